What follows belongs to an exercise in optimizing a design on an open flow for small area and a short achievable clock period; a production flow would make more cautious choices. Where RTL was checked, it was by simulation tests only, not by an equivalence proof against the original. Runs are listed by start time; runs that overlapped did not see each other's results, and the first one shown may already differ from the original design. Not every run is shown, and edits may drop behaviour that the tests do not exercise. Function not checked in runs 3 to 5: the RTL went through the layout flow alone. Power and IR drop assume default switching activity.

File: flow/design.v
module data_mem_responder #(
  parameter int DEPTH       = 128,
  parameter int WAIT_CYCLES = 2
) (
  input  logic        clk_i,
  input  logic        rst_i,
  input  logic        req_i,
  input  logic        we_i,
  input  logic [31:0] addr_i,
  input  logic [31:0] data_i,
  output logic        ack_o,
  output logic [31:0] data_o,
  output logic        err_o,
  output logic        busy_o
);
  localparam int         IDX_W     = $clog2(DEPTH);
  localparam logic [3:0] WAIT_LAST = (WAIT_CYCLES == 0) ? 4'd0 : 4'(WAIT_CYCLES - 1);
  typedef enum logic [1:0] {
    IDLE,
    WAIT,
    RESP
  } state_t;
  state_t            state, next_state;
  logic [3:0]        wait_cnt;
  logic              req_we;
  logic [31:0]       req_addr;
  logic [31:0]       req_data;
  logic              cur_we;
  logic [31:0]       cur_addr;
  logic [31:0]       cur_data;
  logic [IDX_W-1:0]  idx;
  logic              addr_err;
  logic              accept;
  logic              commit;
  logic [31:0]       mem [DEPTH];
  always_comb begin
    next_state = state;
    accept     = 1'b0;
    case (state)
      IDLE: begin
        if (req_i) begin
          accept     = 1'b1;
          next_state = (WAIT_CYCLES > 0) ? WAIT : RESP;
        end
      end
      WAIT:    if (wait_cnt == WAIT_LAST) next_state = RESP;
      RESP:    next_state = IDLE;
      default: next_state = IDLE;
    endcase
  end
  always_comb begin
    cur_we   = req_we;
    cur_addr = req_addr;
    cur_data = req_data;
    if (state == IDLE) begin
      cur_we   = we_i;
      cur_addr = addr_i;
      cur_data = data_i;
    end
  end
  assign idx    = cur_addr[IDX_W+1:2];
  assign commit = (next_state == RESP);
  assign addr_err = (|cur_addr[1:0]) || (|cur_addr[31:IDX_W+2]);
  always_ff @(posedge clk_i or posedge rst_i) begin
    if (rst_i) begin
      state    <= IDLE;
      wait_cnt <= 4'd0;
      req_we   <= 1'b0;
      req_addr <= '0;
      req_data <= '0;
    end else begin
      state <= next_state;
      if (accept) begin
        wait_cnt <= 4'd0;
        req_we   <= we_i;
        req_addr <= addr_i;
        req_data <= data_i;
      end else if (state == WAIT) begin
        wait_cnt <= wait_cnt + 4'd1;
      end
    end
  end
  always_ff @(posedge clk_i or posedge rst_i) begin
    if (rst_i) begin
      ack_o  <= 1'b0;
      err_o  <= 1'b0;
      data_o <= '0;
    end else begin
      ack_o <= commit;
      err_o <= commit && addr_err;
      if (commit && !cur_we && !addr_err) data_o <= mem[idx];
    end
  end
  always_ff @(posedge clk_i or posedge rst_i) begin
    if (rst_i) begin
      for (int i = 0; i < DEPTH; i++) mem[i] <= '0;
    end else if (commit && cur_we && !addr_err) begin
      mem[idx] <= cur_data;
    end
  end
  assign busy_o = (state != IDLE);
endmodule
File: flow/run.sh
#!/bin/bash
# synth_recipe.tcl (not shown) runs the flow's synth.tcl, then flattens the netlist and writes it again
# the make line also repeats each setting of config.mk as NAME=value (left out here)
make -C /OpenROAD-flow-scripts/flow DESIGN_CONFIG=/design/flow/config.mk WORK_HOME=/design/flow/orfs CLKGATE_MAP_FILE= SYNTH_SCRIPT=/design/flow/synth_recipe.tcl finish
File: flow/config.mk
export PLATFORM = sky130hd
export DESIGN_NAME = data_mem_responder
export DESIGN_NICKNAME = data_mem_responder
export VERILOG_FILES = /design/flow/design.v
export SDC_FILE = /design/flow/constraint.sdc
export NUM_CORES = 4
export LEC_CHECK = 0
export CAP_MARGIN = 20
export CORE_MARGIN = 2
export CORE_UTILIZATION = 30
export PLACE_DENSITY = 0.5
export SLEW_MARGIN = 20
File: flow/constraint.sdc
create_clock -name core_clock -period 6.0 [get_ports {clk_i}]
set_input_delay 1.2000 -clock core_clock [delete_from_list [all_inputs] [get_ports {clk_i}]]
set_output_delay 1.2000 -clock core_clock [all_outputs]
set_load 0.01 [all_outputs]
==> flow_summary.ini, run 1 <==
[synth]
synth_top_area_cell = dfrtp_1
synth-compound-area-share_pct = 22.0
synth_xor_area_share_pct = 0.00509
muxShareOfSynthArea_pct = 0.257
syn_area_per_cell_um2 = 9.89
synth-simple-area-share_pct = 12.6
yosysWarnings = 2
yosysSeqAreaShare_pct = 61.1
synthesis.nets = 17500
yosysUniqueCellTypes = 62
synth-main-ff-cell = dfrtp_1
ys_ff_latch = 4201
synth_area_um2 = 172000
synth_comb_area_leader = compound AO/OA/AOI/OAI gates
synth_edf_count = 0
async_flop_share_pct = 100
synthTopCellsByArea = dfrtp_1 (61%), o21ai_0 (12%), nand2_1 (9.8%), a22oi_1 (3.3%), clkbuf_1 (3.1%)
synth-adder-area-share_pct = 0.0146
synth_top_area_share_pct = 61.1
netlist_instances = 17400

[min_path]
hold_path.class = reg -> reg
hold_depth = 2
holdCritStartpoint = mem[61][29]
whs_endpoint = mem[61][29]

[critical_path]
crit_type = reg -> reg
r2r-end = data_o[22]
cp.required_ps = 6930
regToRegSetupSlack_ps = 490
startpoint_type = register
end_kind = register
r2r-start = state[1]
worst-r2r-cell-count = 13
crit_fanout = 16
cp_data_arrival_time_ps = 6440

[flow_run]
max_cap_violations = 0

[routing]
drt-total-wl_mm = 735
postRouteAntennaNets = 0
avgRoutedWirePerCell_um = 29.3
vias_per_cell = 5.49
drc = 0
vias = 138000
firstDrtPassIters = 9
drt_iter0_drc = 15400

[clocking]
cts_root_buffer = clkbuf_16
clkLatencyLatePin_ps = 1070
ctsHtreeMaxLevel = 5
clk_pin_slew_ps = 60
postCtsSetupBuffers = 0
cts-resized-gates = 0
holdBufCountCts = 0
clockBufferDepth = 4
tritoncts = done
clock-sinks = 4201
cts_buffers = 445

[sta]
max_freq_mhz = 181
worst_pin_slew_ps = 1280
fin_hold_ws_ps = 478
finalCritPeriodShare_pct = 91.8
setup_viol = 0
setup_tns_ps = 0
grt_setup_unrepaired = false
fin_skew_ps = 75.5
maxSlewHeadroom_pct = 14.7
finalMaxSlewViolations = 0
fin_crit_ps = 5510
hold_viol_final = 0
setup_slack_ps = 489

[global_route]
grt_pass1_wl_mm = 1040
grt_max_degree = 146
grt_usage_pct = 24.8
grt_pass1_vias = 131000
grt.overflow.total = 0
grt_antenna_before_repair = 84

[placed_design]
gp_congestion = 0.967
place_inst = 24200
postPlaceCellArea_um2 = 187000
dp_slack_ps = -202
port_buffers = 102
place_hpwl_mm = 489

[floorplan]
coreArea_um2 = 572000
die_height_um = 761
rows = 278
initial_core_util_pct = 30.1
ioPinCount = 103
dieArea_um2 = 579000
die_w_um = 761

[cells_and_area]
fin_nets = 17200
drive_gt1_share_pct = 10.9
fin_cells = 25100
fin_area_um2 = 202000
area_growth_syn_to_layout_pct = 17.3
final_util_pct = 35.3

[power_and_ir_drop]
ir_worst_vdd_mv = 0.947
power_mw = 71.7
powerDensity_nw_per_um2 = 355
leakage_nw = 86.7

[outcome]
status = timing/DRC/antenna clean
## worst max-delay path: stages (launching register included)
cell and delay, ps:
dfrtp_1 390, nor2_4 70, inv_2 370, mux2i_4 1000
buf_4 300, nor4_4 100, buf_8 190, buf_4 210
a221oi_1 560, nand4_1 450, nor4_1 990, buf_4 320
and4_1 250, o21ai_1 100
## flip-flops by register name, summed over array words and instances (netlist names)
signal    flops
data_o       32
state         2
req_addr     32
mem        4096
req_data     32
ack_o         1
wait_cnt      4
req_we        1
err_o         1
## worst max path at each step
stage	startpoint	endpoint	cells past startpoint
floorplan	rst_i	ack_o	1
global placement	addr_i[5]	data_o[2]	13
detailed placement	addr_i[7]	data_o[22]	12
CTS	state[1]	data_o[22]	13
global route	state[1]	data_o[22]	12
finish	state[1]	data_o[22]	13
## layer usage
layer  wire, um  vias up  share of wire (%)  GRT usage [%]
li1           -    61000                  -              -
met5        250        -              0.034              0
met3      61700     1276                8.4           5.39
met4      35500       40                4.8           10.5
met1     319000    69900                 43           34.8
met2     318000     5499                 43           37.1
## cells by family (layout without fill, tap and decap cells)
kind of cell,Yosys count,in the layout
compound gates,6199,6199
buf+inv,1727,1774
fa+ha+maj,2,2
mux,42,42
other cells,0,106
simple gates,5222,5222
flops,4201,4201
xor+xnor,1,1
## synthesized netlist by cell type, drive strengths merged, types with 3 or more instances
cell type  number
nand2        4492
dfrtp        4201
o21ai        4165
clkbuf       1443
a22oi         758
a22o          545
a221oi        538
nand4         319
buf           272
nor4          222
a222oi        103
nand3          67
mux2i          38
nor3           35
o31ai          33
and4           27
nor2           25
a21oi          12
or4            12
a31oi          11
inv            11
a211oi          9
a21o            8
nor4b           6
mux2            4
and2            3
nor4bb          3
## where the power goes
group	internal (mW)	total (mW)	leakage (nW)	switching, mW
registers	28.6	28.8	58.6	0.211
clock network	15.9	28.1	7.23	12.2
logic	2.52	14.8	20.9	12.3
## final cells by class
| type | instances | area [um^2] |
|---|---|---|
| Tap cell | 7560 | 9460 |
| Clock buffer | 685 | 13300 |
| Antenna cell | 106 | 265 |
| Inverter | 12 | 48.8 |
| Sequential cell | 4201 | 105000 |
| Multi-Input combinational cell | 11500 | 62000 |
| Fill cell | 57900 | 370000 |
| Timing Repair Buffer | 956 | 10200 |
| Clock inverter | 121 | 1430 |
## placed cells by master, fill, tap and decap left out, types with 7 or more instances in the layout
master	count
bufinv_16	15
clkbuf_1	117
clkinvlp_4	10
nand4_1	319
clkdlybuf4s50_1	102
clkinv_2	69
a22o_1	545
inv_1	9
diode_2	106
dfrtp_1	4201
nand3_1	67
a31oi_4	11
clkinv_16	12
nor2_1	23
nand2_1	4364
o21ai_0	4141
a221oi_1	538
clkbuf_16	446
nand2_2	127
a222oi_1	103
mux2i_4	34
nor4_4	56
buf_4	630
a21oi_1	11
o31ai_1	33
buf_12	215
inv_6	7
a22oi_1	758
nor4_2	100
a21o_1	8
nor3_1	34
and4_1	27
or4_1	12
clkbuf_8	122
nor4_1	66
o21ai_1	24
==> run 2, diff against run 1 <==
==> flow/design.v (replaced) <==
module data_mem_responder #(
  parameter int DEPTH       = 128,
  parameter int WAIT_CYCLES = 2
) (
  input  logic        clk_i,
  input  logic        rst_i,
  input  logic        req_i,
  input  logic        we_i,
  input  logic [31:0] addr_i,
  input  logic [31:0] data_i,
  output logic        ack_o,
  output logic [31:0] data_o,
  output logic        err_o,
  output logic        busy_o
);
  localparam int NW = 128;   
  localparam int NT = 64;    
  localparam int NP = 32;    
  logic       busy_q, st1_q, st2_q, st4_q;
  logic       accept;
  logic [6:0] rot_q;         
  logic        we_q, err_q;
  logic [31:0] wd_q;
  logic [6:0]  s_q;          
  logic [NW-1:0][31:0] ring_d;
  logic [NW-1:0]       ring_v;
  logic [NP-1:0] wr_port;
  logic [NT-1:0] rd_sel;
  logic [31:0]   rd_data;
  logic          wr_live;
  assign accept = req_i & ~busy_q;
  assign busy_o = busy_q;
  always_ff @(posedge clk_i or posedge rst_i) begin
    if (rst_i) begin
      busy_q <= 1'b0;
      st1_q  <= 1'b0;
      st2_q  <= 1'b0;
      ack_o  <= 1'b0;
      st4_q  <= 1'b0;
      err_o  <= 1'b0;
      rot_q  <= '0;
    end else begin
      busy_q <= accept | st1_q | st2_q;
      st1_q  <= accept;
      st2_q  <= st1_q;
      ack_o  <= st2_q;
      st4_q  <= ack_o;
      err_o  <= st2_q & err_q;
      rot_q  <= rot_q + 7'd1;
    end
  end
  always_ff @(posedge clk_i) begin
    if (!busy_q) begin
      we_q  <= we_i;
      err_q <= (|addr_i[1:0]) | (|addr_i[31:9]);
      wd_q  <= data_i;
      s_q   <= addr_i[8:2] + rot_q + 7'd2;
    end else begin
      s_q   <= s_q + 7'd1;
    end
  end
  assign wr_live = (st1_q | st2_q | ack_o | st4_q) & we_q & ~err_q & (s_q[1:0] == 2'd0);
  always_comb
    for (int q = 0; q < NP; q++) wr_port[q] = wr_live & (s_q[6:2] == 5'(q));
  always_ff @(posedge clk_i) begin
    for (int p = 0; p < NW; p++) begin
      if (p % 4 == 0 && wr_port[p/4]) ring_d[p] <= wd_q;
      else                            ring_d[p] <= ring_d[(p + NW - 1) % NW];
    end
  end
  always_ff @(posedge clk_i or posedge rst_i) begin
    if (rst_i) begin
      ring_v <= '0;
    end else begin
      for (int p = 0; p < NW; p++) begin
        if (p % 4 == 0 && wr_port[p/4]) ring_v[p] <= 1'b1;
        else                            ring_v[p] <= ring_v[(p + NW - 1) % NW];
      end
    end
  end
  always_comb begin
    rd_data = '0;
    for (int j = 0; j < NT; j++) begin
      rd_sel[j] = (s_q[6:1] == 6'(j)) & ring_v[2*j];
      rd_data   = rd_data | ({32{rd_sel[j]}} & ring_d[2*j]);
    end
  end
  always_ff @(posedge clk_i) begin
    if (s_q[0]) data_o <= rd_data;
  end
endmodule
==> run 2 against run 1 <==
Register-to-register slack gained 950 ps. Combinational power shrank 86%. Synthesized cell count shrank 57%. First-iteration DRC count shrank 37%.
==> flow_summary.ini, run 2 <==
[outcome]
status = timing/DRC/antenna clean

[flow_run]
max_cap_violations = 0

[routing]
postRouteAntennaNets = 0
drt_iter0_drc = 9780
avgRoutedWirePerCell_um = 36.3
drt-total-wl_mm = 479
firstDrtPassIters = 8
vias_per_cell = 5.21
drc = 0
vias = 68800

[synth]
synth_top_area_share_pct = 72.3
synth_area_um2 = 114000
synth_edf_count = 66
yosysSeqAreaShare_pct = 77.1
async_flop_share_pct = 3.27
synth_top_area_cell = dfxtp_1
yosysUniqueCellTypes = 59
synthTopCellsByArea = dfxtp_1 (72%), mux2_2 (10%), a22oi_1 (3.2%), dfrtp_1 (3.1%), edfxtp_1 (1.7%)
synth_most_common_cell = dfxtp_1
syn_area_per_cell_um2 = 15.1
ys_top_cells_by_count = dfxtp_1 (4103), mux2_2 (1026), a22oi_1 (492), clkbuf_1 (290), a22o_1 (204)
netlist_instances = 7543
ys_ff_latch = 4310
synth-main-ff-cell = dfxtp_1
synthesis.nets = 7626
yosysWarnings = 1

[global_route]
grt_usage_pct = 24.1
grt_pass1_vias = 66400
grt.overflow.total = 0
grt_pass1_wl_mm = 623
grt_antenna_before_repair = 56
grt_max_degree = 82

[floorplan]
dieArea_um2 = 384000
rows = 226
die_height_um = 620
ioPinCount = 103
die_w_um = 620
initial_core_util_pct = 30.1
coreArea_um2 = 378000

[min_path]
holdCritStartpoint = ring_d[3488]
hold_path.class = reg -> reg

[power_and_ir_drop]
ir_worst_vdd_mv = 0.264
leakage_nw = 54.6
powerDensity_nw_per_um2 = 433

[sta]
worst_pin_slew_ps = 1290
finalMaxSlewViolations = 0
max_freq_mhz = 219
fin_skew_ps = 61.5
maxSlewHeadroom_pct = 13.9
fin_hold_ws_ps = 292
grt_setup_unrepaired = false
fin_crit_ps = 4560
hold_viol_final = 0
finalCritPeriodShare_pct = 76.0
setup_viol = 0
setup_tns_ps = 0

[critical_path]
r2r-start = s_q[2]
crit_fanout = 17
worst-r2r-cell-count = 9
startpoint = s_q[2]
crit_path_end = data_o[24]
regToRegSetupSlack_ps = 1440
cp_data_arrival_time_ps = 5230
crit_type = reg -> reg
end_kind = register
r2r-end = data_o[24]
cp.required_ps = 6680
startpoint_type = register

[cells_and_area]
top_regs = ring_d (4096), ring_v (128)
drive_gt1_share_pct = 25.2
area_growth_syn_to_layout_pct = 20.0
fin_nets = 7910
final_cell_mix = dfxtp_1 (4098), mux2_2 (1026), a22oi_1 (492)
largest_reg_flops = 4096
largest-register = ring_d
layout_commonest_cell = dfxtp_1

[placed_design]
gp_congestion = 0.903
place_hpwl_mm = 284
port_buffers = 102

[clocking]
clockBufferDepth = 4
ctsHtreeMaxLevel = 5
cts_buffers = 419
cts_root_buffer = clkbuf_16
cts-resized-gates = 0
clock-sinks = 4310
clkLatencyLatePin_ps = 950
postCtsSetupBuffers = 0
clk_pin_slew_ps = 60
holdBufCountCts = 0
tritoncts = done
==> run 2: worst max-delay path, cell delays in order, from the launching register on <==
cell and delay, ps:
dfxtp_1 750, buf_4 350, nor4bb_4 70, buf_4 240
and3_4 420, buf_4 420, a2111oi_0 790, nand3_1 170
or4_1 490, or4_1 520
==> run 2: cells by family after synthesis <==
logic type	Yosys count	share of synthesized area [%]
muxes	1026	10.2
DFF	4310	77.1
xor gates and xnor gates	15	0.116
buffers and inverters	468	1.66
AOI/OAI and AO/OA	1008	7.14
adders and majority gates	15	0.172
and+or+nand+nor	701	3.63
==> run 2: metrics by stage <==
step | setup WS, ps | util, % | total power [mW] | instance area (um^2) | cells
floorplan | 1020 | - | 30.5 | 114000 | 7543
global placement | 1530 | 32.1 | 31.9 | 121000 | 12400
detailed placement | 1470 | 32.2 | 32.0 | 122000 | 12400
CTS | 1520 | 36.0 | 59.0 | 136000 | 13200
global route | 1530 | 36.1 | 60.3 | 136000 | 13200
finish | 1440 | 36.1 | 59.0 | 136000 | 13200
==> run 2: how the worst min path moves through the flow <==
stage | depth (start not counted) | end | slack (ps)
2_1_floorplan | 0 | ring_d[1088] | 310
3_3_place_gp | 0 | ring_d[1474] | 310
3_5_place_dp | 0 | ring_d[1877] | 310
4_1_cts | 0 | ring_d[3520] | 290
5_1_grt | 0 | ring_d[468] | 300
6_report | 0 | ring_d[3520] | 290
==> run 2: routing by layer <==
metal	routed length [um]	GRT usage, %	part of all wire [%]
met5	70	0	0.015
met4	26100	11.8	5.5
met3	44600	5.14	9.3
met2	210000	37.1	44
met1	198000	32.1	41
==> run 2: cell type report <==
| type | count | area, um^2 |
|---|---|---|
| clock inverters | 160 | 2160 |
| repair buffers | 316 | 3050 |
| flip-flops and latches | 4310 | 87700 |
| well taps | 5016 | 6280 |
| multi-input cells | 2765 | 24800 |
| fillers | 35600 | 242000 |
| diodes | 14 | 35.0 |
| inverters | 15 | 63.8 |
| clock buffers | 605 | 12300 |
==> run 2: power breakdown <==
part / internal (mW) / switching (mW) / total (mW)
Combinational: 0.546 / 1.51 / 2.06
Sequential: 28.9 / 0.491 / 29.4
Clock: 16.0 / 11.5 / 27.5
==> run 3, diff against run 2 <==
==> flow/design.v (replaced) <==
module data_mem_responder #(
  parameter int DEPTH       = 128,
  parameter int WAIT_CYCLES = 2
) (
  input  logic        clk_i,
  input  logic        rst_i,
  input  logic        req_i,
  input  logic        we_i,
  input  logic [31:0] addr_i,
  input  logic [31:0] data_i,
  output logic        ack_o,
  output logic [31:0] data_o,
  output logic        err_o,
  output logic        busy_o
);
  localparam int NW = 128;   
  localparam int NT = 64;    
  localparam int NP = 32;    
  logic       busy_q, st1_q, st2_q;
  logic       accept;
  logic [6:0] rot_q;         
  logic        we_q, err_q, err_in;
  logic [31:0] wd_q;
  logic [6:0]  s_q, s_nx;    
  logic [NW-1:0][31:0] ring_d;
  logic [NW-1:0]       ring_v, ring_v_nx;
  logic          wlive_nx;
  logic [NP-1:0] wr_q, wrn_q, wr_nx;
  logic [NT-1:0] rd_sel_q;
  logic [31:0]   rd_data;
  assign accept = req_i & ~busy_q;
  assign busy_o = busy_q;
  assign err_in = (|addr_i[1:0]) | (|addr_i[31:9]);
  always_ff @(posedge clk_i or posedge rst_i) begin
    if (rst_i) begin
      busy_q <= 1'b0;
      st1_q  <= 1'b0;
      st2_q  <= 1'b0;
      ack_o  <= 1'b0;
      err_o  <= 1'b0;
      rot_q  <= '0;
    end else begin
      busy_q <= accept | st1_q | st2_q;
      st1_q  <= accept;
      st2_q  <= st1_q;
      ack_o  <= st2_q;
      err_o  <= st2_q & err_q;
      rot_q  <= rot_q + 7'd1;
    end
  end
  assign s_nx = busy_q ? s_q + 7'd1 : addr_i[8:2] + rot_q + 7'd2;
  always_ff @(posedge clk_i) begin
    s_q <= s_nx;
    if (!busy_q) begin
      we_q  <= we_i;
      err_q <= err_in;
      wd_q  <= data_i;
    end
  end
  assign wlive_nx = busy_q ? (we_q & ~err_q) : (accept & we_i & ~err_in);
  always_comb
    for (int q = 0; q < NP; q++)
      wr_nx[q] = wlive_nx & (s_nx[1:0] == 2'd0) & (s_nx[6:2] == 5'(q));
  always_ff @(posedge clk_i or posedge rst_i) begin
    if (rst_i) wr_q <= '0;
    else       wr_q <= wr_nx;
  end
  always_ff @(posedge clk_i) wrn_q <= ~wr_nx;
  always_ff @(posedge clk_i) begin
    for (int p = 0; p < NW; p++) begin
      if (p % 4 == 0) ring_d[p] <= ({32{wr_q[p/4]}} & wd_q) | ({32{wrn_q[p/4]}} & ring_d[(p + NW - 1) % NW]);
      else            ring_d[p] <= ring_d[(p + NW - 1) % NW];
    end
  end
  always_comb begin
    for (int p = 0; p < NW; p++) begin
      if (p % 4 == 0) ring_v_nx[p] = wr_q[p/4] | ring_v[(p + NW - 1) % NW];
      else            ring_v_nx[p] = ring_v[(p + NW - 1) % NW];
    end
  end
  always_ff @(posedge clk_i or posedge rst_i) begin
    if (rst_i) ring_v <= '0;
    else       ring_v <= ring_v_nx;
  end
  always_ff @(posedge clk_i) begin
    for (int j = 0; j < NT; j++) rd_sel_q[j] <= (s_nx[6:1] == 6'(j)) & ring_v_nx[2*j];
  end
  always_comb begin
    rd_data = '0;
    for (int j = 0; j < NT; j++) rd_data = rd_data | ({32{rd_sel_q[j]}} & ring_d[2*j]);
  end
  always_ff @(posedge clk_i) begin
    if (s_q[0]) data_o <= rd_data;
  end
endmodule
--- a/flow/config.mk
+++ b/flow/config.mk
@@ -11,2 +11,3 @@
 export PLACE_DENSITY = 0.5
+export SETUP_SLACK_MARGIN = 3.0
 export SLEW_MARGIN = 20
==> run 3 against run 2 <==
Clock skew rose by 24 ps. Count of clock-buffer cells in the layout rose by 38. Die area rose by 0.11%. Fmax rose by 50%. Final cell count fell by 0.60%. Combinational power rose by 7%. Design area fell by 0.19%. Sequential share of layout area rose by 2.5 points.
==> flow_summary.ini, run 3 <==
[power_and_ir_drop]
ir_worst_vdd_mv = 0.283
p_int_mw = 46.0
comb_power_share_pct = 3.7
p_sw_mw = 13.4
switching_share_pct = 22.6
power_mw = 59.4
power_frac_clock_pct = 46.0
powerDensity_nw_per_um2 = 437
leakage_nw = 52.4
power_frac_seq_pct = 50.3

[clocking]
tritoncts = done
ctsHtreeMaxLevel = 5
clock-sinks = 4437
holdBufCountCts = 0
clockBufferDepth = 4
clkLatencyLatePin_ps = 960
clk_pin_slew_ps = 60
cts_buffers = 427
cts_root_buffer = clkbuf_16

[cells_and_area]
final_cell_mix = dfxtp_1 (4102), a22o_1 (1536), a221oi_1 (512)
fin_cells = 13100
layout_commonest_cell = dfxtp_1
top_regs = ring_d (4096), ring_v (128), rd_sel_q (64)
largest-register = ring_d
area_growth_syn_to_layout_pct = 19.6
drive_gt1_share_pct = 14.3
fin_nets = 7804
largest_reg_flops = 4096

[synth]
yosysWarnings = 1
yosysSeqAreaShare_pct = 79.4
ys_top_cells_by_count = dfxtp_1 (4199), a22o_1 (1536), a221oi_1 (512), clkbuf_1 (511), dfrtp_1 (172)
yosysUniqueCellTypes = 49
synthTopCellsByArea = dfxtp_1 (74%), a22o_1 (12%), a221oi_1 (3.9%), dfrtp_1 (3.8%), edfxtp_1 (1.7%)
syn_area_per_cell_um2 = 15.1
synth_edf_count = 66
synth_area_um2 = 114000
async_flop_share_pct = 3.88
synth_most_common_cell = dfxtp_1
synth_top_area_cell = dfxtp_1
netlist_instances = 7537
synth_top_area_share_pct = 73.9
synthesis.nets = 7619
synth-main-ff-cell = dfxtp_1
ys_ff_latch = 4437

[floorplan]
coreArea_um2 = 378000
ioPinCount = 103
die_w_um = 620
initial_core_util_pct = 30.1
dieArea_um2 = 384000
die_height_um = 620
rows = 226

[routing]
vias_per_cell = 5.65
drt-total-wl_mm = 521
firstDrtPassIters = 7
vias = 74100
postRouteAntennaNets = 0
drt_iter0_drc = 11100
drc = 0
avgRoutedWirePerCell_um = 39.7

[critical_path]
regToRegSetupSlack_ps = 2970
r2r-end = data_o[17]
r2r-start = rd_sel_q[38]
startpoint_type = register
crit_fanout = 20
worst-r2r-cell-count = 5
end_kind = register
cp.required_ps = 6590
crit_type = reg -> reg
cp_data_arrival_time_ps = 3630

[placed_design]
place_hpwl_mm = 278
port_buffers = 102
place_inst = 12300
gp_congestion = 0.869

[sta]
grt_setup_unrepaired = false
finalCritPeriodShare_pct = 50.6
worst_pin_slew_ps = 1230
fin_skew_ps = 85.8
setup_tns_ps = 0
fin_crit_ps = 3040
maxSlewHeadroom_pct = 18.3
setup_viol = 0
hold_viol_final = 0
max_freq_mhz = 329
finalMaxSlewViolations = 0

[min_path]
hold_path.class = reg -> reg
hold_depth = 0
whs_endpoint = ring_d[3654]
holdCritStartpoint = ring_d[3622]

[global_route]
grt_pass1_vias = 70400
grt.overflow.total = 0
grt_pass1_wl_mm = 672
grt_usage_pct = 26.2
grt_antenna_before_repair = 57
grt_max_degree = 173

[flow_run]
max_cap_violations = 0

[outcome]
status = timing/DRC/antenna clean
run 3: changes by cell type after synthesis, sizes merged, moves of 37 or more:
cell,change
mux2,-1025
a211oi,+40
clkbuf,+220
a22o,+1332
nand3,-58
dfxtp,+96
nand4,-37
a221oi,+331
buf,-129
a22oi,-492
nand2,-89
and3,-82
run 3: what timing repair did:
item	in CTS	in global routing
gates resized for setup	81	39
setup buffers	19	7
setup endpoints to repair	163	116
pin swaps	10	16
gates cloned	3	0
hold endpoints to repair	0	0
run 3: worst max path at each step:
stage | startpoint | end | slack (ps) | cells past startpoint
after global routing | busy_q | busy_o | 3010 | 2
after detailed placement | addr_i[3] | wrn_q[19] | 1030 | 12
after global placement | addr_i[3] | wrn_q[17] | 1040 | 12
final | rd_sel_q[38] | data_o[17] | 2970 | 5
after floorplan | rst_i | ack_o | 2600 | 1
after CTS | addr_i[2] | rd_sel_q[42] | 3000 | 10
run 3: power by group through the flow:
stage               Combinational (mW)  Sequential [mW]  Clock (mW)
finish                            2.20             29.9        27.4
detailed placement                1.89             30.5           0
global route                      2.31             29.9        28.6
floorplan                         1.02             30.6           0
global placement                  1.87             30.5           0
CTS                               2.11             29.9        27.3
run 3: cell families after synthesis:
| family | count (synthesis) | synth area share (%) |
|---|---|---|
| and+or+nand+nor | 344 | 1.97 |
| adders and majority gates | 14 | 0.161 |
| buffers and inverters | 569 | 1.91 |
| DFF | 4437 | 79.4 |
| xor gates and xnor gates | 13 | 0.100 |
| muxes | 1 | 0.00990 |
| AOI/OAI and AO/OA | 2159 | 16.5 |
run 3: per-stage QoR:
stage	worst slack [ps]	utilization, %	area, um^2	hold WS, ps
3_3_place_gp	1040	32.0	121000	310
3_5_place_dp	1030	32.0	121000	312
2_1_floorplan	2600	-	114000	310
6_report	2970	36.0	136000	299
5_1_grt	3010	36.0	136000	308
4_1_cts	3000	35.9	136000	297
run 3: final cells by class:
cell class,count,area [um^2]
well taps,5016,6280
clock inverters,146,1470
repair inverters,1,7.51
fillers,36000,242000
inverters,25,111
flip-flops and latches,4437,90800
diodes,24,60.1
clock buffers,643,12800
multi-input cells,2531,22000
repair buffers,299,2610
run 3: layer usage:
metal	routed length, um	GRT usage, %	share of wire (%)	up-vias
met5	67	0	0.013	-
met4	34200	15.5	6.6	10
met3	56100	6.49	11	1441
met2	226000	39.8	43	5625
met1	204000	33.6	39	38600
li1	-	-	-	28400
run 3: critical path, cell delays in order, from the launching register on:
cell and delay (ps):
dfxtp_4 560, buf_4 510, a22o_1 320, a221oi_1 420, nand4_1 190, or4_1 690
==> run 4, diff against run 3 <==
--- a/flow/design.v
+++ b/flow/design.v
@@ -18,3 +18,3 @@
   localparam int NP = 32;    
-  logic       busy_q, st1_q, st2_q;
+  logic       busy_q, idle_q, st1_q, st2_q;   
   logic       accept;
@@ -30,3 +30,3 @@
   logic [31:0]   rd_data;
-  assign accept = req_i & ~busy_q;
+  assign accept = req_i & idle_q;
   assign busy_o = busy_q;
@@ -36,2 +36,3 @@
       busy_q <= 1'b0;
+      idle_q <= 1'b1;
       st1_q  <= 1'b0;
@@ -40,5 +41,6 @@
       err_o  <= 1'b0;
-      rot_q  <= '0;
+      rot_q  <= 7'd2;
     end else begin
       busy_q <= accept | st1_q | st2_q;
+      idle_q <= ~(accept | st1_q | st2_q);
       st1_q  <= accept;
@@ -50,6 +52,6 @@
   end
-  assign s_nx = busy_q ? s_q + 7'd1 : addr_i[8:2] + rot_q + 7'd2;
+  assign s_nx = idle_q ? addr_i[8:2] + rot_q : s_q + 7'd1;
   always_ff @(posedge clk_i) begin
     s_q <= s_nx;
-    if (!busy_q) begin
+    if (idle_q) begin
       we_q  <= we_i;
@@ -59,3 +61,3 @@
   end
-  assign wlive_nx = busy_q ? (we_q & ~err_q) : (accept & we_i & ~err_in);
+  assign wlive_nx = idle_q ? (accept & we_i & ~err_in) : (we_q & ~err_q);
   always_comb
--- a/flow/config.mk
+++ b/flow/config.mk
@@ -9,5 +9,8 @@
 export CORE_MARGIN = 2
-export CORE_UTILIZATION = 30
-export PLACE_DENSITY = 0.5
-export SETUP_SLACK_MARGIN = 3.0
+export CORE_UTILIZATION = 40
+export CTS_BUF_LIST = sky130_fd_sc_hd__clkbuf_8
+export CTS_CLUSTER_DIAMETER = 50
+export CTS_CLUSTER_SIZE = 14
+export PLACE_DENSITY = 0.6
+export SETUP_SLACK_MARGIN = 3.4
 export SLEW_MARGIN = 20
==> run 4 against run 3 <==
Wire length down 5.6%. Core utilization up 9.8 points. Sequential power about the same. Synthesized area about the same. Clock skew down 14 ps. Synthesized cell count down 0.24%. Global-route usage up 6.7 points. Via count up 1.4%. First-iteration DRC count up 23%. Register-to-register slack better by 280 ps. Die area down 25%. Largest cell class unchanged. Highest routed layer unchanged.
==> flow_summary.ini, run 4 <==
[routing]
drt_iter0_drc = 13600
drt-total-wl_mm = 492
vias = 75100
wl_met3_mm = 71.7
avgRoutedWirePerCell_um = 42.0
highest_layer = met5
vias_per_cell = 6.42
postRouteAntennaNets = 0
drc = 0
firstDrtPassIters = 6
met2_length_mm = 203
drt-met1-wl_mm = 181

[synth]
yosysSeqAreaShare_pct = 79.4
synthesis.nets = 7596
synth_most_common_cell = dfxtp_1
yosysUniqueCellTypes = 66
async_flop_share_pct = 3.90
synth_top_area_cell = dfxtp_1
synth_xor_area_share_pct = 0.0692
synth-adder-area-share_pct = 0.105
synth_comb_area_leader = compound AO/OA/AOI/OAI gates
synth-compound-area-share_pct = 16.1
ys_ff_latch = 4438
synth_edf_count = 66
syn_area_per_cell_um2 = 15.1
muxShareOfSynthArea_pct = 0.0407
synth-main-ff-cell = dfxtp_1
synth_top_area_share_pct = 73.8
yosysWarnings = 1
synth_area_um2 = 114000
netlist_instances = 7519
ys_top_cells_by_count = dfxtp_1 (4199), a22o_1 (1536), a221oi_1 (512), clkbuf_1 (501), dfrtp_1 (171)
synth-simple-area-share_pct = 2.42
synthTopCellsByArea = dfxtp_1 (74%), a22o_1 (12%), a221oi_1 (3.9%), dfrtp_1 (3.8%), edfxtp_1 (1.7%)

[sta]
max_freq_mhz = 317
setup_viol = 0
fin_crit_ps = 3150
worst_pin_slew_ps = 1350
setup_tns_ps = 0
hold_viol_final = 0
grt_setup_unrepaired = true
finalMaxSlewViolations = 0
fin_skew_ps = 72.0
finalCritPeriodShare_pct = 52.5
maxSlewHeadroom_pct = 10.2

[cells_and_area]
area_growth_syn_to_layout_pct = 13.6
register_area_um2 = 90900
top_regs = ring_d (4096), ring_v (128), rd_sel_q (64)
drive_gt1_share_pct = 14.5
layout_commonest_cell = dfxtp_1
fin_nets = 7858
largest_reg_flops = 4096
fillers = 24400
largest-register = ring_d
multi_input_area_um2 = 22700
final_cell_mix = dfxtp_1 (4102), a22o_1 (1536), a221oi_1 (507)

[critical_path]
crit_type = reg -> out
crit_buf_inv = 1
startpoint_type = register
startpoint = data_o[30]
crit_fanout = 1
critical-path-top-delay-family = flip-flops
slowest_delay_ps = 580
cp_data_arrival_time_ps = 1950
r2r-start = rot_q[0]
cp.required_ps = 4800
end_kind = output port
cp_cell_sequence = buf_2
slowest_stage = edfxtp_1

[global_route]
grt.overflow.total = 0
grt_pass1_wl_mm = 635
grt_max_degree = 93
grt_pass1_vias = 69700
grt_usage_pct = 32.9
grt_antenna_before_repair = 45

[clocking]
clock-sinks = 4438
clkLatencyLatePin_ps = 1160
clockBufferDepth = 4
tritoncts = done
holdBufCountCts = 0
cts_buffers = 390
cts_root_buffer = clkbuf_8
clk_pin_slew_ps = 100
ctsHtreeMaxLevel = 5

[floorplan]
rows = 195
initial_core_util_pct = 40.3
ioPinCount = 103
die_height_um = 538
coreArea_um2 = 283000
die_w_um = 538
dieArea_um2 = 289000

[placed_design]
port_buffers = 102
gp_congestion = 0.894
place_hpwl_mm = 255

[min_path]
hold_path.class = reg -> reg
holdCritStartpoint = ring_d[4025]

[flow_run]
max_cap_violations = 0

[power_and_ir_drop]
powerDensity_nw_per_um2 = 385
leakage_nw = 50.1
power_mw = 49.8
ir_worst_vdd_mv = 0.306

[outcome]
status = timing/DRC/antenna clean
run 4: cell types whose count changed in the layout (fill, tap and decap cells not counted), sizes merged, moves of 27 or more:
cell	delta
clkinv	-75
buf	+135
dlygate4sd2	-27
a211oi	-34
inv	+59
nor3	+29
clkbuf	-225
run 4: final cells by class:
type,instances,area share [%]
clock inverters,122,0.746
well taps,3743,3.62
diodes,36,0.0696
flip-flops and latches,4438,70.2
multi-input cells,2523,17.5
repair buffers,409,3.38
inverters,19,0.0774
clock buffers,409,4.35
run 4: cell families after synthesis:
logic type | after synthesis
DFF | 4438
AOI/OAI and AO/OA | 2094
buffers and inverters | 563
and+or+nand+nor | 402
xor gates and xnor gates | 9
adders and majority gates | 9
muxes | 4
run 4: per-layer routing:
metal / up-vias / track usage (%)
met5: - / 0
met4: 25 / 21.4
met3: 1645 / 12.2
met2: 6939 / 46.3
met1: 38200 / 42.2
li1: 28300 / -
run 4: stage by stage:
stage	instances	hold WS (ps)	setup slack, ps	utilization, %	cell area, um^2
5_1_grt	11700	304	2860	45.7	129000
3_5_place_dp	11000	312	1760	42.4	120000
3_3_place_gp	11000	310	1810	42.3	120000
4_1_cts	11600	301	2810	45.0	127000
6_report	11700	291	2850	45.7	129000
2_1_floorplan	7519	310	2590	-	114000
run 4: worst paths after layout:
path / end / cells past startpoint / slack, ps
worst max-delay path: data_o[30] / 1 / 2850
worst min-delay path: ring_d[4057] / 0 / 290
worst max register to register: wrn_q[0] / 11 / 3240
worst min register to register: ring_d[4057] / 0 / 290
max in group asynchronous: wr_q[8] / 3 / 4350
min in group asynchronous: ring_v[72] / 2 / 530
run 4: what timing repair did:
action,CTS,global route
pin swaps,11,70
gates resized for setup,271,212
setup endpoints to repair,191,172
setup buffers,54,69
endpoints found under the hold margin,0,0
gates cloned,5,15
run 4: where the power goes:
group	internal [mW]	total [mW]	switching, mW
Clock	6.75	16.6	9.85
Combinational	1.14	3.30	2.17
Sequential	29.7	29.9	0.209
Total	37.5	49.8	12.2
==> run 5, diff against run 4 <==
--- a/flow/config.mk
+++ b/flow/config.mk
@@ -7,2 +7,3 @@
 export LEC_CHECK = 0
+export ABC_CLOCK_PERIOD_IN_PS = 2500
 export CAP_MARGIN = 20
@@ -10,5 +11,4 @@
 export CORE_UTILIZATION = 40
-export CTS_BUF_LIST = sky130_fd_sc_hd__clkbuf_8
-export CTS_CLUSTER_DIAMETER = 50
-export CTS_CLUSTER_SIZE = 14
+export CTS_CLUSTER_DIAMETER = 80
+export CTS_CLUSTER_SIZE = 24
 export PLACE_DENSITY = 0.6
==> run 5 against run 4 <==
Largest cell class unchanged. Non-clock buffer count unchanged. Setup slack improved by 170 ps. Sequential power hardly changed. Die area unchanged. Still clean.
==> flow_summary.ini, run 5 <==
[synth]
yosysUniqueCellTypes = 66
synth_top_area_share_pct = 73.8
ys_top_cells_by_count = dfxtp_1 (4199), a22o_1 (1536), a221oi_1 (512), clkbuf_1 (501), dfrtp_1 (171)
async_flop_share_pct = 3.90
netlist_instances = 7519
yosysSeqAreaShare_pct = 79.4
synthesis.nets = 7596
syn_area_per_cell_um2 = 15.1
yosysWarnings = 1
synth-main-ff-cell = dfxtp_1
synth_area_um2 = 114000
synth_most_common_cell = dfxtp_1
synthTopCellsByArea = dfxtp_1 (74%), a22o_1 (12%), a221oi_1 (3.9%), dfrtp_1 (3.8%), edfxtp_1 (1.7%)
synth_top_area_cell = dfxtp_1
ys_ff_latch = 4438
synth_edf_count = 66

[critical_path]
cp_data_arrival_time_ps = 1780
cp_cell_sequence = buf_2
critical-path-top-delay-family = flip-flops
crit_type = reg -> out
crit_fanout = 1
end_kind = output port
crit_buf_inv = 1
slowest_stage = edfxtp_1
startpoint_type = register
cp.required_ps = 4800
slowest_delay_ps = 640

[global_route]
met3_usage_pct = 11.5
grt_usage_pct = 32.6
grt_pass1_vias = 67900
use_met1_pct = 42.1
busiest_layer = met2
grt.overflow.total = 0
grt_pass1_wl_mm = 629
grt_max_degree = 93
grt_util_met2_pct = 46.3
grt_antenna_before_repair = 49

[routing]
vias = 73700
firstDrtPassIters = 6
vias_per_cell = 6.44
postRouteAntennaNets = 0
drt_iter0_drc = 13400
drt-total-wl_mm = 487
avgRoutedWirePerCell_um = 42.5
drc = 0

[clocking]
holdBufCountCts = 0
cts_buffers = 206
cts_root_buffer = clkbuf_16
tritoncts = done
clk_pin_slew_ps = 100
clock-sinks = 4438
clockBufferDepth = 3
clkLatencyLatePin_ps = 930
ctsHtreeMaxLevel = 4

[cells_and_area]
fin_cells = 11500
drive_gt1_share_pct = 12.0
layout_commonest_cell = dfxtp_1
largest_reg_flops = 4096
register_area_um2 = 90900
fillers = 24400
fin_nets = 7674
final_util_pct = 45.4
multi_input_area_um2 = 22600
top_regs = ring_d (4096), ring_v (128), rd_sel_q (64)
largest-register = ring_d
final_cell_mix = dfxtp_1 (4102), a22o_1 (1536), a221oi_1 (504)
area_growth_syn_to_layout_pct = 12.7

[sta]
setup_slack_ps = 3020
worst_pin_slew_ps = 1380
finalCritPeriodShare_pct = 49.7
setup_viol = 0
maxSlewHeadroom_pct = 7.73
max_freq_mhz = 336
fin_crit_ps = 2980
finalMaxSlewViolations = 0
grt_setup_unrepaired = true
hold_viol_final = 0
fin_hold_ws_ps = 313
setup_tns_ps = 0
fin_skew_ps = 42.1

[floorplan]
rows = 195
ioPinCount = 103
die_w_um = 538
dieArea_um2 = 289000
die_height_um = 538
coreArea_um2 = 283000
initial_core_util_pct = 40.3

[power_and_ir_drop]
power_frac_clock_pct = 32.3
p_sw_mw = 11.5
comb_power_share_pct = 6.4
p_int_mw = 37.2
power_frac_seq_pct = 61.3
ir_worst_vdd_mv = 0.335
powerDensity_nw_per_um2 = 380
switching_share_pct = 23.6
leakage_nw = 49.1

[min_path]
hold_path.class = reg -> reg

[placed_design]
place_inst = 11000
gp_congestion = 0.894
place_hpwl_mm = 255
port_buffers = 102
dp_slack_ps = 1760

[outcome]
status = timing/DRC/antenna clean

[flow_run]
max_cap_violations = 0
[run 5: cell types whose count changed in the layout (fill, tap and decap cells not counted), sizes merged, moves of 7 or more]
cell	previous run	this run
bufinv	11	0
clkbuf	419	267
buf	332	339
inv	100	30
clkinv	23	7
[run 5: through the flow]
stage,area (um^2),power [mW]
after detailed placement,120000,32.5
after CTS,127000,47.9
after floorplan,114000,31.7
after global routing,128000,49.8
after global placement,120000,32.4
final,128000,48.8
[run 5: worst paths after layout]
check	start	endpoint	slack, ps	cells after the start
worst min register to register	ring_d[1590]	ring_d[1622]	310	0
worst max-delay path	data_o[30]	data_o[30]	3020	1
worst max register to register	rot_q[0]	wr_q[10]	3270	12
min in group asynchronous	rst_i	ring_v[8]	790	2
max in group asynchronous	rst_i	wr_q[12]	4110	3
worst min-delay path	ring_d[1590]	ring_d[1622]	310	0
[run 5: logic make-up (layout without fill, tap and decap cells)]
logic type	after synthesis	count (layout)	synth area share, %
AOI/OAI and AO/OA	2094	2097	16.1
xor gates and xnor gates	9	9	0.0692
adders and majority gates	9	9	0.105
buffers and inverters	563	709	1.91
DFF	4438	4438	79.4
muxes	4	4	0.0407
other	0	42	0
and+or+nand+nor	402	404	2.42
[run 5: area by class of cell]
type                    count  area share, %
well taps                3743           3.65
flip-flops and latches   4438           70.8
clock inverters            19          0.209
repair buffers            409           3.28
inverters                  19         0.0741
clock buffers             262           4.27
diodes                     42         0.0819
multi-input cells        2523           17.6
[run 5: what timing repair did]
action | CTS | global route
setup buffers | 57 | 70
pin swaps | 27 | 75
gates cloned | 9 | 8
endpoints found under the setup margin | 193 | 170
resized for setup | 286 | 171
[run 5: power groups by stage]
| stage | logic, mW | clock network, mW | registers, mW |
|---|---|---|---|
| 3_5_place_dp | 1.85 | 0 | 30.6 |
| 4_1_cts | 2.39 | 15.6 | 29.9 |
| 5_1_grt | 3.23 | 16.7 | 29.9 |
| 3_3_place_gp | 1.68 | 0 | 30.7 |
| 2_1_floorplan | 1.20 | 0 | 30.5 |
| 6_report | 3.14 | 15.7 | 29.9 |
[run 5: metal layers]
layer / vias up / share of wire (%) / routed length [um]
li1: 27900 / - / -
met1: 37500 / 37 / 180000
met2: 6724 / 41 / 200000
met3: 1570 / 14 / 70100
met4: 14 / 7.4 / 36300
met5: - / 0.049 / 238
==> run 6, diff against run 5 <==
==> flow/design.v (replaced) <==
module data_mem_responder #(
  parameter int DEPTH       = 128,
  parameter int WAIT_CYCLES = 2
) (
  input  logic        clk_i,
  input  logic        rst_i,
  input  logic        req_i,
  input  logic        we_i,
  input  logic [31:0] addr_i,
  input  logic [31:0] data_i,
  output logic        ack_o,
  output logic [31:0] data_o,
  output logic        err_o,
  output logic        busy_o
);
  localparam int NG = 32;    
  logic       busy_q, idle_q, st1_q, st2_q;   
  logic       accept;
  logic [1:0] rot_q;         
  logic        we_q, err_q, err_in;
  logic [31:0] wd_q;
  logic [4:0]  g_q, g_nx;    
  logic [1:0]  ph_q, ph_nx;  
  logic [NG-1:0][3:0][31:0] mem_d;
  logic [NG-1:0][3:0]       mem_v, mem_v_nx;
  logic            wlive_nx;
  logic [NG-1:0]   wr_q, wrn_q, wr_nx;
  logic [2*NG-1:0] rd_sel_q;
  logic [31:0]     rd_data, rd_prev_q;
  assign accept = req_i & idle_q;
  assign busy_o = busy_q;
  assign err_in = (|addr_i[1:0]) | (|addr_i[31:9]);
  always_ff @(posedge clk_i or posedge rst_i) begin
    if (rst_i) begin
      busy_q <= 1'b0;
      idle_q <= 1'b1;
      st1_q  <= 1'b0;
      st2_q  <= 1'b0;
      ack_o  <= 1'b0;
      err_o  <= 1'b0;
      rot_q  <= '0;
    end else begin
      busy_q <= accept | st1_q | st2_q;
      idle_q <= ~(accept | st1_q | st2_q);
      st1_q  <= accept;
      st2_q  <= st1_q;
      ack_o  <= st2_q;
      err_o  <= st2_q & err_q;
      rot_q  <= rot_q + 2'd1;
    end
  end
  assign g_nx  = idle_q ? addr_i[8:4] : g_q;
  assign ph_nx = idle_q ? addr_i[3:2] + rot_q + 2'd1 : ph_q + 2'd1;
  always_ff @(posedge clk_i) begin
    g_q  <= g_nx;
    ph_q <= ph_nx;
    if (idle_q) begin
      we_q  <= we_i;
      err_q <= err_in;
      wd_q  <= data_i;
    end
  end
  assign wlive_nx = idle_q ? (accept & we_i & ~err_in) : (we_q & ~err_q);
  always_comb
    for (int g = 0; g < NG; g++) wr_nx[g] = wlive_nx & (ph_nx == 2'd3) & (g_nx == 5'(g));
  always_ff @(posedge clk_i or posedge rst_i) begin
    if (rst_i) wr_q <= '0;
    else       wr_q <= wr_nx;
  end
  always_ff @(posedge clk_i) wrn_q <= ~wr_nx;
  always_ff @(posedge clk_i) begin
    for (int g = 0; g < NG; g++) begin
      mem_d[g][0] <= ({32{wr_q[g]}} & wd_q) | ({32{wrn_q[g]}} & mem_d[g][3]);
      mem_d[g][1] <= mem_d[g][0];
      mem_d[g][2] <= mem_d[g][1];
      mem_d[g][3] <= mem_d[g][2];
    end
  end
  always_comb begin
    for (int g = 0; g < NG; g++) begin
      mem_v_nx[g][0] = wr_q[g] | mem_v[g][3];
      mem_v_nx[g][1] = mem_v[g][0];
      mem_v_nx[g][2] = mem_v[g][1];
      mem_v_nx[g][3] = mem_v[g][2];
    end
  end
  always_ff @(posedge clk_i or posedge rst_i) begin
    if (rst_i) mem_v <= '0;
    else       mem_v <= mem_v_nx;
  end
  always_ff @(posedge clk_i) begin
    for (int g = 0; g < NG; g++) begin
      rd_sel_q[2*g]   <= (g_nx == 5'(g)) & (ph_nx == 2'd0) & mem_v_nx[g][0];
      rd_sel_q[2*g+1] <= (g_nx == 5'(g)) & (ph_nx == 2'd2) & mem_v_nx[g][2];
    end
  end
  always_comb begin
    rd_data = '0;
    for (int g = 0; g < NG; g++)
      rd_data = rd_data | ({32{rd_sel_q[2*g]}} & mem_d[g][0]) | ({32{rd_sel_q[2*g+1]}} & mem_d[g][2]);
  end
  always_ff @(posedge clk_i) begin
    rd_prev_q <= rd_data;
    data_o    <= ph_q[0] ? rd_prev_q : rd_data;
  end
endmodule
==> run 6 against run 5 <==
Synthesized cell count up 0.17%. Register-to-register slack better by 30 ps. Design area down 2.1%. Clock skew up 10 ps. Clock power about the same. Combinational power down 61%. Total power down 3.9%. Setup slack better by 280 ps. Sequential cell count up 27. Wire length down 13%. Critical path depth up 5. Sequential share of layout area up 1.6 points. Largest power group unchanged.
==> flow_summary.ini, run 6 <==
[sta]
fin_skew_ps = 52.2
fin_hold_ws_ps = 308
finalCritPeriodShare_pct = 45.0
setup_viol = 0
setup_slack_ps = 3300
worst_pin_slew_ps = 1370
finalMaxSlewViolations = 0
hold_viol_final = 0
fin_crit_ps = 2700
max_freq_mhz = 370
grt_setup_unrepaired = true
setup_tns_ps = 0
maxSlewHeadroom_pct = 8.68

[synth]
syn_area_per_cell_um2 = 15.1
synth_top_area_cell = dfxtp_1
yosysUniqueCellTypes = 35
synth-adder-area-share_pct = 0.0110
synth-main-ff-cell = dfxtp_1
synth_most_common_cell = dfxtp_1
yosysWarnings = 1
muxShareOfSynthArea_pct = 0.369
yosysSeqAreaShare_pct = 79.5
synth_edf_count = 34
synth_area_um2 = 114000
netlist_instances = 7532
async_flop_share_pct = 3.76
synth-simple-area-share_pct = 2.20
synth-compound-area-share_pct = 15.8
ys_top_cells_by_count = dfxtp_1 (4263), a22o_1 (1510), a221oi_1 (512), clkbuf_1 (464), dfrtp_1 (167)
synth_top_area_share_pct = 74.9
synthesis.nets = 7601
synthTopCellsByArea = dfxtp_1 (75%), a22o_1 (12%), a221oi_1 (3.9%), dfrtp_1 (3.7%), clkbuf_1 (1.5%)
ys_ff_latch = 4465
synth_xor_area_share_pct = 0.0351
synth_comb_area_leader = compound AO/OA/AOI/OAI gates

[routing]
drt_iter0_drc = 9586
drt-total-wl_mm = 425
vias = 67800
drc = 0
vias_per_cell = 6.01
avgRoutedWirePerCell_um = 37.6
postRouteAntennaNets = 0
firstDrtPassIters = 6

[power_and_ir_drop]
power_frac_seq_pct = 63.7
comb_power_share_pct = 2.6
ir_worst_vdd_mv = 0.340
power_frac_clock_pct = 33.7
switching_share_pct = 22.1
leakage_nw = 48.4
p_int_mw = 36.5
powerDensity_nw_per_um2 = 373
p_sw_mw = 10.3

[global_route]
grt_usage_pct = 28.6
grt_util_met2_pct = 44.4
grt_max_degree = 169
grt_antenna_before_repair = 44
grt_pass1_wl_mm = 563
met3_usage_pct = 8.97
grt.overflow.total = 0
grt_pass1_vias = 65200
busiest_layer = met2
use_met1_pct = 35.1

[critical_path]
crit_fanout = 32
r2r-start = rd_sel_q[43]
slowest_stage = or4_4
cp.required_ps = 6810
slowest_delay_ps = 610
worst-r2r-cell-count = 6
regToRegSetupSlack_ps = 3300
cp_cell_sequence = buf_6, a22o_1, a221oi_1, nand4_1, or4_4, mux2_2
crit_type = reg -> reg
startpoint_type = register
cp_data_arrival_time_ps = 3510
r2r-end = data_o[14]
end_kind = register

[flow_run]
max_cap_violations = 0

[clocking]
ctsHtreeMaxLevel = 4
clkLatencyLatePin_ps = 930
clk_pin_slew_ps = 100
tritoncts = done
clockBufferDepth = 3
cts_root_buffer = clkbuf_16
cts_buffers = 209
clock-sinks = 4465

[min_path]
hold_path.class = reg -> reg
hold_depth = 0
holdCritStartpoint = mem_v[100]
whs_endpoint = mem_v[101]

[floorplan]
dieArea_um2 = 289000
rows = 195
initial_core_util_pct = 40.3
ioPinCount = 103
die_height_um = 538
die_w_um = 538
coreArea_um2 = 283000

[cells_and_area]
final_cell_mix = dfxtp_1 (4137), a22o_1 (1510), a221oi_1 (453)
top_regs = mem_d (4096), mem_v (128), rd_sel_q (64)
largest-register = mem_d
fin_cells = 11300
fillers = 24600
fin_nets = 7546
area_growth_syn_to_layout_pct = 10.2
largest_reg_flops = 4096
layout_commonest_cell = dfxtp_1
drive_gt1_share_pct = 10.4

[placed_design]
gp_congestion = 0.862
place_inst = 11000
place_hpwl_mm = 207
port_buffers = 102
dp_slack_ps = 2340

[outcome]
status = timing/DRC/antenna clean
[run 6: cell types whose count changed in the layout (fill, tap and decap cells not counted), sizes merged, moves of 32 or more]
cell    previous run  this run
nor2               6        81
nor3              35         2
buf              339       197
nor4b             49         0
dfxtp           4199      4263
nand2             17        82
nor3b              0        33
edfxtp            66        34
[run 6: kinds of logic after synthesis]
group           after synthesis
flops                      4465
compound gates             2051
buf+inv                     539
simple gates                435
mux                          38
xor+xnor                      3
fa+ha+maj                     1
[run 6: stage by stage]
step / utilization (%) / cell area (um^2) / power, mW
floorplan: - / 114000 / 31.1
global placement: 41.9 / 119000 / 31.6
detailed placement: 42.0 / 119000 / 31.7
CTS: 44.2 / 125000 / 46.8
global route: 44.4 / 126000 / 48.0
finish: 44.4 / 126000 / 46.8
[run 6: worst max-delay path, delay by kind of cell, from the launching register on]
kind / cells / cell delay, ps
compound gates: 2 / 750
mux: 1 / 280
simple gates: 2 / 780
buf+inv: 1 / 260
flops: 1 / 330
[run 6: power by group through the flow]
| stage | Combinational (mW) | Clock [mW] | Sequential (mW) |
|---|---|---|---|
| final | 1.23 | 15.8 | 29.8 |
| after global routing | 1.28 | 16.9 | 29.9 |
| after CTS | 1.19 | 15.8 | 29.8 |
| after detailed placement | 1.08 | 0 | 30.6 |
| after global placement | 1.05 | 0 | 30.6 |
| after floorplan | 0.617 | 0 | 30.5 |
[run 6: worst max-delay path by stage]
| stage | startpoint | end | slack (ps) |
|---|---|---|---|
| floorplan | rst_i | ack_o | 2660 |
| global placement | addr_i[2] | rd_sel_q[13] | 2280 |
| detailed placement | addr_i[2] | wrn_q[2] | 2340 |
| CTS | data_o[8] | data_o[8] | 3150 |
| global route | data_o[8] | data_o[8] | 3290 |
| finish | rd_sel_q[43] | data_o[14] | 3300 |
[run 6: metal layers]
metal	up-vias	wire (um)
met5	-	325
li1	27400	-
met2	4560	189000
met3	1238	49300
met1	34600	158000
met4	33	27700
[run 6: final cells by class]
type	instances	area, um^2	share of cell area (%)
sequential	4465	90900	72.4
multi-input combinational	2528	21400	17.0
clock buffer	243	5420	4.32
tap	3743	4680	3.73
timing repair buffer	264	2710	2.15
clock inverter	21	344	0.274
inverter	9	37.5	0.0299
antenna	15	37.5	0.0299
[run 6: timing repair]
action / 4_1_cts / 5_1_grt
endpoints found under the hold margin: 0 / 0
setup buffers: 14 / 10
setup endpoints to repair: 197 / 79
gates resized for setup: 291 / 64
hold buffers: 0 / 0
==> run 7, diff against run 6 <==
--- a/flow/config.mk
+++ b/flow/config.mk
@@ -10,7 +10,7 @@
 export CORE_MARGIN = 2
-export CORE_UTILIZATION = 40
-export CTS_CLUSTER_DIAMETER = 80
-export CTS_CLUSTER_SIZE = 24
-export PLACE_DENSITY = 0.6
-export SETUP_SLACK_MARGIN = 3.4
+export CORE_UTILIZATION = 45
+export CTS_CLUSTER_DIAMETER = 100
+export CTS_CLUSTER_SIZE = 30
+export PLACE_DENSITY = 0.65
+export SETUP_SLACK_MARGIN = 3.6
 export SLEW_MARGIN = 20
==> run 7 against run 6 <==
Still clean on timing, DRC and antenna. Synthesized area unchanged. Final cell count is 3.6% lower. Critical path depth stayed put. Wire length decreased by 4.3%. First-iteration DRC count decreased by 10%. Setup slack improved by 49 ps. Register-to-register slack gained 50 ps. Clock power fell by 11%. Fmax increased by 1.8%. Via count shrank 0.59%. Largest power group unchanged.
==> flow_summary.ini, run 7 <==
[synth]
syn_area_per_cell_um2 = 15.1
synth_top_area_cell = dfxtp_1
synth_edf_count = 34
netlist_instances = 7532
synth_most_common_cell = dfxtp_1
synth-main-ff-cell = dfxtp_1
synth_top_area_share_pct = 74.9
ys_top_cells_by_count = dfxtp_1 (4263), a22o_1 (1510), a221oi_1 (512), clkbuf_1 (464), dfrtp_1 (167)
yosysUniqueCellTypes = 35
synth_area_um2 = 114000
async_flop_share_pct = 3.76
yosysWarnings = 1
synthTopCellsByArea = dfxtp_1 (75%), a22o_1 (12%), a221oi_1 (3.9%), dfrtp_1 (3.7%), clkbuf_1 (1.5%)
yosysSeqAreaShare_pct = 79.5
ys_ff_latch = 4465
synthesis.nets = 7601

[clocking]
clk_pin_slew_ps = 110
cts_buffers = 167
clkLatencyLatePin_ps = 900
clockBufferDepth = 3
ctsHtreeMaxLevel = 4
clock-sinks = 4465
holdBufCountCts = 0
cts_root_buffer = clkbuf_16
tritoncts = done

[sta]
finalMaxSlewViolations = 0
fin_hold_ws_ps = 318
setup_tns_ps = 0
maxSlewHeadroom_pct = 13.6
hold_viol_final = 0
finalCritPeriodShare_pct = 44.2
worst_pin_slew_ps = 1300
fin_crit_ps = 2650
max_freq_mhz = 377
fin_skew_ps = 43.5
grt_setup_unrepaired = true
setup_viol = 0

[power_and_ir_drop]
power_frac_seq_pct = 65.9
power_mw = 45.3
p_sw_mw = 9.96
leakage_nw = 48.4
power_frac_clock_pct = 31.1
switching_share_pct = 22.0
p_int_mw = 35.3
ir_worst_vdd_mv = 0.314
powerDensity_nw_per_um2 = 361
comb_power_share_pct = 2.9

[critical_path]
startpoint = rd_sel_q[36]
r2r-start = rd_sel_q[36]
crit_fanout = 32
cp.required_ps = 6770
end_kind = register
worst-r2r-cell-count = 6
slowest_delay_ps = 630
crit_type = reg -> reg
critical-path-top-delay-family = simple AND/OR/NAND/NOR gates
regToRegSetupSlack_ps = 3350
crit_buf_inv = 1
slowest_stage = or4_4
cp_data_arrival_time_ps = 3420
cp_cell_sequence = buf_12, a22o_1, a221oi_2, nand4_1, or4_4, mux2_2
startpoint_type = register
r2r-end = data_o[30]
cp.depth = 6

[cells_and_area]
area_growth_syn_to_layout_pct = 10.1
largest_reg_flops = 4096
drive_gt1_share_pct = 12.1
final_cell_mix = dfxtp_1 (4135), a22o_1 (1510), a221oi_1 (343)
largest-register = mem_d
fin_nets = 7534
final_util_pct = 49.8
layout_commonest_cell = dfxtp_1
top_regs = mem_d (4096), mem_v (128), rd_sel_q (64)

[min_path]
whs_endpoint = mem_d[3800]
hold_depth = 0
holdCritStartpoint = mem_d[3768]
hold_path.class = reg -> reg

[placed_design]
place_hpwl_mm = 195
gp_congestion = 0.844
port_buffers = 102

[routing]
postRouteAntennaNets = 0
firstDrtPassIters = 8
avgRoutedWirePerCell_um = 37.4
drt-total-wl_mm = 407
vias_per_cell = 6.19
drc = 0
vias = 67400
drt_iter0_drc = 8630

[floorplan]
die_height_um = 507
die_w_um = 507
rows = 184
dieArea_um2 = 257000
coreArea_um2 = 252000
initial_core_util_pct = 45.3
ioPinCount = 103

[global_route]
grt_pass1_vias = 64700
grt_pass1_wl_mm = 540
grt.overflow.total = 0
grt_max_degree = 169
grt_usage_pct = 30.6
grt_antenna_before_repair = 26

[outcome]
status = timing/DRC/antenna clean

[flow_run]
max_cap_violations = 0
run 7: cell counts after synthesis:
Identical to the previous run, type by type.
run 7: through the flow:
step	instances	cell area, um^2	setup slack, ps
floorplan	7532	114000	2660
global placement	10600	118000	2290
detailed placement	10600	118000	2350
CTS	10800	125000	3330
global route	10900	125000	3350
finish	10900	125000	3350
run 7: area by class of cell:
class,count,area (um^2)
Tap cell,3348,4190
Fill cell,20900,126000
Inverter,9,37.5
Antenna cell,19,47.5
Clock buffer,203,4360
Sequential cell,4465,90800
Timing Repair Buffer,293,3240
Multi-Input combinational cell,2529,22400
Clock inverter,16,254
run 7: kinds of logic after synthesis:
family | after synthesis | synth area share, %
multiplexers | 38 | 0.369
adder cells (fa/ha/maj) | 1 | 0.0110
AO/OA/AOI/OAI | 2051 | 15.8
AND/OR/NAND/NOR | 435 | 2.20
XOR/XNOR | 3 | 0.0351
flip-flops | 4465 | 79.5
buffers and inverters | 539 | 2.09
run 7: power by group through the flow:
stage | logic, mW | registers, mW | clock network (mW)
after floorplan | 0.700 | 30.5 | 0
after global routing | 1.37 | 29.9 | 15.1
after global placement | 1.06 | 30.6 | 0
after detailed placement | 1.11 | 30.6 | 0
final | 1.33 | 29.9 | 14.1
after CTS | 1.24 | 29.9 | 14.1
run 7: what timing repair did:
item / CTS / global route
endpoints found under the setup margin: 226 / 150
setup buffers: 14 / 13
gates resized for setup: 474 / 92
pin swaps: 0 / 4
cloned: 0 / 2
run 7: metal layers:
layer  GRT usage, %  part of all wire (%)  vias up  wire length (um)
met5          0.148                 0.046        -               186
met4           19.1                   7.1       16             28800
met3           9.15                    11     1362             45600
met2           48.5                    46     4547            186000
met1           36.5                    36    34100            146000
li1               -                     -    27400                 -
run 7: worst max-delay path by stage:
stage / to / slack, ps
2_1_floorplan: ack_o / 2660
3_3_place_gp: wrn_q[15] / 2290
5_1_grt: data_o[18] / 3350
4_1_cts: data_o[18] / 3330
3_5_place_dp: wrn_q[9] / 2350
6_report: data_o[30] / 3350
==> run 8, diff against run 7 <==
--- a/flow/design.v
+++ b/flow/design.v
@@ -27,3 +27,3 @@
   logic [NG-1:0]   wr_q, wrn_q, wr_nx;
-  logic [2*NG-1:0] rd_sel_q;
+  logic [2*NG-1:0] rd_sel_q, rd_sel2_q;   
   logic [31:0]     rd_data, rd_prev_q;
@@ -92,4 +92,6 @@
     for (int g = 0; g < NG; g++) begin
-      rd_sel_q[2*g]   <= (g_nx == 5'(g)) & (ph_nx == 2'd0) & mem_v_nx[g][0];
-      rd_sel_q[2*g+1] <= (g_nx == 5'(g)) & (ph_nx == 2'd2) & mem_v_nx[g][2];
+      rd_sel_q[2*g]    <= (g_nx == 5'(g)) & (ph_nx == 2'd0) & mem_v_nx[g][0];
+      rd_sel_q[2*g+1]  <= (g_nx == 5'(g)) & (ph_nx == 2'd2) & mem_v_nx[g][2];
+      rd_sel2_q[2*g]   <= (g_nx == 5'(g)) & ~ph_nx[1] & mem_v_nx[g][0];
+      rd_sel2_q[2*g+1] <= (g_nx == 5'(g)) &  ph_nx[1] & mem_v_nx[g][2];
     end
@@ -98,4 +100,8 @@
     rd_data = '0;
-    for (int g = 0; g < NG; g++)
-      rd_data = rd_data | ({32{rd_sel_q[2*g]}} & mem_d[g][0]) | ({32{rd_sel_q[2*g+1]}} & mem_d[g][2]);
+    for (int g = 0; g < NG; g++) begin
+      rd_data[15:0]  = rd_data[15:0]  | ({16{rd_sel_q[2*g]}}  & mem_d[g][0][15:0])
+                                      | ({16{rd_sel_q[2*g+1]}}  & mem_d[g][2][15:0]);
+      rd_data[31:16] = rd_data[31:16] | ({16{rd_sel2_q[2*g]}} & mem_d[g][0][31:16])
+                                      | ({16{rd_sel2_q[2*g+1]}} & mem_d[g][2][31:16]);
+    end
   end
--- a/flow/config.mk
+++ b/flow/config.mk
@@ -12,3 +12,3 @@
 export CTS_CLUSTER_DIAMETER = 100
-export CTS_CLUSTER_SIZE = 30
+export CTS_CLUSTER_SIZE = 28
 export PLACE_DENSITY = 0.65
==> run 8 against run 7 <==
Via count shrank 0.50%. Design area grew 0.42%. Critical path type is now reg -> out. Global-route usage shrank 1.6 points. Final cell count grew 0.87%.
==> flow_summary.ini, run 8 <==
[cells_and_area]
final_cell_mix = dfxtp_1 (4169), a22o_1 (1535), a221oi_1 (378)
area_growth_syn_to_layout_pct = 8.80
largest_reg_flops = 4096
drive_gt1_share_pct = 10.6
fin_nets = 7596
top_regs = mem_d (4096), mem_v (128)
final_util_pct = 49.1
layout_commonest_cell = dfxtp_1
largest-register = mem_d
fin_cells = 11000

[global_route]
grt_max_degree = 73
grt_usage_pct = 29.1
grt.overflow.total = 0
grt_antenna_before_repair = 27
grt_pass1_vias = 64100
grt_pass1_wl_mm = 529

[critical_path]
crit_fanout = 1
end_kind = output port
crit_type = reg -> out
critical-path-top-delay-family = flip-flops
crit_buf_inv = 1
cp_data_arrival_time_ps = 1450
cp_cell_sequence = buf_6
slowest_stage = dfxtp_4
slowest_delay_ps = 440
startpoint_type = register
cp.required_ps = 4800

[sta]
setup_viol = 0
setup_tns_ps = 0
maxSlewHeadroom_pct = 19.3
finalCritPeriodShare_pct = 44.2
grt_setup_unrepaired = true
max_freq_mhz = 377
setup_slack_ps = 3350
hold_viol_final = 0
finalMaxSlewViolations = 0
fin_skew_ps = 48.4
fin_crit_ps = 2650
worst_pin_slew_ps = 1210
fin_hold_ws_ps = 313

[synth]
synth_top_area_share_pct = 74.9
muxShareOfSynthArea_pct = 0.364
synthesis.nets = 7817
netlist_instances = 7748
synth_most_common_cell = dfxtp_1
synth_edf_count = 34
synth-adder-area-share_pct = 0.0108
synthTopCellsByArea = dfxtp_1 (75%), a22o_1 (12%), a221oi_1 (3.9%), dfrtp_1 (3.6%), clkbuf_1 (1.6%)
yosysUniqueCellTypes = 35
yosysWarnings = 1
synth-compound-area-share_pct = 15.5
synth_comb_area_leader = compound AO/OA/AOI/OAI gates
synth-main-ff-cell = dfxtp_1
synth_top_area_cell = dfxtp_1
synth_xor_area_share_pct = 0.0346
synth_area_um2 = 116000
syn_area_per_cell_um2 = 14.9
yosysSeqAreaShare_pct = 79.4
async_flop_share_pct = 3.71
ys_ff_latch = 4529
ys_top_cells_by_count = dfxtp_1 (4327), a22o_1 (1536), a221oi_1 (512), clkbuf_1 (480), dfrtp_1 (167)
synth-simple-area-share_pct = 2.25

[floorplan]
die_height_um = 511
initial_core_util_pct = 45.2
die_w_um = 511
coreArea_um2 = 256000
ioPinCount = 103
rows = 186
dieArea_um2 = 261000

[clocking]
cts_buffers = 180
clk_pin_slew_ps = 100
tritoncts = done
clkLatencyLatePin_ps = 900
clock-sinks = 4529
cts_root_buffer = clkbuf_16
ctsHtreeMaxLevel = 4
clockBufferDepth = 3

[routing]
drc = 0
firstDrtPassIters = 5
postRouteAntennaNets = 0
vias = 67100
avgRoutedWirePerCell_um = 35.6
drt_iter0_drc = 8181
vias_per_cell = 6.11
drt-total-wl_mm = 391

[power_and_ir_drop]
leakage_nw = 48.4
powerDensity_nw_per_um2 = 368
ir_worst_vdd_mv = 0.319

[placed_design]
place_hpwl_mm = 209
dp_slack_ps = 1780
place_inst = 10700
gp_congestion = 0.874
port_buffers = 102

[min_path]
hold_path.class = reg -> reg

[outcome]
status = timing/DRC/antenna clean

[flow_run]
max_cap_violations = 0
==> run 8: cell types whose count changed after synthesis, moves of 22 or more <==
cell | previous run | this run
nor3b_1 | 33 | 1
and3_1 | 32 | 0
buf_2 | 26 | 52
nor2_1 | 81 | 161
a22o_2 | 26 | 0
buf_6 | 31 | 59
nor3_1 | 2 | 34
a22o_1 | 1510 | 1536
dfxtp_1 | 4263 | 4327
nand2_1 | 82 | 104
==> run 8: final cells by class <==
type                       count  area [um^2]
inverter                      11         83.8
clock buffer                 220         4740
multi-input combinational   2605        22400
tap                         3384         4230
clock inverter                13          166
antenna                       15         37.5
fill                       21300       130000
timing repair buffer         200         1880
sequential                  4529        92400
==> run 8: worst paths after layout <==
check                                  start     endpoint  slack [ps]  cells after the start
worst min-delay path             mem_d[1470]  mem_d[1502]         310                      0
worst max-delay path              data_o[15]   data_o[15]        3350                      1
worst min register to register   mem_d[1470]  mem_d[1502]         310                      0
min in group asynchronous              rst_i        err_o         830                      2
max in group asynchronous              rst_i    mem_v[95]        3930                      3
worst max register to register  rd_sel_q[55]    data_o[1]        3540                      4
==> run 8: timing repair <==
| item | in CTS | in global routing |
|---|---|---|
| hold buffers | 0 | 0 |
| resized for setup | 361 | 96 |
| endpoints found under the setup margin | 265 | 263 |
| pin swaps | 2 | 3 |
| setup buffers | 6 | 2 |
| cloned | 3 | 1 |
==> run 8: through the flow <==
step / instance area [um^2] / power [mW]
6_report: 126000 / 46.3
5_1_grt: 126000 / 47.4
4_1_cts: 125000 / 46.2
3_5_place_dp: 119000 / 32.2
3_3_place_gp: 119000 / 32.2
2_1_floorplan: 116000 / 31.6
==> run 8: power breakdown <==
part	switching [mW]	internal (mW)	total, mW
logic	1.20	0.329	1.52
clock network	8.93	5.66	14.6
registers	0.0532	30.1	30.2
==> run 8: routing by layer <==
metal / vias to the layer above / GRT usage [%] / wire length (um)
met4: 12 / 16.4 / 26500
met2: 4219 / 43.8 / 168000
met5: - / 0.639 / 429
li1: 27600 / - / -
met3: 1101 / 8.34 / 44500
met1: 34200 / 37.3 / 151000
==> run 8: kinds of logic (layout without fill, tap and decap cells) <==
kind of cell,Yosys count,after routing
buffers and inverters,615,444
AO/OA/AOI/OAI,2051,2051
other,0,15
AND/OR/NAND/NOR,511,512
XOR/XNOR,3,3
adder cells (fa/ha/maj),1,1
flip-flops,4529,4529
multiplexers,38,38
==> run 9, diff against run 8 <==
--- a/flow/design.v
+++ b/flow/design.v
@@ -27,3 +27,3 @@
   logic [NG-1:0]   wr_q, wrn_q, wr_nx;
-  logic [2*NG-1:0] rd_sel_q, rd_sel2_q;   
+  logic [2*NG-1:0] rd_sel_q;
   logic [31:0]     rd_data, rd_prev_q;
@@ -92,6 +92,4 @@
     for (int g = 0; g < NG; g++) begin
-      rd_sel_q[2*g]    <= (g_nx == 5'(g)) & (ph_nx == 2'd0) & mem_v_nx[g][0];
-      rd_sel_q[2*g+1]  <= (g_nx == 5'(g)) & (ph_nx == 2'd2) & mem_v_nx[g][2];
-      rd_sel2_q[2*g]   <= (g_nx == 5'(g)) & ~ph_nx[1] & mem_v_nx[g][0];
-      rd_sel2_q[2*g+1] <= (g_nx == 5'(g)) &  ph_nx[1] & mem_v_nx[g][2];
+      rd_sel_q[2*g]   <= (g_nx == 5'(g)) & (ph_nx == 2'd0) & mem_v_nx[g][0];
+      rd_sel_q[2*g+1] <= (g_nx == 5'(g)) & (ph_nx == 2'd2) & mem_v_nx[g][2];
     end
@@ -100,8 +98,4 @@
     rd_data = '0;
-    for (int g = 0; g < NG; g++) begin
-      rd_data[15:0]  = rd_data[15:0]  | ({16{rd_sel_q[2*g]}}  & mem_d[g][0][15:0])
-                                      | ({16{rd_sel_q[2*g+1]}}  & mem_d[g][2][15:0]);
-      rd_data[31:16] = rd_data[31:16] | ({16{rd_sel2_q[2*g]}} & mem_d[g][0][31:16])
-                                      | ({16{rd_sel2_q[2*g+1]}} & mem_d[g][2][31:16]);
-    end
+    for (int g = 0; g < NG; g++)
+      rd_data = rd_data | ({32{rd_sel_q[2*g]}} & mem_d[g][0]) | ({32{rd_sel_q[2*g+1]}} & mem_d[g][2]);
   end
--- a/flow/config.mk
+++ b/flow/config.mk
@@ -10,6 +10,6 @@
 export CORE_MARGIN = 2
-export CORE_UTILIZATION = 45
+export CORE_UTILIZATION = 55
 export CTS_CLUSTER_DIAMETER = 100
 export CTS_CLUSTER_SIZE = 28
-export PLACE_DENSITY = 0.65
+export PLACE_DENSITY = 0.7
 export SETUP_SLACK_MARGIN = 3.6
==> run 9 against run 8 <==
Still clean. Wire length up 2.1%. First-iteration DRC count increased by 21%. Fmax is 1.0% higher. Sequential share of layout area decreased by 0.31 points. Critical endpoint is now data_o[1]. Largest cell class unchanged.
==> flow_summary.ini, run 9 <==
[clocking]
tritoncts = done
clockBufferDepth = 3
cts_buffers = 177
clkLatencyLatePin_ps = 890
cts_root_buffer = clkbuf_16
clk_pin_slew_ps = 110
clock-sinks = 4465
ctsHtreeMaxLevel = 4

[synth]
syn_area_per_cell_um2 = 15.1
synth_top_area_share_pct = 74.9
yosysUniqueCellTypes = 35
synth_top_area_cell = dfxtp_1
synth-main-ff-cell = dfxtp_1
synthTopCellsByArea = dfxtp_1 (75%), a22o_1 (12%), a221oi_1 (3.9%), dfrtp_1 (3.7%), clkbuf_1 (1.5%)
yosysWarnings = 1
netlist_instances = 7532
async_flop_share_pct = 3.76
yosysSeqAreaShare_pct = 79.5
synth_most_common_cell = dfxtp_1
synthesis.nets = 7601
ys_ff_latch = 4465
synth_area_um2 = 114000
ys_top_cells_by_count = dfxtp_1 (4263), a22o_1 (1510), a221oi_1 (512), clkbuf_1 (464), dfrtp_1 (167)
synth_edf_count = 34

[cells_and_area]
largest_reg_flops = 4096
drive_gt1_share_pct = 11.6
largest-register = mem_d
final_cell_mix = dfxtp_1 (4135), a22o_1 (1510), a221oi_1 (387)
fin_nets = 7538
top_regs = mem_d (4096), mem_v (128), rd_sel_q (64)
area_growth_syn_to_layout_pct = 9.15
layout_commonest_cell = dfxtp_1

[critical_path]
slowest_delay_ps = 420
startpoint_type = register
r2r-start = rd_sel_q[57]
regToRegSetupSlack_ps = 3510
slowest_stage = dfxtp_4
startpoint = data_o[1]
worst-r2r-cell-count = 5
end_kind = output port
critical-path-top-delay-family = flip-flops
cp_cell_sequence = buf_6
crit_buf_inv = 1
cp_data_arrival_time_ps = 1430
cp.depth = 1
r2r-end = data_o[2]
crit_type = reg -> out
cp.required_ps = 4800
crit_path_end = data_o[1]
crit_fanout = 1

[min_path]
hold_path.class = reg -> reg
hold_depth = 0

[sta]
fin_crit_ps = 2630
grt_setup_unrepaired = true
hold_viol_final = 0
setup_viol = 0
worst_pin_slew_ps = 1260
fin_skew_ps = 38.6
max_freq_mhz = 381
maxSlewHeadroom_pct = 16.2
setup_tns_ps = 0
finalMaxSlewViolations = 0
finalCritPeriodShare_pct = 43.8

[global_route]
grt_max_degree = 122
grt_antenna_before_repair = 35
grt_usage_pct = 37.0
grt_pass1_wl_mm = 534
grt_pass1_vias = 65500
grt.overflow.total = 0

[floorplan]
ioPinCount = 103
initial_core_util_pct = 55.2
dieArea_um2 = 211000
rows = 167
die_w_um = 459
die_height_um = 459
coreArea_um2 = 206000

[power_and_ir_drop]
leakage_nw = 48.3
power_mw = 45.6
powerDensity_nw_per_um2 = 366
ir_worst_vdd_mv = 0.362

[routing]
drc = 0
postRouteAntennaNets = 0
drt_iter0_drc = 9863
vias_per_cell = 6.70
drt-total-wl_mm = 399
avgRoutedWirePerCell_um = 38.9
firstDrtPassIters = 6
vias = 68600

[outcome]
status = timing/DRC/antenna clean

[placed_design]
port_buffers = 102
place_hpwl_mm = 194
gp_congestion = 0.857

[flow_run]
max_cap_violations = 0
## run 9: logic make-up after synthesis
kind of cell	count (synthesis)	synth area share (%)
flip-flops	4465	79.5
AO/OA/AOI/OAI	2051	15.8
buffers and inverters	539	2.09
AND/OR/NAND/NOR	435	2.20
multiplexers	38	0.369
XOR/XNOR	3	0.0351
adder cells (fa/ha/maj)	1	0.0110
## run 9: per-layer routing
metal | vias to the layer above | wire (um) | global-route usage [%]
met5 | - | 238 | 0.390
met4 | 18 | 30700 | 25.5
met3 | 1506 | 52300 | 12.4
met2 | 5468 | 172000 | 54.1
met1 | 34300 | 144000 | 46.3
li1 | 27400 | - | -
## run 9: worst min path at each step
stage,start,end,slack (ps)
2_1_floorplan,mem_d[1056],mem_d[1088],310
3_3_place_gp,mem_d[1210],mem_d[1242],310
3_5_place_dp,mem_d[2226],mem_d[2258],310
4_1_cts,mem_d[558],mem_d[590],310
5_1_grt,mem_d[567],mem_d[599],320
6_report,mem_d[558],mem_d[590],300
## run 9: cell type report
| class | count | area (um^2) |
|---|---|---|
| clock buffer | 214 | 4700 |
| fill | 15300 | 82100 |
| sequential | 4465 | 90800 |
| antenna | 31 | 77.6 |
| timing repair buffer | 285 | 2980 |
| clock inverter | 11 | 149 |
| inverter | 9 | 37.5 |
| tap | 2704 | 3380 |
| multi-input combinational | 2531 | 22200 |
## run 9: repair_timing
item / in CTS / in global routing
pin swaps: 0 / 4
setup buffers: 11 / 10
hold buffers: 0 / 0
endpoints found under the setup margin: 227 / 180
gates resized for setup: 393 / 108
gates cloned: 0 / 3
endpoints found under the hold margin: 0 / 0
## run 9: metrics by stage
stage / area, um^2 / cells / setup slack (ps) / hold WS, ps / utilization [%]
floorplan: 114000 / 7532 / 2660 / 310 / -
global placement: 118000 / 9967 / 2160 / 310 / 56.9
detailed placement: 118000 / 9969 / 2290 / 312 / 57.0
CTS: 124000 / 10200 / 3340 / 313 / 59.8
global route: 124000 / 10200 / 3350 / 323 / 60.2
finish: 124000 / 10300 / 3370 / 304 / 60.2
## run 9: where the power goes
part	internal (mW)	switching [mW]	total [mW]	leakage [nW]
registers	29.8	0.0801	29.8	37.0
clock network	5.61	8.78	14.4	2.36
logic	0.284	1.05	1.33	8.94
total	35.6	9.91	45.6	48.3
==> run 10, diff against run 9 <==
--- a/flow/config.mk
+++ b/flow/config.mk
@@ -10,7 +10,7 @@
 export CORE_MARGIN = 2
-export CORE_UTILIZATION = 55
+export CORE_UTILIZATION = 65
 export CTS_CLUSTER_DIAMETER = 100
 export CTS_CLUSTER_SIZE = 28
-export PLACE_DENSITY = 0.7
-export SETUP_SLACK_MARGIN = 3.6
+export PLACE_DENSITY = 0.75
+export SETUP_SLACK_MARGIN = 3.7
 export SLEW_MARGIN = 20
==> run 10 against run 9 <==
Synthesized cell count is the same. Sequential power is essentially flat. Critical path type unchanged. Combinational power is essentially flat. Setup slack worse by 3.4 ps. Largest power group unchanged. Fmax is 0.13% lower.
==> flow_summary.ini, run 10 <==
[power_and_ir_drop]
leakage_nw = 49.4
ir_worst_vdd_mv = 0.368
power_frac_clock_pct = 31.5
p_sw_mw = 9.91
power_frac_seq_pct = 65.5
powerDensity_nw_per_um2 = 361
p_int_mw = 35.7
switching_share_pct = 21.7
comb_power_share_pct = 3.0

[synth]
yosysUniqueCellTypes = 35
synth_top_area_cell = dfxtp_1
ys_top_cells_by_count = dfxtp_1 (4263), a22o_1 (1510), a221oi_1 (512), clkbuf_1 (464), dfrtp_1 (167)
yosysSeqAreaShare_pct = 79.5
synth_most_common_cell = dfxtp_1
async_flop_share_pct = 3.76
synth_area_um2 = 114000
synth-main-ff-cell = dfxtp_1
netlist_instances = 7532
syn_area_per_cell_um2 = 15.1
synthTopCellsByArea = dfxtp_1 (75%), a22o_1 (12%), a221oi_1 (3.9%), dfrtp_1 (3.7%), clkbuf_1 (1.5%)
synth_edf_count = 34
synth_top_area_share_pct = 74.9
yosysWarnings = 1
synthesis.nets = 7601
ys_ff_latch = 4465

[cells_and_area]
fin_area_um2 = 126000
final_util_pct = 72.6
largest_reg_flops = 4096
top_regs = mem_d (4096), mem_v (128), rd_sel_q (64)
fin_nets = 7641
layout_commonest_cell = dfxtp_1
final_cell_mix = dfxtp_1 (4140), a22o_1 (1505), a221oi_1 (270)
largest-register = mem_d
drive_gt1_share_pct = 14.4
area_growth_syn_to_layout_pct = 10.8

[sta]
setup_viol = 0
maxSlewHeadroom_pct = 12.6
fin_skew_ps = 53.1
max_freq_mhz = 380
hold_viol_final = 0
setup_slack_ps = 3370
worst_pin_slew_ps = 1310
grt_setup_unrepaired = true
setup_tns_ps = 0
fin_crit_ps = 2630
finalCritPeriodShare_pct = 43.8
finalMaxSlewViolations = 0
fin_hold_ws_ps = 294

[outcome]
status = timing/DRC/antenna clean

[routing]
drt-total-wl_mm = 394
avgRoutedWirePerCell_um = 39.5
postRouteAntennaNets = 0
firstDrtPassIters = 7
vias = 69700
vias_per_cell = 6.99
drt_iter0_drc = 10100
drc = 0

[floorplan]
die_height_um = 423
rows = 153
coreArea_um2 = 174000
dieArea_um2 = 179000
initial_core_util_pct = 65.5
die_w_um = 423
ioPinCount = 103

[critical_path]
cp_cell_sequence = buf_6
critical-path-top-delay-family = flip-flops
startpoint_type = register
crit_fanout = 1
slowest_delay_ps = 420
end_kind = output port
crit_buf_inv = 1
cp_data_arrival_time_ps = 1430
slowest_stage = dfxtp_4
cp.required_ps = 4800
crit_type = reg -> out

[global_route]
grt_antenna_before_repair = 30
grt_pass1_vias = 66400
grt_usage_pct = 42.5
grt_pass1_wl_mm = 521
grt_max_degree = 76
grt.overflow.total = 0

[placed_design]
dp_slack_ps = 2480
place_hpwl_mm = 200
postPlaceCellArea_um2 = 117000
gp_congestion = 0.905
port_buffers = 102

[clocking]
clk_pin_slew_ps = 100
ctsHtreeMaxLevel = 4
cts_root_buffer = clkbuf_16
clkLatencyLatePin_ps = 910
clock-sinks = 4465
cts_buffers = 177
clockBufferDepth = 3
tritoncts = done

[min_path]
hold_path.class = reg -> reg

[flow_run]
max_cap_violations = 0
## run 10: path summary, 6_finish.rpt
path / from / end / slack [ps] / cells after the start
min in group asynchronous: rst_i / rot_q[1] / 680 / 2
hold reg to reg: mem_d[546] / mem_d[578] / 290 / 0
max in group asynchronous: rst_i / wr_q[18] / 4000 / 3
hold / removal: mem_d[546] / mem_d[578] / 290 / 0
setup / recovery: data_o[12] / data_o[12] / 3370 / 1
setup reg to reg: rd_sel_q[19] / data_o[30] / 3550 / 6
## run 10: logic make-up after synthesis
family / share of synthesized area, %
DFF: 79.5
AOI/OAI and AO/OA: 15.8
buffers and inverters: 2.09
and+or+nand+nor: 2.20
muxes: 0.369
xor gates and xnor gates: 0.0351
adders and majority gates: 0.0110
## run 10: power groups by stage
| stage | clock network, mW | logic [mW] | registers (mW) |
|---|---|---|---|
| after detailed placement | 0 | 0.998 | 30.7 |
| after global routing | 15.3 | 1.39 | 29.9 |
| after CTS | 14.2 | 1.13 | 29.9 |
| after floorplan | 0 | 0.712 | 30.5 |
| after global placement | 0 | 0.933 | 30.7 |
| final | 14.4 | 1.36 | 29.8 |
## run 10: final cells by class
type | instances | area [um^2]
fill | 10600 | 47700
timing repair buffer | 387 | 4480
tap | 2325 | 2910
multi-input combinational | 2532 | 23100
sequential | 4465 | 90900
clock buffer | 219 | 4690
antenna | 21 | 52.6
clock inverter | 12 | 158
inverter | 9 | 37.5
## run 10: per-layer routing
layer  share of wire (%)  track usage [%]  wire length (um)
met4                 8.7             29.1             34200
met3                  14             15.1             56700
met5               0.022                0                86
met1                  35             54.1            139000
met2                  42             60.8            163000
## run 10: through the flow
step / power, mW / cells
floorplan: 31.2 / 7532
global placement: 31.6 / 9586
detailed placement: 31.7 / 9591
CTS: 45.2 / 9903
global route: 46.5 / 9949
finish: 45.6 / 9970
## run 10: repair_timing
item,in CTS,in global routing
hold buffers,0,0
setup buffers,77,30
setup endpoints to repair,228,157
pin swaps,24,36
gates cloned,4,12
gates resized for setup,506,185
==> run 11, diff against run 10 <==
--- a/flow/config.mk
+++ b/flow/config.mk
@@ -9,7 +9,8 @@
 export CAP_MARGIN = 20
+export CORE_ASPECT_RATIO = 0.5
 export CORE_MARGIN = 2
-export CORE_UTILIZATION = 65
+export CORE_UTILIZATION = 55
 export CTS_CLUSTER_DIAMETER = 100
 export CTS_CLUSTER_SIZE = 28
-export PLACE_DENSITY = 0.75
+export PLACE_DENSITY = 0.7
 export SETUP_SLACK_MARGIN = 3.7
==> run 11 against run 10 <==
Via count grew 4.1%. Synthesized area did not move. Core utilization fell by 10 points. Fmax is 0.90% lower. Non-clock buffer count decreased by 2. Worst hold slack improved by 23 ps. Largest power group unchanged.
==> flow_summary.ini, run 11 <==
[synth]
ys_top_cells_by_count = dfxtp_1 (4263), a22o_1 (1510), a221oi_1 (512), clkbuf_1 (464), dfrtp_1 (167)
yosysSeqAreaShare_pct = 79.5
yosysUniqueCellTypes = 35
synth_top_area_cell = dfxtp_1
synthesis.nets = 7601
synth_most_common_cell = dfxtp_1
syn_area_per_cell_um2 = 15.1
synth_area_um2 = 114000
async_flop_share_pct = 3.76
synth_top_area_share_pct = 74.9
synthTopCellsByArea = dfxtp_1 (75%), a22o_1 (12%), a221oi_1 (3.9%), dfrtp_1 (3.7%), clkbuf_1 (1.5%)
synth_edf_count = 34
synth-main-ff-cell = dfxtp_1
ys_ff_latch = 4465
netlist_instances = 7532
yosysWarnings = 1

[critical_path]
crit_type = reg -> out
crit_buf_inv = 1
end_kind = output port
crit_fanout = 1
cp_data_arrival_time_ps = 1450
slowest_delay_ps = 430
startpoint_type = register
critical-path-top-delay-family = flip-flops
cp.required_ps = 4800
slowest_stage = dfxtp_4
cp_cell_sequence = buf_6

[outcome]
status = timing/DRC/antenna clean

[floorplan]
rows = 118
die_w_um = 648
initial_core_util_pct = 55.2
dieArea_um2 = 211000
coreArea_um2 = 206000
ioPinCount = 103
die_height_um = 326

[sta]
max_freq_mhz = 377
worst_pin_slew_ps = 1320
setup_tns_ps = 0
finalCritPeriodShare_pct = 44.2
hold_viol_final = 0
fin_skew_ps = 42.2
grt_setup_unrepaired = true
finalMaxSlewViolations = 0
maxSlewHeadroom_pct = 11.9
setup_viol = 0
fin_crit_ps = 2650

[power_and_ir_drop]
powerDensity_nw_per_um2 = 359
ir_worst_vdd_mv = 0.282
power_mw = 46.0
leakage_nw = 49.7

[routing]
vias_per_cell = 6.94
firstDrtPassIters = 7
drt-total-wl_mm = 439
vias = 72600
avgRoutedWirePerCell_um = 42.0
drt_iter0_drc = 12500
postRouteAntennaNets = 0
drc = 0

[clocking]
holdBufCountCts = 0
cts_root_buffer = clkbuf_16
cts_buffers = 185
clockBufferDepth = 4
clk_pin_slew_ps = 100
tritoncts = done
clkLatencyLatePin_ps = 910
ctsHtreeMaxLevel = 4
clock-sinks = 4465

[global_route]
grt_max_degree = 169
grt.overflow.total = 0
grt_usage_pct = 39.7
grt_antenna_before_repair = 56
grt_pass1_wl_mm = 562
grt_pass1_vias = 65000

[cells_and_area]
fin_cells = 10500
fin_nets = 7648
layout_commonest_cell = dfxtp_1
drive_gt1_share_pct = 14.2
largest_reg_flops = 4096
top_regs = mem_d (4096), mem_v (128), rd_sel_q (64)
area_growth_syn_to_layout_pct = 12.5
largest-register = mem_d
final_cell_mix = dfxtp_1 (4141), a22o_1 (1509), a221oi_1 (294)

[flow_run]
max_cap_violations = 0

[placed_design]
place_inst = 9943
place_hpwl_mm = 192
gp_congestion = 0.842
port_buffers = 102

[min_path]
hold_path.class = reg -> reg
==> run 11: logic make-up after synthesis <==
group,share of synthesized area [%]
compound gates,15.8
xor+xnor,0.0351
fa+ha+maj,0.0110
buf+inv,2.09
flops,79.5
mux,0.369
simple gates,2.20
==> run 11: repair_timing <==
item / CTS / global route
resized for setup: 425 / 154
gates cloned: 7 / 10
pin swaps: 13 / 32
setup buffers: 152 / 40
endpoints found under the setup margin: 217 / 193
==> run 11: worst paths after layout <==
| path | from | depth (start not counted) | slack [ps] | endpoint |
|---|---|---|---|---|
| max | data_o[2] | 1 | 3350 | data_o[2] |
| min | mem_d[3760] | 0 | 320 | mem_d[3792] |
| max reg2reg | rd_sel_q[20] | 8 | 3490 | data_o[11] |
| min reg2reg | mem_d[3760] | 0 | 320 | mem_d[3792] |
| max in group asynchronous | rst_i | 3 | 4140 | wr_q[25] |
| min in group asynchronous | rst_i | 3 | 740 | rot_q[0] |
==> run 11: power breakdown <==
part,internal [mW],switching (mW)
registers,29.7,0.0883
logic,0.358,1.17
clock network,5.79,8.89
==> run 11: per-layer routing <==
metal  global-route usage (%)  wire length [um]
met3                     18.2             76700
met4                     23.5             32600
met1                     51.6            157000
met2                     53.8            171000
met5                     3.08              1220
==> run 11: final cells by class <==
class                      count  area (um^2)
timing repair buffer         385         5380
antenna                       73          183
inverter                       9         37.5
sequential                  4465        91100
tap                         2760         3450
fill                       14700        78200
clock inverter                 4         42.5
multi-input combinational   2533        23100
clock buffer                 230         4880
==> run 11: through the flow <==
step | util (%) | cell area [um^2] | hold slack [ps] | setup WS (ps)
CTS | 61.2 | 126000 | 315 | 3330
global route | 62.0 | 128000 | 313 | 3340
floorplan | - | 114000 | 310 | 2660
finish | 62.1 | 128000 | 317 | 3350
detailed placement | 56.8 | 117000 | 312 | 2350
global placement | 56.8 | 117000 | 309 | 2370
==> run 12, diff against run 11 <==
--- a/flow/config.mk
+++ b/flow/config.mk
@@ -9,3 +9,2 @@
 export CAP_MARGIN = 20
-export CORE_ASPECT_RATIO = 0.5
 export CORE_MARGIN = 2
@@ -15,3 +14,3 @@
 export PLACE_DENSITY = 0.7
-export SETUP_SLACK_MARGIN = 3.7
+export SETUP_SLACK_MARGIN = 3.45
 export SLEW_MARGIN = 20
==> run 12 against run 11 <==
Via count decreased by 4.8%. Wire length fell by 8.6%. Critical path type is now reg -> reg. Final cell count down 2.2%. Count of clock-buffer cells in the layout down 16. Sequential power barely moved. Clock skew fell by 7.1 ps. Still clean. Combinational power down about 20%. Critical endpoint is now data_o[0]. Die area fell by 0.10%. Sequential cell count unchanged.
==> flow_summary.ini, run 12 <==
[outcome]
status = timing/DRC/antenna clean

[floorplan]
ioPinCount = 103
die_w_um = 459
coreArea_um2 = 206000
dieArea_um2 = 211000
initial_core_util_pct = 55.2
die_height_um = 459
rows = 167

[placed_design]
gp_congestion = 0.865
postPlaceCellArea_um2 = 117000
port_buffers = 102
place_hpwl_mm = 190

[sta]
fin_crit_ps = 2670
max_freq_mhz = 375
fin_skew_ps = 35.1
setup_tns_ps = 0
finalMaxSlewViolations = 0
worst_pin_slew_ps = 1300
setup_viol = 0
grt_setup_unrepaired = true
finalCritPeriodShare_pct = 44.4
maxSlewHeadroom_pct = 13.2
hold_viol_final = 0

[clocking]
clkLatencyLatePin_ps = 880
cts_root_buffer = clkbuf_16
clk_pin_slew_ps = 110
cts_buffers = 177
clock-sinks = 4465
ctsHtreeMaxLevel = 4
clockBufferDepth = 3
tritoncts = done

[global_route]
grt_max_degree = 169
grt.overflow.total = 0
busiest_layer = met2
met3_usage_pct = 13.0
grt_usage_pct = 37.0
grt_pass1_vias = 65300
grt_antenna_before_repair = 46
use_met1_pct = 46.3
grt_util_met2_pct = 55.0
grt_pass1_wl_mm = 534

[cells_and_area]
layout_commonest_cell = dfxtp_1
final_util_pct = 59.7
area_growth_syn_to_layout_pct = 8.21
top_regs = mem_d (4096), mem_v (128), rd_sel_q (64)
fin_area_um2 = 123000
drive_gt1_share_pct = 9.67
multi_input_area_um2 = 21300
largest-register = mem_d
fillers = 15500
register_area_um2 = 90900
final_cell_mix = dfxtp_1 (4138), a22o_1 (1510), a221oi_1 (468)
fin_nets = 7516
largest_reg_flops = 4096

[routing]
drt-total-wl_mm = 401
vias = 69100
drc = 0
postRouteAntennaNets = 0
avgRoutedWirePerCell_um = 39.2
vias_per_cell = 6.75
firstDrtPassIters = 8
drt_iter0_drc = 11400

[critical_path]
end_kind = register
cp_data_arrival_time_ps = 3430
startpoint_type = register
slowest_stage = a221oi_1
crit_type = reg -> reg
cp.required_ps = 6770
crit_fanout = 20
slowest_delay_ps = 630
cp_cell_sequence = buf_6, a221oi_1, nand4_1, or4_4, mux2_2

[synth]
synth_area_um2 = 114000
syn_area_per_cell_um2 = 15.1
netlist_instances = 7532
yosysSeqAreaShare_pct = 79.5
ys_ff_latch = 4465
ys_top_cells_by_count = dfxtp_1 (4263), a22o_1 (1510), a221oi_1 (512), clkbuf_1 (464), dfrtp_1 (167)
async_flop_share_pct = 3.76
synth_top_area_cell = dfxtp_1
synth_most_common_cell = dfxtp_1
yosysWarnings = 1
synth_top_area_share_pct = 74.9
synth-main-ff-cell = dfxtp_1
synthTopCellsByArea = dfxtp_1 (75%), a22o_1 (12%), a221oi_1 (3.9%), dfrtp_1 (3.7%), clkbuf_1 (1.5%)
yosysUniqueCellTypes = 35
synth_edf_count = 34
synthesis.nets = 7601

[min_path]
hold_path.class = reg -> reg

[flow_run]
max_cap_violations = 0

[power_and_ir_drop]
ir_worst_vdd_mv = 0.343
leakage_nw = 47.9
powerDensity_nw_per_um2 = 368
[run 12: cell count changes in the layout (fill, tap and decap cells not counted), sizes merged]
cell / delta
inv: +1
clkdlybuf4s50: +1
clkinv: +1
o211a: -3
dlymetal6s2s: -1
or2: -1
clkbuf: -24
diode: -37
buf: -112
[run 12: metrics by stage]
stage,hold slack (ps),power [mW],setup slack [ps],instances
after floorplan,310,31.1,2660,7532
after global placement,310,31.6,2320,9930
after detailed placement,312,31.6,2240,9935
after CTS,320,45.2,3310,10200
after global routing,330,46.3,3350,10200
final,318,45.3,3330,10200
[run 12: final timing paths]
kind	start	endpoint	slack, ps	cells past startpoint
setup / recovery	rd_sel_q[59]	data_o[0]	3330	5
hold / removal	mem_d[1841]	mem_d[1873]	320	0
setup reg to reg	rd_sel_q[59]	data_o[0]	3330	5
hold reg to reg	mem_d[1841]	mem_d[1873]	320	0
max in group asynchronous	rst_i	wr_q[30]	4290	3
min in group asynchronous	rst_i	mem_v[54]	900	3
[run 12: final cells by class]
cell class	instances	area share, %
Sequential cell	4465	73.7
Multi-Input combinational cell	2529	17.3
Clock buffer	214	3.79
Tap cell	2704	2.74
Timing Repair Buffer	265	2.26
Antenna cell	36	0.0731
Clock inverter	6	0.0548
Inverter	9	0.0305
[run 12: kinds of logic after synthesis]
| group | share of synthesized area, % |
|---|---|
| buffers and inverters | 2.09 |
| adder cells (fa/ha/maj) | 0.0110 |
| XOR/XNOR | 0.0351 |
| flip-flops | 79.5 |
| multiplexers | 0.369 |
| AND/OR/NAND/NOR | 2.20 |
| AO/OA/AOI/OAI | 15.8 |
[run 12: repair_timing]
action / CTS / global route
hold buffers: 0 / 0
pin swaps: 0 / 0
setup endpoints to repair: 196 / 147
resized for setup: 249 / 54
setup buffers: 14 / 22
cloned: 1 / 0
[run 12: routing by layer]
metal | vias up | share of wire [%]
li1 | 27300 | -
met1 | 34300 | 36
met2 | 5858 | 43
met3 | 1561 | 14
met4 | 12 | 7.0
met5 | - | 0.042
[run 12: worst max-delay path, delay by kind of cell, from the launching register on]
| kind | cells | cell delay [ps] |
|---|---|---|
| AND/OR/NAND/NOR | 2 | 710 |
| AO/OA/AOI/OAI | 1 | 630 |
| flip-flops | 1 | 540 |
| buffers and inverters | 1 | 360 |
| multiplexers | 1 | 270 |
[run 12: power by group]
group | leakage [nW] | internal [mW] | switching [mW] | total (mW)
Sequential | 37.0 | 29.7 | 0.0944 | 29.8
Clock | 2.31 | 5.56 | 8.73 | 14.3
Combinational | 8.59 | 0.261 | 0.965 | 1.23
Total | 47.9 | 35.6 | 9.78 | 45.3
==> run 13, diff against run 12 <==
--- a/flow/design.v
+++ b/flow/design.v
@@ -28,3 +28,3 @@
   logic [2*NG-1:0] rd_sel_q;
-  logic [31:0]     rd_data, rd_prev_q;
+  logic [31:0]     rd_data;
   assign accept = req_i & idle_q;
@@ -102,4 +102,3 @@
   always_ff @(posedge clk_i) begin
-    rd_prev_q <= rd_data;
-    data_o    <= ph_q[0] ? rd_prev_q : rd_data;
+    data_o <= rd_data | ({32{ph_q[0]}} & data_o);
   end
--- a/flow/config.mk
+++ b/flow/config.mk
@@ -14,3 +14,3 @@
 export PLACE_DENSITY = 0.7
-export SETUP_SLACK_MARGIN = 3.45
+export SETUP_SLACK_MARGIN = 3.5
 export SLEW_MARGIN = 20
==> run 13 against run 12 <==
Core utilization increased by 1.1 points. Global-route usage increased by 4.8 points. Sequential cell count decreased by 32. Die area decreased by 0.93%. Via count increased by 6.7%. Final cell count increased by 1.8%. Highest routed layer unchanged.
==> flow_summary.ini, run 13 <==
[critical_path]
startpoint_type = register
crit_type = reg -> out
slowest_stage = dfxtp_4
cp.required_ps = 4800
critical-path-top-delay-family = flip-flops
cp_cell_sequence = buf_6
crit_buf_inv = 1
slowest_delay_ps = 430
cp_data_arrival_time_ps = 1450
crit_fanout = 2
end_kind = output port

[placed_design]
gp_congestion = 0.908
dp_slack_ps = 2140
place_inst = 9995
postPlaceCellArea_um2 = 117000
place_hpwl_mm = 226
port_buffers = 102

[clocking]
clock-sinks = 4433
clockBufferDepth = 3
cts_root_buffer = clkbuf_16
clk_pin_slew_ps = 110
cts_buffers = 176
clkLatencyLatePin_ps = 900
holdBufCountCts = 0
ctsHtreeMaxLevel = 4
tritoncts = done

[floorplan]
initial_core_util_pct = 55.2
die_w_um = 457
ioPinCount = 103
dieArea_um2 = 209000
rows = 166
die_height_um = 457
coreArea_um2 = 204000

[cells_and_area]
layout_commonest_cell = dfxtp_1
register_area_um2 = 90500
area_growth_syn_to_layout_pct = 10.0
fin_cells = 10400
top_regs = mem_d (4096), mem_v (128), rd_sel_q (64)
multi_input_area_um2 = 21000
drive_gt1_share_pct = 9.75
final_util_pct = 60.8
final_cell_mix = dfxtp_1 (4102), a22o_1 (1308), a22oi_1 (422)
fin_nets = 7694
fillers = 15100
largest-register = mem_d
largest_reg_flops = 4096
fin_area_um2 = 124000

[sta]
fin_skew_ps = 40.3
setup_slack_ps = 3350
finalCritPeriodShare_pct = 44.1
worst_pin_slew_ps = 1400
fin_crit_ps = 2650
maxSlewHeadroom_pct = 6.71
finalMaxSlewViolations = 0
hold_viol_final = 0
grt_setup_unrepaired = true
setup_tns_ps = 0
max_freq_mhz = 378
setup_viol = 0

[routing]
drc = 0
vias_per_cell = 7.08
postRouteAntennaNets = 0
avgRoutedWirePerCell_um = 43.2
drt-total-wl_mm = 450
firstDrtPassIters = 9
vias = 73700
drt_iter0_drc = 13100

[synth]
synth_most_common_cell = dfxtp_1
synth-main-ff-cell = dfxtp_1
ys_ff_latch = 4433
async_flop_share_pct = 3.79
netlist_instances = 7593
synthTopCellsByArea = dfxtp_1 (75%), a22o_1 (10%), dfrtp_1 (3.7%), a22oi_1 (2.8%), a221oi_1 (2.1%)
synth_edf_count = 34
yosysWarnings = 1
synth_top_area_cell = dfxtp_1
synth_area_um2 = 113000
ys_top_cells_by_count = dfxtp_1 (4231), a22o_1 (1308), a22oi_1 (424), clkbuf_1 (422), a221oi_1 (269)
yosysSeqAreaShare_pct = 79.7
yosysUniqueCellTypes = 34
synthesis.nets = 7662
syn_area_per_cell_um2 = 14.9
synth_top_area_share_pct = 75.1

[global_route]
grt_pass1_wl_mm = 591
grt_max_degree = 169
grt_usage_pct = 41.8
grt.overflow.total = 0
grt_antenna_before_repair = 39
grt_pass1_vias = 67600

[power_and_ir_drop]
leakage_nw = 48.4
ir_worst_vdd_mv = 0.313
powerDensity_nw_per_um2 = 365

[flow_run]
max_cap_violations = 0

[outcome]
status = timing/DRC/antenna clean

[min_path]
hold_path.class = reg -> reg
run 13: timing repair:
action,CTS,global route
endpoints found under the setup margin,195,129
cloned,1,5
setup buffers,69,63
pin swaps,3,5
gates resized for setup,351,56
run 13: metal layers:
metal  GRT usage, %  vias up  share of wire [%]
met3           17.3     1938                 17
li1               -    27800                  -
met1           54.1    36600                 35
met2           56.0     7404                 39
met5          0.666        -               0.12
met4           29.7       24                8.8
run 13: worst paths after layout:
kind                              start     endpoint  slack [ps]  depth (start not counted)
max                          data_o[31]   data_o[31]        3350                          1
min in group asynchronous         rst_i    mem_v[24]         900                          3
min                         mem_d[3491]  mem_d[3523]         320                          0
min reg2reg                 mem_d[3491]  mem_d[3523]         320                          0
max in group asynchronous         rst_i      wr_q[1]        4250                          3
max reg2reg                rd_sel_q[22]   data_o[15]        3440                          5
run 13: report_power, final:
part | internal [mW] | switching (mW)
clock network | 5.56 | 8.84
logic | 0.284 | 1.08
registers | 29.5 | 0.114
run 13: through the flow:
| stage | power (mW) | hold WS, ps |
|---|---|---|
| 2_1_floorplan | 30.9 | 310 |
| 3_3_place_gp | 31.4 | 310 |
| 3_5_place_dp | 31.4 | 312 |
| 4_1_cts | 45.1 | 321 |
| 5_1_grt | 46.2 | 329 |
| 6_report | 45.4 | 318 |
run 13: cells by family after synthesis:
family | synth area share [%]
muxes | 0.0632
AOI/OAI and AO/OA | 15.6
DFF | 79.7
and+or+nand+nor | 2.73
adders and majority gates | 0.0111
xor gates and xnor gates | 0.0355
buffers and inverters | 1.91
run 13: layout make-up:
cell class / count / area share (%)
antenna: 53 / 0.107
clock buffer: 214 / 3.75
clock inverter: 11 / 0.131
inverter: 11 / 0.0363
multi-input combinational: 2620 / 16.9
sequential: 4433 / 72.9
tap: 2688 / 2.71
timing repair buffer: 383 / 3.50
==> run 14, diff against run 13 <==
--- a/flow/design.v
+++ b/flow/design.v
@@ -96,10 +96,61 @@
   end
-  always_comb begin
-    rd_data = '0;
-    for (int g = 0; g < NG; g++)
-      rd_data = rd_data | ({32{rd_sel_q[2*g]}} & mem_d[g][0]) | ({32{rd_sel_q[2*g+1]}} & mem_d[g][2]);
+  logic [64:0] rd_s;
+  assign rd_s = {ph_q[0], rd_sel_q};
+  for (genvar b = 0; b < 32; b++) begin : g_rd
+    logic [64:0] rd_d;
+    logic [21:0] l1;
+    logic [5:0]  l2;
+    logic [1:0]  l3;
+    for (genvar g = 0; g < NG; g++) begin : g_tap
+      assign rd_d[2*g]   = mem_d[g][0][b];
+      assign rd_d[2*g+1] = mem_d[g][2][b];
+    end
+    assign rd_d[64] = data_o[b];
+    for (genvar i = 0; i < 21; i++) begin : g_l1
+      dmr_aoi222 u_aoi (.a0(rd_s[3*i]),   .b0(rd_d[3*i]),
+                        .a1(rd_s[3*i+1]), .b1(rd_d[3*i+1]),
+                        .a2(rd_s[3*i+2]), .b2(rd_d[3*i+2]), .y(l1[i]));
+    end
+    dmr_aoi22 u_aoi_last (.a0(rd_s[63]), .b0(rd_d[63]), .a1(rd_s[64]), .b1(rd_d[64]), .y(l1[21]));
+    for (genvar i = 0; i < 5; i++) begin : g_l2
+      dmr_nand4 u_nand (.a(l1[4*i+3:4*i]), .y(l2[i]));
+    end
+    dmr_nand2 u_nand_last (.a(l1[21:20]), .y(l2[5]));
+    dmr_nor3 u_nor_lo (.a(l2[2:0]), .y(l3[0]));
+    dmr_nor3 u_nor_hi (.a(l2[5:3]), .y(l3[1]));
+    dmr_nand2 u_out (.a(l3), .y(rd_data[b]));
   end
   always_ff @(posedge clk_i) begin
-    data_o <= rd_data | ({32{ph_q[0]}} & data_o);
+    data_o <= rd_data;
   end
 endmodule
+module dmr_aoi222 (
+  input  logic a0, b0, a1, b1, a2, b2,
+  output logic y
+);
+  assign y = ~((a0 & b0) | (a1 & b1) | (a2 & b2));
+endmodule
+module dmr_aoi22 (
+  input  logic a0, b0, a1, b1,
+  output logic y
+);
+  assign y = ~((a0 & b0) | (a1 & b1));
+endmodule
+module dmr_nand4 (
+  input  logic [3:0] a,
+  output logic       y
+);
+  assign y = ~&a;
+endmodule
+module dmr_nand2 (
+  input  logic [1:0] a,
+  output logic       y
+);
+  assign y = ~&a;
+endmodule
+module dmr_nor3 (
+  input  logic [2:0] a,
+  output logic       y
+);
+  assign y = ~|a;
+endmodule
--- a/flow/config.mk
+++ b/flow/config.mk
@@ -7,3 +7,2 @@
 export LEC_CHECK = 0
-export ABC_CLOCK_PERIOD_IN_PS = 2500
 export CAP_MARGIN = 20
@@ -14,3 +13,5 @@
 export PLACE_DENSITY = 0.7
-export SETUP_SLACK_MARGIN = 3.5
+export SETUP_SLACK_MARGIN = 3.6
 export SLEW_MARGIN = 20
+export SYNTH_HIERARCHICAL = 1
+export SYNTH_MINIMUM_KEEP_SIZE = 0
==> run 14 against run 13 <==
Clock power decreased by 3%. Largest power group unchanged. Highest routed layer unchanged. Register-to-register slack better by 60 ps. Via count decreased by 15%. Critical path depth is the same. Setup slack better by 9.4 ps.
==> flow_summary.ini, run 14 <==
[outcome]
status = timing/DRC/antenna clean

[synth]
async_flop_share_pct = 3.79
synth_area_um2 = 111000
syn_area_per_cell_um2 = 15.6
synth-main-ff-cell = dfxtp_1
yosysSeqAreaShare_pct = 80.7
ys_top_cells_by_count = dfxtp_1 (4231), a22o_1 (1024), a222oi_1 (672), clkbuf_1 (343), dfrtp_1 (167)
synth_edf_count = 34
synth_top_area_cell = dfxtp_1
synthTopCellsByArea = dfxtp_1 (76%), a22o_1 (8.1%), a222oi_1 (6.0%), dfrtp_1 (3.8%), clkbuf_1 (1.2%)
synth_top_area_share_pct = 76.0
netlist_instances = 7144
yosysUniqueCellTypes = 47
synthesis.nets = 7213
ys_ff_latch = 4433
synth_most_common_cell = dfxtp_1
yosysWarnings = 7

[cells_and_area]
area_growth_syn_to_layout_pct = 8.97
top_regs = mem_d (4096), mem_v (128), rd_sel_q (64)
final_cell_mix = dfxtp_1 (4191), a22o_1 (1024), a222oi_1 (672)
drive_gt1_share_pct = 9.47
largest_reg_flops = 4096
layout_commonest_cell = dfxtp_1
fin_cells = 9968
largest-register = mem_d
fin_nets = 7321

[global_route]
grt_pass1_wl_mm = 434
grt_antenna_before_repair = 9
grt_pass1_vias = 62800
grt.overflow.total = 0
grt_usage_pct = 28.7
grt_max_degree = 169

[sta]
grt_setup_unrepaired = true
setup_slack_ps = 3360
setup_tns_ps = 0
max_freq_mhz = 379
maxSlewHeadroom_pct = 17.3
fin_crit_ps = 2640
hold_viol_final = 0
finalCritPeriodShare_pct = 43.9
worst_pin_slew_ps = 1240
setup_viol = 0
fin_skew_ps = 35.1
finalMaxSlewViolations = 0

[routing]
vias_per_cell = 6.28
drc = 0
postRouteAntennaNets = 0
drt_iter0_drc = 9172
drt-total-wl_mm = 303
vias = 62600
avgRoutedWirePerCell_um = 30.4
firstDrtPassIters = 9

[clocking]
clockBufferDepth = 3
tritoncts = done
holdBufCountCts = 0
clkLatencyLatePin_ps = 870
clock-sinks = 4433
cts_root_buffer = clkbuf_16
clk_pin_slew_ps = 110
cts_buffers = 176
ctsHtreeMaxLevel = 4

[critical_path]
crit_buf_inv = 1
cp_data_arrival_time_ps = 1440
crit_fanout = 2
worst-r2r-cell-count = 5
startpoint_type = register
r2r-start = rd_sel_q[20]
crit_type = reg -> out
critical-path-top-delay-family = flip-flops
startpoint = data_o[25]
cp_cell_sequence = buf_6
cp.depth = 1
crit_path_end = data_o[25]
slowest_delay_ps = 450
slowest_stage = dfxtp_4
regToRegSetupSlack_ps = 3500
r2r-end = data_o[20]
end_kind = output port
cp.required_ps = 4800

[power_and_ir_drop]
power_mw = 46.4
leakage_nw = 47.3
powerDensity_nw_per_um2 = 382
ir_worst_vdd_mv = 0.286

[placed_design]
gp_congestion = 0.858
place_inst = 9697
place_hpwl_mm = 159
port_buffers = 102
dp_slack_ps = 1890

[floorplan]
die_height_um = 454
rows = 165
ioPinCount = 103
dieArea_um2 = 206000
die_w_um = 454
initial_core_util_pct = 55.2
coreArea_um2 = 202000

[flow_run]
max_cap_violations = 0

[min_path]
holdCritStartpoint = mem_d[1440]
hold_path.class = reg -> reg
## run 14: cell count changes after synthesis, moves of 59 or more
cell / before / now
a22o_1: 1308 / 1024
nand2_1: 57 / 116
nand3_1: 143 / 10
nor3_2: 0 / 64
a222oi_1: 32 / 672
nand4_1: 99 / 161
a221oi_1: 269 / 21
a22oi_1: 424 / 0
clkbuf_1: 422 / 343
## run 14: worst min path at each step
stage | end | depth (start not counted) | slack, ps
floorplan | mem_d[1088] | 0 | 310
global placement | mem_d[4047] | 0 | 310
detailed placement | mem_d[3926] | 0 | 310
CTS | mem_d[2249] | 0 | 310
global route | mem_d[1472] | 0 | 320
finish | mem_d[1472] | 0 | 320
## run 14: report_power, final
| part | switching, mW | internal (mW) | leakage, nW | total [mW] |
|---|---|---|---|---|
| sequential | 0.255 | 29.6 | 37.1 | 29.9 |
| clock | 8.48 | 5.57 | 2.32 | 14.0 |
| combinational | 1.78 | 0.635 | 7.92 | 2.41 |
## run 14: per-layer routing
layer | share of wire (%) | GRT usage (%)
met1 | 42 | 40.0
met3 | 11 | 7.36
met5 | 0.0030 | 0
met2 | 43 | 42.1
met4 | 4.7 | 13.0
## run 14: layout make-up
| cell class | instances | area (um^2) |
|---|---|---|
| Sequential cell | 4433 | 90000 |
| Inverter | 8 | 37.5 |
| Fill cell | 14700 | 80300 |
| Timing Repair Buffer | 311 | 2790 |
| Timing Repair inverter | 1 | 7.51 |
| Clock inverter | 6 | 75.1 |
| Tap cell | 2672 | 3340 |
| Multi-Input combinational cell | 2321 | 20400 |
| Clock buffer | 210 | 4680 |
| Antenna cell | 6 | 15.0 |
## run 14: stage by stage
| stage | hold WS, ps | instance area, um^2 | utilization, % |
|---|---|---|---|
| finish | 318 | 121000 | 60.2 |
| global route | 315 | 121000 | 60.2 |
| CTS | 312 | 121000 | 60.0 |
| detailed placement | 312 | 116000 | 57.3 |
| global placement | 310 | 116000 | 57.3 |
| floorplan | 310 | 112000 | - |
## run 14: repair_timing
item | in CTS | in global routing
setup buffers | 30 | 12
setup endpoints to repair | 172 | 134
resized for setup | 279 | 44
pin swaps | 10 | 22
cloned | 4 | 2
## run 14: per-module statistics from Yosys, one instance, submodules excluded
module / flops+latches / cells inside
data_mem_responder: 4433 / 6152
dmr_aoi22: 0 / 1
dmr_aoi222: 0 / 1
dmr_nor3: 0 / 1
dmr_nand4: 0 / 1
dmr_nand2: 0 / 1
## run 14: cells by family (layout without fill, tap and decap cells)
logic type      count (synthesis)  count (layout)  share of synthesized area [%]
compound gates               1826            1826                           15.1
xor+xnor                        3               3                         0.0371
fa+ha+maj                       1               1                         0.0112
buf+inv                       395             536                           1.46
flops                        4433            4433                           80.7
mux                             5               5                         0.0528
other cells                     0               6                              0
simple gates                  481             486                           2.66
==> run 15, diff against run 14 <==
--- a/flow/config.mk
+++ b/flow/config.mk
@@ -9,6 +9,6 @@
 export CORE_MARGIN = 2
-export CORE_UTILIZATION = 55
+export CORE_UTILIZATION = 65
 export CTS_CLUSTER_DIAMETER = 100
 export CTS_CLUSTER_SIZE = 28
-export PLACE_DENSITY = 0.7
+export PLACE_DENSITY = 0.75
 export SETUP_SLACK_MARGIN = 3.6
==> run 15 against run 14 <==
Still clean on timing, DRC and antenna. Via count is 1.8% higher. Total power down 0.18%. Register-to-register slack improved by 30 ps. Final cell count is 4.6% lower. Die area shrank 15%. Critical path depth stayed put. Critical path type unchanged. Largest power group unchanged. Highest routed layer unchanged.
==> flow_summary.ini, run 15 <==
[critical_path]
crit_buf_inv = 1
end_kind = output port
cp.required_ps = 4800
crit_fanout = 1
slowest_stage = dfrtp_2
startpoint_type = register
slowest_delay_ps = 480
cp_cell_sequence = buf_6
cp_data_arrival_time_ps = 1490
critical-path-top-delay-family = flip-flops
crit_type = reg -> out

[cells_and_area]
drive_gt1_share_pct = 9.97
final_cell_mix = dfxtp_1 (4156), a22o_1 (1024), a222oi_1 (672)
fin_area_um2 = 121000
layout_commonest_cell = dfxtp_1
fillers = 10600
fin_nets = 7317
largest_reg_flops = 4096
largest-register = mem_d
fin_cells = 9508
top_regs = mem_d (4096), mem_v (128), rd_sel_q (64)
area_growth_syn_to_layout_pct = 8.71
final_util_pct = 71.3

[routing]
vias_per_cell = 6.70
postRouteAntennaNets = 0
drc = 0
firstDrtPassIters = 9
drt_iter0_drc = 10400
avgRoutedWirePerCell_um = 32.3
drt-total-wl_mm = 307
vias = 63700

[global_route]
grt.overflow.total = 0
grt_pass1_wl_mm = 438
grt_pass1_vias = 63300
grt_max_degree = 91
grt_usage_pct = 34.4
grt_antenna_before_repair = 10

[synth]
synth-main-ff-cell = dfxtp_1
yosysSeqAreaShare_pct = 80.7
synthTopCellsByArea = dfxtp_1 (76%), a22o_1 (8.1%), a222oi_1 (6.0%), dfrtp_1 (3.8%), clkbuf_1 (1.2%)
synth_top_area_cell = dfxtp_1
netlist_instances = 7144
synthesis.nets = 7213
syn_area_per_cell_um2 = 15.6
synth_edf_count = 34
synth_top_area_share_pct = 76.0
async_flop_share_pct = 3.79
yosysUniqueCellTypes = 47
yosysWarnings = 7
synth_area_um2 = 111000
ys_top_cells_by_count = dfxtp_1 (4231), a22o_1 (1024), a222oi_1 (672), clkbuf_1 (343), dfrtp_1 (167)
synth_most_common_cell = dfxtp_1
ys_ff_latch = 4433

[sta]
setup_viol = 0
fin_crit_ps = 2690
worst_pin_slew_ps = 1280
maxSlewHeadroom_pct = 14.6
fin_skew_ps = 33.5
max_freq_mhz = 372
hold_viol_final = 0
finalCritPeriodShare_pct = 44.8
setup_slack_ps = 3310
finalMaxSlewViolations = 0
grt_setup_unrepaired = true
setup_tns_ps = 0
fin_hold_ws_ps = 328

[power_and_ir_drop]
ir_worst_vdd_mv = 0.378
powerDensity_nw_per_um2 = 382
leakage_nw = 47.4
power_mw = 46.3

[clocking]
tritoncts = done
clkLatencyLatePin_ps = 860
holdBufCountCts = 0
cts_buffers = 176
clock-sinks = 4433
clockBufferDepth = 3
ctsHtreeMaxLevel = 4
clk_pin_slew_ps = 100
cts_root_buffer = clkbuf_16

[floorplan]
initial_core_util_pct = 65.6
die_w_um = 418
ioPinCount = 103
rows = 151
coreArea_um2 = 170000
die_height_um = 418
dieArea_um2 = 175000

[placed_design]
place_hpwl_mm = 160
gp_congestion = 0.863
postPlaceCellArea_um2 = 115000
port_buffers = 102
place_inst = 9232
dp_slack_ps = 1940

[min_path]
hold_path.class = reg -> reg

[flow_run]
max_cap_violations = 0

[outcome]
status = timing/DRC/antenna clean
[run 15: per-layer routing]
metal | share of wire [%] | GRT usage [%] | vias up
li1 | - | - | 27000
met1 | 40 | 49.0 | 32200
met2 | 42 | 49.5 | 3914
met3 | 12 | 8.42 | 646
met4 | 5.1 | 16.5 | 4
met5 | 0.019 | 0 | -
[run 15: power by group]
group	switching [mW]	internal (mW)	total, mW	leakage, nW
Sequential	0.287	29.6	29.9	37.1
Clock	8.42	5.52	13.9	2.30
Combinational	1.77	0.643	2.41	7.98
[run 15: what timing repair did]
item	4_1_cts	5_1_grt
gates cloned	5	5
pin swaps	12	28
setup buffers	23	22
resized for setup	276	96
endpoints found under the setup margin	182	112
[run 15: per-module statistics from Yosys, one instance, submodules excluded]
module / times used / cells / cell area [um^2]
dmr_aoi22: 32 / 1 / 12.5
dmr_nand4: 160 / 1 / 6.26
dmr_nand2: 64 / 1 / 3.75
dmr_nor3: 64 / 1 / 10.0
data_mem_responder: 1 / 6152 / 102000
dmr_aoi222: 672 / 1 / 10.0
[run 15: area by class of cell]
cell class	instances	area [um^2]	share of cell area, %
Sequential cell	4433	90100	74.4
Multi-Input combinational cell	2320	20500	16.9
Clock buffer	208	4630	3.82
Timing Repair Buffer	309	3020	2.50
Tap cell	2218	2780	2.29
Clock inverter	7	72.6	0.0599
Inverter	8	37.5	0.0310
Antenna cell	5	12.5	0.0103
[run 15: worst paths after layout]
check	from	endpoint	slack (ps)	cells after the start
max	err_o	err_o	3310	1
min	mem_d[1959]	mem_d[1991]	330	0
max reg2reg	rd_sel_q[24]	data_o[1]	3530	6
min reg2reg	mem_d[1959]	mem_d[1991]	330	0
max in group asynchronous	rst_i	err_o	4290	4
min in group asynchronous	rst_i	st1_q	630	2
[run 15: cell families (layout without fill, tap and decap cells)]
group           Yosys count  count (layout)  share of synthesized area, %
buf+inv                 395             532                          1.46
simple gates            481             485                          2.66
compound gates         1826            1826                          15.1
fa+ha+maj                 1               1                        0.0112
xor+xnor                  3               3                        0.0371
mux                       5               5                        0.0528
other cells               0               5                             0
flops                  4433            4433                          80.7
==> run 16, diff against run 15 <==
--- a/flow/design.v
+++ b/flow/design.v
@@ -96,6 +96,4 @@
   end
-  logic [64:0] rd_s;
-  assign rd_s = {ph_q[0], rd_sel_q};
   for (genvar b = 0; b < 32; b++) begin : g_rd
-    logic [64:0] rd_d;
+    logic [63:0] rd_d;
     logic [21:0] l1;
@@ -103,2 +101,3 @@
     logic [1:0]  l3;
+    logic        hold_n;
     for (genvar g = 0; g < NG; g++) begin : g_tap
@@ -107,9 +106,8 @@
     end
-    assign rd_d[64] = data_o[b];
     for (genvar i = 0; i < 21; i++) begin : g_l1
-      dmr_aoi222 u_aoi (.a0(rd_s[3*i]),   .b0(rd_d[3*i]),
-                        .a1(rd_s[3*i+1]), .b1(rd_d[3*i+1]),
-                        .a2(rd_s[3*i+2]), .b2(rd_d[3*i+2]), .y(l1[i]));
+      dmr_aoi222 u_aoi (.a0(rd_sel_q[3*i]),   .b0(rd_d[3*i]),
+                        .a1(rd_sel_q[3*i+1]), .b1(rd_d[3*i+1]),
+                        .a2(rd_sel_q[3*i+2]), .b2(rd_d[3*i+2]), .y(l1[i]));
     end
-    dmr_aoi22 u_aoi_last (.a0(rd_s[63]), .b0(rd_d[63]), .a1(rd_s[64]), .b1(rd_d[64]), .y(l1[21]));
+    dmr_nand2 u_aoi_last (.a({rd_sel_q[63], rd_d[63]}), .y(l1[21]));
     for (genvar i = 0; i < 5; i++) begin : g_l2
@@ -120,3 +118,4 @@
     dmr_nor3 u_nor_hi (.a(l2[5:3]), .y(l3[1]));
-    dmr_nand2 u_out (.a(l3), .y(rd_data[b]));
+    dmr_nand2 u_hold (.a({ph_q[0], data_o[b]}), .y(hold_n));
+    dmr_nand3 u_out (.a({hold_n, l3}), .y(rd_data[b]));
   end
@@ -132,7 +131,7 @@
 endmodule
-module dmr_aoi22 (
-  input  logic a0, b0, a1, b1,
-  output logic y
+module dmr_nand3 (
+  input  logic [2:0] a,
+  output logic       y
 );
-  assign y = ~((a0 & b0) | (a1 & b1));
+  assign y = ~&a;
 endmodule
--- a/flow/config.mk
+++ b/flow/config.mk
@@ -9,6 +9,6 @@
 export CORE_MARGIN = 2
-export CORE_UTILIZATION = 65
+export CORE_UTILIZATION = 55
 export CTS_CLUSTER_DIAMETER = 100
 export CTS_CLUSTER_SIZE = 28
-export PLACE_DENSITY = 0.75
+export PLACE_DENSITY = 0.7
 export SETUP_SLACK_MARGIN = 3.6
==> run 16 against run 15 <==
Clock power about the same. Core utilization is 11 points lower. Sequential power barely moved. Wire length is 0.20% higher. Final cell count rose by 4.6%. First-iteration DRC count fell by 9.8%. Fmax up 2.6%. Clock skew rose by 16 ps. Worst hold slack lost 26 ps. Synthesized area fell by 0.32%. Non-clock buffer count fell by 42. Combinational power down 2%. Largest cell class unchanged. Largest power group unchanged.
==> flow_summary.ini, run 16 <==
[routing]
drt_iter0_drc = 9394
drc = 0
vias_per_cell = 6.33
firstDrtPassIters = 7
vias = 62900
avgRoutedWirePerCell_um = 31.0
postRouteAntennaNets = 0
drt-total-wl_mm = 308

[synth]
ys_top_cells_by_count = dfxtp_1 (4231), a22o_1 (1024), a222oi_1 (672), clkbuf_1 (343), dfrtp_1 (167)
yosysSeqAreaShare_pct = 81.0
yosysUniqueCellTypes = 46
synth_most_common_cell = dfxtp_1
ys_ff_latch = 4433
netlist_instances = 7144
syn_area_per_cell_um2 = 15.5
synth_area_um2 = 111000
synthTopCellsByArea = dfxtp_1 (76%), a22o_1 (8.1%), a222oi_1 (6.1%), dfrtp_1 (3.8%), clkbuf_1 (1.2%)
synth-main-ff-cell = dfxtp_1
synthesis.nets = 7213
synth_edf_count = 34
async_flop_share_pct = 3.79
synth_top_area_cell = dfxtp_1
synth_top_area_share_pct = 76.3
yosysWarnings = 7

[sta]
setup_viol = 0
setup_tns_ps = 0
fin_skew_ps = 49.6
finalCritPeriodShare_pct = 43.6
setup_slack_ps = 3380
max_freq_mhz = 382
worst_pin_slew_ps = 1190
grt_setup_unrepaired = true
finalMaxSlewViolations = 0
hold_viol_final = 0
maxSlewHeadroom_pct = 20.7
fin_crit_ps = 2620

[cells_and_area]
area_growth_syn_to_layout_pct = 9.17
fin_nets = 7309
top_regs = mem_d (4096), mem_v (128), rd_sel_q (64)
final_cell_mix = dfxtp_1 (4155), a22o_1 (1024), a222oi_1 (672)
largest-register = mem_d
largest_reg_flops = 4096
final_util_pct = 60.5
drive_gt1_share_pct = 9.10
layout_commonest_cell = dfxtp_1

[critical_path]
crit_type = reg -> out
cp_cell_sequence = buf_6
slowest_delay_ps = 410
startpoint = data_o[27]
end_kind = output port
crit_buf_inv = 1
r2r-start = rd_sel_q[21]
critical-path-top-delay-family = flip-flops
crit_fanout = 2
slowest_stage = dfxtp_4
startpoint_type = register
cp_data_arrival_time_ps = 1420
cp.required_ps = 4800

[placed_design]
place_hpwl_mm = 161
dp_slack_ps = 1880
gp_congestion = 0.871
port_buffers = 102

[power_and_ir_drop]
power_frac_seq_pct = 64.4
power_frac_clock_pct = 30.5
powerDensity_nw_per_um2 = 382
switching_share_pct = 22.7
ir_worst_vdd_mv = 0.338
leakage_nw = 47.1
p_sw_mw = 10.5
p_int_mw = 35.8
comb_power_share_pct = 5.1

[global_route]
grt_pass1_vias = 63000
grt_pass1_wl_mm = 442
grt.overflow.total = 0
grt_usage_pct = 29.2
grt_max_degree = 164
grt_antenna_before_repair = 8

[floorplan]
initial_core_util_pct = 55.4
die_w_um = 453
coreArea_um2 = 200000
ioPinCount = 103
dieArea_um2 = 206000
die_height_um = 453
rows = 164

[outcome]
status = timing/DRC/antenna clean

[clocking]
cts_root_buffer = clkbuf_16
clkLatencyLatePin_ps = 890
tritoncts = done
clockBufferDepth = 3
holdBufCountCts = 0
clk_pin_slew_ps = 100
ctsHtreeMaxLevel = 4
clock-sinks = 4433
cts_buffers = 176

[min_path]
hold_path.class = reg -> reg
holdCritStartpoint = mem_d[315]

[flow_run]
max_cap_violations = 0
run 16: final cells by class:
cell class                      instances  area (um^2)
Inverter                                8         41.3
Sequential cell                      4433        90100
Timing Repair Buffer                  267         2510
Tap cell                             2656         3320
Clock inverter                         10          156
Fill cell                           14800        79000
Antenna cell                            2         5.00
Multi-Input combinational cell       2354        20400
Clock buffer                          212         4690
run 16: modules after synthesis (local to each module, per instance):
module              area (um^2)  times used  cells inside  flip-flops and latches
dmr_nand4                  6.26         160             1                       0
data_mem_responder       102000           1          6120                    4433
dmr_nor3                   10.0          64             1                       0
dmr_aoi222                 10.0         672             1                       0
dmr_nand2                  3.75          96             1                       0
dmr_nand3                  5.00          32             1                       0
run 16: kinds of logic (layout without fill, tap and decap cells):
group / count (synthesis) / in the layout / share of synthesized area (%)
fa+ha+maj: 1 / 1 / 0.0113
buf+inv: 363 / 497 / 1.25
mux: 5 / 5 / 0.0529
xor+xnor: 3 / 3 / 0.0372
simple gates: 545 / 551 / 2.92
other cells: 0 / 2 / 0
flops: 4433 / 4433 / 81.0
compound gates: 1794 / 1794 / 14.7
run 16: metal layers:
metal | part of all wire, % | track usage, % | up-vias
met3 | 10 | 5.91 | 550
met2 | 43 | 43.4 | 3315
li1 | - | - | 27000
met4 | 5.1 | 13.7 | 6
met5 | 0.015 | 0 | -
met1 | 42 | 41.1 | 32100
run 16: through the flow:
| step | hold WS (ps) | cell area (um^2) | total power [mW] | instances |
|---|---|---|---|---|
| global route | 316 | 121000 | 47.5 | 9942 |
| detailed placement | 312 | 115000 | 32.6 | 9685 |
| CTS | 309 | 121000 | 46.3 | 9931 |
| floorplan | 310 | 111000 | 31.2 | 7144 |
| global placement | 310 | 115000 | 32.5 | 9684 |
| finish | 303 | 121000 | 46.4 | 9942 |
run 16: path summary, 6_finish.rpt:
path / to / slack (ps) / cells past startpoint
min in group asynchronous: ack_o / 590 / 2
max in group asynchronous: wr_q[18] / 4180 / 3
worst min-delay path: mem_d[347] / 300 / 0
worst max-delay path: data_o[27] / 3380 / 1
worst max register to register: data_o[3] / 3580 / 5
worst min register to register: mem_d[347] / 300 / 0
run 16: repair_timing:
action,in CTS,in global routing
setup buffers,17,8
endpoints found under the setup margin,181,104
gates resized for setup,305,43
pin swaps,13,17
cloned,7,1
run 16: power by group through the flow:
stage	logic (mW)	registers, mW	clock network, mW
after global placement	2.03	30.5	0
final	2.36	29.9	14.1
after global routing	2.37	29.9	15.3
after detailed placement	2.06	30.5	0
after CTS	2.23	29.9	14.2
after floorplan	0.762	30.5	0
==> run 17, diff against run 16 <==
--- a/flow/config.mk
+++ b/flow/config.mk
@@ -13,3 +13,3 @@
 export PLACE_DENSITY = 0.7
-export SETUP_SLACK_MARGIN = 3.6
+export SETUP_SLACK_MARGIN = 3.8
 export SLEW_MARGIN = 20
==> run 17 against run 16 <==
Worst hold slack better by 18 ps. Clock skew fell by 20 ps. Fmax is 0.73% higher. Global-route usage rose by 0.52 points. Sequential power barely moved. Core utilization is 0.90 points higher. Sequential cell count did not move. Design area grew 1.5%. Critical endpoint is now data_o[30]. Largest power group unchanged.
==> flow_summary.ini, run 17 <==
[min_path]
hold_path.class = reg -> reg
hold_depth = 0
whs_endpoint = mem_d[448]
holdCritStartpoint = mem_d[416]

[global_route]
grt_antenna_before_repair = 5
grt_max_degree = 169
met3_usage_pct = 6.47
grt_usage_pct = 29.7
grt.overflow.total = 0
busiest_layer = met2
grt_pass1_vias = 63400
grt_pass1_wl_mm = 446
grt_util_met2_pct = 44.8
use_met1_pct = 40.9

[critical_path]
cp_cell_sequence = buf_6
critical-path-top-delay-family = flip-flops
crit_type = reg -> out
end_kind = output port
startpoint_type = register
crit_fanout = 2
crit_buf_inv = 1
r2r-end = data_o[17]
r2r-start = rd_sel_q[17]
slowest_delay_ps = 400
cp_data_arrival_time_ps = 1400
regToRegSetupSlack_ps = 3610
worst-r2r-cell-count = 6
slowest_stage = dfxtp_4
cp.required_ps = 4800

[floorplan]
ioPinCount = 103
die_w_um = 453
initial_core_util_pct = 55.4
dieArea_um2 = 206000
coreArea_um2 = 200000
rows = 164
die_height_um = 453

[sta]
finalCritPeriodShare_pct = 43.3
grt_setup_unrepaired = true
finalMaxSlewViolations = 0
maxSlewHeadroom_pct = 17.7
setup_viol = 0
hold_viol_final = 0
setup_tns_ps = 0
max_freq_mhz = 385
fin_crit_ps = 2600
fin_skew_ps = 29.5
setup_slack_ps = 3400
worst_pin_slew_ps = 1230

[placed_design]
port_buffers = 102
gp_congestion = 0.848
dp_slack_ps = 2190
place_hpwl_mm = 160

[routing]
avgRoutedWirePerCell_um = 31.4
postRouteAntennaNets = 0
drt_iter0_drc = 9641
drt-total-wl_mm = 315
vias_per_cell = 6.35
drc = 0
vias = 63600
firstDrtPassIters = 9

[cells_and_area]
drive_gt1_share_pct = 10.8
fin_nets = 7384
area_growth_syn_to_layout_pct = 10.8
final_cell_mix = dfxtp_1 (4145), a22o_1 (1024), a222oi_1 (672)
largest_reg_flops = 4096
top_regs = mem_d (4096), mem_v (128), rd_sel_q (64)
layout_commonest_cell = dfxtp_1
largest-register = mem_d

[clocking]
clock-sinks = 4433
holdBufCountCts = 0
tritoncts = done
clkLatencyLatePin_ps = 880
clk_pin_slew_ps = 100
cts_root_buffer = clkbuf_16
ctsHtreeMaxLevel = 4
clockBufferDepth = 3
cts_buffers = 177

[synth]
ys_top_cells_by_count = dfxtp_1 (4231), a22o_1 (1024), a222oi_1 (672), clkbuf_1 (343), dfrtp_1 (167)
netlist_instances = 7144
synth_top_area_cell = dfxtp_1
synth_edf_count = 34
synth_most_common_cell = dfxtp_1
yosysWarnings = 7
synth_top_area_share_pct = 76.3
syn_area_per_cell_um2 = 15.5
synthesis.nets = 7213
ys_ff_latch = 4433
synth_area_um2 = 111000
synth-main-ff-cell = dfxtp_1
async_flop_share_pct = 3.79
yosysUniqueCellTypes = 46
yosysSeqAreaShare_pct = 81.0
synthTopCellsByArea = dfxtp_1 (76%), a22o_1 (8.1%), a222oi_1 (6.1%), dfrtp_1 (3.8%), clkbuf_1 (1.2%)

[power_and_ir_drop]
ir_worst_vdd_mv = 0.397
leakage_nw = 48.0
powerDensity_nw_per_um2 = 379

[flow_run]
max_cap_violations = 0

[outcome]
status = timing/DRC/antenna clean
-- run 17: cell counts after synthesis --
Identical to the previous run, type by type.
-- run 17: metal layers --
metal,routed length (um),up-vias,part of all wire (%)
met1,128000,32300,41
li1,-,27100,-
met2,138000,3487,44
met4,16400,0,5.2
met5,0,-,0
met3,32700,594,10
-- run 17: worst max path at each step --
stage | from | cells after the start | end
after floorplan | rst_i | 1 | ack_o
after global placement | addr_i[3] | 5 | rd_sel_q[46]
after detailed placement | addr_i[3] | 5 | rd_sel_q[46]
after CTS | data_o[2] | 1 | data_o[2]
after global routing | ack_o | 1 | ack_o
final | data_o[30] | 1 | data_o[30]
-- run 17: power breakdown --
part	leakage [nW]	switching, mW	internal [mW]
logic	8.59	1.95	0.666
clock network	2.36	8.58	5.58
registers	37.1	0.164	29.6
-- run 17: modules after synthesis, one instance, submodules excluded --
module / cells / times used / flops+latches / cell area [um^2]
dmr_nand3: 1 / 32 / 0 / 5.00
dmr_nand4: 1 / 160 / 0 / 6.26
dmr_nor3: 1 / 64 / 0 / 10.0
dmr_nand2: 1 / 96 / 0 / 3.75
dmr_aoi222: 1 / 672 / 0 / 10.0
data_mem_responder: 6120 / 1 / 4433 / 102000
-- run 17: cell families after synthesis --
group,after synthesis,synth area share [%]
adder cells (fa/ha/maj),1,0.0113
multiplexers,5,0.0529
XOR/XNOR,3,0.0372
AND/OR/NAND/NOR,545,2.92
AO/OA/AOI/OAI,1794,14.7
buffers and inverters,363,1.25
flip-flops,4433,81.0
-- run 17: cell type report --
class | instances | area (um^2)
diodes | 3 | 7.51
clock buffers | 210 | 4650
clock inverters | 13 | 193
fillers | 14600 | 77200
inverters | 8 | 42.5
multi-input cells | 2355 | 20800
flip-flops and latches | 4433 | 90200
well taps | 2656 | 3320
repair buffers | 340 | 3830
-- run 17: stage by stage --
| step | util (%) | power, mW | instances | hold WS [ps] | area (um^2) |
|---|---|---|---|---|---|
| 2_1_floorplan | - | 31.3 | 7144 | 310 | 112000 |
| 4_1_cts | 61.0 | 46.5 | 9968 | 321 | 122000 |
| 6_report | 61.4 | 46.6 | 10000 | 320 | 123000 |
| 3_5_place_dp | 57.7 | 32.6 | 9674 | 312 | 115000 |
| 3_3_place_gp | 57.7 | 32.6 | 9674 | 310 | 115000 |
| 5_1_grt | 61.4 | 47.7 | 10000 | 318 | 123000 |
-- run 17: what timing repair did --
| item | CTS | global route |
|---|---|---|
| pin swaps | 89 | 154 |
| gates cloned | 17 | 4 |
| gates resized for setup | 441 | 108 |
| setup endpoints to repair | 196 | 140 |
| setup buffers | 54 | 42 |
==> run 18, diff against run 17 <==
--- a/flow/design.v
+++ b/flow/design.v
@@ -26,3 +26,3 @@
   logic            wlive_nx;
-  logic [NG-1:0]   wr_q, wrn_q, wr_nx;
+  logic [NG-1:0]   wr_q, wr_nx;
   logic [2*NG-1:0] rd_sel_q;
@@ -69,6 +69,11 @@
   end
-  always_ff @(posedge clk_i) wrn_q <= ~wr_nx;
-  always_ff @(posedge clk_i) begin
-    for (int g = 0; g < NG; g++) begin
-      mem_d[g][0] <= ({32{wr_q[g]}} & wd_q) | ({32{wrn_q[g]}} & mem_d[g][3]);
+  for (genvar g = 0; g < NG; g++) begin : g_port
+    logic        wrn;
+    logic [31:0] port_d;
+    assign wrn = ~wr_q[g];
+    for (genvar b = 0; b < 32; b++) begin : g_bit
+      dmr_ao22 u_port (.a0(wr_q[g]), .b0(wd_q[b]), .a1(wrn), .b1(mem_d[g][3][b]), .y(port_d[b]));
+    end
+    always_ff @(posedge clk_i) begin
+      mem_d[g][0] <= port_d;
       mem_d[g][1] <= mem_d[g][0];
@@ -155 +160,7 @@
 endmodule
+module dmr_ao22 (
+  input  logic a0, b0, a1, b1,
+  output logic y
+);
+  assign y = (a0 & b0) | (a1 & b1);
+endmodule
--- a/flow/config.mk
+++ b/flow/config.mk
@@ -13,3 +13,3 @@
 export PLACE_DENSITY = 0.7
-export SETUP_SLACK_MARGIN = 3.8
+export SETUP_SLACK_MARGIN = 3.6
 export SLEW_MARGIN = 20
==> run 18 against run 17 <==
Clock skew up 16 ps. Critical path depth unchanged. Final cell count down 1.8%. Global-route usage down 0.23 points. Sequential power about the same. First-iteration DRC count down 4.1%. Sequential cell count down 32. Total power down 3.5%.
==> flow_summary.ini, run 18 <==
[cells_and_area]
largest_reg_flops = 4096
largest-register = mem_d
top_regs = mem_d (4096), mem_v (128), rd_sel_q (64)
area_growth_syn_to_layout_pct = 10.0
register_area_um2 = 89500
fin_nets = 7221
final_cell_mix = dfxtp_1 (4106), a22o_1 (1024), a222oi_1 (672)
drive_gt1_share_pct = 9.13
multi_input_area_um2 = 19700
fillers = 14500
layout_commonest_cell = dfxtp_1
final_util_pct = 60.8

[global_route]
grt.overflow.total = 0
grt_max_degree = 169
grt_pass1_wl_mm = 440
grt_usage_pct = 29.5
grt_pass1_vias = 62700
grt_antenna_before_repair = 11

[critical_path]
critical-path-top-delay-family = flip-flops
worst-r2r-cell-count = 4
cp.required_ps = 4800
end_kind = output port
r2r-end = data_o[22]
r2r-start = rd_sel_q[22]
startpoint_type = register
cp_cell_sequence = buf_6
slowest_stage = dfxtp_4
crit_fanout = 2
crit_type = reg -> out
slowest_delay_ps = 470
crit_buf_inv = 1
cp_data_arrival_time_ps = 1470
regToRegSetupSlack_ps = 3560

[power_and_ir_drop]
power_mw = 45.0
ir_worst_vdd_mv = 0.374
powerDensity_nw_per_um2 = 375
leakage_nw = 46.1

[clocking]
clk_pin_slew_ps = 100
clock-sinks = 4401
cts_root_buffer = clkbuf_16
cts_buffers = 175
clockBufferDepth = 3
ctsHtreeMaxLevel = 4
tritoncts = done
clkLatencyLatePin_ps = 880
holdBufCountCts = 0

[sta]
setup_viol = 0
worst_pin_slew_ps = 1220
fin_skew_ps = 45.3
setup_slack_ps = 3330
grt_setup_unrepaired = true
hold_viol_final = 0
fin_crit_ps = 2670
finalMaxSlewViolations = 0
fin_hold_ws_ps = 310
maxSlewHeadroom_pct = 18.4
setup_tns_ps = 0
max_freq_mhz = 374
finalCritPeriodShare_pct = 44.5

[floorplan]
dieArea_um2 = 202000
initial_core_util_pct = 55.3
die_w_um = 449
ioPinCount = 103
die_height_um = 449
coreArea_um2 = 197000
rows = 163

[synth]
synth_edf_count = 34
synthesis.nets = 6799
yosysWarnings = 7
synth_top_area_cell = dfxtp_1
synthTopCellsByArea = dfxtp_1 (77%), a22o_1 (8.2%), a222oi_1 (6.2%), dfrtp_1 (3.8%), edfxtp_1 (0.94%)
async_flop_share_pct = 3.82
synth-main-ff-cell = dfxtp_1
yosysSeqAreaShare_pct = 81.9
ys_top_cells_by_count = dfxtp_1 (4199), a22o_1 (1024), a222oi_1 (672), dfrtp_1 (167), nand4_1 (161)
yosysUniqueCellTypes = 46
synth_top_area_share_pct = 77.1
synth_area_um2 = 109000
synth_most_common_cell = dfxtp_1
ys_ff_latch = 4401
syn_area_per_cell_um2 = 16.2
netlist_instances = 6730

[min_path]
hold_path.class = reg -> reg
hold_depth = 0
holdCritStartpoint = mem_d[2865]
whs_endpoint = mem_d[2897]

[placed_design]
port_buffers = 102
dp_slack_ps = 2340
place_hpwl_mm = 168
gp_congestion = 0.817

[flow_run]
max_cap_violations = 0

[routing]
postRouteAntennaNets = 0
firstDrtPassIters = 9
vias = 62200
vias_per_cell = 6.32
drt_iter0_drc = 9241
avgRoutedWirePerCell_um = 31.3
drc = 0
drt-total-wl_mm = 307

[outcome]
status = timing/DRC/antenna clean
run 18: logic make-up (layout without fill, tap and decap cells):
| family | count (synthesis) | count (layout) | synth area share (%) |
|---|---|---|---|
| buffers and inverters | 60 | 523 | 0.247 |
| XOR/XNOR | 3 | 3 | 0.0379 |
| AND/OR/NAND/NOR | 517 | 518 | 2.92 |
| adder cells (fa/ha/maj) | 1 | 1 | 0.0115 |
| multiplexers | 2 | 2 | 0.0310 |
| other | 0 | 3 | 0 |
| AO/OA/AOI/OAI | 1746 | 1746 | 14.9 |
| flip-flops | 4401 | 4401 | 81.9 |
run 18: per-layer routing:
layer  vias up  global-route usage, %  share of wire (%)
met1     31900                   40.1                 41
met5         -                      0                  0
met2      3083                   45.9                 45
li1      26600                      -                  -
met4         0                   12.6                5.0
met3       610                   6.11                9.8
run 18: worst max-delay path by stage:
| stage | depth (start not counted) | from | to |
|---|---|---|---|
| global route | 1 | data_o[4] | data_o[4] |
| floorplan | 1 | rst_i | ack_o |
| CTS | 1 | data_o[4] | data_o[4] |
| finish | 1 | data_o[28] | data_o[28] |
| global placement | 5 | addr_i[1] | wr_q[26] |
| detailed placement | 5 | addr_i[20] | wr_q[23] |
run 18: worst reg2reg max path: stages (launching register included):
cell	delay, ps
dfxtp_4	550
a222oi_1	390
nand4_1	680
nor3_4	570
nand3_1	120
run 18: modules after synthesis (local to each module, per instance):
module,flops+latches,times used
data_mem_responder,4401,1
dmr_ao22,0,1024
dmr_aoi222,0,672
dmr_nand2,0,96
dmr_nand3,0,32
dmr_nand4,0,160
dmr_nor3,0,64
run 18: final cells by class:
type / count / share of cell area, %
clock buffer: 207 / 3.83
timing repair buffer: 263 / 2.09
multi-input combinational: 2270 / 16.4
tap: 2640 / 2.75
sequential: 4401 / 74.6
inverter: 41 / 0.132
antenna: 3 / 0.00626
clock inverter: 12 / 0.152
run 18: power breakdown:
part | leakage, nW | switching [mW] | internal [mW]
Sequential | 36.6 | 0.192 | 29.4
Clock | 2.33 | 8.48 | 5.50
Combinational | 7.27 | 1.15 | 0.233
Total | 46.1 | 9.82 | 35.1
run 18: what timing repair did:
action,CTS,global route
gates cloned,0,2
resized for setup,257,46
setup buffers,4,9
pin swaps,8,24
hold endpoints to repair,0,0
setup endpoints to repair,144,96
run 18: per-stage QoR:
stage               instance area, um^2  instances
global route                     120000       9835
finish                           120000       9837
CTS                              120000       9823
floorplan                        109000       6730
detailed placement               115000       9600
global placement                 115000       9600
==> run 19, diff against run 18 <==
==> flow/flow/run.sh (new file) <==
#!/bin/bash
# Layout: the standard ORFS flow (standard.sh), unchanged except for two placement
# options: timing-driven global placement weights its critical nets harder, and the port
# buffers start as plain buf_2 cells (repair resizes them as usual).
set -uo pipefail
cd "$(dirname "${BASH_SOURCE[0]}")/.."
bash standard.sh \
  "GLOBAL_PLACEMENT_ARGS=-timing_driven_net_weight_max 6 -timing_driven_nets_percentage 20" \
  "BUFFER_PORTS_ARGS=-buffer_cell sky130_fd_sc_hd__buf_2" \
  finish > flow_standard.log 2>&1
status=$?
tail -n 20 flow_standard.log
exit $status
==> flow/standard.sh (new file) <==
#!/bin/bash
# synth_recipe.tcl (not shown) runs the flow's synth.tcl, then flattens the netlist and writes it again
# the make line also repeats each setting of config.mk as NAME=value (left out here)
make -C /OpenROAD-flow-scripts/flow DESIGN_CONFIG=/design/flow/config.mk WORK_HOME=/design/flow/orfs CLKGATE_MAP_FILE= SYNTH_SCRIPT=/design/flow/synth_recipe.tcl "${@:-finish}"
removed: flow/run.sh
==> run 19 against run 18 <==
Still clean. Worst hold slack improved by 4.5 ps. Sequential power about the same. Global-route usage decreased by 0.41 points. Clock skew decreased by 4.0 ps. Via count decreased by 0.65%. Clock power about the same. Sequential cell count unchanged. Fmax increased by 0.99%. Die area unchanged. Sequential share of layout area increased by 0.28 points. Register-to-register slack got worse by 20 ps. Count of clock-buffer cells in the layout decreased by 6. Largest power group unchanged. Highest routed layer unchanged.
==> flow_summary.ini, run 19 <==
[global_route]
grt.overflow.total = 0
grt_pass1_vias = 61900
grt_pass1_wl_mm = 433
grt_max_degree = 169
grt_antenna_before_repair = 10
grt_usage_pct = 29.1

[critical_path]
critical-path-top-delay-family = flip-flops
crit_buf_inv = 1
regToRegSetupSlack_ps = 3540
startpoint_type = register
cp_data_arrival_time_ps = 1450
crit_fanout = 2
cp_cell_sequence = buf_6
end_kind = output port
slowest_delay_ps = 440
slowest_stage = dfxtp_4
cp.required_ps = 4800
crit_type = reg -> out

[clocking]
clk_pin_slew_ps = 100
clkLatencyLatePin_ps = 880
cts_root_buffer = clkbuf_16
clock-sinks = 4401
tritoncts = done
ctsHtreeMaxLevel = 4
cts_buffers = 175
holdBufCountCts = 0
clockBufferDepth = 3

[floorplan]
die_w_um = 449
die_height_um = 449
coreArea_um2 = 197000
dieArea_um2 = 202000
rows = 163
initial_core_util_pct = 55.3
ioPinCount = 103

[routing]
vias_per_cell = 6.28
drt-met1-wl_mm = 125
vias = 61800
wl_met3_mm = 28.6
avgRoutedWirePerCell_um = 30.7
highest_layer = met4
drc = 0
postRouteAntennaNets = 0
drt-total-wl_mm = 302
met2_length_mm = 134
firstDrtPassIters = 10
drt_iter0_drc = 9562

[sta]
fin_skew_ps = 41.2
grt_setup_unrepaired = true
fin_crit_ps = 2650
worst_pin_slew_ps = 1180
finalMaxSlewViolations = 0
finalCritPeriodShare_pct = 44.1
setup_slack_ps = 3350
maxSlewHeadroom_pct = 21.3
max_freq_mhz = 378
hold_viol_final = 0
setup_viol = 0
setup_tns_ps = 0

[placed_design]
gp_congestion = 0.855
place_inst = 9606
port_buffers = 102
dp_slack_ps = 2720
place_hpwl_mm = 168

[cells_and_area]
layout_commonest_cell = dfxtp_1
area_growth_syn_to_layout_pct = 9.57
largest-register = mem_d
top_regs = mem_d (4096), mem_v (128), rd_sel_q (64)
drive_gt1_share_pct = 9.88
largest_reg_flops = 4096
fin_nets = 7225
fin_cells = 9838
final_cell_mix = dfxtp_1 (4111), a22o_1 (1024), a222oi_1 (672)
final_util_pct = 60.6

[synth]
async_flop_share_pct = 3.82
synthTopCellsByArea = dfxtp_1 (77%), a22o_1 (8.2%), a222oi_1 (6.2%), dfrtp_1 (3.8%), edfxtp_1 (0.94%)
synth_most_common_cell = dfxtp_1
ys_top_cells_by_count = dfxtp_1 (4199), a22o_1 (1024), a222oi_1 (672), dfrtp_1 (167), nand4_1 (161)
syn_area_per_cell_um2 = 16.2
synth_top_area_cell = dfxtp_1
yosysWarnings = 7
synth_area_um2 = 109000
yosysSeqAreaShare_pct = 81.9
netlist_instances = 6730
yosysUniqueCellTypes = 46
ys_ff_latch = 4401
synth_top_area_share_pct = 77.1
synth_edf_count = 34
synthesis.nets = 6799
synth-main-ff-cell = dfxtp_1

[power_and_ir_drop]
leakage_nw = 46.0
ir_worst_vdd_mv = 0.352
powerDensity_nw_per_um2 = 375

[min_path]
hold_path.class = reg -> reg

[flow_run]
max_cap_violations = 0

[outcome]
status = timing/DRC/antenna clean
[run 19: worst paths after layout]
path | cells past startpoint | endpoint | from
max | 1 | data_o[23] | data_o[23]
min | 0 | mem_d[2757] | mem_d[2725]
max reg2reg | 5 | data_o[0] | rd_sel_q[33]
min reg2reg | 0 | mem_d[2757] | mem_d[2725]
max in group asynchronous | 3 | wr_q[5] | rst_i
min in group asynchronous | 3 | rot_q[1] | rst_i
[run 19: routing by layer]
metal	vias to the layer above	GRT usage [%]
met5	-	0
met4	0	13.1
met3	531	5.64
met2	3083	44.3
met1	31500	40.4
li1	26600	-
[run 19: layout make-up]
class	instances	area, um^2
Antenna cell	4	10.0
Clock buffer	201	4520
Clock inverter	14	190
Fill cell	14600	77800
Inverter	41	159
Multi-Input combinational cell	2269	19600
Sequential cell	4401	89500
Tap cell	2640	3300
Timing Repair Buffer	268	2200
[run 19: worst register-to-register path: stages (launching register included)]
cell,delay [ps]
dfxtp_2,340
buf_6,230
a222oi_1,520
nand4_1,540
nor3_4,600
nand3_1,120
[run 19: Yosys stat by module (local to each module, per instance)]
| module | cells inside | times used | flops+latches |
|---|---|---|---|
| data_mem_responder | 4682 | 1 | 4401 |
| dmr_ao22 | 1 | 1024 | 0 |
| dmr_aoi222 | 1 | 672 | 0 |
| dmr_nand2 | 1 | 96 | 0 |
| dmr_nand3 | 1 | 32 | 0 |
| dmr_nand4 | 1 | 160 | 0 |
| dmr_nor3 | 1 | 64 | 0 |
[run 19: kinds of logic (layout without fill, tap and decap cells)]
family                     count (synthesis)  after routing  share of synthesized area, %
DFF                                     4401           4401                          81.9
AOI/OAI and AO/OA                       1746           1746                          14.9
and+or+nand+nor                          517            517                          2.92
buffers and inverters                     60            524                         0.247
xor gates and xnor gates                   3              3                        0.0379
muxes                                      2              2                        0.0310
adders and majority gates                  1              1                        0.0115
other                                      0              4                             0
[run 19: report_power, final]
group	switching, mW	leakage (nW)	internal [mW]
logic	1.15	7.14	0.203
registers	0.182	36.5	29.4
clock network	8.47	2.30	5.43
[run 19: through the flow]
stage	instance area (um^2)	hold WS, ps	total power, mW
final	119000	315	44.8
after detailed placement	114000	312	31.6
after CTS	119000	318	44.9
after global placement	114000	310	31.5
after floorplan	109000	310	30.7
after global routing	119000	327	46.0
[run 19: repair_timing]
item,in CTS,in global routing
endpoints found under the setup margin,134,62
gates cloned,0,3
resized for setup,107,58
setup buffers,1,9
pin swaps,5,19
==> run 20, diff against run 19 <==
--- a/flow/design.v
+++ b/flow/design.v
@@ -28,3 +28,3 @@
   logic [2*NG-1:0] rd_sel_q;
-  logic [31:0]     rd_data;
+  logic [31:0]     rd_data, rd_tap, rd_tap_q;   
   assign accept = req_i & idle_q;
@@ -123,3 +123,4 @@
     dmr_nor3 u_nor_hi (.a(l2[5:3]), .y(l3[1]));
-    dmr_nand2 u_hold (.a({ph_q[0], data_o[b]}), .y(hold_n));
+    dmr_nand2 u_tap (.a(l3), .y(rd_tap[b]));
+    dmr_nand2 u_hold (.a({ph_q[0], rd_tap_q[b]}), .y(hold_n));
     dmr_nand3 u_out (.a({hold_n, l3}), .y(rd_data[b]));
@@ -127,3 +128,4 @@
   always_ff @(posedge clk_i) begin
-    data_o <= rd_data;
+    rd_tap_q <= rd_tap;
+    data_o   <= rd_data;
   end
==> flow/run.sh (new file) <==
#!/bin/bash
# synth_recipe.tcl (not shown) runs the flow's synth.tcl, then flattens the netlist and writes it again
# the make line also repeats each setting of config.mk as NAME=value (left out here)
make -C /OpenROAD-flow-scripts/flow DESIGN_CONFIG=/design/flow/config.mk WORK_HOME=/design/flow/orfs CLKGATE_MAP_FILE= SYNTH_SCRIPT=/design/flow/synth_recipe.tcl finish
removed: flow/flow/run.sh
removed: flow/standard.sh
==> run 20 against run 19 <==
Core utilization increased by 0.39 points. Register-to-register slack improved by 50 ps. Critical path depth unchanged. Design area increased by 0.96%. Critical path type unchanged. Total power increased by 0.95%. Largest power group unchanged. Synthesized cell count increased by 0.95%. Largest cell class unchanged.
==> flow_summary.ini, run 20 <==
[global_route]
grt_pass1_vias = 62000
grt_max_degree = 137
grt_pass1_wl_mm = 429
grt_antenna_before_repair = 9
grt_usage_pct = 28.5
grt.overflow.total = 0

[routing]
avgRoutedWirePerCell_um = 30.1
drt-total-wl_mm = 298
vias_per_cell = 6.30
firstDrtPassIters = 9
drc = 0
postRouteAntennaNets = 0
drt_iter0_drc = 9839
vias = 62300

[critical_path]
cp.required_ps = 4800
r2r-end = data_o[8]
startpoint_type = register
crit_buf_inv = 1
r2r-start = rd_sel_q[18]
end_kind = output port
slowest_stage = dfrtp_2
cp_cell_sequence = buf_6
crit_type = reg -> out
crit_fanout = 1
worst-r2r-cell-count = 5
slowest_delay_ps = 500
regToRegSetupSlack_ps = 3590
cp_data_arrival_time_ps = 1520
critical-path-top-delay-family = flip-flops

[min_path]
hold_depth = 0
holdCritStartpoint = mem_d[1315]
hold_path.class = reg -> reg
whs_endpoint = mem_d[1347]

[clocking]
cts_root_buffer = clkbuf_16
clkLatencyLatePin_ps = 860
holdBufCountCts = 0
clockBufferDepth = 3
tritoncts = done
ctsHtreeMaxLevel = 4
clock-sinks = 4433
clk_pin_slew_ps = 100
cts_buffers = 176

[synth]
yosysWarnings = 7
netlist_instances = 6794
ys_ff_latch = 4433
synthesis.nets = 6863
synth_top_area_share_pct = 77.1
ys_top_cells_by_count = dfxtp_1 (4231), a22o_1 (1024), a222oi_1 (672), dfrtp_1 (167), nand4_1 (161)
synth_most_common_cell = dfxtp_1
synth_edf_count = 34
synth-main-ff-cell = dfxtp_1
synthTopCellsByArea = dfxtp_1 (77%), a22o_1 (8.2%), a222oi_1 (6.1%), dfrtp_1 (3.8%), edfxtp_1 (0.93%)
syn_area_per_cell_um2 = 16.2
synth_top_area_cell = dfxtp_1
async_flop_share_pct = 3.79
synth_area_um2 = 110000
yosysUniqueCellTypes = 46
yosysSeqAreaShare_pct = 81.9

[power_and_ir_drop]
leakage_nw = 46.6
switching_share_pct = 21.7
powerDensity_nw_per_um2 = 375
p_int_mw = 35.4
power_frac_seq_pct = 66.0
comb_power_share_pct = 3.0
ir_worst_vdd_mv = 0.304
power_frac_clock_pct = 31.0
p_sw_mw = 9.83
power_mw = 45.3

[floorplan]
coreArea_um2 = 198000
die_height_um = 451
ioPinCount = 103
dieArea_um2 = 203000
die_w_um = 451
rows = 163
initial_core_util_pct = 55.5

[sta]
worst_pin_slew_ps = 1200
max_freq_mhz = 367
setup_tns_ps = 0
fin_skew_ps = 32.2
fin_hold_ws_ps = 311
finalMaxSlewViolations = 0
maxSlewHeadroom_pct = 20.2
hold_viol_final = 0
grt_setup_unrepaired = true
finalCritPeriodShare_pct = 45.4
fin_crit_ps = 2720
setup_viol = 0

[placed_design]
port_buffers = 102
place_hpwl_mm = 162
postPlaceCellArea_um2 = 115000
gp_congestion = 0.835

[cells_and_area]
area_growth_syn_to_layout_pct = 9.85
multi_input_area_um2 = 19900
fillers = 14600
fin_nets = 7288
final_cell_mix = dfxtp_1 (4153), a22o_1 (1024), a222oi_1 (672)
top_regs = mem_d (4096), mem_v (128), rd_sel_q (64)
fin_area_um2 = 121000
largest-register = mem_d
drive_gt1_share_pct = 8.51
largest_reg_flops = 4096
register_area_um2 = 90100
layout_commonest_cell = dfxtp_1

[outcome]
status = timing/DRC/antenna clean

[flow_run]
max_cap_violations = 0
-- run 20: cell types whose count changed in the layout (fill, tap and decap cells not counted), moves of 16 or more --
cell             before   now
dfxtp_1            4111  4153
clkdlybuf4s50_1       0    67
buf_2                70     1
nor3_4               10    31
nor3_2               54    34
dfxtp_2              58    42
nand2_1             126   158
-- run 20: power groups by stage --
stage / clock [mW] / sequential, mW / combinational (mW)
3_5_place_dp: 0 / 30.6 / 1.27
6_report: 14.0 / 29.9 / 1.35
5_1_grt: 15.2 / 29.9 / 1.36
2_1_floorplan: 0 / 30.6 / 0.299
4_1_cts: 14.1 / 29.9 / 1.29
3_3_place_gp: 0 / 30.6 / 1.26
-- run 20: modules after synthesis (local to each module, per instance) --
module              cell area (um^2)  copies in the design  flip-flops and latches  cells
data_mem_responder             91800                     1                    4433   4714
dmr_aoi222                      10.0                   672                       0      1
dmr_nor3                        10.0                    64                       0      1
dmr_ao22                        8.76                  1024                       0      1
dmr_nand4                       6.26                   160                       0      1
dmr_nand3                       5.00                    32                       0      1
dmr_nand2                       3.75                   128                       0      1
-- run 20: stage by stage --
step	instances	util, %	worst slack (ps)
floorplan	6794	-	2660
global placement	9655	58.2	2340
detailed placement	9655	58.2	2380
CTS	9884	60.8	3220
global route	9901	61.0	3230
finish	9902	61.0	3280
-- run 20: worst max path at each step --
stage | to | cells past startpoint | slack [ps] | startpoint
6_report | busy_o | 1 | 3280 | busy_q
5_1_grt | busy_o | 1 | 3230 | busy_q
4_1_cts | busy_o | 1 | 3220 | busy_q
3_5_place_dp | wr_q[16] | 4 | 2380 | addr_i[19]
3_3_place_gp | wr_q[20] | 5 | 2340 | addr_i[28]
2_1_floorplan | ack_o | 1 | 2660 | rst_i
-- run 20: area by class of cell --
| cell class | count | area share (%) |
|---|---|---|
| Sequential cell | 4433 | 74.7 |
| Multi-Input combinational cell | 2302 | 16.5 |
| Clock buffer | 210 | 3.86 |
| Tap cell | 2640 | 2.74 |
| Timing Repair Buffer | 264 | 1.98 |
| Inverter | 41 | 0.135 |
| Clock inverter | 7 | 0.0809 |
| Antenna cell | 4 | 0.00830 |
| Timing Repair inverter | 1 | 0.00415 |
-- run 20: logic make-up (layout without fill, tap and decap cells) --
logic type / count (synthesis) / after routing / synth area share, %
AO/OA/AOI/OAI: 1746 / 1746 / 14.8
AND/OR/NAND/NOR: 549 / 550 / 3.01
multiplexers: 2 / 2 / 0.0308
XOR/XNOR: 3 / 3 / 0.0376
other: 0 / 4 / 0
flip-flops: 4433 / 4433 / 81.9
buffers and inverters: 60 / 523 / 0.245
adder cells (fa/ha/maj): 1 / 1 / 0.0114
-- run 20: layer usage --
layer	vias up	GRT usage [%]	part of all wire [%]	wire length (um)
met5	-	0	0	0
met3	442	5.72	10	30700
met2	3176	41.9	43	128000
met1	31900	42.2	44	130000
li1	26800	-	-	-
met4	0	9.06	3.3	9700
-- run 20: what timing repair did --
item / in CTS / in global routing
cloned: 0 / 2
resized for setup: 267 / 31
setup endpoints to repair: 181 / 182
pin swaps: 21 / 32
setup buffers: 12 / 12
==> run 21, diff against run 20 <==
==> flow/flow/run.sh (new file) <==
#!/bin/bash
# Layout: the standard ORFS flow (standard.sh), unchanged except for two placement
# options: timing-driven global placement weights its critical nets harder, and the port
# buffers start as plain buf_2 cells (repair resizes them as usual).
set -uo pipefail
cd "$(dirname "${BASH_SOURCE[0]}")/.."
bash standard.sh \
  "GLOBAL_PLACEMENT_ARGS=-timing_driven_net_weight_max 6 -timing_driven_nets_percentage 20" \
  "BUFFER_PORTS_ARGS=-buffer_cell sky130_fd_sc_hd__buf_2" \
  finish > flow_standard.log 2>&1
status=$?
tail -n 20 flow_standard.log
exit $status
==> flow/standard.sh (new file) <==
#!/bin/bash
# synth_recipe.tcl (not shown) runs the flow's synth.tcl, then flattens the netlist and writes it again
# the make line also repeats each setting of config.mk as NAME=value (left out here)
make -C /OpenROAD-flow-scripts/flow DESIGN_CONFIG=/design/flow/config.mk WORK_HOME=/design/flow/orfs CLKGATE_MAP_FILE= SYNTH_SCRIPT=/design/flow/synth_recipe.tcl "${@:-finish}"
removed: flow/run.sh
==> run 21 against run 20 <==
Still clean on timing, DRC and antenna. Critical path depth unchanged. Sequential cell count unchanged. Wire length fell by 0.26%. Largest cell class unchanged.
==> flow_summary.ini, run 21 <==
[sta]
hold_viol_final = 0
setup_viol = 0
setup_tns_ps = 0
fin_skew_ps = 36.2
grt_setup_unrepaired = true
max_freq_mhz = 367
finalCritPeriodShare_pct = 45.5
worst_pin_slew_ps = 1190
fin_crit_ps = 2730
maxSlewHeadroom_pct = 20.8
fin_hold_ws_ps = 314
finalMaxSlewViolations = 0
setup_slack_ps = 3270

[routing]
vias = 61900
drt_iter0_drc = 8994
avgRoutedWirePerCell_um = 30.0
drc = 0
vias_per_cell = 6.26
drt-total-wl_mm = 297
firstDrtPassIters = 8
postRouteAntennaNets = 0

[cells_and_area]
fin_cells = 9902
drive_gt1_share_pct = 9.52
largest-register = mem_d
final_cell_mix = dfxtp_1 (4151), a22o_1 (1024), a222oi_1 (672)
layout_commonest_cell = dfxtp_1
top_regs = mem_d (4096), mem_v (128), rd_sel_q (64)
fin_area_um2 = 120000
area_growth_syn_to_layout_pct = 9.39
largest_reg_flops = 4096
final_util_pct = 60.7
fin_nets = 7282

[critical_path]
cp_cell_sequence = buf_6
end_kind = output port
cp.required_ps = 4800
crit_buf_inv = 1
slowest_stage = dfrtp_2
cp_data_arrival_time_ps = 1530
critical-path-top-delay-family = flip-flops
startpoint_type = register
r2r-start = rd_sel_q[13]
startpoint = busy_q
crit_fanout = 1
crit_type = reg -> out
slowest_delay_ps = 480

[outcome]
status = timing/DRC/antenna clean

[synth]
synth_top_area_cell = dfxtp_1
ys_ff_latch = 4433
synth_most_common_cell = dfxtp_1
yosysWarnings = 7
yosysUniqueCellTypes = 46
synth-main-ff-cell = dfxtp_1
synthesis.nets = 6863
yosysSeqAreaShare_pct = 81.9
syn_area_per_cell_um2 = 16.2
synthTopCellsByArea = dfxtp_1 (77%), a22o_1 (8.2%), a222oi_1 (6.1%), dfrtp_1 (3.8%), edfxtp_1 (0.93%)
netlist_instances = 6794
async_flop_share_pct = 3.79
ys_top_cells_by_count = dfxtp_1 (4231), a22o_1 (1024), a222oi_1 (672), dfrtp_1 (167), nand4_1 (161)
synth_top_area_share_pct = 77.1
synth_area_um2 = 110000
synth_edf_count = 34

[clocking]
tritoncts = done
cts_buffers = 176
ctsHtreeMaxLevel = 4
clk_pin_slew_ps = 100
holdBufCountCts = 0
cts_root_buffer = clkbuf_16
clkLatencyLatePin_ps = 880
clockBufferDepth = 3
clock-sinks = 4433

[floorplan]
rows = 163
dieArea_um2 = 203000
coreArea_um2 = 198000
die_w_um = 451
die_height_um = 451
ioPinCount = 103
initial_core_util_pct = 55.5

[power_and_ir_drop]
powerDensity_nw_per_um2 = 377
ir_worst_vdd_mv = 0.335
power_mw = 45.3
leakage_nw = 46.5

[flow_run]
max_cap_violations = 0

[placed_design]
postPlaceCellArea_um2 = 115000
gp_congestion = 0.856
place_hpwl_mm = 164
place_inst = 9671
port_buffers = 102
dp_slack_ps = 2630

[min_path]
holdCritStartpoint = mem_d[2216]
hold_path.class = reg -> reg

[global_route]
grt_pass1_wl_mm = 430
grt_usage_pct = 28.6
grt_pass1_vias = 62500
grt_antenna_before_repair = 6
grt_max_degree = 169
grt.overflow.total = 0
[run 21: cell count changes in the layout (fill, tap and decap cells not counted), sizes merged]
| cell | change |
|---|---|
| clkinv | +6 |
| clkdlybuf4s50 | -67 |
| inv | +1 |
| buf | +62 |
| or4 | -1 |
| bufinv | -1 |
[run 21: layout make-up]
cell class,count,area [um^2]
Sequential cell,4433,90100
Fill cell,14700,77700
Multi-Input combinational cell,2301,19800
Clock buffer,210,4620
Tap cell,2640,3300
Timing Repair Buffer,259,1970
Clock inverter,13,170
Inverter,41,163
Antenna cell,4,10.0
Timing Repair inverter,1,5.00
[run 21: per-module statistics from Yosys, one instance, submodules excluded]
module              area [um^2]  cells
dmr_nand3                  5.00      1
dmr_aoi222                 10.0      1
data_mem_responder        91800   4714
dmr_ao22                   8.76      1
dmr_nand4                  6.26      1
dmr_nor3                   10.0      1
dmr_nand2                  3.75      1
[run 21: logic make-up (layout without fill, tap and decap cells)]
kind of cell | Yosys count | count (layout) | share of synthesized area [%]
AOI/OAI and AO/OA | 1746 | 1746 | 14.8
xor gates and xnor gates | 3 | 3 | 0.0376
adders and majority gates | 1 | 1 | 0.0114
buffers and inverters | 60 | 524 | 0.245
DFF | 4433 | 4433 | 81.9
muxes | 2 | 2 | 0.0308
other | 0 | 4 | 0
and+or+nand+nor | 549 | 549 | 3.01
[run 21: timing repair]
item | in CTS | in global routing
cloned | 0 | 1
gates resized for setup | 119 | 30
pin swaps | 2 | 17
setup endpoints to repair | 149 | 125
setup buffers | 1 | 2
[run 21: report_power, final]
part / switching [mW] / internal, mW / leakage (nW) / total (mW)
combinational: 1.19 / 0.213 / 7.33 / 1.40
clock: 8.52 / 5.52 / 2.33 / 14.0
sequential: 0.202 / 29.6 / 36.8 / 29.8
total: 9.91 / 35.4 / 46.5 / 45.3
[run 21: final timing paths]
path / cells past startpoint / endpoint / slack (ps)
max: 1 / busy_o / 3270
max reg2reg: 5 / data_o[12] / 3550
min in group asynchronous: 3 / mem_v[43] / 710
min: 0 / mem_d[2248] / 310
min reg2reg: 0 / mem_d[2248] / 310
max in group asynchronous: 3 / wr_q[21] / 4600
[run 21: layer usage]
| metal | wire, um | part of all wire, % | global-route usage, % |
|---|---|---|---|
| met1 | 129000 | 43 | 41.5 |
| met2 | 127000 | 43 | 41.8 |
| met3 | 31400 | 11 | 6.75 |
| met4 | 10900 | 3.7 | 10.2 |
| met5 | 0 | 0 | 0 |
==> run 22, diff against run 21 <==
==> flow/flow/run.sh (replaced) <==
#!/bin/bash
# Layout: the standard ORFS flow (standard.sh), unchanged except for three placement
# options: the handshake pins are kept together as one group, timing-driven global
# placement weights its critical nets harder, and the port buffers start as plain buf_2
# cells (repair resizes them as usual).
set -uo pipefail
cd "$(dirname "${BASH_SOURCE[0]}")/.."
bash standard.sh \
  "IO_CONSTRAINTS=$PWD/flow/io.tcl" \
  "GLOBAL_PLACEMENT_ARGS=-timing_driven_net_weight_max 6 -timing_driven_nets_percentage 20" \
  "BUFFER_PORTS_ARGS=-buffer_cell sky130_fd_sc_hd__buf_2" \
  finish > flow_standard.log 2>&1
status=$?
tail -n 20 flow_standard.log
exit $status
==> flow/flow/io.tcl (new file) <==
# keep the handshake pins side by side, next to the control logic that drives them
set_io_pin_constraint -group -order -pin_names {req_i we_i busy_o ack_o err_o}
==> run 22 against run 21 <==
Critical path depth is the same. Setup slack improved by 74 ps. Via count hardly changed. Register-to-register slack got worse by 70 ps. Total power is essentially flat. Wire length increased by 0.42%. Synthesized area is the same. Sequential power is essentially flat. Non-clock buffer count up 3. Core utilization barely moved. Design area about the same.
==> flow_summary.ini, run 22 <==
[synth]
ys_ff_latch = 4433
synth_most_common_cell = dfxtp_1
synth-compound-area-share_pct = 14.8
synth_area_um2 = 110000
netlist_instances = 6794
synth_top_area_share_pct = 77.1
yosysWarnings = 7
muxShareOfSynthArea_pct = 0.0308
synth_comb_area_leader = compound AO/OA/AOI/OAI gates
synth-simple-area-share_pct = 3.01
synth_top_area_cell = dfxtp_1
synth_xor_area_share_pct = 0.0376
synth-adder-area-share_pct = 0.0114
synthesis.nets = 6863
yosysUniqueCellTypes = 46
synth-main-ff-cell = dfxtp_1
async_flop_share_pct = 3.79
ys_top_cells_by_count = dfxtp_1 (4231), a22o_1 (1024), a222oi_1 (672), dfrtp_1 (167), nand4_1 (161)
synth_edf_count = 34
yosysSeqAreaShare_pct = 81.9
synthTopCellsByArea = dfxtp_1 (77%), a22o_1 (8.2%), a222oi_1 (6.1%), dfrtp_1 (3.8%), edfxtp_1 (0.93%)
syn_area_per_cell_um2 = 16.2

[routing]
drc = 0
vias = 62000
avgRoutedWirePerCell_um = 30.2
firstDrtPassIters = 7
drt_iter0_drc = 9350
vias_per_cell = 6.26
drt-total-wl_mm = 299
postRouteAntennaNets = 0

[floorplan]
initial_core_util_pct = 55.5
die_w_um = 451
die_height_um = 451
rows = 163
ioPinCount = 103
dieArea_um2 = 203000
coreArea_um2 = 198000

[clocking]
clkLatencyLatePin_ps = 900
tritoncts = done
cts_buffers = 176
clockBufferDepth = 3
ctsHtreeMaxLevel = 4
clk_pin_slew_ps = 110
cts_root_buffer = clkbuf_16
holdBufCountCts = 0
clock-sinks = 4433

[sta]
finalCritPeriodShare_pct = 44.2
grt_setup_unrepaired = true
worst_pin_slew_ps = 1170
setup_viol = 0
setup_slack_ps = 3350
hold_viol_final = 0
fin_skew_ps = 55.2
maxSlewHeadroom_pct = 22.0
finalMaxSlewViolations = 0
max_freq_mhz = 377
fin_crit_ps = 2650
setup_tns_ps = 0

[critical_path]
slowest_stage = dfxtp_4
crit_buf_inv = 1
end_kind = output port
critical-path-top-delay-family = flip-flops
cp.required_ps = 4800
cp_cell_sequence = buf_6
crit_type = reg -> out
cp_data_arrival_time_ps = 1450
crit_fanout = 1
startpoint_type = register
slowest_delay_ps = 430

[cells_and_area]
final_cell_mix = dfxtp_1 (4150), a22o_1 (1024), a222oi_1 (672)
final_util_pct = 60.7
fin_area_um2 = 120000
drive_gt1_share_pct = 9.66
fillers = 14700
register_area_um2 = 90100
multi_input_area_um2 = 19700
largest_reg_flops = 4096
top_regs = mem_d (4096), mem_v (128), rd_sel_q (64)
fin_nets = 7284
fin_cells = 9902
layout_commonest_cell = dfxtp_1
largest-register = mem_d
area_growth_syn_to_layout_pct = 9.36

[power_and_ir_drop]
leakage_nw = 46.4
powerDensity_nw_per_um2 = 377
ir_worst_vdd_mv = 0.297

[placed_design]
dp_slack_ps = 2640
port_buffers = 102
gp_congestion = 0.860
place_inst = 9674
postPlaceCellArea_um2 = 115000
place_hpwl_mm = 166

[global_route]
grt_antenna_before_repair = 8
grt.overflow.total = 0
grt_max_degree = 158
grt_pass1_vias = 62500
grt_pass1_wl_mm = 432
grt_usage_pct = 28.7

[min_path]
hold_path.class = in -> async

[flow_run]
max_cap_violations = 0

[outcome]
status = timing/DRC/antenna clean
-- run 22: cell counts after synthesis --
No cell type changed its count.
-- run 22: final timing paths --
| path | startpoint | to | slack [ps] | cells after the start |
|---|---|---|---|---|
| min | rst_i | mem_v[24] | 310 | 2 |
| min in group core_clock | mem_d[1325] | mem_d[1357] | 310 | 0 |
| max reg2reg | rd_sel_q[24] | data_o[20] | 3480 | 4 |
| min reg2reg | mem_d[1325] | mem_d[1357] | 310 | 0 |
| max | data_o[20] | data_o[20] | 3350 | 1 |
| max in group asynchronous | rst_i | wr_q[19] | 4470 | 3 |
-- run 22: stage by stage --
stage	total power, mW	hold slack (ps)
2_1_floorplan	30.9	310
3_3_place_gp	31.8	310
3_5_place_dp	31.8	312
4_1_cts	45.3	290
5_1_grt	46.5	294
6_report	45.3	306
-- run 22: report_power, final --
| part | switching (mW) | leakage (nW) | internal [mW] |
|---|---|---|---|
| logic | 1.20 | 7.31 | 0.212 |
| clock network | 8.59 | 2.33 | 5.46 |
| registers | 0.212 | 36.8 | 29.6 |
| total | 10.0 | 46.4 | 35.3 |
-- run 22: per-layer routing --
metal  share of wire (%)  GRT usage (%)  vias to the layer above
li1                    -              -                    26800
met1                  43           41.6                    31600
met2                  43           42.6                     3125
met3                  11           6.62                      462
met4                 3.3           9.31                        0
met5                   0              0                        -
-- run 22: cell type report --
cell class	count	area share [%]
antenna	6	0.0125
clock inverter	16	0.220
clock buffer	203	3.77
tap	2640	2.75
sequential	4433	75.1
timing repair buffer	262	1.64
multi-input combinational	2301	16.4
inverter	41	0.132
-- run 22: cells by family after synthesis --
group,Yosys count
DFF,4433
and+or+nand+nor,549
muxes,2
xor gates and xnor gates,3
AOI/OAI and AO/OA,1746
buffers and inverters,60
adders and majority gates,1
-- run 22: timing repair --
item | 4_1_cts | 5_1_grt
setup buffers | 1 | 2
cloned | 0 | 0
gates resized for setup | 109 | 16
pin swaps | 0 | 10
setup endpoints to repair | 131 | 99
-- run 22: Yosys stat by module (local to each module, per instance) --
module              area [um^2]  cells inside  times used  flip-flops and latches
dmr_nand3                  5.00             1          32                       0
dmr_nand4                  6.26             1         160                       0
dmr_nand2                  3.75             1         128                       0
dmr_ao22                   8.76             1        1024                       0
dmr_aoi222                 10.0             1         672                       0
data_mem_responder        91800          4714           1                    4433
dmr_nor3                   10.0             1          64                       0
==> run 23, diff against run 22 <==
==> flow/run.sh (new file) <==
#!/bin/bash
# synth_recipe.tcl (not shown) runs the flow's synth.tcl, then flattens the netlist and writes it again
# the make line also repeats each setting of config.mk as NAME=value (left out here)
make -C /OpenROAD-flow-scripts/flow DESIGN_CONFIG=/design/flow/config.mk WORK_HOME=/design/flow/orfs CLKGATE_MAP_FILE= SYNTH_SCRIPT=/design/flow/synth_recipe.tcl finish
--- a/flow/config.mk
+++ b/flow/config.mk
@@ -9,6 +9,6 @@
 export CORE_MARGIN = 2
-export CORE_UTILIZATION = 55
+export CORE_UTILIZATION = 50
 export CTS_CLUSTER_DIAMETER = 100
 export CTS_CLUSTER_SIZE = 28
-export PLACE_DENSITY = 0.7
+export PLACE_DENSITY = 0.65
 export SETUP_SLACK_MARGIN = 3.6
removed: flow/flow/run.sh
removed: flow/flow/io.tcl
removed: flow/standard.sh
==> run 23 against run 22 <==
Largest power group unchanged. Critical path depth unchanged. Sequential power about the same. Final cell count up 3.0%. Synthesized area did not move. Largest cell class unchanged. Non-clock buffer count increased by 62. Wire length increased by 7.7%. Highest routed layer is now met5.
==> flow_summary.ini, run 23 <==
[outcome]
status = timing/DRC/antenna clean

[sta]
maxSlewHeadroom_pct = 18.7
setup_viol = 0
setup_tns_ps = 0
grt_setup_unrepaired = true
hold_viol_final = 0
fin_skew_ps = 44.8
max_freq_mhz = 369
worst_pin_slew_ps = 1220
fin_crit_ps = 2710
finalMaxSlewViolations = 0
fin_hold_ws_ps = 298
finalCritPeriodShare_pct = 45.1

[cells_and_area]
largest_reg_flops = 4096
final_util_pct = 55.7
fin_nets = 7348
fin_cells = 10200
top_regs = mem_d (4096), mem_v (128), rd_sel_q (64)
largest-register = mem_d
drive_gt1_share_pct = 9.77
layout_commonest_cell = dfxtp_1
area_growth_syn_to_layout_pct = 11.2
final_cell_mix = dfxtp_1 (4152), a22o_1 (1024), a222oi_1 (672)

[floorplan]
rows = 172
dieArea_um2 = 223000
ioPinCount = 103
die_height_um = 473
initial_core_util_pct = 50.1
die_w_um = 473
coreArea_um2 = 219000

[critical_path]
crit_fanout = 1
end_kind = output port
regToRegSetupSlack_ps = 3360
worst-r2r-cell-count = 7
cp_data_arrival_time_ps = 1510
cp_cell_sequence = buf_6
slowest_delay_ps = 480
critical-path-top-delay-family = flip-flops
crit_buf_inv = 1
r2r-start = rd_sel_q[21]
cp.required_ps = 4800
r2r-end = data_o[17]
crit_type = reg -> out
slowest_stage = dfrtp_2
startpoint_type = register

[synth]
synth-main-ff-cell = dfxtp_1
netlist_instances = 6794
async_flop_share_pct = 3.79
synth_area_um2 = 110000
syn_area_per_cell_um2 = 16.2
ys_ff_latch = 4433
synth_most_common_cell = dfxtp_1
synth_top_area_share_pct = 77.1
ys_top_cells_by_count = dfxtp_1 (4231), a22o_1 (1024), a222oi_1 (672), dfrtp_1 (167), nand4_1 (161)
yosysSeqAreaShare_pct = 81.9
synthTopCellsByArea = dfxtp_1 (77%), a22o_1 (8.2%), a222oi_1 (6.1%), dfrtp_1 (3.8%), edfxtp_1 (0.93%)
synthesis.nets = 6863
synth_edf_count = 34
synth_top_area_cell = dfxtp_1
yosysWarnings = 7
yosysUniqueCellTypes = 46

[clocking]
tritoncts = done
cts_root_buffer = clkbuf_16
clock-sinks = 4433
clockBufferDepth = 3
clkLatencyLatePin_ps = 880
clk_pin_slew_ps = 100
ctsHtreeMaxLevel = 4
cts_buffers = 177

[power_and_ir_drop]
p_int_mw = 35.4
powerDensity_nw_per_um2 = 373
leakage_nw = 47.1
ir_worst_vdd_mv = 0.347
power_frac_clock_pct = 31.2
power_frac_seq_pct = 65.4
power_mw = 45.6
switching_share_pct = 22.2
comb_power_share_pct = 3.4
p_sw_mw = 10.1

[min_path]
holdCritStartpoint = mem_d[2984]
hold_path.class = reg -> reg
hold_depth = 0
whs_endpoint = mem_d[3016]

[placed_design]
gp_congestion = 0.806
place_hpwl_mm = 176
port_buffers = 102
place_inst = 9916

[global_route]
grt.overflow.total = 0
grt_pass1_vias = 63000
grt_antenna_before_repair = 21
grt_max_degree = 169
grt_pass1_wl_mm = 454
grt_usage_pct = 27.9

[routing]
postRouteAntennaNets = 0
avgRoutedWirePerCell_um = 31.5
drc = 0
firstDrtPassIters = 8
drt-total-wl_mm = 322
drt_iter0_drc = 9615
vias = 62600
vias_per_cell = 6.14

[flow_run]
max_cap_violations = 0
run 23: cell counts after synthesis:
Identical to the previous run, type by type.
run 23: layer usage:
metal  global-route usage (%)  part of all wire, %  up-vias
met1                     39.2                   42    32000
met5                        0               0.0037        -
met3                     5.65                   10      505
li1                         -                    -    26900
met4                     10.2                  4.1        2
met2                     42.6                   44     3108
run 23: repair_timing:
action	4_1_cts	5_1_grt
hold buffers	0	0
setup endpoints to repair	181	150
gates cloned	5	9
pin swaps	66	112
gates resized for setup	361	73
setup buffers	16	25
run 23: area by class of cell:
| class | instances | area (um^2) |
|---|---|---|
| repair buffers | 324 | 3440 |
| well taps | 2871 | 3590 |
| inverters | 41 | 163 |
| clock inverters | 13 | 190 |
| clock buffers | 207 | 4650 |
| fillers | 17100 | 97000 |
| diodes | 6 | 15.0 |
| flip-flops and latches | 4433 | 90100 |
| multi-input cells | 2302 | 19900 |
run 23: modules after synthesis (local to each module, per instance):
module | cell area (um^2) | cells | flops+latches
data_mem_responder | 91800 | 4714 | 4433
dmr_ao22 | 8.76 | 1 | 0
dmr_aoi222 | 10.0 | 1 | 0
dmr_nand2 | 3.75 | 1 | 0
dmr_nand3 | 5.00 | 1 | 0
dmr_nand4 | 6.26 | 1 | 0
dmr_nor3 | 10.0 | 1 | 0
run 23: kinds of logic after synthesis:
| family | Yosys count | synth area share [%] |
|---|---|---|
| flip-flops | 4433 | 81.9 |
| AO/OA/AOI/OAI | 1746 | 14.8 |
| AND/OR/NAND/NOR | 549 | 3.01 |
| buffers and inverters | 60 | 0.245 |
| XOR/XNOR | 3 | 0.0376 |
| multiplexers | 2 | 0.0308 |
| adder cells (fa/ha/maj) | 1 | 0.0114 |
run 23: through the flow:
step,area (um^2),setup WS (ps)
2_1_floorplan,110000,2660
3_3_place_gp,116000,2080
3_5_place_dp,116000,2100
4_1_cts,121000,3220
5_1_grt,122000,3230
6_report,122000,3290
run 23: power by group through the flow:
| stage | registers [mW] | clock network (mW) | logic (mW) |
|---|---|---|---|
| 3_5_place_dp | 30.5 | 0 | 1.46 |
| 3_3_place_gp | 30.5 | 0 | 1.45 |
| 6_report | 29.8 | 14.2 | 1.56 |
| 5_1_grt | 29.8 | 15.3 | 1.57 |
| 4_1_cts | 29.8 | 14.3 | 1.49 |
| 2_1_floorplan | 30.6 | 0 | 0.299 |
run 23: worst max-delay path by stage:
stage / from / to / slack [ps] / depth (start not counted)
after floorplan: rst_i / ack_o / 2660 / 1
after global routing: busy_q / busy_o / 3230 / 1
after detailed placement: addr_i[26] / wr_q[13] / 2100 / 5
after global placement: addr_i[26] / wr_q[19] / 2080 / 5
after CTS: busy_q / busy_o / 3220 / 1
final: busy_q / busy_o / 3290 / 1
==> run 24, diff against run 23 <==
==> flow/flow/run.sh (new file) <==
#!/bin/bash
# Layout: the standard ORFS flow (standard.sh), unchanged except for placement: the
# handshake pins are kept together as one group, each register that drives an output port
# is moved next to its port buffer after global placement (then legalized as usual),
# timing-driven global placement weights its critical nets harder, and the port buffers
# start as plain buf_2 cells (repair resizes them as usual).
set -uo pipefail
cd "$(dirname "${BASH_SOURCE[0]}")/.."
bash standard.sh \
  "IO_CONSTRAINTS=$PWD/flow/io.tcl" \
  "POST_GLOBAL_PLACE_TCL=$PWD/flow/near_pins.tcl" \
  "GLOBAL_PLACEMENT_ARGS=-timing_driven_net_weight_max 6 -timing_driven_nets_percentage 20" \
  "BUFFER_PORTS_ARGS=-buffer_cell sky130_fd_sc_hd__buf_2" \
  finish > flow_standard.log 2>&1
status=$?
tail -n 20 flow_standard.log
exit $status
==> flow/flow/io.tcl (new file) <==
# keep the handshake pins side by side, next to the control logic that drives them
set_io_pin_constraint -group -order -pin_names {req_i we_i busy_o ack_o err_o}
==> flow/flow/near_pins.tcl (new file) <==
# After global placement: move each register that drives an output port next to that
# port's output buffer (which sits at the pin), so the register-to-pin wire is short.
# Detailed placement legalizes the moved cells afterwards.
set block [ord::get_db_block]
set moved 0
foreach bterm [$block getBTerms] {
  if {[$bterm getIoType] ne "OUTPUT"} { continue }
  set net [$bterm getNet]
  if {$net eq "NULL"} { continue }
  foreach it [$net getITerms] {
    if {![$it isOutputSignal]} { continue }
    set buf [$it getInst]
    foreach bit [$buf getITerms] {
      if {![$bit isInputSignal]} { continue }
      set inet [$bit getNet]
      if {$inet eq "NULL"} { continue }
      foreach dit [$inet getITerms] {
        if {![$dit isOutputSignal]} { continue }
        set drv [$dit getInst]
        if {![[$drv getMaster] isSequential]} { continue }
        lassign [$buf getLocation] x y
        $drv setLocation $x $y
        $drv setPlacementStatus PLACED
        incr moved
      }
    }
  }
}
puts "near_pins: moved $moved output registers next to their port buffers"
==> flow/standard.sh (new file) <==
#!/bin/bash
# synth_recipe.tcl (not shown) runs the flow's synth.tcl, then flattens the netlist and writes it again
# the make line also repeats each setting of config.mk as NAME=value (left out here)
make -C /OpenROAD-flow-scripts/flow DESIGN_CONFIG=/design/flow/config.mk WORK_HOME=/design/flow/orfs CLKGATE_MAP_FILE= SYNTH_SCRIPT=/design/flow/synth_recipe.tcl "${@:-finish}"
--- a/flow/config.mk
+++ b/flow/config.mk
@@ -9,6 +9,6 @@
 export CORE_MARGIN = 2
-export CORE_UTILIZATION = 50
+export CORE_UTILIZATION = 55
 export CTS_CLUSTER_DIAMETER = 100
 export CTS_CLUSTER_SIZE = 28
-export PLACE_DENSITY = 0.65
+export PLACE_DENSITY = 0.7
 export SETUP_SLACK_MARGIN = 3.6
removed: flow/run.sh
==> run 24 against run 23 <==
Synthesized cell count unchanged. Combinational power decreased by 9%. Total power decreased by 0.38%. Design area decreased by 1.3%. Sequential power about the same. Sequential cell count unchanged. Clock power about the same. Count of clock-buffer cells in the layout increased by 3. Register-to-register slack improved by 200 ps.
==> flow_summary.ini, run 24 <==
[clocking]
holdBufCountCts = 0
ctsHtreeMaxLevel = 4
tritoncts = done
clock-sinks = 4433
cts_root_buffer = clkbuf_16
clk_pin_slew_ps = 110
clockBufferDepth = 3
clkLatencyLatePin_ps = 870
cts_buffers = 176

[critical_path]
slowest_delay_ps = 390
r2r-end = data_o[5]
startpoint_type = register
regToRegSetupSlack_ps = 3560
cp_data_arrival_time_ps = 1380
end_kind = output port
cp.required_ps = 4800
r2r-start = rd_sel_q[13]
cp_cell_sequence = buf_6
critical-path-top-delay-family = flip-flops
crit_buf_inv = 1
crit_type = reg -> out
slowest_stage = dfrtp_1
worst-r2r-cell-count = 5
cp.depth = 1
crit_fanout = 1

[synth]
yosysSeqAreaShare_pct = 81.9
synthTopCellsByArea = dfxtp_1 (77%), a22o_1 (8.2%), a222oi_1 (6.1%), dfrtp_1 (3.8%), edfxtp_1 (0.93%)
netlist_instances = 6794
synth_top_area_cell = dfxtp_1
ys_top_cells_by_count = dfxtp_1 (4231), a22o_1 (1024), a222oi_1 (672), dfrtp_1 (167), nand4_1 (161)
synth_area_um2 = 110000
async_flop_share_pct = 3.79
yosysWarnings = 7
synth_most_common_cell = dfxtp_1
synth_edf_count = 34
synth_top_area_share_pct = 77.1
syn_area_per_cell_um2 = 16.2
synthesis.nets = 6863
synth-main-ff-cell = dfxtp_1
yosysUniqueCellTypes = 46
ys_ff_latch = 4433

[min_path]
holdCritStartpoint = mem_d[3391]
hold_path.class = reg -> reg
hold_depth = 0
whs_endpoint = mem_d[3423]

[placed_design]
postPlaceCellArea_um2 = 115000
place_hpwl_mm = 167
port_buffers = 102

[sta]
finalMaxSlewViolations = 0
fin_skew_ps = 32.2
fin_crit_ps = 2580
setup_tns_ps = 0
grt_setup_unrepaired = true
worst_pin_slew_ps = 1180
max_freq_mhz = 387
maxSlewHeadroom_pct = 21.1
setup_viol = 0
hold_viol_final = 0
finalCritPeriodShare_pct = 43.0

[floorplan]
die_w_um = 451
coreArea_um2 = 198000
initial_core_util_pct = 55.5
dieArea_um2 = 203000
die_height_um = 451
rows = 163
ioPinCount = 103

[cells_and_area]
multi_input_area_um2 = 20000
final_cell_mix = dfxtp_1 (4160), a22o_1 (1024), a222oi_1 (672)
drive_gt1_share_pct = 9.89
area_growth_syn_to_layout_pct = 9.76
fin_nets = 7296
register_area_um2 = 90100
fin_area_um2 = 121000
largest_reg_flops = 4096
largest-register = mem_d
layout_commonest_cell = dfxtp_1
fillers = 14700
top_regs = mem_d (4096), mem_v (128), rd_sel_q (64)

[power_and_ir_drop]
powerDensity_nw_per_um2 = 377
ir_worst_vdd_mv = 0.306
leakage_nw = 46.8

[global_route]
grt.overflow.total = 0
grt_pass1_wl_mm = 435
grt_pass1_vias = 63000
grt_usage_pct = 28.8
grt_antenna_before_repair = 12
grt_max_degree = 158

[routing]
firstDrtPassIters = 7
postRouteAntennaNets = 0
drc = 0
avgRoutedWirePerCell_um = 30.3
drt-total-wl_mm = 301
vias = 62300
drt_iter0_drc = 9467
vias_per_cell = 6.28

[flow_run]
max_cap_violations = 0

[outcome]
status = timing/DRC/antenna clean
-- run 24: cell counts after synthesis --
Identical to the previous run, type by type.
-- run 24: kinds of logic (layout without fill, tap and decap cells) --
kind of cell | after synthesis | in the layout | share of synthesized area (%)
buffers and inverters | 60 | 535 | 0.245
XOR/XNOR | 3 | 3 | 0.0376
AO/OA/AOI/OAI | 1746 | 1746 | 14.8
adder cells (fa/ha/maj) | 1 | 1 | 0.0114
AND/OR/NAND/NOR | 549 | 549 | 3.01
multiplexers | 2 | 2 | 0.0308
other | 0 | 8 | 0
flip-flops | 4433 | 4433 | 81.9
-- run 24: power breakdown --
| group | internal (mW) | switching [mW] | total (mW) |
|---|---|---|---|
| logic | 0.215 | 1.21 | 1.42 |
| registers | 29.6 | 0.209 | 29.8 |
| clock network | 5.60 | 8.52 | 14.1 |
-- run 24: how the worst max path moves through the flow --
stage | to | slack, ps | from
after floorplan | ack_o | 2660 | rst_i
after global placement | wr_q[12] | 2630 | addr_i[1]
after detailed placement | wr_q[17] | 2600 | addr_i[1]
after CTS | err_o | 3360 | err_o
after global routing | err_o | 3350 | err_o
final | err_o | 3420 | err_o
-- run 24: metal layers --
| metal | vias to the layer above | part of all wire [%] | global-route usage [%] |
|---|---|---|---|
| met4 | 2 | 3.3 | 9.91 |
| met5 | - | 0.0040 | 0 |
| met2 | 3253 | 43 | 42.7 |
| li1 | 26800 | - | - |
| met3 | 474 | 11 | 6.44 |
| met1 | 31800 | 43 | 41.9 |
-- run 24: what timing repair did --
item,in CTS,in global routing
setup buffers,8,7
setup endpoints to repair,156,98
resized for setup,125,33
pin swaps,46,46
-- run 24: cell type report --
| class | instances | share of cell area (%) |
|---|---|---|
| antenna | 8 | 0.0166 |
| clock buffer | 210 | 3.89 |
| clock inverter | 10 | 0.130 |
| inverter | 41 | 0.132 |
| multi-input combinational | 2301 | 16.6 |
| sequential | 4433 | 74.7 |
| tap | 2640 | 2.74 |
| timing repair buffer | 274 | 1.73 |
-- run 24: per-module statistics from Yosys (local to each module, per instance) --
module	flops+latches	cells inside
data_mem_responder	4433	4714
dmr_ao22	0	1
dmr_nand4	0	1
dmr_nor3	0	1
dmr_nand2	0	1
dmr_nand3	0	1
dmr_aoi222	0	1
-- run 24: per-stage QoR --
stage          hold slack, ps  total power, mW  worst slack, ps  std cells  util (%)
6_report                  313             45.4             3420       9917      60.9
3_3_place_gp              310             31.8             2630       9672      58.0
2_1_floorplan             310             30.9             2660       6794         -
4_1_cts                   277             45.4             3360       9902      60.8
3_5_place_dp              312             31.8             2600       9674      58.0
5_1_grt                   290             46.6             3350       9914      60.9
==> run 25, diff against run 24 <==
--- a/flow/flow/run.sh
+++ b/flow/flow/run.sh
@@ -3,3 +3,4 @@
 # handshake pins are kept together as one group, each register that drives an output port
-# is moved next to its port buffer after global placement (then legalized as usual),
+# is moved next to its port buffer after global placement and given its strongest drive
+# (then legalized as usual),
 # timing-driven global placement weights its critical nets harder, and the port buffers
--- a/flow/flow/near_pins.tcl
+++ b/flow/flow/near_pins.tcl
@@ -1,5 +1,7 @@
 # After global placement: move each register that drives an output port next to that
-# port's output buffer (which sits at the pin), so the register-to-pin wire is short.
-# Detailed placement legalizes the moved cells afterwards.
+# port's output buffer (which sits at the pin), so the register-to-pin wire is short, and
+# give it the strongest drive of its own cell type. Detailed placement legalizes the moved
+# cells afterwards.
 set block [ord::get_db_block]
+set db [ord::get_db]
 set moved 0
@@ -20,2 +22,7 @@
         if {![[$drv getMaster] isSequential]} { continue }
+        set name [[$drv getMaster] getName]
+        if {[regsub {_[0-9]+$} $name {_4} strong] && $strong ne $name} {
+          set m [$db findMaster $strong]
+          if {$m ne "NULL"} { $drv swapMaster $m }
+        }
         lassign [$buf getLocation] x y
==> run 25 against run 24 <==
Register-to-register slack about the same. Sequential share of layout area fell by 0.073 points. Synthesized area did not move. Global-route usage about the same. Final cell count is essentially flat. Via count shrank 0.28%. Setup slack lost 110 ps. Core utilization up 0.13 points. Sequential power is essentially flat. Wire length about the same. First-iteration DRC count fell by 0.16%. Critical endpoint is now busy_o. Largest power group unchanged.
==> flow_summary.ini, run 25 <==
[clocking]
cts_root_buffer = clkbuf_16
clock-sinks = 4433
cts_buffers = 176
clk_pin_slew_ps = 110
clockBufferDepth = 3
clkLatencyLatePin_ps = 880
tritoncts = done
ctsHtreeMaxLevel = 4

[synth]
synth-main-ff-cell = dfxtp_1
synthesis.nets = 6863
synth_top_area_cell = dfxtp_1
yosysUniqueCellTypes = 46
synth_edf_count = 34
ys_top_cells_by_count = dfxtp_1 (4231), a22o_1 (1024), a222oi_1 (672), dfrtp_1 (167), nand4_1 (161)
synth_top_area_share_pct = 77.1
yosysSeqAreaShare_pct = 81.9
syn_area_per_cell_um2 = 16.2
synth_most_common_cell = dfxtp_1
ys_ff_latch = 4433
netlist_instances = 6794
async_flop_share_pct = 3.79
synth_area_um2 = 110000
yosysWarnings = 7
synthTopCellsByArea = dfxtp_1 (77%), a22o_1 (8.2%), a222oi_1 (6.1%), dfrtp_1 (3.8%), edfxtp_1 (0.93%)

[sta]
fin_crit_ps = 2690
maxSlewHeadroom_pct = 23.4
setup_viol = 0
finalMaxSlewViolations = 0
worst_pin_slew_ps = 1150
fin_skew_ps = 45.7
finalCritPeriodShare_pct = 44.8
hold_viol_final = 0
setup_tns_ps = 0
grt_setup_unrepaired = true
max_freq_mhz = 372

[power_and_ir_drop]
ir_worst_vdd_mv = 0.309
leakage_nw = 46.8
powerDensity_nw_per_um2 = 376

[critical_path]
slowest_stage = dfrtp_4
crit_type = reg -> out
cp.required_ps = 4800
critical-path-top-delay-family = flip-flops
crit_buf_inv = 1
startpoint_type = register
cp_cell_sequence = buf_6
crit_fanout = 1
end_kind = output port
slowest_delay_ps = 480
cp_data_arrival_time_ps = 1490
regToRegSetupSlack_ps = 3550

[cells_and_area]
final_cell_mix = dfxtp_1 (4148), a22o_1 (1024), a222oi_1 (672)
area_growth_syn_to_layout_pct = 10.0
fin_nets = 7300
final_util_pct = 61.1
top_regs = mem_d (4096), mem_v (128), rd_sel_q (64)
largest-register = mem_d
fillers = 14500
drive_gt1_share_pct = 10.1
largest_reg_flops = 4096
layout_commonest_cell = dfxtp_1
fin_area_um2 = 121000

[floorplan]
coreArea_um2 = 198000
dieArea_um2 = 203000
initial_core_util_pct = 55.5
die_w_um = 451
rows = 163
ioPinCount = 103
die_height_um = 451

[global_route]
grt_max_degree = 158
grt_antenna_before_repair = 10
grt.overflow.total = 0
grt_pass1_vias = 62900
grt_pass1_wl_mm = 434
grt_usage_pct = 28.8

[min_path]
hold_path.class = reg -> reg

[placed_design]
port_buffers = 102
postPlaceCellArea_um2 = 115000
place_hpwl_mm = 167

[routing]
drt_iter0_drc = 9452
vias = 62100
postRouteAntennaNets = 0
drc = 0
avgRoutedWirePerCell_um = 30.3
firstDrtPassIters = 10
drt-total-wl_mm = 301
vias_per_cell = 6.26

[flow_run]
max_cap_violations = 0

[outcome]
status = timing/DRC/antenna clean
==> run 25: layout make-up <==
class / count / area [um^2] / area share (%)
multi-input combinational: 2301 / 20000 / 16.5
tap: 2640 / 3300 / 2.73
antenna: 7 / 17.5 / 0.0145
clock inverter: 9 / 156 / 0.129
sequential: 4433 / 90200 / 74.7
clock buffer: 215 / 4690 / 3.88
timing repair buffer: 278 / 2310 / 1.91
inverter: 41 / 159 / 0.132
==> run 25: through the flow <==
| stage | cells | hold WS [ps] | power (mW) | setup slack [ps] |
|---|---|---|---|---|
| after CTS | 9908 | 280 | 45.4 | 3260 |
| final | 9924 | 313 | 45.4 | 3310 |
| after global placement | 9672 | 310 | 31.8 | 2630 |
| after detailed placement | 9674 | 312 | 31.8 | 2590 |
| after floorplan | 6794 | 310 | 30.9 | 2660 |
| after global routing | 9922 | 289 | 46.6 | 3270 |
==> run 25: what timing repair did <==
action | CTS | global route
gates resized for setup | 114 | 51
gates cloned | 0 | 2
setup endpoints to repair | 155 | 81
hold buffers | 0 | 0
setup buffers | 10 | 7
pin swaps | 49 | 37
==> run 25: report_power, final <==
group          total (mW)  leakage (nW)  internal [mW]  switching, mW
clock                14.1          2.36           5.59           8.54
sequential           29.8          36.8           29.6          0.206
combinational        1.43          7.65          0.220           1.21
total                45.4          46.8           35.4           9.96
==> run 25: routing by layer <==
layer  global-route usage (%)  up-vias  share of wire, %
met3                     5.80      443                10
met2                     42.6     3211                43
li1                         -    26800                 -
met4                     10.5        2               3.7
met5                        0        -            0.0037
met1                     42.1    31700                43
==> run 25: worst reg2reg max path: stages, from the launching register on <==
cell	delay, ps
dfxtp_4	380
buf_12	130
clkbuf_16	200
a222oi_1	420
nand4_1	450
nor3_4	470
nand3_1	240
==> run 25: path summary, 6_finish.rpt <==
check | from | end | depth (start not counted)
max in group asynchronous | rst_i | wr_q[20] | 3
setup reg to reg | rd_sel_q[21] | data_o[31] | 6
hold reg to reg | mem_d[821] | mem_d[853] | 0
min in group asynchronous | rst_i | mem_v[29] | 2
setup / recovery | busy_q | busy_o | 1
hold / removal | mem_d[821] | mem_d[853] | 0
==> run 25: kinds of logic after synthesis <==
logic type	after synthesis	synth area share, %
mux	2	0.0308
simple gates	549	3.01
compound gates	1746	14.8
xor+xnor	3	0.0376
buf+inv	60	0.245
fa+ha+maj	1	0.0114
flops	4433	81.9
==> run 25: modules after synthesis, one instance, submodules excluded <==
| module | flip-flops and latches | times used |
|---|---|---|
| dmr_nand4 | 0 | 160 |
| dmr_nor3 | 0 | 64 |
| dmr_nand3 | 0 | 32 |
| dmr_nand2 | 0 | 128 |
| dmr_ao22 | 0 | 1024 |
| dmr_aoi222 | 0 | 672 |
| data_mem_responder | 4433 | 1 |
==> run 26, diff against run 25 <==
--- a/flow/design.v
+++ b/flow/design.v
@@ -69,11 +69,14 @@
   end
+  logic [NG-1:0]       wr_n;
+  logic [NG-1:0][31:0] port_d;
+  assign wr_n = ~wr_q;
   for (genvar g = 0; g < NG; g++) begin : g_port
-    logic        wrn;
-    logic [31:0] port_d;
-    assign wrn = ~wr_q[g];
     for (genvar b = 0; b < 32; b++) begin : g_bit
-      dmr_ao22 u_port (.a0(wr_q[g]), .b0(wd_q[b]), .a1(wrn), .b1(mem_d[g][3][b]), .y(port_d[b]));
+      dmr_ao22 u_port (.a0(wr_q[g]), .b0(wd_q[b]), .a1(wr_n[g]), .b1(mem_d[g][3][b]),
+                       .y(port_d[g][b]));
     end
+  end
+  for (genvar g = 0; g < NG; g++) begin : g_slot
     always_ff @(posedge clk_i) begin
-      mem_d[g][0] <= port_d;
+      mem_d[g][0] <= port_d[g];
       mem_d[g][1] <= mem_d[g][0];
@@ -83,9 +86,7 @@
   end
-  always_comb begin
-    for (int g = 0; g < NG; g++) begin
-      mem_v_nx[g][0] = wr_q[g] | mem_v[g][3];
-      mem_v_nx[g][1] = mem_v[g][0];
-      mem_v_nx[g][2] = mem_v[g][1];
-      mem_v_nx[g][3] = mem_v[g][2];
-    end
+  for (genvar g = 0; g < NG; g++) begin : g_valid
+    assign mem_v_nx[g][0] = wr_q[g] | mem_v[g][3];
+    assign mem_v_nx[g][1] = mem_v[g][0];
+    assign mem_v_nx[g][2] = mem_v[g][1];
+    assign mem_v_nx[g][3] = mem_v[g][2];
   end
@@ -95,4 +96,4 @@
   end
-  always_ff @(posedge clk_i) begin
-    for (int g = 0; g < NG; g++) begin
+  for (genvar g = 0; g < NG; g++) begin : g_sel
+    always_ff @(posedge clk_i) begin
       rd_sel_q[2*g]   <= (g_nx == 5'(g)) & (ph_nx == 2'd0) & mem_v_nx[g][0];
--- a/flow/flow/run.sh
+++ b/flow/flow/run.sh
@@ -3,4 +3,3 @@
 # handshake pins are kept together as one group, each register that drives an output port
-# is moved next to its port buffer after global placement and given its strongest drive
-# (then legalized as usual),
+# is moved next to its port buffer after global placement (then legalized as usual),
 # timing-driven global placement weights its critical nets harder, and the port buffers
--- a/flow/flow/near_pins.tcl
+++ b/flow/flow/near_pins.tcl
@@ -1,7 +1,5 @@
 # After global placement: move each register that drives an output port next to that
-# port's output buffer (which sits at the pin), so the register-to-pin wire is short, and
-# give it the strongest drive of its own cell type. Detailed placement legalizes the moved
-# cells afterwards.
+# port's output buffer (which sits at the pin), so the register-to-pin wire is short.
+# Detailed placement legalizes the moved cells afterwards.
 set block [ord::get_db_block]
-set db [ord::get_db]
 set moved 0
@@ -22,7 +20,2 @@
         if {![[$drv getMaster] isSequential]} { continue }
-        set name [[$drv getMaster] getName]
-        if {[regsub {_[0-9]+$} $name {_4} strong] && $strong ne $name} {
-          set m [$db findMaster $strong]
-          if {$m ne "NULL"} { $drv swapMaster $m }
-        }
         lassign [$buf getLocation] x y
==> run 26 against run 25 <==
Still clean on timing, DRC and antenna. Critical path depth unchanged. Wire length increased by 3.1%. Critical endpoint unchanged. Non-clock buffer count rose by 18. Largest cell class unchanged. Clock power hardly changed. Combinational power increased by 43%.
==> flow_summary.ini, run 26 <==
[sta]
finalMaxSlewViolations = 0
setup_viol = 0
fin_skew_ps = 48.1
max_freq_mhz = 381
hold_viol_final = 0
maxSlewHeadroom_pct = 20.8
setup_slack_ps = 3380
fin_hold_ws_ps = 200
finalCritPeriodShare_pct = 43.7
worst_pin_slew_ps = 1190
grt_setup_unrepaired = true
fin_crit_ps = 2620
setup_tns_ps = 0

[cells_and_area]
fin_area_um2 = 121000
area_growth_syn_to_layout_pct = 10.1
largest_reg_flops = 4096
fin_nets = 7336
drive_gt1_share_pct = 10.0
layout_commonest_cell = dfxtp_1
final_cell_mix = dfxtp_1 (4167), a22o_1 (1027), a222oi_1 (672)
fillers = 14600
largest-register = mem_d
top_regs = mem_d (4096), mem_v (128), rd_sel_q (64)

[critical_path]
end_kind = output port
cp_cell_sequence = buf_2
crit_fanout = 1
cp.required_ps = 4800
cp_data_arrival_time_ps = 1420
worst-r2r-cell-count = 5
regToRegSetupSlack_ps = 3520
critical-path-top-delay-family = flip-flops
r2r-end = data_o[3]
startpoint_type = register
crit_buf_inv = 1
r2r-start = rd_sel_q[36]
slowest_stage = dfrtp_1
slowest_delay_ps = 380
crit_type = reg -> out
startpoint = busy_q

[min_path]
hold_path.class = in -> async

[synth]
netlist_instances = 6811
yosysWarnings = 7
synth_top_area_share_pct = 77.2
yosysUniqueCellTypes = 51
async_flop_share_pct = 3.79
synth_most_common_cell = dfxtp_1
synth_top_area_cell = dfxtp_1
synthesis.nets = 6880
ys_top_cells_by_count = dfxtp_1 (4231), a22o_1 (1027), a222oi_1 (672), dfrtp_1 (167), nand4_1 (161)
synth_area_um2 = 110000
syn_area_per_cell_um2 = 16.1
ys_ff_latch = 4433
yosysSeqAreaShare_pct = 81.9
synthTopCellsByArea = dfxtp_1 (77%), a22o_1 (8.2%), a222oi_1 (6.1%), dfrtp_1 (3.8%), edfxtp_1 (0.93%)
synth-main-ff-cell = dfxtp_1
synth_edf_count = 34

[clocking]
clock-sinks = 4433
cts_buffers = 177
holdBufCountCts = 0
cts_root_buffer = clkbuf_16
clockBufferDepth = 3
tritoncts = done
ctsHtreeMaxLevel = 4
clkLatencyLatePin_ps = 910
clk_pin_slew_ps = 100

[power_and_ir_drop]
leakage_nw = 47.2
powerDensity_nw_per_um2 = 391
ir_worst_vdd_mv = 0.331

[floorplan]
initial_core_util_pct = 55.5
ioPinCount = 103
dieArea_um2 = 203000
die_height_um = 451
rows = 163
die_w_um = 451
coreArea_um2 = 198000

[routing]
vias = 62900
drc = 0
firstDrtPassIters = 9
postRouteAntennaNets = 0
avgRoutedWirePerCell_um = 31.2
drt-total-wl_mm = 310
drt_iter0_drc = 9858
vias_per_cell = 6.33

[placed_design]
postPlaceCellArea_um2 = 115000
dp_slack_ps = 2600
port_buffers = 102
place_hpwl_mm = 171

[global_route]
grt_max_degree = 163
grt_usage_pct = 29.5
grt_pass1_vias = 63400
grt.overflow.total = 0
grt_pass1_wl_mm = 442
grt_antenna_before_repair = 16

[flow_run]
max_cap_violations = 0

[outcome]
status = timing/DRC/antenna clean
## run 26: cell types whose count changed in the layout (fill, tap and decap cells not counted), sizes merged, moves of 18 or more
cell    previous run  this run
nor3b             64        25
buf              276       295
clkbuf           217       199
nor3              65        90
and4               0        19
a211oi            32         0
## run 26: power by group
part | leakage [nW] | switching (mW) | internal, mW
Clock | 2.35 | 8.67 | 5.49
Sequential | 36.9 | 0.502 | 30.5
Combinational | 7.96 | 1.56 | 0.476
Total | 47.2 | 10.7 | 36.5
## run 26: kinds of logic (layout without fill, tap and decap cells)
kind of cell | Yosys count | in the layout | share of synthesized area (%)
compound gates | 1716 | 1717 | 14.5
xor+xnor | 3 | 3 | 0.0376
fa+ha+maj | 1 | 1 | 0.0114
buf+inv | 58 | 550 | 0.213
flops | 4433 | 4433 | 81.9
mux | 5 | 5 | 0.0524
other cells | 0 | 2 | 0
simple gates | 595 | 595 | 3.27
## run 26: modules after synthesis, one instance, submodules excluded
module              copies in the design  flops+latches  cells  area, um^2
dmr_nand4                            160              0      1        6.26
dmr_nor3                              64              0      1        10.0
data_mem_responder                     1           4433   4731       91800
dmr_ao22                            1024              0      1        8.76
dmr_aoi222                           672              0      1        10.0
dmr_nand3                             32              0      1        5.00
dmr_nand2                            128              0      1        3.75
## run 26: worst max-delay path by stage
stage	endpoint	slack [ps]	cells after the start
CTS	busy_o	3320	1
global route	ack_o	3320	1
floorplan	ack_o	2660	1
global placement	wr_q[28]	2500	7
detailed placement	rd_sel_q[47]	2600	7
finish	busy_o	3380	1
## run 26: final cells by class
type	instances	area, um^2	area share [%]
flip-flops and latches	4433	90100	74.5
multi-input cells	2321	20100	16.6
clock buffers	198	4530	3.75
well taps	2640	3300	2.73
repair buffers	296	2460	2.03
clock inverters	18	300	0.248
inverters	38	146	0.121
diodes	2	5.00	0.00414
## run 26: timing repair
action / CTS / global route
setup endpoints to repair: 157 / 146
cloned: 0 / 3
pin swaps: 35 / 40
resized for setup: 101 / 45
endpoints found under the hold margin: 0 / 0
setup buffers: 9 / 32
## run 26: per-layer routing
metal	share of wire, %	track usage [%]	vias up
li1	-	-	26900
met1	42	41.0	32200
met2	44	45.4	3328
met3	10	6.20	534
met4	3.9	11.4	4
met5	0.0084	0	-
## run 26: per-stage QoR
step,instances,power (mW),utilization (%)
after floorplan,6811,32.4,-
after global placement,9681,33.5,58.0
after detailed placement,9684,33.6,58.1
after CTS,9909,47.2,60.8
after global routing,9946,48.5,61.1
final,9946,47.2,61.1

==> afterwards: timing with drivers on the ports <==
How much do the figures lean on ideal ports? The routed layouts below were timed once more, with nothing changed but the port constraints.
Step 1, drivers: a clkbuf_16 drives clk_i and a buf_2 each remaining input, both assumed.
Step 2 also shifts input and output timing later by t, the mid clock arrival at the registers, as if the neighbouring blocks saw the same clock.
a / b / c = no drivers / after step 1 / after step 2; a / b = the first two.
| run | t (ns) | slack for setup (ns) | worst setup path at the end | worst slew at a driven data input, ns | pins driven straight from the clock port |
|---|---|---|---|---|---|
| run 1 | 1.153 | 0.489 / 0.489 / -0.553 | input to register | 0.20 | 1 |
| run 2 | 1.030 | 1.442 / 1.442 / 1.442 | register to register | 0.08 | 1 |
| run 3 | 1.036 | 2.965 / 2.931 / 2.135 | input to register | 0.06 | 1 |
| run 4 | 1.224 | 2.850 / 2.762 / 2.152 | input to register | 0.06 | 1 |
| run 5 | 0.998 | 3.020 / 2.924 / 2.359 | input to register | 0.06 | 1 |
| run 6 | 1.002 | 3.300 / 3.208 / 2.504 | input to register | 0.12 | 1 |
| run 7 | 0.984 | 3.349 / 3.271 / 2.704 | input to register | 0.12 | 1 |
| run 8 | 0.979 | 3.347 / 3.242 / 2.658 | input to register | 0.10 | 1 |
| run 9 | 0.968 | 3.373 / 3.280 / 2.737 | input to register | 0.14 | 1 |
| run 10 | 0.975 | 3.370 / 3.278 / 2.705 | input to register | 0.06 | 1 |
| run 11 | 0.996 | 3.346 / 3.243 / 2.679 | input to register | 0.07 | 1 |
| run 12 | 0.954 | 3.335 / 3.266 / 2.558 | input to register | 0.10 | 1 |
| run 13 | 0.977 | 3.355 / 3.255 / 2.611 | input to register | 0.05 | 1 |
| run 14 | 0.943 | 3.364 / 3.272 / 2.582 | input to register | 0.23 | 1 |
| run 15 | 0.932 | 3.315 / 3.231 / 2.587 | input to register | 0.21 | 1 |
| run 16 | 0.957 | 3.382 / 3.288 / 2.719 | input to register | 0.20 | 1 |
| run 17 | 0.956 | 3.401 / 3.312 / 2.774 | input to register | 0.21 | 1 |
| run 18 | 0.949 | 3.327 / 3.243 / 2.670 | input to register | 0.13 | 1 |
| run 19 | 0.941 | 3.354 / 3.269 / 3.036 | input to register | 0.15 | 1 |
| run 20 | 0.936 | 3.278 / 3.190 / 2.712 | input to register | 0.17 | 1 |
| run 21 | 0.942 | 3.272 / 3.190 / 3.040 | input to register | 0.17 | 1 |
| run 22 | 0.957 | 3.346 / 3.263 / 3.023 | input to register | 0.17 | 1 |
| run 23 | 0.938 | 3.293 / 3.205 / 2.693 | input to register | 0.21 | 1 |
| run 24 | 0.944 | 3.419 / 3.335 / 2.934 | input to register | 0.17 | 1 |
| run 25 | 0.941 | 3.312 / 3.227 / 3.003 | input to register | 0.17 | 1 |
| run 26 | 0.973 | 3.376 / 3.288 / 2.858 | input to register | 0.16 | 1 |
With both steps, setup timing fails in run 1, where it was met with ideal ports. The setup slack of run 1, which loses most, moves by 0.000 ns with the drivers and by -1.042 ns with both steps.
